This design comes from an exercise in tuning for small area, a short achievable clock period and few clock cycles on the open sky130 flow, not from production work. RTL that was checked went through simulation tests only; none was proved equivalent to the original. Order is by start time. A run may have started before the one above it ended, and the first run may already hold edits. Not every run is shown, and edits may drop behaviour that the tests do not exercise. For runs 2 to 4, only the layout was checked, not whether the RTL still works. Power figures rest on the tool's default switching activity, not on a simulated workload.

**flow/run.sh**
```bash
#!/bin/bash
# synth_recipe.tcl (not shown) runs the flow's synth.tcl, then flattens the netlist and writes it again
# the make line also repeats each setting of config.mk as NAME=value (left out here)
make -C /OpenROAD-flow-scripts/flow DESIGN_CONFIG=/design/flow/config.mk WORK_HOME=/design/flow/orfs CLKGATE_MAP_FILE= SYNTH_SCRIPT=/design/flow/synth_recipe.tcl finish
```
**flow/config.mk**
```make
export PLATFORM = sky130hd
export DESIGN_NAME = genetic_generation_engine_core
export DESIGN_NICKNAME = genetic_generation_engine_core
export VERILOG_FILES = /design/flow/design.v
export SDC_FILE = /design/flow/constraint.sdc
export NUM_CORES = 4
export LEC_CHECK = 0
export CAP_MARGIN = 20
export CORE_MARGIN = 2
export CORE_UTILIZATION = 40
export SLEW_MARGIN = 20
```
**flow/design.v**
```verilog
`default_nettype none
package gge_pkg;
  localparam logic [31:0] LfsrTaps = 32'h80200003;
  localparam logic [31:0] SeedReset = 32'd1;
  localparam logic [15:0] XoverReset = 16'd45875;
  localparam logic [15:0] MutReset = 16'd66;
  function automatic logic [31:0] lfsr_step(input logic [31:0] v);
    lfsr_step = v[0] ? ((v >> 1) ^ LfsrTaps) : (v >> 1);
  endfunction
  function automatic logic [31:0] lfsr_jump(input logic [31:0] v, input int n);
    logic [31:0] x;
    x = v;
    for (int k = 0; k < n; k++) x = x[0] ? ((x >> 1) ^ LfsrTaps) : (x >> 1);
    lfsr_jump = x;
  endfunction
  function automatic logic [3:0] ones8(input logic [7:0] v);
    logic [3:0] n;
    n = '0;
    for (int b = 0; b < 8; b++) n = n + {3'd0, v[b]};
    ones8 = n;
  endfunction
  function automatic logic [5:0] rstep(input logic [5:0] r, input logic b, input logic [6:0] d);
    logic [6:0] t;
    t = {r, b};
    rstep = (t >= d) ? 6'(t - d) : t[5:0];
  endfunction
  function automatic logic [5:0] addmod(input logic [5:0] a, input logic [5:0] b,
                                        input logic [6:0] d);
    logic [6:0] t;
    t = {1'b0, a} + {1'b0, b};
    addmod = (t >= d) ? 6'(t - d) : t[5:0];
  endfunction
  function automatic logic [5:0] cmod(input logic [1:0] sel, input logic [6:0] d);
    logic [5:0] v;
    v = '0;
    if (d >= 7'd8) begin
      case (sel)
        2'd0: v = 6'd7;
        2'd1: v = 6'd3;
        2'd2: v = 6'(d - 7'd1);
        default: v = 6'(d - 7'd5);
      endcase
    end else begin
      case (d[2:0])
        3'd1: v = 6'd0;
        3'd2: v = 6'd1;                                           
        3'd3: case (sel) 2'd0: v = 6'd1; 2'd1: v = 6'd0; 2'd2: v = 6'd2; default: v = 6'd1; endcase
        3'd4: case (sel) 2'd0: v = 6'd3; 2'd1: v = 6'd3; 2'd2: v = 6'd3; default: v = 6'd3; endcase
        3'd5: case (sel) 2'd0: v = 6'd2; 2'd1: v = 6'd3; 2'd2: v = 6'd4; default: v = 6'd0; endcase
        3'd6: case (sel) 2'd0: v = 6'd1; 2'd1: v = 6'd3; 2'd2: v = 6'd5; default: v = 6'd1; endcase
        3'd7: case (sel) 2'd0: v = 6'd0; 2'd1: v = 6'd3; 2'd2: v = 6'd6; default: v = 6'd2; endcase
        default: v = 6'd0;
      endcase
    end
    cmod = v;
  endfunction
  function automatic logic [5:0] p16(input logic [6:0] d);
    logic [5:0] v;
    if (d >= 7'd17) v = 6'd16;
    else case (d[4:0])
      5'd1: v = 6'd0;  5'd2: v = 6'd0;  5'd3: v = 6'd1;  5'd4: v = 6'd0;
      5'd5: v = 6'd1;  5'd6: v = 6'd4;  5'd7: v = 6'd2;  5'd8: v = 6'd0;
      5'd9: v = 6'd7;  5'd10: v = 6'd6; 5'd11: v = 6'd5; 5'd12: v = 6'd4;
      5'd13: v = 6'd3; 5'd14: v = 6'd2; 5'd15: v = 6'd1; default: v = 6'd0;
    endcase
    p16 = v;
  endfunction
endpackage
`default_nettype wire
`default_nettype none
module genetic_generation_engine_core (
  input  wire logic clk,
  input  wire logic rst,
  input  wire logic in_valid,
  output logic      in_ready,
  input  wire logic [11:0] in_data,
  output logic      out_valid,
  input  wire logic out_ready,
  output logic [16:0] out_data,
  input  wire logic cfg_valid,
  output logic      cfg_ready,
  input  wire logic [1:0] cfg_index,
  input  wire logic [31:0] cfg_data
);
  localparam logic [2:0] PH_IDLE = 3'd0, PH_SUM = 3'd1, PH_MOD = 3'd2, PH_SEL = 3'd3,
                         PH_XO = 3'd4, PH_MUT = 3'd5;
  logic [2:0] ph;
  logic [2:0] cnt;
  logic dirty;                        
  logic [7:0] pop [8];
  logic [7:0] nx [8];                 
  logic [31:0] lfsr;
  logic [15:0] xthr, mthr;
  logic [6:0] s;                      
  logic [6:0] acc;
  logic [6:0] cum [7];                
  logic [5:0] r;                      
  logic [5:0] pw;                     
  logic [5:0] pb;                     
  logic [7:0] ob;
  logic [3:0] of;
  logic [2:0] oslot;
  logic ov;
  assign cfg_ready = 1'b1;
  assign in_ready = (ph == PH_IDLE);
  assign out_valid = ov;
  assign out_data = {oslot, ob, of, ob == 8'hFF, oslot == 3'd7};
  wire take = in_valid && (ph == PH_IDLE);
  wire take_run = take && in_data[11];
  wire take_load = take && !in_data[11];
  wire s_zero = (s == 7'd0);
  wire [6:0] dv = s_zero ? 7'd8 : s;
  wire [7:0] pcur = pop[cnt];
  wire [3:0] fcur = gge_pkg::ones8(pcur);
  wire [6:0] acc_in = (cnt == 3'd0) ? 7'd0 : acc;
  wire [6:0] acc_nx = acc_in + {3'd0, fcur};
  wire [31:0] l8 = gge_pkg::lfsr_jump(lfsr, 8);
  wire [3:0] chunk = l8[31 - 4 * cnt -: 4];
  logic [5:0] r_mod;
  logic [5:0] pw1, pw2, pw3, pw4;
  always_comb begin
    r_mod = (cnt == 3'd0) ? 6'd0 : r;
    for (int k = 3; k >= 0; k--) r_mod = gge_pkg::rstep(r_mod, chunk[k], dv);
    pw1 = gge_pkg::rstep((cnt == 3'd0) ? gge_pkg::p16(dv) : pw, 1'b0, dv);
    pw2 = gge_pkg::rstep(pw1, 1'b0, dv);
    pw3 = gge_pkg::rstep(pw2, 1'b0, dv);
    pw4 = gge_pkg::rstep(pw3, 1'b0, dv);
  end
  wire [5:0] a_neg = (pw == 6'd0) ? 6'd0 : 6'(dv - {1'b0, pw});
  wire [5:0] b_neg = (pb == 6'd0) ? 6'd0 : 6'(dv - {1'b0, pb});
  wire [5:0] k_plus = gge_pkg::addmod(a_neg, pb, dv);       
  wire [5:0] k_minus = gge_pkg::addmod(a_neg, b_neg, dv);   
  logic [31:0] y;
  always_comb begin
    case (cnt)
      3'd0: y = gge_pkg::lfsr_jump(lfsr, 8);
      3'd1: y = gge_pkg::lfsr_jump(lfsr, 7);
      3'd2: y = gge_pkg::lfsr_jump(lfsr, 6);
      3'd3: y = gge_pkg::lfsr_jump(lfsr, 5);
      3'd4: y = gge_pkg::lfsr_jump(lfsr, 4);
      3'd5: y = gge_pkg::lfsr_jump(lfsr, 3);
      default: y = gge_pkg::lfsr_jump(lfsr, 2);
    endcase
  end
  wire [5:0] r_dbl = gge_pkg::addmod(r, r, dv);
  wire [5:0] k_tap = gge_pkg::addmod(y[21] ? pw : pb, gge_pkg::cmod(y[1:0], dv), dv);
  wire [5:0] r_back = y[31] ? gge_pkg::addmod(r_dbl, k_tap, dv) : r_dbl;
  logic [2:0] sel_idx;
  always_comb begin
    sel_idx = 3'd0;
    for (int j = 0; j < 7; j++) sel_idx = sel_idx + {2'd0, cum[j] <= {1'b0, r}};
    if (s_zero) sel_idx = r[2:0];
  end
  wire [7:0] psel = pop[sel_idx];
  wire [31:0] xd = gge_pkg::lfsr_step(lfsr);
  wire [31:0] xe = gge_pkg::lfsr_step(xd);
  wire xhit = xd[31:16] < xthr;
  wire [7:0] xmask = 8'((9'd1 << xe[2:0]) - 9'd1);
  wire [7:0] xa = nx[{cnt[1:0], 1'b0}];
  wire [7:0] xb = nx[{cnt[1:0], 1'b1}];
  wire [7:0] xc0 = (xa & xmask) | (xb & ~xmask);
  wire [7:0] xc1 = (xb & xmask) | (xa & ~xmask);
  logic [7:0] flip;
  always_comb begin
    logic [31:0] m;
    m = lfsr;
    for (int j = 0; j < 8; j++) begin
      m = gge_pkg::lfsr_step(m);
      flip[j] = m[31:16] < mthr;
    end
  end
  wire [7:0] mfin = nx[cnt] ^ flip;
  wire [3:0] mfit = gge_pkg::ones8(mfin);
  wire mut_go = (ph == PH_MUT) && (!ov || out_ready);
  always_ff @(posedge clk) begin
    if (rst) begin
      ph <= PH_IDLE; cnt <= '0; dirty <= 1'b0; s <= '0; ov <= 1'b0;
      lfsr <= gge_pkg::SeedReset; xthr <= gge_pkg::XoverReset; mthr <= gge_pkg::MutReset;
      for (int i = 0; i < 8; i++) pop[i] <= '0;
    end else begin
      if (cfg_valid) begin
        case (cfg_index)
          2'd0: lfsr <= (cfg_data == 32'd0) ? 32'd1 : cfg_data;
          2'd1: xthr <= cfg_data[15:0];
          2'd2: mthr <= cfg_data[15:0];
          default: ;
        endcase
      end
      if (ov && out_ready) ov <= 1'b0;
      case (ph)
        PH_IDLE: begin
          if (take_load) begin
            pop[in_data[10:8]] <= in_data[7:0];
            dirty <= 1'b1;
          end
          if (take_run) begin
            ph <= dirty ? PH_SUM : PH_MOD;
            cnt <= 3'd1;
          end
        end
        PH_SUM: begin
          cnt <= cnt + 3'd1;
          if (cnt == 3'd7) begin
            s <= acc_nx; dirty <= 1'b0; ph <= PH_MOD;
          end
        end
        PH_MOD: begin
          cnt <= cnt + 3'd1;
          if (cnt == 3'd7) ph <= PH_SEL;
        end
        PH_SEL: begin
          cnt <= cnt + 3'd1;
          if (cnt == 3'd7) begin
            ph <= PH_XO; lfsr <= gge_pkg::lfsr_jump(lfsr, 8);
          end
        end
        PH_XO: begin
          lfsr <= xhit ? xe : xd;
          cnt <= cnt + 3'd1;
          if (cnt == 3'd3) begin
            ph <= PH_MUT; cnt <= 3'd0;
          end
        end
        PH_MUT: begin
          if (mut_go) begin
            lfsr <= gge_pkg::lfsr_jump(lfsr, 8);
            pop[cnt] <= mfin;
            ov <= 1'b1;
            s <= ((cnt == 3'd0) ? 7'd0 : s) + {3'd0, mfit};
            cnt <= cnt + 3'd1;
            if (cnt == 3'd7) ph <= PH_IDLE;
          end
        end
        default: ph <= PH_IDLE;
      endcase
    end
  end
  wire do_cum = (ph == PH_SUM) || (ph == PH_MOD) || (take_run && !dirty) || (take_run && dirty);
  wire do_mod = (ph == PH_MOD) || (take_run && !dirty);
  always_ff @(posedge clk) begin
    if (do_cum) begin
      acc <= acc_nx;
      if (cnt != 3'd7) cum[cnt] <= acc_nx;
    end
    if (do_mod) begin
      r <= r_mod;
      if (cnt == 3'd7) begin
        pw <= k_minus; pb <= k_plus;
      end else pw <= pw4;
      if (cnt == 3'd4) pb <= pw2;
    end
    if (ph == PH_SEL) begin
      nx[3'd7 - cnt] <= psel;
      r <= r_back;
    end
    if (ph == PH_XO && xhit) begin
      nx[{cnt[1:0], 1'b0}] <= xc0;
      nx[{cnt[1:0], 1'b1}] <= xc1;
    end
    if (mut_go) begin
      ob <= mfin; of <= mfit; oslot <= cnt;
    end
  end
endmodule
`default_nettype wire
```
**flow/constraint.sdc**
```tcl
create_clock -name core_clock -period 8.0 [get_ports {clk}]
set_input_delay 1.6000 -clock core_clock [delete_from_list [all_inputs] [get_ports {clk}]]
set_output_delay 1.6000 -clock core_clock [all_outputs]
set_load 0.01 [all_outputs]
```
==> flow_summary.toml, run 1 <==
[critical_path]
crit_buf_inv = 6
crit_type = "flip-flop to flip-flop"
path_max_fanout = 4
start_kind = "flip-flop"
r2r_setup_slack_ns = -0.23
end_kind = "flip-flop"
worst-r2r-cell-count = 45
cp.required_ns = 8.31
r2r-start = "lfsr[1]"
cpMaxStageDelayCell = "fa_2"
crit_top_cell = "inv_2"
cpPeakStageDelay_ns = 0.58
crit_arrival_ns = 8.55
critical_path.top_delay_family = "compound AO/OA/AOI/OAI gates"
reg2reg_to = "r[5]"

[die]
die_w_um = 264
boundaryPins = 71
initial_core_util = 0.403
fp.dieH_um = 264
coreArea_mm2 = 0.0670
fp-row-count = 95
die-area_mm2 = 0.0696

[timing]
tns_ns = -1.21
timing.fmax_mhz = 121
worst_slack_ns = -0.234
maxSlewViolCount = 0
worst_pin_slew_ns = 1.13
skew_ns = 0.0210
rsz0062_at_grt = "true"
hold_viol_final = 0
finalSetupViolCount = 6
fin_crit_sh = 1.03
post-route-min-period_ns = 8.23
slew_headroom = 0.245

[clock_network]
htree_levels = 2
clk_pin_slew_worst_paths_ns = 0.07
cts_tree = "done"
clock_sinks = 299
cts_root_buf = "clkbuf_16"
cts_buffers = 36
clock_latency_ns = 0.57
clockBufferDepth = 3

[grt]
antenna_found_initial = 2
grt_pass1_wl_um = 137000
grt_pass1_vias = 23900
grt_max_degree = 55
track_usage = 0.250
grt_overflow = 0

[placement]
io_buffers = 69
placed_cell_area_mm2 = 0.0300
dp_hpwl_um = 64200
place.gp.congestion = 0.911

[final_layout]
stdcell_area_mm2 = 0.0320
drive_gt1_frac = 0.199
area_delta_synth_final_pct = 18.6
fin_util = 0.478
antenna_cells = 0
nNetsFinal = 3490

[synth]
synth-compound-area-share = 0.173
synth_area_mm2 = 0.0270
synth_edf_count = 217
async_reset_ff_frac = 0
seq_area_frac_synth = 0.302
synthMuxAreaShare = 0.112
ys_warn_count = 1
syn-num-nets = 3264
synth_comb_area_leader = "adder cells"
syn_area_per_cell_um2 = 9.50
synthXorXnorAreaFrac = 0.0417
synthCells = 2842
ys.flop_type = "edfxtp_1"
yosys.area_share.adder = 0.181
yosys.area_share.simple = 0.149
yosys_register_bits = 299
synth_cell_types = 93

[detailed_routing]
first_iter_violations = 2089
vias = 23700
firstDrtPassIters = 7
wl_per_cell_um = 22.4
drcViolationCount = 0
postRouteAntennaNets = 0
routed_via_density = 5.98
wirelength_um = 88900

[outcome]
failed_checks = "setup timing"
status = "complete, but fails checks"

[flow_run]
cap_violations = 0

[hold_path]
worstHoldStart = "xthr[2]"
min_path_cells = 2
min_to = "xthr[2]"
min_path_type = "flip-flop to flip-flop"
-- cells in the final DEF (no fill, tap or decap), drive strengths merged, types with 68 or more instances in the layout --
cell           instances
ha                   341
edfxtp               217
a21o                  71
inv                  151
o21ai                109
nor2                 182
dfxtp                 82
buf                  253
clkdlybuf4s50         68
a21oi                221
nor3                  73
nand2                272
mux2                 119
-- cells by family after synthesis --
| kind of cell | Yosys count |
|---|---|
| adder cells (fa/ha/maj) | 372 |
| multiplexers | 225 |
| other | 1 |
| AO/OA/AOI/OAI | 708 |
| flip-flops | 299 |
| XOR/XNOR | 120 |
| AND/OR/NAND/NOR | 834 |
| buffers and inverters | 283 |
-- metal layers --
metal  share of wire  GRT usage  wire (um)  vias to the layer above
li1                -          -          -                    11100
met1            0.42      0.319      37000                    11600
met2            0.48      0.429      42900                      908
met3           0.065     0.0333       5730                      184
met4           0.036     0.0964       3220                        0
met5               0          0          0                        -
-- flip-flops by register name, summed over array words and instances (netlist names), 3 cells and up, named ones only --
name and cells:
nx 64, cnt 3, acc 7, oslot 3
ph 3, xthr 16, cum 49, pb 6
of 4, s 7, pw 6, pop 64
lfsr 32, mthr 16, r 6, ob 8
-- cells in the mapped netlist, types with 15 or more instances --
cell	instances	area [um^2]
nand2_1	271	1020
a22oi_1	24	180
nand3_1	65	325
a21o_1	71	533
mux2i_1	56	561
or3_1	15	93.8
mux4_2	50	1130
a21oi_1	219	1100
a311oi_1	31	272
a211oi_1	22	165
nor4_1	16	100
edfxtp_1	217	6520
nand2b_1	29	181
o21a_1	30	225
buf_2	24	120
nand4_1	32	200
mux2_2	117	1320
nor2b_1	42	263
a31oi_1	18	113
o211ai_1	20	150
and3_1	55	344
a311o_1	15	150
xnor2_1	66	578
fa_1	30	601
o21ai_0	104	521
nor3_1	72	360
xor2_1	49	429
ha_1	341	4270
clkbuf_1	93	349
o22ai_1	27	169
inv_1	149	559
nor2_1	181	679
o21bai_1	19	143
dfxtp_1	82	1640
-- layout make-up --
| cell class | count | area, um^2 |
|---|---|---|
| tap | 873 | 1090 |
| clock buffer | 42 | 953 |
| clock inverter | 24 | 235 |
| multi-input combinational | 2260 | 18400 |
| timing repair buffer | 321 | 2640 |
| fill | 6287 | 35000 |
| sequential | 299 | 8170 |
| inverter | 150 | 571 |
-- how the worst max path moves through the flow --
stage	start	to	slack, ns	cells after the start
detailed placement	lfsr[1]	r[5]	-0.40	40
finish	lfsr[1]	r[5]	-0.23	45
CTS	lfsr[0]	r[5]	-0.10	43
floorplan	lfsr[0]	r[5]	-0.24	47
global route	lfsr[1]	r[4]	-0.68	47
global placement	lfsr[1]	r[5]	-0.16	40
-- worst min-delay path, stage by stage (launching register included) --
cell	delay, ns
dfxtp_1	0.31
nand2_1	0.05
a21oi_1	0.05
-- stage by stage --
| stage | cells | setup WS (ns) | hold slack, ns |
|---|---|---|---|
| after CTS | 3949 | -0.102 | 0.456 |
| after floorplan | 2842 | -0.240 | 0.436 |
| final | 3969 | -0.234 | 0.456 |
| after detailed placement | 3854 | -0.405 | 0.448 |
| after global placement | 3853 | -0.156 | 0.443 |
| after global routing | 3969 | -0.678 | 0.469 |
-- timing repair --
action / 4_1_cts / 5_1_grt
setup endpoints to repair: 11 / 15
gates resized for setup: 36 / 52
pin swaps: 48 / 48
setup buffers: 29 / 20
hold buffers: 0 / 0
Testbench counts, summed over its fixed seeds: cycles 5,728.
Power of run 1 is not shown: default switching activity piles up to over one toggle a cycle in this logic, so the estimate is an artifact.
==> inputs of run 2 (changes only) <==
==> flow/design.v (replaced) <==
`default_nettype none
package gge_pkg;
  localparam logic [31:0] LfsrTaps = 32'h80200003;
  localparam logic [31:0] SeedReset = 32'd1;
  localparam logic [15:0] XoverReset = 16'd45875;
  localparam logic [15:0] MutReset = 16'd66;
  function automatic logic [31:0] lfsr_step(input logic [31:0] v);
    lfsr_step = v[0] ? ((v >> 1) ^ LfsrTaps) : (v >> 1);
  endfunction
  function automatic logic [31:0] lfsr_jump(input logic [31:0] v, input int n);
    logic [31:0] x;
    x = v;
    for (int k = 0; k < n; k++) x = x[0] ? ((x >> 1) ^ LfsrTaps) : (x >> 1);
    lfsr_jump = x;
  endfunction
  function automatic logic [31:0] lfsr_back(input logic [31:0] v, input int n);
    logic [31:0] x;
    x = v;
    for (int k = 0; k < n; k++) x = {x[30:0], 1'b0} ^ (x[31] ? 32'h00400007 : 32'h0);
    lfsr_back = x;
  endfunction
  function automatic logic [3:0] ones8(input logic [7:0] v);
    logic [3:0] n;
    n = '0;
    for (int b = 0; b < 8; b++) n = n + {3'd0, v[b]};
    ones8 = n;
  endfunction
  function automatic logic [5:0] rstep(input logic [5:0] r, input logic b, input logic [6:0] d);
    logic [7:0] t;
    t = {1'b0, r, b} - {1'b0, d};
    rstep = t[7] ? {r[4:0], b} : t[5:0];
  endfunction
  function automatic logic [5:0] addmod(input logic [5:0] a, input logic [5:0] b,
                                        input logic [6:0] d);
    logic [6:0] u;
    logic [7:0] t;
    u = {1'b0, a} + {1'b0, b};
    t = {1'b0, u} - {1'b0, d};
    addmod = t[7] ? u[5:0] : t[5:0];
  endfunction
  function automatic logic [5:0] dbladd(input logic [5:0] r, input logic [5:0] k,
                                        input logic [6:0] d);
    logic [7:0] t, t1, t2;
    t = {1'b0, r, 1'b0} + {2'b0, k};
    t1 = t - {1'b0, d};
    t2 = t - {d, 1'b0};
    dbladd = !t2[7] ? t2[5:0] : (!t1[7] ? t1[5:0] : t[5:0]);
  endfunction
  function automatic logic [5:0] cmod(input logic [1:0] sel, input logic [6:0] d);
    logic [5:0] v;
    v = '0;
    if (d >= 7'd8) begin
      case (sel)
        2'd0: v = 6'd7;
        2'd1: v = 6'd3;
        2'd2: v = 6'(d - 7'd1);
        default: v = 6'(d - 7'd5);
      endcase
    end else begin
      case (d[2:0])
        3'd1: v = 6'd0;
        3'd2: v = 6'd1;                                           
        3'd3: case (sel) 2'd0: v = 6'd1; 2'd1: v = 6'd0; 2'd2: v = 6'd2; default: v = 6'd1; endcase
        3'd4: case (sel) 2'd0: v = 6'd3; 2'd1: v = 6'd3; 2'd2: v = 6'd3; default: v = 6'd3; endcase
        3'd5: case (sel) 2'd0: v = 6'd2; 2'd1: v = 6'd3; 2'd2: v = 6'd4; default: v = 6'd0; endcase
        3'd6: case (sel) 2'd0: v = 6'd1; 2'd1: v = 6'd3; 2'd2: v = 6'd5; default: v = 6'd1; endcase
        3'd7: case (sel) 2'd0: v = 6'd0; 2'd1: v = 6'd3; 2'd2: v = 6'd6; default: v = 6'd2; endcase
        default: v = 6'd0;
      endcase
    end
    cmod = v;
  endfunction
  localparam logic [127:0] KTab0 = 128'h000000000000000080a828aa80222a88;
  localparam logic [127:0] KTab1 = 128'h0000000000000000c8004488c0c2aa00;
  localparam logic [127:0] KTab2 = 128'h000000000000000068389c8c84403240;
  localparam logic [127:0] KTab3 = 128'h0000000000000000bd82e82a70c0c000;
  localparam logic [127:0] KTab4 = 128'h000000000000000062f1ac568d0c0000;
  localparam logic [127:0] KTab5 = 128'h0000000000000000f008100000000000;
  localparam logic [127:0] KTab6 = 128'h000000000000000020a0a8880800a2a0;
  localparam logic [127:0] KTab7 = 128'h00000000000000000c0020e064088220;
  localparam logic [127:0] KTab8 = 128'h0000000000000000800ac4341ca64080;
  localparam logic [127:0] KTab9 = 128'h0000000000000000a11ecff416be4400;
  localparam logic [127:0] KTab10 = 128'h00000000000000001640888068000000;
  localparam logic [127:0] KTab11 = 128'h000000000000000013d0000800000000;
  function automatic logic [11:0] ktab(input logic [6:0] s);
    ktab = {KTab11[s], KTab10[s], KTab9[s], KTab8[s], KTab7[s], KTab6[s],
            KTab5[s], KTab4[s], KTab3[s], KTab2[s], KTab1[s], KTab0[s]};
  endfunction
endpackage
`default_nettype wire
`default_nettype none
module genetic_generation_engine_core (
  input  wire logic clk,
  input  wire logic rst,
  input  wire logic in_valid,
  output logic      in_ready,
  input  wire logic [11:0] in_data,
  output logic      out_valid,
  input  wire logic out_ready,
  output logic [16:0] out_data,
  input  wire logic cfg_valid,
  output logic      cfg_ready,
  input  wire logic [1:0] cfg_index,
  input  wire logic [31:0] cfg_data
);
  localparam logic [3:0] MOD_LAST = 4'd10;
  localparam logic [1:0] PH_IDLE = 2'd0, PH_SUM = 2'd1, PH_MOD = 2'd2, PH_SEL = 2'd3;
  logic [1:0] ph;
  logic mut;                          
  logic [3:0] cnt;
  wire [2:0] c3 = cnt[2:0];
  logic z0;                           
  logic dirty;                        
  logic [7:0] pop [8];
  logic [7:0] nx [8];                 
  logic [31:0] lfsr;
  logic [15:0] xthr, mthr;
  logic [6:0] s;                      
  logic [6:0] acc;
  logic [6:0] cum [7];                
  logic [5:0] r;                      
  logic [2:0] chk;                    
  logic [5:0] ktr;                    
  logic [7:0] flr;                    
  logic [3:0] xh;                     
  logic [2:0] xl [4];                 
  logic [7:0] ob;
  logic [3:0] of;
  logic [2:0] oslot;
  logic ov;
  assign cfg_ready = 1'b1;
  assign in_ready = (ph == PH_IDLE) && !mut;
  assign out_valid = ov;
  assign out_data = {oslot, ob, of, ob == 8'hFF, oslot == 3'd7};
  wire take = in_valid && in_ready;
  wire take_run = take && in_data[11];
  wire take_load = take && !in_data[11];
  wire s_zero = (s == 7'd0);
  wire [6:0] dv = s;
  logic s_pend;                       
  logic [11:0] kreg;                  
  wire [7:0] pcur = pop[c3];
  wire [3:0] fcur = gge_pkg::ones8(pcur);
  wire [6:0] acc_in = (c3 == 3'd0) ? 7'd0 : acc;
  wire [6:0] acc_nx = acc_in + {3'd0, fcur};
  wire mod0 = (take_run && !dirty) || (ph == PH_MOD && z0);
  wire [31:0] l8 = gge_pkg::lfsr_jump(lfsr, 8);
  wire [31:0] h = {nx[0], nx[2], nx[1], nx[3]};      
  wire [32:0] hsrc = {1'b0, z0 ? l8 : h};
  wire [3:0] cnt1 = cnt + 4'd1;
  wire [2:0] chk_nx = hsrc[32 - 3 * cnt1 -: 3];
  logic [5:0] r_mod;
  always_comb begin
    r_mod = r;
    for (int k = 2; k >= 0; k--) r_mod = gge_pkg::rstep(r_mod, chk[k], dv);
  end
  wire [6:0] dv0 = s_pend ? s + {3'd0, of} : s;
  logic [5:0] r_first;
  always_comb begin
    case (dv0)
      7'd1: r_first = 6'd0;
      7'd2: r_first = {5'd0, l8[30]};
      7'd3: r_first = (l8[31:30] == 2'd3) ? 6'd0 : {4'd0, l8[31:30]};
      default: r_first = {4'd0, l8[31:30]};
    endcase
  end
  wire [31:0] xd = gge_pkg::lfsr_step(lfsr);
  wire [31:0] xe = gge_pkg::lfsr_step(xd);
  wire xhit = xd[31:16] < xthr;
  wire xroll = (ph == PH_MOD) && (cnt >= 4'd1) && (cnt <= 4'd4);
  logic [31:0] y, yz;
  always_comb begin
    y = h;
    if (ph == PH_SEL) begin
      case (c3)
        3'd0: y = gge_pkg::lfsr_back(h, 1);
        3'd1: y = gge_pkg::lfsr_back(h, 2);
        3'd2: y = gge_pkg::lfsr_back(h, 3);
        3'd3: y = gge_pkg::lfsr_back(h, 4);
        3'd4: y = gge_pkg::lfsr_back(h, 5);
        default: y = gge_pkg::lfsr_back(h, 6);
      endcase
    end
    case (c3)
      3'd0: yz = h;
      3'd1: yz = gge_pkg::lfsr_back(h, 1);
      3'd2: yz = gge_pkg::lfsr_back(h, 2);
      3'd3: yz = gge_pkg::lfsr_back(h, 3);
      3'd4: yz = gge_pkg::lfsr_back(h, 4);
      3'd5: yz = gge_pkg::lfsr_back(h, 5);
      3'd6: yz = gge_pkg::lfsr_back(h, 6);
      default: yz = gge_pkg::lfsr_back(h, 7);
    endcase
  end
  wire [5:0] k_tap = gge_pkg::addmod(y[21] ? kreg[5:0] : kreg[11:6], gge_pkg::cmod(y[1:0], dv), dv);
  wire [5:0] ktr_nx = y[31] ? k_tap : 6'd0;
  wire [5:0] r_back = gge_pkg::dbladd(r, ktr, dv);
  logic [2:0] sel_idx;
  always_comb begin
    sel_idx = 3'd0;
    for (int j = 0; j < 7; j++) sel_idx = sel_idx + {2'd0, cum[j] <= {1'b0, r}};
    if (s_zero) sel_idx = yz[2:0];
  end
  wire [7:0] psel = pop[sel_idx];
  logic [7:0] flip;
  always_comb begin
    logic [31:0] m;
    m = lfsr;
    for (int j = 0; j < 8; j++) begin
      m = gge_pkg::lfsr_step(m);
      flip[j] = m[31:16] < mthr;
    end
  end
  wire [1:0] q = c3[2:1];
  wire [7:0] xa = nx[{q, 1'b0}];
  wire [7:0] xb = nx[{q, 1'b1}];
  wire [7:0] xmask = xh[q] ? 8'((9'd1 << xl[q]) - 9'd1) : 8'hFF;
  wire [7:0] child = c3[0] ? ((xb & xmask) | (xa & ~xmask)) : ((xa & xmask) | (xb & ~xmask));
  wire [7:0] mfin = child ^ flr;
  wire [3:0] mfit = gge_pkg::ones8(mfin);
  wire mut_go = mut && (!ov || out_ready);
  wire sel_last = (ph == PH_SEL) && (c3 == 3'd7);
  wire flip_go = sel_last || (mut_go && c3 != 3'd7);
  always_ff @(posedge clk) begin
    if (rst) begin
      ph <= PH_IDLE; mut <= 1'b0; cnt <= '0; z0 <= 1'b1; dirty <= 1'b0; s <= '0; ov <= 1'b0;
      s_pend <= 1'b0;
      lfsr <= gge_pkg::SeedReset; xthr <= gge_pkg::XoverReset; mthr <= gge_pkg::MutReset;
      for (int i = 0; i < 8; i++) pop[i] <= '0;
    end else begin
      if (cfg_valid) begin
        case (cfg_index)
          2'd0: lfsr <= (cfg_data == 32'd0) ? 32'd1 : cfg_data;
          2'd1: xthr <= cfg_data[15:0];
          2'd2: mthr <= cfg_data[15:0];
          default: ;
        endcase
      end
      if (ov && out_ready) ov <= 1'b0;
      s_pend <= 1'b0;
      if (s_pend) s <= s + {3'd0, of};
      if (mod0) lfsr <= l8;
      if (xroll) lfsr <= xhit ? xe : xd;
      if (flip_go) lfsr <= gge_pkg::lfsr_jump(lfsr, 8);
      case (ph)
        PH_IDLE: begin
          if (take_load) begin
            pop[in_data[10:8]] <= in_data[7:0];
            dirty <= 1'b1;
          end
          if (take_run) begin
            ph <= dirty ? PH_SUM : PH_MOD;
            cnt <= 4'd1; z0 <= 1'b0;
          end
          if (mut_go) begin
            pop[c3] <= mfin;
            ov <= 1'b1;
            s <= (c3 == 3'd0) ? 7'd0 : s + {3'd0, of};
            s_pend <= (c3 == 3'd7);
            cnt <= (c3 == 3'd7) ? 4'd0 : cnt1;
            z0 <= (c3 == 3'd7);
            if (c3 == 3'd7) mut <= 1'b0;
          end
        end
        PH_SUM: begin
          cnt <= cnt1;
          if (cnt == 4'd7) begin
            s <= acc_nx; dirty <= 1'b0; ph <= PH_MOD; cnt <= 4'd0; z0 <= 1'b1;
          end
        end
        PH_MOD: begin
          cnt <= cnt1; z0 <= 1'b0;
          if (cnt == MOD_LAST) begin
            ph <= PH_SEL; cnt <= 4'd0; z0 <= 1'b1;
          end
        end
        default: begin   
          cnt <= cnt1; z0 <= 1'b0;
          if (cnt == 4'd7) begin
            ph <= PH_IDLE; mut <= 1'b1; cnt <= 4'd0; z0 <= 1'b1;
          end
        end
      endcase
    end
  end
  wire do_cum = (ph == PH_SUM) || (ph == PH_MOD && cnt[3] == 1'b0) || take_run;
  wire do_mod = (ph == PH_MOD) || (take_run && !dirty);
  always_ff @(posedge clk) begin
    if (do_cum) begin
      acc <= acc_nx;
      if (c3 != 3'd7) cum[c3] <= acc_nx;
    end
    if (do_mod) begin
      r <= z0 ? r_first : r_mod;
      chk <= chk_nx;
    end
    if (ph == PH_MOD) kreg <= gge_pkg::ktab(s);
    if (mod0) begin
      nx[0] <= l8[31:24]; nx[2] <= l8[23:16]; nx[1] <= l8[15:8]; nx[3] <= l8[7:0];
    end
    if (xroll) begin
      xh[2'(cnt - 4'd1)] <= xhit;
      xl[2'(cnt - 4'd1)] <= xe[2:0];
    end
    if ((ph == PH_MOD && cnt == MOD_LAST) || ph == PH_SEL) ktr <= ktr_nx;
    if (ph == PH_SEL) begin
      nx[3'd7 - c3] <= psel;
      r <= r_back;
    end
    if (flip_go) flr <= flip;
    if (mut_go) begin
      ob <= mfin; of <= mfit; oslot <= c3;
    end
  end
endmodule
`default_nettype wire
==> run 2 against run 1 <==
- fmax rose by 15%
- setup slack better by 1.1 ns
- critical path depth decreased by 22
- global-route usage is 0.34 points lower
- now clean on timing, DRC and antenna
- highest routed layer unchanged
- area after synthesis down 4.6%
- synthesized cell count decreased by 7.3%
- critical endpoint is now r[4]
- register-to-register slack better by 1.1 ns
- core utilization fell by 2.9 points
- count of clock-buffer cells in the layout is 9 higher
- die area down 4.5%
- worst hold slack got worse by 0.0036 ns
==> flow_summary.toml, run 2 <==
[die]
initial_core_util = 0.402
die-area_mm2 = 0.0665
coreArea_mm2 = 0.0641
fp.dieH_um = 258
die_w_um = 258
fp-row-count = 93
boundaryPins = 71

[timing]
finalSetupViolCount = 0
tns_ns = 0
skew_ns = 0.0196
maxSlewViolCount = 0
fin_crit_sh = 0.894
rsz0062_at_grt = "false"
post-route-min-period_ns = 7.15
timing.fmax_mhz = 140
worst_pin_slew_ns = 1.10
slew_headroom = 0.262
hold_viol_final = 0

[placement]
place.gp.congestion = 0.962
dp_hpwl_um = 60900
dp_cells = 3474
placed_cell_area_mm2 = 0.0274
io_buffers = 69

[final_layout]
antenna_cells = 0
largestRegisters = "nx: 64 flops, pop: 64 flops, cum: 49 flops"
stdcell_area_mm2 = 0.0288
final_cell_count_no_fill = 3549
mostFrequentLayoutCells = "ha_1, edfxtp_1, nor2_1"
fin_util = 0.449
final_common_cell = "ha_1"
drive_gt1_frac = 0.0984
area_delta_synth_final_pct = 11.7
nNetsFinal = 3013
nFillCells = 5999

[detailed_routing]
first_iter_violations = 1962
firstDrtPassIters = 6
drcViolationCount = 0
vias = 21400
postRouteAntennaNets = 0
wirelength_um = 82700
routed_via_density = 6.03
wl_per_cell_um = 23.3

[clock_network]
cts_tree = "done"
cts_root_buf = "clkbuf_16"
clockBufferDepth = 3
clk_pin_slew_worst_paths_ns = 0.06
hold_buffers = 0
cts_resized = 0
clock_latency_ns = 0.58
clock_sinks = 335
cts_buffers = 40
htree_levels = 2
post_cts_buffers = 0

[flow_run]
cap_violations = 0

[critical_path]
end_kind = "flip-flop"
crit_arrival_ns = 7.48
cp.required_ns = 8.32
path_max_fanout = 25
crit_type = "flip-flop to flip-flop"
start_kind = "flip-flop"

[synth]
synth_edf_count = 250
synth_area_mm2 = 0.0258
synth_cell_types = 88
synthCells = 2635
ys_top_cells_by_area = "edfxtp_1, ha_1, dfxtp_1"
seq_area_frac_synth = 0.357
post-synth-top-count-cell = "ha_1"
synth_area_leader_cell = "edfxtp_1"
ys.flop_type = "edfxtp_1"
syn_area_per_cell_um2 = 9.78
synthTopCellsByCount = "ha_1, edfxtp_1, nor2_1, nand2_1, a21oi_1"
async_reset_ff_frac = 0
yosys_register_bits = 335
syn-num-nets = 2986
ys_warn_count = 1
synth_top_cell_area_share = 0.291

[hold_path]
min_path_type = "flip-flop to flip-flop"

[grt]
grt_max_degree = 73
grt_overflow = 0
antenna_found_initial = 0
grt_pass1_vias = 21100
track_usage = 0.246
grt_pass1_wl_um = 127000

[outcome]
status = "finished clean"
-- run 2: kinds of logic (layout without fill, tap and decap cells) --
kind of cell,count (synthesis),count (layout),share of synthesized area
DFF,335,335,0.357
and+or+nand+nor,743,743,0.131
other,1,1,0.000146
muxes,162,162,0.0973
AOI/OAI and AO/OA,697,697,0.178
adders and majority gates,300,300,0.152
buffers and inverters,284,343,0.0424
xor gates and xnor gates,113,113,0.0417
-- run 2: worst paths after layout --
kind | end | from | depth (start not counted) | slack [ns]
setup / recovery | r[4] | s[5] | 23 | 0.85
hold / removal | mthr[10] | mthr[10] | 2 | 0.45
setup reg to reg | r[4] | s[5] | 23 | 0.85
hold reg to reg | mthr[10] | mthr[10] | 2 | 0.45
-- run 2: cell type report --
class                   instances  area [um^2]  area share
multi-input cells            2016        15500       0.538
flip-flops and latches        335         9210       0.320
repair buffers                125         1110      0.0384
clock buffers                  51         1080      0.0376
well taps                     855         1070      0.0372
inverters                     144          542      0.0188
clock inverters                23          299      0.0104
-- run 2: critical path: stages (launching register included) --
cell      delay (ns)
dfxtp_1         0.91
inv_1           0.14
ha_1            0.36
or3_1           0.11
o21ai_0         0.07
a21oi_1         0.56
mux2i_1         0.27
ha_1            0.33
nor2b_1         0.11
o21ai_0         0.11
a21oi_1         0.20
o21ai_0         0.14
a21oi_1         0.77
mux2_2          0.46
inv_1           0.07
ha_1            0.21
nor2b_1         0.13
o21ai_0         0.15
nand2b_1        0.11
a21o_1          0.19
a21o_1          0.19
a31oi_1         0.71
mux2_2          0.41
a22o_1          0.21
-- run 2: through the flow --
stage          setup slack, ns  hold slack (ns)
2_1_floorplan             1.49            0.436
3_3_place_gp              1.14            0.445
3_5_place_dp             0.975            0.449
4_1_cts                  0.957            0.457
5_1_grt                  0.260            0.475
6_report                 0.847            0.452
-- run 2: per-layer routing --
metal | global-route usage | wire [um] | vias to the layer above
met4 | 0.0996 | 3450 | 0
li1 | - | - | 9833
met3 | 0.0344 | 6080 | 179
met1 | 0.326 | 34400 | 10400
met2 | 0.406 | 38700 | 946
met5 | 0 | 0 | -
Power of run 2 is not shown: the default activity estimate is doubtful for this run.
==> inputs of run 3 (changes only) <==
--- a/flow/config.mk
+++ b/flow/config.mk
@@ -8,4 +8,5 @@
 export CAP_MARGIN = 20
 export CORE_MARGIN = 2
 export CORE_UTILIZATION = 40
+export SETUP_SLACK_MARGIN = 4.5
 export SLEW_MARGIN = 20
==> run 3 against run 2 <==
- sequential cell count stayed put
- final area is 14% higher
- critical path type unchanged
- critical path depth is 4 lower
- area after synthesis stayed put
- largest cell class unchanged
- synthesized cell count stayed put
- core utilization is 6.1 points higher
- register-to-register slack better by 2.1 ns
- cell count is 5.0% higher
- still clean on timing, DRC and antenna
- die area stayed put
==> flow_summary.toml, run 3 <==
[timing]
post-route-min-period_ns = 5.08
slew_headroom = 0.339
worst_pin_slew_ns = 0.964
rsz0062_at_grt = "true"
timing.fmax_mhz = 197
maxSlewViolCount = 0
finalSetupViolCount = 0
skew_ns = 0.0412
fin_crit_sh = 0.636
tns_ns = 0
hold_viol_final = 0

[die]
boundaryPins = 71
die_w_um = 258
fp-row-count = 93
die-area_mm2 = 0.0665
initial_core_util = 0.402
coreArea_mm2 = 0.0641
fp.dieH_um = 258

[detailed_routing]
vias = 23000
routed_via_density = 6.16
postRouteAntennaNets = 0
firstDrtPassIters = 6
first_iter_violations = 2356
drcViolationCount = 0
wirelength_um = 90000
wl_per_cell_um = 24.1

[synth]
async_reset_ff_frac = 0
yosys_register_bits = 335
ys_warn_count = 1
post-synth-top-count-cell = "ha_1"
ys.flop_type = "edfxtp_1"
synthTopCellsByCount = "ha_1, edfxtp_1, nor2_1, nand2_1, a21oi_1"
syn-num-nets = 2986
synthMuxAreaShare = 0.0973
ys_top_cells_by_area = "edfxtp_1, ha_1, dfxtp_1"
synth_cell_types = 88
synth_comb_area_leader = "compound AO/OA/AOI/OAI gates"
synth_edf_count = 250
yosys.area_share.simple = 0.131
syn_area_per_cell_um2 = 9.78
yosys.area_share.adder = 0.152
synth_area_mm2 = 0.0258
synthCells = 2635
synth-compound-area-share = 0.178
synth_area_leader_cell = "edfxtp_1"
seq_area_frac_synth = 0.357
synth_top_cell_area_share = 0.291
synthXorXnorAreaFrac = 0.0417

[placement]
place.gp.congestion = 0.914
io_buffers = 69
dp_hpwl_um = 59800

[flow_run]
cap_violations = 0

[hold_path]
min_path_type = "flip-flop to flip-flop"

[grt]
grt_overflow = 0
grtUsageMet3 = 0.0380
use_met1 = 0.355
grt_util_met2 = 0.425
grt_max_degree = 73
antenna_found_initial = 0
grt-busiest-layer = "met2"
grt_pass1_vias = 22400
grt_pass1_wl_um = 136000
track_usage = 0.264

[final_layout]
seqCellArea_mm2 = 0.00925
multi_input_area_mm2 = 0.0174
nFillCells = 5626
drive_gt1_frac = 0.255
area_delta_synth_final_pct = 26.9
largestRegisters = "nx: 64 flops, pop: 64 flops, cum: 49 flops"
nNetsFinal = 3200
mostFrequentLayoutCells = "ha_1, edfxtp_1, nor2_1"
antenna_cells = 0

[critical_path]
cp.required_ns = 8.29
crit_arrival_ns = 5.38
start_kind = "flip-flop"
crit_type = "flip-flop to flip-flop"
end_kind = "flip-flop"
cpPeakStageDelay_ns = 0.50
path_max_fanout = 8
cp_cell_sequence = "inv_4 > ha_4 > nor2b_4 > o21a_1 > o21a_1 > o21ai_1 > nand2b_1 > a21oi_2 > o21bai_1 > fa_1 > fa_2 > fa_2 > fa_1 > a21oi_4 > buf_8 > mux4_2 > mux2i_4 > buf_12 > mux2i_1"
cpMaxStageDelayCell = "fa_1"

[clock_network]
hold_buffers = 0
clock_latency_ns = 0.59
cts_root_buf = "clkbuf_16"
clockBufferDepth = 3
cts_buffers = 40
cts_tree = "done"
clk_pin_slew_worst_paths_ns = 0.06
clock_sinks = 335
htree_levels = 2

[outcome]
status = "finished clean"
[run 3: cell counts after synthesis]
Identical to the previous run, type by type.
[run 3: area by class of cell]
type                            count  share of cell area
Timing Repair Buffer              307              0.0953
Multi-Input combinational cell   2020               0.531
Timing Repair inverter              1            0.000268
Inverter                          144              0.0203
Sequential cell                   335               0.283
Clock buffer                       46              0.0313
Clock inverter                     20             0.00627
Tap cell                          855              0.0327
[run 3: worst max-delay path, delay by kind of cell (launching register included)]
kind	cells	cell delay, ns
AND/OR/NAND/NOR	2	0.22
multiplexers	3	0.66
adder cells (fa/ha/maj)	5	2.05
buffers and inverters	3	0.50
AO/OA/AOI/OAI	6	0.91
flip-flops	1	0.48
[run 3: worst paths after layout]
kind | cells after the start | to | slack, ns | start
setup reg to reg | 19 | nx[1][6] | 2.92 | r[1]
setup / recovery | 19 | nx[1][6] | 2.92 | r[1]
hold / removal | 2 | xthr[10] | 0.46 | xthr[10]
hold reg to reg | 2 | xthr[10] | 0.46 | xthr[10]
[run 3: kinds of logic after synthesis]
group | Yosys count
AO/OA/AOI/OAI | 697
XOR/XNOR | 113
adder cells (fa/ha/maj) | 300
buffers and inverters | 284
flip-flops | 335
multiplexers | 162
other | 1
AND/OR/NAND/NOR | 743
[run 3: metal layers]
layer | vias up | wire length (um)
met5 | - | 0
met4 | 0 | 4090
met3 | 247 | 7680
met2 | 1182 | 41800
met1 | 11300 | 36400
li1 | 10300 | -
[run 3: per-stage QoR]
| stage | hold WS, ns | setup WS, ns | util | instances | cell area [um^2] |
|---|---|---|---|---|---|
| 6_report | 0.459 | 2.92 | 0.510 | 3728 | 32700 |
| 2_1_floorplan | 0.436 | 2.51 | - | 2635 | 26500 |
| 4_1_cts | 0.461 | 2.98 | 0.497 | 3694 | 31900 |
| 3_5_place_dp | 0.453 | 1.59 | 0.433 | 3457 | 27800 |
| 5_1_grt | 0.471 | 2.73 | 0.510 | 3728 | 32700 |
| 3_3_place_gp | 0.444 | 1.78 | 0.433 | 3457 | 27800 |
[run 3: what timing repair did]
item / CTS / global route
gates resized for setup: 288 / 114
cloned: 10 / 1
endpoints found under the setup margin: 353 / 288
setup buffers: 161 / 32
pin swaps: 79 / 44
Power of run 3 is not shown: the default activity estimate is doubtful for this run.
==> inputs of run 4 (changes only) <==
--- a/flow/config.mk
+++ b/flow/config.mk
@@ -8,5 +8,5 @@
 export CAP_MARGIN = 20
 export CORE_MARGIN = 2
 export CORE_UTILIZATION = 40
-export SETUP_SLACK_MARGIN = 4.5
+export SETUP_SLACK_MARGIN = 3
 export SLEW_MARGIN = 20
==> run 4 against run 3 <==
- final area down 4.6%
- non-clock buffer count down 60
- sequential cell count unchanged
- routed wire length down 3.6%
- clock skew down 0.022 ns
- fmax down 2.6%
- area after synthesis unchanged
- critical path type unchanged
==> flow_summary.toml, run 4 <==
[timing]
maxSlewViolCount = 0
finalSetupViolCount = 0
hold_viol_final = 0
worst_pin_slew_ns = 1.37
slew_headroom = 0.0824
tns_ns = 0
worst_slack_ns = 2.78
skew_ns = 0.0195
timing.fmax_mhz = 192
fin_crit_sh = 0.653
rsz0062_at_grt = "true"
post-route-min-period_ns = 5.22

[synth]
post-synth-top-count-cell = "ha_1"
syn_area_per_cell_um2 = 9.78
ys.flop_type = "edfxtp_1"
syn-num-nets = 2986
yosys_register_bits = 335
async_reset_ff_frac = 0
synth_area_mm2 = 0.0258
ys_warn_count = 1
synthCells = 2635
synth_edf_count = 250
synth_area_leader_cell = "edfxtp_1"
ys_top_cells_by_area = "edfxtp_1, ha_1, dfxtp_1"
synthTopCellsByCount = "ha_1, edfxtp_1, nor2_1, nand2_1, a21oi_1"
synth_cell_types = 88
seq_area_frac_synth = 0.357
synth_top_cell_area_share = 0.291

[clock_network]
hold_buffers = 0
clock_latency_ns = 0.57
cts_buffers = 40
clock_sinks = 335
cts_root_buf = "clkbuf_16"
htree_levels = 2
clockBufferDepth = 3
clk_pin_slew_worst_paths_ns = 0.06
cts_tree = "done"

[critical_path]
crit_arrival_ns = 5.50
r2r-start = "r[2]"
worst-r2r-cell-count = 19
crit_type = "flip-flop to flip-flop"
startpoint = "r[2]"
start_kind = "flip-flop"
path_max_fanout = 7
r2r_setup_slack_ns = 2.78
end_kind = "flip-flop"
cp.required_ns = 8.28
reg2reg_to = "nx[1][6]"

[final_layout]
stdcell_area_mm2 = 0.0312
area_delta_synth_final_pct = 21.0
final_common_cell = "ha_1"
drive_gt1_frac = 0.197
largestRegisters = "nx: 64 flops, pop: 64 flops, cum: 49 flops"
mostFrequentLayoutCells = "ha_1, edfxtp_1, nor2_1, nand2_1, a21oi_1"
nNetsFinal = 3137

[hold_path]
min_path_type = "flip-flop to flip-flop"
min_path_cells = 2
min_to = "xthr[6]"
worstHoldStart = "xthr[6]"

[die]
die_w_um = 258
fp-row-count = 93
die-area_mm2 = 0.0665
initial_core_util = 0.402
boundaryPins = 71
fp.dieH_um = 258
coreArea_mm2 = 0.0641

[placement]
io_buffers = 69
placed_cell_area_mm2 = 0.0275
dp_slack_ns = 1.57
place.gp.congestion = 0.919
dp_hpwl_um = 59600

[outcome]
status = "finished clean"

[grt]
grt_pass1_vias = 21400
grt_max_degree = 74
grt_pass1_wl_um = 130000
track_usage = 0.253
antenna_found_initial = 0
grt_overflow = 0

[detailed_routing]
routed_via_density = 6.05
wirelength_um = 86700
drcViolationCount = 0
vias = 22200
wl_per_cell_um = 23.6
first_iter_violations = 2144
postRouteAntennaNets = 0
firstDrtPassIters = 8

[flow_run]
cap_violations = 0
## run 4: worst max-delay path, stage by stage (launching register included)
cell	delay, ns
edfxtp_1	0.44
clkinvlp_4	0.25
ha_4	0.30
o21a_1	0.10
o21a_1	0.16
o21ai_1	0.11
nand2b_1	0.09
a21oi_2	0.16
o21bai_1	0.09
fa_1	0.48
fa_2	0.54
fa_2	0.40
fa_1	0.50
a21oi_4	0.22
buf_12	0.14
buf_16	0.12
mux4_2	0.35
mux2i_4	0.19
buf_12	0.16
mux2i_1	0.07
## run 4: what timing repair did
| action | in CTS | in global routing |
|---|---|---|
| resized for setup | 145 | 116 |
| pin swaps | 54 | 66 |
| endpoints found under the setup margin | 165 | 148 |
| gates cloned | 5 | 3 |
| setup buffers | 78 | 49 |
## run 4: kinds of logic (layout without fill, tap and decap cells)
| family | after synthesis | in the layout | share of synthesized area |
|---|---|---|---|
| and+or+nand+nor | 743 | 744 | 0.131 |
| AOI/OAI and AO/OA | 697 | 697 | 0.178 |
| DFF | 335 | 335 | 0.357 |
| adders and majority gates | 300 | 300 | 0.152 |
| buffers and inverters | 284 | 463 | 0.0424 |
| muxes | 162 | 162 | 0.0973 |
| xor gates and xnor gates | 113 | 113 | 0.0417 |
| other | 1 | 2 | 0.000146 |
## run 4: cell type report
class	instances	area, um^2
Clock buffer	55	1130
Multi-Input combinational cell	2017	16500
Clock inverter	16	130
Sequential cell	335	9250
Timing Repair Buffer	247	2480
Inverter	144	637
Fill cell	5820	32900
Antenna cell	1	2.50
Tap cell	855	1070
Timing Repair inverter	1	8.76
## run 4: per-layer routing
metal  up-vias  routed length, um  global-route usage
li1      10100                  -                   -
met1     10800              35900               0.342
met2      1064              40400               0.408
met3       244               6730              0.0384
met4         0               3740               0.100
met5         -                  0                   0
## run 4: worst max-delay path by stage
stage	to	slack, ns	cells after the start
floorplan	r[4]	2.51	26
global placement	r[4]	1.69	25
detailed placement	ktr[3]	1.57	25
CTS	nx[0][2]	2.77	19
global route	ktr[4]	2.55	29
finish	nx[1][6]	2.78	19
## run 4: per-stage QoR
step	utilization	hold slack (ns)	cells
6_report	0.486	0.455	3671
5_1_grt	0.486	0.480	3670
4_1_cts	0.471	0.457	3617
3_5_place_dp	0.429	0.449	3463
3_3_place_gp	0.429	0.443	3462
2_1_floorplan	-	0.436	2635
Power of run 4 is not shown: the default activity estimate is doubtful for this run.
==> inputs of run 5 (changes only) <==
--- a/flow/design.v
+++ b/flow/design.v
@@ -30,6 +30,21 @@
     t = {1'b0, r, b} - {1'b0, d};
     rstep = t[7] ? {r[4:0], b} : t[5:0];
   endfunction
+  function automatic logic [5:0] qstep(input logic [5:0] r, input logic [1:0] b,
+                                       input logic [6:0] d, input logic [7:0] d3);
+    logic [8:0] t1, t2, t3;
+    t1 = {1'b0, r, b} - {2'b0, d};
+    t2 = {1'b0, r, b} - {1'b0, d, 1'b0};
+    t3 = {1'b0, r, b} - {1'b0, d3};
+    qstep = !t3[8] ? t3[5:0] : (!t2[8] ? t2[5:0] : (!t1[8] ? t1[5:0] : {r[3:0], b}));
+  endfunction
+  localparam logic [255:0] SmallMod0 = 256'h2aaaaaaa4aaaaaaa52aaaaaa54aaaaaa952aaaaa294aaaaa2492aaaa0000aaaa;
+  localparam logic [255:0] SmallMod1 = 256'h4ccc0ccc8ccccccc64cc30cc98cccccc264cc30c318ccccc492400000000cccc;
+  localparam logic [255:0] SmallMod2 = 256'h70f030f010f000f080f0c0f0e0f0f0f038700c3042100000000000000000f0f0;
+  localparam logic [255:0] SmallMod3 = 256'h7f003f001f000f0007000300010000000000000000000000000000000000ff00;
+  function automatic logic [3:0] smallmod(input logic [3:0] v, input logic [3:0] d);
+    smallmod = {SmallMod3[{d, v}], SmallMod2[{d, v}], SmallMod1[{d, v}], SmallMod0[{d, v}]};
+  endfunction
   function automatic logic [5:0] addmod(input logic [5:0] a, input logic [5:0] b,
                                         input logic [6:0] d);
     logic [6:0] u;
@@ -103,14 +118,13 @@
   input  wire logic [1:0] cfg_index,
   input  wire logic [31:0] cfg_data
 );
-  localparam logic [3:0] MOD_LAST = 4'd10;
-  localparam logic [1:0] PH_IDLE = 2'd0, PH_SUM = 2'd1, PH_MOD = 2'd2, PH_SEL = 2'd3;
+  localparam logic [3:0] MOD_LAST = 4'd7;
+  localparam logic [1:0] PH_IDLE = 2'd0, PH_MOD = 2'd2, PH_SEL = 2'd3;
   logic [1:0] ph;
   logic mut;                          
   logic [3:0] cnt;
   wire [2:0] c3 = cnt[2:0];
   logic z0;                           
-  logic dirty;                        
   logic [7:0] pop [8];
   logic [7:0] nx [8];                 
   logic [31:0] lfsr;
@@ -119,7 +133,8 @@
   logic [6:0] acc;
   logic [6:0] cum [7];                
   logic [5:0] r;                      
-  logic [2:0] chk;                    
+  logic [3:0] chk;                    
+  logic [7:0] d3;                     
   logic [5:0] ktr;                    
   logic [7:0] flr;                    
   logic [3:0] xh;                     
@@ -138,49 +153,44 @@
   wire s_zero = (s == 7'd0);
   wire [6:0] dv = s;
   logic s_pend;                       
+  logic ld_pend;                      
+  logic [3:0] ld_new, ld_old;
   logic [11:0] kreg;                  
-  wire [7:0] pcur = pop[c3];
-  wire [3:0] fcur = gge_pkg::ones8(pcur);
-  wire [6:0] acc_in = (c3 == 3'd0) ? 7'd0 : acc;
-  wire [6:0] acc_nx = acc_in + {3'd0, fcur};
-  wire mod0 = (take_run && !dirty) || (ph == PH_MOD && z0);
+  logic [3:0] fq;
+  wire [3:0] fcur = gge_pkg::ones8(pop[c3]);
+  wire [6:0] acc_in = (cnt == 4'd1) ? 7'd0 : acc;
+  wire [6:0] acc_nx = acc_in + {3'd0, fq};
+  wire mod0 = take_run;
   wire [31:0] l8 = gge_pkg::lfsr_jump(lfsr, 8);
   wire [31:0] h = {nx[0], nx[2], nx[1], nx[3]};      
-  wire [32:0] hsrc = {1'b0, z0 ? l8 : h};
+  wire [31:0] hsrc = z0 ? l8 : h;
   wire [3:0] cnt1 = cnt + 4'd1;
-  wire [2:0] chk_nx = hsrc[32 - 3 * cnt1 -: 3];
-  logic [5:0] r_mod;
-  always_comb begin
-    r_mod = r;
-    for (int k = 2; k >= 0; k--) r_mod = gge_pkg::rstep(r_mod, chk[k], dv);
-  end
-  wire [6:0] dv0 = s_pend ? s + {3'd0, of} : s;
-  logic [5:0] r_first;
-  always_comb begin
-    case (dv0)
-      7'd1: r_first = 6'd0;
-      7'd2: r_first = {5'd0, l8[30]};
-      7'd3: r_first = (l8[31:30] == 2'd3) ? 6'd0 : {4'd0, l8[31:30]};
-      default: r_first = {4'd0, l8[31:30]};
-    endcase
-  end
+  wire [3:0] chk_nx = hsrc[31 - 4 * c3 - 4 -: 4];
+  wire [5:0] r_mod = gge_pkg::qstep(gge_pkg::qstep(r, chk[3:2], dv, d3), chk[1:0], dv, d3);
+  wire [3:0] s_add = s_pend ? of : (ld_pend ? ld_new : 4'd0);
+  wire [3:0] s_sub = ld_pend ? ld_old : 4'd0;
+  wire [6:0] dv0 = s + {3'd0, s_add} - {3'd0, s_sub};
+  wire [5:0] r_first = (dv0[6:4] != 3'd0) ? {2'd0, l8[31:28]} :
+                       {2'd0, gge_pkg::smallmod(l8[31:28], dv0[3:0])};
   wire [31:0] xd = gge_pkg::lfsr_step(lfsr);
   wire [31:0] xe = gge_pkg::lfsr_step(xd);
   wire xhit = xd[31:16] < xthr;
   wire xroll = (ph == PH_MOD) && (cnt >= 4'd1) && (cnt <= 4'd4);
-  logic [31:0] y, yz;
+  logic [3:0] yb, yb_nx;
+  logic [31:0] yz;
   always_comb begin
-    y = h;
-    if (ph == PH_SEL) begin
+    logic [31:0] t;
+    t = gge_pkg::lfsr_back(h, 6);
+    if (ph == PH_MOD) t = (cnt == 4'd6) ? h : gge_pkg::lfsr_back(h, 1);
+    else
       case (c3)
-        3'd0: y = gge_pkg::lfsr_back(h, 1);
-        3'd1: y = gge_pkg::lfsr_back(h, 2);
-        3'd2: y = gge_pkg::lfsr_back(h, 3);
-        3'd3: y = gge_pkg::lfsr_back(h, 4);
-        3'd4: y = gge_pkg::lfsr_back(h, 5);
-        default: y = gge_pkg::lfsr_back(h, 6);
+        3'd0: t = gge_pkg::lfsr_back(h, 2);
+        3'd1: t = gge_pkg::lfsr_back(h, 3);
+        3'd2: t = gge_pkg::lfsr_back(h, 4);
+        3'd3: t = gge_pkg::lfsr_back(h, 5);
+        default: t = gge_pkg::lfsr_back(h, 6);
       endcase
-    end
+    yb_nx = {t[31], t[21], t[1], t[0]};
     case (c3)
       3'd0: yz = h;
       3'd1: yz = gge_pkg::lfsr_back(h, 1);
@@ -192,8 +202,8 @@
       default: yz = gge_pkg::lfsr_back(h, 7);
     endcase
   end
-  wire [5:0] k_tap = gge_pkg::addmod(y[21] ? kreg[5:0] : kreg[11:6], gge_pkg::cmod(y[1:0], dv), dv);
-  wire [5:0] ktr_nx = y[31] ? k_tap : 6'd0;
+  wire [5:0] k_tap = gge_pkg::addmod(yb[2] ? kreg[5:0] : kreg[11:6], gge_pkg::cmod(yb[1:0], dv), dv);
+  wire [5:0] ktr_nx = yb[3] ? k_tap : 6'd0;
   wire [5:0] r_back = gge_pkg::dbladd(r, ktr, dv);
   logic [2:0] sel_idx;
   always_comb begin
@@ -223,8 +233,8 @@
   wire flip_go = sel_last || (mut_go && c3 != 3'd7);
   always_ff @(posedge clk) begin
     if (rst) begin
-      ph <= PH_IDLE; mut <= 1'b0; cnt <= '0; z0 <= 1'b1; dirty <= 1'b0; s <= '0; ov <= 1'b0;
-      s_pend <= 1'b0;
+      ph <= PH_IDLE; mut <= 1'b0; cnt <= '0; z0 <= 1'b1; s <= '0; ov <= 1'b0;
+      s_pend <= 1'b0; ld_pend <= 1'b0;
       lfsr <= gge_pkg::SeedReset; xthr <= gge_pkg::XoverReset; mthr <= gge_pkg::MutReset;
       for (int i = 0; i < 8; i++) pop[i] <= '0;
     end else begin
@@ -238,7 +248,8 @@
       end
       if (ov && out_ready) ov <= 1'b0;
       s_pend <= 1'b0;
-      if (s_pend) s <= s + {3'd0, of};
+      ld_pend <= 1'b0;
+      if (s_pend || ld_pend) s <= dv0;
       if (mod0) lfsr <= l8;
       if (xroll) lfsr <= xhit ? xe : xd;
       if (flip_go) lfsr <= gge_pkg::lfsr_jump(lfsr, 8);
@@ -246,10 +257,10 @@
         PH_IDLE: begin
           if (take_load) begin
             pop[in_data[10:8]] <= in_data[7:0];
-            dirty <= 1'b1;
+            ld_pend <= 1'b1;
           end
           if (take_run) begin
-            ph <= dirty ? PH_SUM : PH_MOD;
+            ph <= PH_MOD;
             cnt <= 4'd1; z0 <= 1'b0;
           end
           if (mut_go) begin
@@ -262,12 +273,6 @@
             if (c3 == 3'd7) mut <= 1'b0;
           end
         end
-        PH_SUM: begin
-          cnt <= cnt1;
-          if (cnt == 4'd7) begin
-            s <= acc_nx; dirty <= 1'b0; ph <= PH_MOD; cnt <= 4'd0; z0 <= 1'b1;
-          end
-        end
         PH_MOD: begin
           cnt <= cnt1; z0 <= 1'b0;
           if (cnt == MOD_LAST) begin
@@ -283,16 +288,27 @@
       endcase
     end
   end
-  wire do_cum = (ph == PH_SUM) || (ph == PH_MOD && cnt[3] == 1'b0) || take_run;
-  wire do_mod = (ph == PH_MOD) || (take_run && !dirty);
+  wire do_cum = (ph == PH_MOD) || take_run;
+  wire do_mod = (ph == PH_MOD) || take_run;
   always_ff @(posedge clk) begin
     if (do_cum) begin
+      fq <= fcur;
       acc <= acc_nx;
-      if (c3 != 3'd7) cum[c3] <= acc_nx;
+      case (cnt)
+        4'd1: cum[0] <= {3'd0, acc_nx[3:0]};
+        4'd2: cum[1] <= {2'd0, acc_nx[4:0]};
+        4'd3: cum[2] <= {2'd0, acc_nx[4:0]};
+        4'd4: cum[3] <= {1'd0, acc_nx[5:0]};
+        4'd5: cum[4] <= {1'd0, acc_nx[5:0]};
+        4'd6: cum[5] <= {1'd0, acc_nx[5:0]};
+        4'd7: cum[6] <= {1'd0, acc_nx[5:0]};
+        default: ;
+      endcase
     end
     if (do_mod) begin
       r <= z0 ? r_first : r_mod;
       chk <= chk_nx;
+      d3 <= {1'b0, dv0} + {dv0, 1'b0};
     end
     if (ph == PH_MOD) kreg <= gge_pkg::ktab(s);
     if (mod0) begin
@@ -302,12 +318,17 @@
       xh[2'(cnt - 4'd1)] <= xhit;
       xl[2'(cnt - 4'd1)] <= xe[2:0];
     end
+    if ((ph == PH_MOD && cnt >= 4'd6) || ph == PH_SEL) yb <= yb_nx;
     if ((ph == PH_MOD && cnt == MOD_LAST) || ph == PH_SEL) ktr <= ktr_nx;
     if (ph == PH_SEL) begin
       nx[3'd7 - c3] <= psel;
       r <= r_back;
     end
     if (flip_go) flr <= flip;
+    if (take_load) begin
+      ld_new <= gge_pkg::ones8(in_data[7:0]);
+      ld_old <= gge_pkg::ones8(pop[in_data[10:8]]);
+    end
     if (mut_go) begin
       ob <= mfin; of <= mfit; oslot <= c3;
     end
--- a/flow/config.mk
+++ b/flow/config.mk
@@ -8,5 +8,5 @@
 export CAP_MARGIN = 20
 export CORE_MARGIN = 2
 export CORE_UTILIZATION = 40
-export SETUP_SLACK_MARGIN = 3
+export SETUP_SLACK_MARGIN = 4.5
 export SLEW_MARGIN = 20
==> run 5 against run 4 <==
- still clean
- die area is 7.8% higher
- core utilization is 1.7 points higher
- fmax is 1.3% higher
- routed wire length is 9.5% higher
- via count is 7.9% higher
- non-clock buffer count is 61 higher
- synthesized cell count is 6.6% higher
- count of clock-buffer cells in the layout is 2 lower
- sequential share of layout area is 1.8 points lower
- critical path type unchanged
==> flow_summary.toml, run 5 <==
[outcome]
status = "finished clean"

[clock_network]
clockBufferDepth = 3
hold_buffers = 0
clock_latency_ns = 0.60
cts_tree = "done"
cts_buffers = 41
clock_sinks = 348
clk_pin_slew_worst_paths_ns = 0.06
htree_levels = 2
cts_root_buf = "clkbuf_16"

[synth]
syn-num-nets = 3215
synthCells = 2809
post-synth-top-count-cell = "ha_1"
yosys_register_bits = 348
ys_warn_count = 2
synth_top_cell_area_share = 0.284
seq_area_frac_synth = 0.345
ys.flop_type = "edfxtp_1"
synth_edf_count = 263
synth_cell_types = 85
ys_top_cells_by_area = "edfxtp_1, ha_1, dfxtp_1"
syn_area_per_cell_um2 = 9.90
async_reset_ff_frac = 0
synthTopCellsByCount = "ha_1, nor2_1, edfxtp_1, a21oi_1, nand2_1"
synth_area_mm2 = 0.0278
synth_area_leader_cell = "edfxtp_1"

[hold_path]
worstHoldStart = "xthr[6]"
min_path_cells = 2
min_path_type = "flip-flop to flip-flop"
min_to = "xthr[6]"

[detailed_routing]
wirelength_um = 95000
postRouteAntennaNets = 0
routed_via_density = 6.01
wl_per_cell_um = 23.8
vias = 24000
first_iter_violations = 2316
drcViolationCount = 0
firstDrtPassIters = 6

[final_layout]
seqCellArea_mm2 = 0.00964
drive_gt1_frac = 0.242
nFillCells = 6200
mostFrequentLayoutCells = "ha_1, edfxtp_1, nor2_1"
final_common_cell = "ha_1"
final_cell_count_no_fill = 3986
largestRegisters = "nx: 64 flops, pop: 64 flops, cum: 38 flops"
area_delta_synth_final_pct = 24.5
nNetsFinal = 3427
multi_input_area_mm2 = 0.0187

[critical_path]
start_kind = "flip-flop"
crit_type = "flip-flop to flip-flop"
crit_arrival_ns = 5.45
worst-r2r-cell-count = 21
path_max_fanout = 5
cp.required_ns = 8.30
end_kind = "flip-flop"
reg2reg_to = "nx[1][2]"
r2r_setup_slack_ns = 2.84
r2r-start = "r[1]"

[timing]
rsz0062_at_grt = "true"
hold_viol_final = 0
timing.fmax_mhz = 194
slew_headroom = 0.267
tns_ns = 0
maxSlewViolCount = 0
fin_crit_sh = 0.644
finalSetupViolCount = 0
worst_pin_slew_ns = 1.10
skew_ns = 0.0322
post-route-min-period_ns = 5.16

[power_and_ir_drop]
ir_drop_uv = 389
powerDensity_mw_per_mm2 = 383
leakage_nw = 13.7

[grt]
grt_max_degree = 52
antenna_found_initial = 3
track_usage = 0.258
grt_pass1_wl_um = 141000
grt_overflow = 0
grt_pass1_vias = 23300

[die]
boundaryPins = 71
fp-row-count = 96
die_w_um = 268
initial_core_util = 0.405
fp.dieH_um = 268
coreArea_mm2 = 0.0687
die-area_mm2 = 0.0717

[flow_run]
cap_violations = 0

[placement]
dp_cells = 3713
io_buffers = 69
dp_hpwl_um = 65500
place.gp.congestion = 0.959
-- run 5: changes by cell type after synthesis, moves of 22 or more --
cell | before | now
mux2i_1 | 67 | 150
nand2_1 | 237 | 186
ha_1 | 278 | 317
inv_1 | 138 | 172
a21oi_1 | 191 | 216
nor2_1 | 246 | 268
-- run 5: area by class of cell --
cell class	instances	area share
Timing Repair Buffer	308	0.0876
Timing Repair inverter	2	0.000289
Tap cell	931	0.0336
Inverter	181	0.0224
Antenna cell	1	0.0000723
Sequential cell	348	0.278
Clock buffer	53	0.0321
Multi-Input combinational cell	2139	0.540
Clock inverter	23	0.00499
-- run 5: layer usage --
metal	GRT usage	part of all wire	vias to the layer above	wire, um
met4	0.111	0.049	4	4700
met5	0	0.00024	-	23
li1	-	-	10800	-
met1	0.333	0.40	11700	38300
met2	0.429	0.47	1149	44500
met3	0.0407	0.078	303	7380
-- run 5: worst max-delay path: stages (launching register included) --
cell and delay, ns:
edfxtp_1 0.42, clkinv_4 0.14, ha_4 0.24, nor2b_4 0.12, o21a_1 0.16, o21a_1 0.16
o21ai_1 0.14, nand2b_1 0.09, a21oi_2 0.14, a31oi_2 0.07, fa_1 0.56, fa_1 0.43
fa_2 0.36, fa_2 0.64, o21ai_4 0.07, buf_12 0.17, buf_12 0.12, buf_16 0.13
mux2i_1 0.13, mux2i_1 0.12, mux2i_4 0.34, a21oi_1 0.11
-- run 5: worst max-delay path by stage --
stage	from	endpoint
after floorplan	in_data[8]	ld_old[1]
after global placement	r[1]	nx[4][0]
after detailed placement	r[0]	nx[4][0]
after CTS	r[1]	nx[4][7]
after global routing	r[1]	nx[1][1]
final	r[1]	nx[1][2]
-- run 5: kinds of logic (layout without fill, tap and decap cells) --
group                    after synthesis  after routing  synth area share
AO/OA/AOI/OAI                        677            677             0.155
flip-flops                           348            348             0.345
other                                  1              2          0.000135
AND/OR/NAND/NOR                      744            744             0.125
multiplexers                         246            246             0.120
buffers and inverters                322            567            0.0448
XOR/XNOR                             116            116            0.0400
adder cells (fa/ha/maj)              355            355             0.170
-- run 5: what timing repair did --
action / CTS / global route
resized for setup: 265 / 176
pin swaps: 55 / 76
gates cloned: 10 / 2
setup buffers: 121 / 63
setup endpoints to repair: 371 / 271
hold endpoints to repair: 0 / 0
-- run 5: metrics by stage --
step	power, W	area, um^2	hold slack (ns)	worst slack, ns	utilization
final	0.0132	34600	0.455	2.84	0.504
after global routing	0.0140	34600	0.479	2.65	0.504
after CTS	0.0118	33300	0.456	2.92	0.484
after detailed placement	0.00906	29800	0.448	2.00	0.434
after global placement	0.00884	29800	0.443	2.19	0.434
after floorplan	0.00735	28400	0.436	3.10	-
-- run 5: where the power goes --
part	switching (W)	leakage [nW]	total [W]	internal, W
clock network	0.000816	0.630	0.00184	0.00102
registers	0.000195	3.21	0.00253	0.00233
logic	0.00480	9.86	0.00888	0.00408
total	0.00581	13.7	0.0132	0.00743
Testbench counts for the RTL of run 5, summed over its fixed seeds: cycles 4,704.
==> inputs of run 6 (changes only) <==
--- a/flow/design.v
+++ b/flow/design.v
@@ -19,6 +19,28 @@
     for (int k = 0; k < n; k++) x = {x[30:0], 1'b0} ^ (x[31] ? 32'h00400007 : 32'h0);
     lfsr_back = x;
   endfunction
+  function automatic logic lt16(input logic [15:0] a, input logic [15:0] b);
+    logic [15:0] l, g;
+    l = ~a & b;
+    g = a & ~b;
+    for (int w = 1; w < 16; w = w * 2)
+      for (int i = 0; i < 16; i = i + 2 * w) begin
+        l[i] = l[i + w] | (~g[i + w] & l[i]);
+        g[i] = g[i + w] | (~l[i + w] & g[i]);
+      end
+    lt16 = l[0];
+  endfunction
+  function automatic logic lt7(input logic [6:0] a, input logic [6:0] b);
+    logic [7:0] l, g;
+    l = {1'b0, ~a & b};
+    g = {1'b0, a & ~b};
+    for (int w = 1; w < 8; w = w * 2)
+      for (int i = 0; i < 8; i = i + 2 * w) begin
+        l[i] = l[i + w] | (~g[i + w] & l[i]);
+        g[i] = g[i + w] | (~l[i + w] & g[i]);
+      end
+    lt7 = l[0];
+  endfunction
   function automatic logic [3:0] ones8(input logic [7:0] v);
     logic [3:0] n;
     n = '0;
@@ -174,7 +196,7 @@
                        {2'd0, gge_pkg::smallmod(l8[31:28], dv0[3:0])};
   wire [31:0] xd = gge_pkg::lfsr_step(lfsr);
   wire [31:0] xe = gge_pkg::lfsr_step(xd);
-  wire xhit = xd[31:16] < xthr;
+  wire xhit = gge_pkg::lt16(xd[31:16], xthr);
   wire xroll = (ph == PH_MOD) && (cnt >= 4'd1) && (cnt <= 4'd4);
   logic [3:0] yb, yb_nx;
   logic [31:0] yz;
@@ -205,20 +227,26 @@
   wire [5:0] k_tap = gge_pkg::addmod(yb[2] ? kreg[5:0] : kreg[11:6], gge_pkg::cmod(yb[1:0], dv), dv);
   wire [5:0] ktr_nx = yb[3] ? k_tap : 6'd0;
   wire [5:0] r_back = gge_pkg::dbladd(r, ktr, dv);
-  logic [2:0] sel_idx;
+  logic [7:0] below, sel_oh;          
+  logic [7:0] psel;
   always_comb begin
-    sel_idx = 3'd0;
-    for (int j = 0; j < 7; j++) sel_idx = sel_idx + {2'd0, cum[j] <= {1'b0, r}};
-    if (s_zero) sel_idx = yz[2:0];
+    for (int j = 0; j < 7; j++) below[j] = gge_pkg::lt7({1'b0, r}, cum[j]);
+    below[7] = 1'b1;
+    for (int j = 0; j < 8; j++) begin
+      if (s_zero) sel_oh[j] = yz[2:0] == 3'(j);
+      else if (j == 0) sel_oh[j] = below[0];
+      else sel_oh[j] = below[j] && !below[j - 1];
+    end
+    psel = '0;
+    for (int j = 0; j < 8; j++) psel = psel | (pop[j] & {8{sel_oh[j]}});
   end
-  wire [7:0] psel = pop[sel_idx];
   logic [7:0] flip;
   always_comb begin
     logic [31:0] m;
     m = lfsr;
     for (int j = 0; j < 8; j++) begin
       m = gge_pkg::lfsr_step(m);
-      flip[j] = m[31:16] < mthr;
+      flip[j] = gge_pkg::lt16(m[31:16], mthr);
     end
   end
   wire [1:0] q = c3[2:1];
@@ -289,11 +317,18 @@
     end
   end
   wire do_cum = (ph == PH_MOD) || take_run;
-  wire do_mod = (ph == PH_MOD) || take_run;
   always_ff @(posedge clk) begin
+    fq <= fcur;
+    acc <= acc_nx;
+    r <= (ph == PH_SEL) ? r_back : (z0 ? r_first : r_mod);
+    chk <= chk_nx;
+    d3 <= {1'b0, dv0} + {dv0, 1'b0};
+    kreg <= gge_pkg::ktab(s);
+    yb <= yb_nx;
+    ktr <= ktr_nx;
+    ld_new <= gge_pkg::ones8(in_data[7:0]);
+    ld_old <= gge_pkg::ones8(pop[in_data[10:8]]);
     if (do_cum) begin
-      fq <= fcur;
-      acc <= acc_nx;
       case (cnt)
         4'd1: cum[0] <= {3'd0, acc_nx[3:0]};
         4'd2: cum[1] <= {2'd0, acc_nx[4:0]};
@@ -305,12 +340,6 @@
         default: ;
       endcase
     end
-    if (do_mod) begin
-      r <= z0 ? r_first : r_mod;
-      chk <= chk_nx;
-      d3 <= {1'b0, dv0} + {dv0, 1'b0};
-    end
-    if (ph == PH_MOD) kreg <= gge_pkg::ktab(s);
     if (mod0) begin
       nx[0] <= l8[31:24]; nx[2] <= l8[23:16]; nx[1] <= l8[15:8]; nx[3] <= l8[7:0];
     end
@@ -318,17 +347,8 @@
       xh[2'(cnt - 4'd1)] <= xhit;
       xl[2'(cnt - 4'd1)] <= xe[2:0];
     end
-    if ((ph == PH_MOD && cnt >= 4'd6) || ph == PH_SEL) yb <= yb_nx;
-    if ((ph == PH_MOD && cnt == MOD_LAST) || ph == PH_SEL) ktr <= ktr_nx;
-    if (ph == PH_SEL) begin
-      nx[3'd7 - c3] <= psel;
-      r <= r_back;
-    end
+    if (ph == PH_SEL) nx[3'd7 - c3] <= psel;
     if (flip_go) flr <= flip;
-    if (take_load) begin
-      ld_new <= gge_pkg::ones8(in_data[7:0]);
-      ld_old <= gge_pkg::ones8(pop[in_data[10:8]]);
-    end
     if (mut_go) begin
       ob <= mfin; of <= mfit; oslot <= c3;
     end
==> run 6 against run 5 <==
- core utilization grew 1.2 points
- area after synthesis shrank 6.8%
- register-to-register slack gained 0.29 ns
- setup slack gained 0.29 ns
- cell count shrank 1.6%
- global-route usage grew 1.5 points
- count of clock-buffer cells in the layout grew 6
- non-clock buffer count grew 34
- synthesized cell count grew 0.64%
- critical endpoint is now of[1]
- still clean on timing, DRC and antenna
==> flow_summary.toml, run 6 <==
[outcome]
status = "finished clean"

[die]
coreArea_mm2 = 0.0642
fp.dieH_um = 259
die-area_mm2 = 0.0669
boundaryPins = 71
fp-row-count = 93
die_w_um = 259
initial_core_util = 0.404

[synth]
synth_area_leader_cell = "edfxtp_1"
ys_top_cells_by_area = "edfxtp_1, dfxtp_1, ha_1"
async_reset_ff_frac = 0
ys.flop_type = "edfxtp_1"
post-synth-top-count-cell = "nor2_1"
synthCells = 2827
synth_top_cell_area_share = 0.237
synth_edf_count = 205
yosys_register_bits = 348
syn_area_per_cell_um2 = 9.17
syn-num-nets = 3058
synth_cell_types = 84
ys_warn_count = 2
synthTopCellsByCount = "nor2_1, nand2_1, a21oi_1, edfxtp_1, inv_1"
synth_area_mm2 = 0.0259
seq_area_frac_synth = 0.348

[timing]
maxSlewViolCount = 0
slew_headroom = 0.197
rsz0062_at_grt = "true"
timing.fmax_mhz = 206
skew_ns = 0.0768
finalSetupViolCount = 0
tns_ns = 0
fin_crit_sh = 0.608
worst_pin_slew_ns = 1.20
hold_viol_final = 0
post-route-min-period_ns = 4.86

[detailed_routing]
postRouteAntennaNets = 0
wl_per_cell_um = 24.3
wirelength_um = 95500
first_iter_violations = 3172
drcViolationCount = 0
firstDrtPassIters = 6
vias = 24400
routed_via_density = 6.23

[grt]
track_usage = 0.273
grt_pass1_vias = 23000
grt_pass1_wl_um = 141000
grt_overflow = 0
grt_max_degree = 51
antenna_found_initial = 3

[critical_path]
path_max_fanout = 5
cp.required_ns = 8.36
r2r_setup_slack_ns = 3.14
end_kind = "flip-flop"
worst-r2r-cell-count = 17
crit_arrival_ns = 5.22
crit_end = "of[1]"
start_kind = "flip-flop"
crit_type = "flip-flop to flip-flop"
reg2reg_to = "of[1]"

[final_layout]
final_cell_count_no_fill = 3922
area_delta_synth_final_pct = 27.9
drive_gt1_frac = 0.261
nFillCells = 5653
antenna_cells = 0
final_common_cell = "nor2_1"
fin_util = 0.516
mostFrequentLayoutCells = "nor2_1, nand2_1, buf_4"
largestRegisters = "nx: 64 flops, pop: 64 flops, cum: 38 flops"
nNetsFinal = 3262

[placement]
place.gp.congestion = 0.934
dp_cells = 3603
io_buffers = 69
dp_hpwl_um = 63300

[hold_path]
min_path_type = "flip-flop to flip-flop"
min_path_cells = 2
worstHoldStart = "xthr[6]"

[power_and_ir_drop]
powerDensity_mw_per_mm2 = 358
leakage_nw = 12.5
ir_drop_uv = 261

[flow_run]
cap_violations = 0

[clock_network]
clock_sinks = 348
htree_levels = 2
clockBufferDepth = 3
cts_root_buf = "clkbuf_16"
clock_latency_ns = 0.63
cts_buffers = 44
cts_tree = "done"
clk_pin_slew_worst_paths_ns = 0.06
hold_buffers = 0
run 6: cell types whose count changed after synthesis, moves of 16 or more:
cell,previous run,this run
edfxtp_1,263,205
o21a_1,24,8
a22oi_1,14,34
mux2i_1,150,98
nand3_1,36,53
dfxtp_1,85,143
o21ai_0,132,155
ha_1,317,146
clkbuf_1,102,151
nand2_1,186,242
maj3_1,0,61
o22ai_1,16,34
mux2_2,29,12
run 6: area by class of cell:
class	instances	area, um^2	area share
inverters	173	744	0.0225
well taps	855	1070	0.0323
repair buffers	342	3300	0.0994
repair inverters	3	18.8	0.000566
clock buffers	59	1220	0.0368
multi-input cells	2119	17400	0.525
flip-flops and latches	348	9110	0.275
clock inverters	23	283	0.00853
run 6: how the worst min path moves through the flow:
stage                         end
after floorplan           xthr[0]
after global placement    xthr[0]
after detailed placement  xthr[6]
after CTS                 xthr[6]
after global routing      xthr[6]
final                     xthr[6]
run 6: logic make-up after synthesis:
| group | share of synthesized area |
|---|---|
| AOI/OAI and AO/OA | 0.197 |
| xor gates and xnor gates | 0.0442 |
| adders and majority gates | 0.125 |
| buffers and inverters | 0.0530 |
| DFF | 0.348 |
| muxes | 0.0943 |
| other | 0.000145 |
| and+or+nand+nor | 0.139 |
run 6: routing by layer:
| layer | share of wire | global-route usage |
|---|---|---|
| met4 | 0.044 | 0.0909 |
| met2 | 0.45 | 0.437 |
| met1 | 0.40 | 0.371 |
| met3 | 0.098 | 0.0510 |
| met5 | 0.00012 | 0 |
run 6: what timing repair did:
item | in CTS | in global routing
setup buffers | 156 | 69
pin swaps | 97 | 98
resized for setup | 332 | 185
setup endpoints to repair | 315 | 256
gates cloned | 7 | 5
run 6: worst max-delay path, stage by stage, from the launching register on:
cell and delay [ns]:
dfxtp_4 0.36, buf_12 0.11, mux4_2 0.54, buf_4 0.17, nor2_2 0.16, xnor2_2 0.16
mux4_2 0.37, mux2i_4 0.21, xnor2_2 0.20, inv_1 0.11, fa_1 0.53, fa_1 0.45
fa_2 0.48, inv_2 0.08, ha_4 0.13, inv_2 0.03, fa_1 0.47, inv_1 0.04
run 6: power breakdown:
part           switching, W  internal, W  total [W]  leakage [nW]
registers          0.000257      0.00224    0.00250          3.15
clock network      0.000829      0.00124    0.00207         0.727
logic               0.00398      0.00334    0.00732          8.66
run 6: stage by stage:
stage / hold WS, ns / cell area [um^2] / setup WS (ns) / total power, W
global route: 0.490 / 33200 / 3.00 / 0.0126
CTS: 0.459 / 31700 / 3.14 / 0.0109
global placement: 0.445 / 27600 / 2.17 / 0.00775
detailed placement: 0.452 / 27600 / 2.14 / 0.00792
floorplan: 0.430 / 26400 / 3.21 / 0.00653
finish: 0.462 / 33200 / 3.14 / 0.0119
Testbench counts for the RTL of run 6, summed over its fixed seeds: cycles 4,704.
==> inputs of run 7 (changes only) <==
--- a/flow/config.mk
+++ b/flow/config.mk
@@ -8,5 +8,5 @@
 export CAP_MARGIN = 20
 export CORE_MARGIN = 2
 export CORE_UTILIZATION = 40
-export SETUP_SLACK_MARGIN = 4.5
+export SETUP_SLACK_MARGIN = 2.5
 export SLEW_MARGIN = 20
==> run 7 against run 6 <==
- still clean
- area after synthesis unchanged
- synthesized cell count unchanged
- routed wire length decreased by 8.4%
- first-iteration DRC count fell by 13%
- clock power decreased by 7%
- worst hold slack worse by 0.0083 ns
- fmax down 6.6%
- sequential cell count unchanged
- count of clock-buffer cells in the layout down 3
- sequential share of layout area rose by 3.8 points
- highest routed layer is now met4
==> flow_summary.toml, run 7 <==
[outcome]
status = "finished clean"

[placement]
dp_hpwl_um = 63600
io_buffers = 69
dp_slack_ns = 2.15
placed_cell_area_mm2 = 0.0274
place.gp.congestion = 0.916

[die]
die_w_um = 259
initial_core_util = 0.404
fp.dieH_um = 259
coreArea_mm2 = 0.0642
die-area_mm2 = 0.0669
boundaryPins = 71
fp-row-count = 93

[power_and_ir_drop]
ir_drop_uv = 238
leakage_nw = 10.8
powerDensity_mw_per_mm2 = 336

[final_layout]
nFillCells = 6092
nNetsFinal = 3046
fin_util = 0.450
stdcell_area_mm2 = 0.0289
mostFrequentLayoutCells = "nor2_1, nand2_1, a21oi_1"
largestRegisters = "nx: 64 flops, pop: 64 flops, cum: 38 flops"
drive_gt1_frac = 0.0860
area_delta_synth_final_pct = 11.4
final_common_cell = "nor2_1"
antenna_cells = 0

[clock_network]
clock_sinks = 348
hold_buffers = 0
cts_buffers = 43
htree_levels = 2
cts_root_buf = "clkbuf_16"
clk_pin_slew_worst_paths_ns = 0.06
clockBufferDepth = 3
cts_tree = "done"
clock_latency_ns = 0.60

[timing]
tns_ns = 0
maxSlewViolCount = 0
finalSetupViolCount = 0
worst_pin_slew_ns = 1.10
skew_ns = 0.0356
slew_headroom = 0.244
rsz0062_at_grt = "true"
timing.fmax_mhz = 192
worst_slack_ns = 2.80
hold_viol_final = 0
worst_hold_slack_ns = 0.454
fin_crit_sh = 0.651
post-route-min-period_ns = 5.20

[grt]
grt_overflow = 0
track_usage = 0.256
grt_max_degree = 68
grt_pass1_vias = 21500
grt_pass1_wl_um = 133000
antenna_found_initial = 4

[critical_path]
cp.required_ns = 8.34
cpMaxStageDelayCell = "fa_1"
path_max_fanout = 25
cp_cell_sequence = "buf_4 > mux4_2 > or3_1 > ha_1 > nand2_1 > xnor2_1 > mux2i_1 > xnor2_1 > inv_1 > fa_1 > fa_1 > fa_1 > inv_1 > ha_1 > inv_1 > fa_1 > inv_1"
start_kind = "flip-flop"
cpPeakStageDelay_ns = 0.54
end_kind = "flip-flop"
crit_type = "flip-flop to flip-flop"
crit_arrival_ns = 5.54

[synth]
synth_area_mm2 = 0.0259
synth_area_leader_cell = "edfxtp_1"
ys_top_cells_by_area = "edfxtp_1, dfxtp_1, ha_1"
synthTopCellsByCount = "nor2_1, nand2_1, a21oi_1, edfxtp_1, inv_1"
seq_area_frac_synth = 0.348
async_reset_ff_frac = 0
ys.flop_type = "edfxtp_1"
post-synth-top-count-cell = "nor2_1"
synthCells = 2827
syn-num-nets = 3058
yosys_register_bits = 348
synth_edf_count = 205
syn_area_per_cell_um2 = 9.17
ys_warn_count = 2
synth_top_cell_area_share = 0.237
synth_cell_types = 84

[detailed_routing]
firstDrtPassIters = 6
drcViolationCount = 0
vias = 22700
postRouteAntennaNets = 0
wirelength_um = 87400
first_iter_violations = 2748
routed_via_density = 6.13
wl_per_cell_um = 23.6

[flow_run]
cap_violations = 0

[hold_path]
min_path_type = "flip-flop to flip-flop"
==> run 7: cell types whose count changed in the layout (fill, tap and decap cells not counted), moves of 16 or more <==
cell,before,now
ha_1,115,145
inv_2,17,1
buf_12,23,1
dfxtp_1,111,138
buf_4,211,59
xnor2_1,61,79
ha_4,27,0
o21ai_0,128,155
inv_1,128,160
a21oi_2,32,2
buf_6,30,0
a21oi_1,184,229
mux2i_1,79,98
dfxtp_4,21,0
==> run 7: timing repair <==
item,CTS,global route
cloned,0,1
setup buffers,0,11
gates resized for setup,4,17
setup endpoints to repair,14,15
==> run 7: area by class of cell <==
type | count | area [um^2] | share of cell area
clock buffers | 56 | 1140 | 0.0396
clock inverters | 23 | 209 | 0.00723
inverters | 173 | 661 | 0.0229
multi-input cells | 2119 | 15600 | 0.540
flip-flops and latches | 348 | 9020 | 0.312
well taps | 855 | 1070 | 0.0370
repair buffers | 130 | 1180 | 0.0409
==> run 7: cells by family (layout without fill, tap and decap cells) <==
group | Yosys count | in the layout | share of synthesized area
AOI/OAI and AO/OA | 787 | 787 | 0.197
xor gates and xnor gates | 119 | 119 | 0.0442
adders and majority gates | 251 | 251 | 0.125
buffers and inverters | 360 | 382 | 0.0530
DFF | 348 | 348 | 0.348
muxes | 169 | 169 | 0.0943
other | 1 | 1 | 0.000145
and+or+nand+nor | 792 | 792 | 0.139
==> run 7: report_power, final <==
group          switching (W)  internal, W  total (W)
Clock               0.000835      0.00109    0.00192
Combinational        0.00320      0.00210    0.00530
Sequential          0.000259      0.00223    0.00249
==> run 7: layer usage <==
| layer | part of all wire | GRT usage | vias up | routed length [um] |
|---|---|---|---|---|
| met4 | 0.032 | 0.0835 | 0 | 2840 |
| met1 | 0.42 | 0.361 | 11000 | 37100 |
| li1 | - | - | 10400 | - |
| met3 | 0.093 | 0.0429 | 170 | 8170 |
| met2 | 0.45 | 0.400 | 1184 | 39300 |
| met5 | 0 | 0 | - | 0 |
==> run 7: stage by stage <==
step	cells	power (W)
after floorplan	2827	0.00625
after global placement	3612	0.00756
after detailed placement	3612	0.00767
after CTS	3691	0.00964
after global routing	3704	0.0104
final	3704	0.00971
==> run 7: worst paths after layout <==
check	from	slack [ns]	cells after the start	end
setup / recovery	flip-flop	2.80	17	of[1]
hold / removal	xthr[7]	0.45	2	xthr[7]
setup reg to reg	flip-flop	2.80	17	of[1]
hold reg to reg	xthr[7]	0.45	2	xthr[7]
==> run 7: critical path: cells and delay by family (launching register included) <==
| family | cells | cell delay [ns] |
|---|---|---|
| xor+xnor | 2 | 0.38 |
| fa+ha+maj | 6 | 2.40 |
| buf+inv | 5 | 0.64 |
| flops | 1 | 0.30 |
| mux | 2 | 0.71 |
| simple gates | 2 | 0.51 |
==> inputs of run 8 (changes only) <==
--- a/flow/design.v
+++ b/flow/design.v
@@ -42,10 +42,15 @@
     lt7 = l[0];
   endfunction
   function automatic logic [3:0] ones8(input logic [7:0] v);
-    logic [3:0] n;
-    n = '0;
-    for (int b = 0; b < 8; b++) n = n + {3'd0, v[b]};
-    ones8 = n;
+    logic [1:0] a, b, c, d;
+    logic [2:0] ab, cd;
+    a = {1'b0, v[0]} + {1'b0, v[1]};
+    b = {1'b0, v[2]} + {1'b0, v[3]};
+    c = {1'b0, v[4]} + {1'b0, v[5]};
+    d = {1'b0, v[6]} + {1'b0, v[7]};
+    ab = {1'b0, a} + {1'b0, b};
+    cd = {1'b0, c} + {1'b0, d};
+    ones8 = {1'b0, ab} + {1'b0, cd};
   endfunction
   function automatic logic [5:0] rstep(input logic [5:0] r, input logic b, input logic [6:0] d);
     logic [7:0] t;
--- a/flow/config.mk
+++ b/flow/config.mk
@@ -7,6 +7,6 @@
 export LEC_CHECK = 0
 export CAP_MARGIN = 20
 export CORE_MARGIN = 2
-export CORE_UTILIZATION = 40
+export CORE_UTILIZATION = 60
 export SETUP_SLACK_MARGIN = 2.5
 export SLEW_MARGIN = 20
==> run 8 against run 7 <==
- worst hold slack better by 0.016 ns
- core utilization up 21 points
- via count up 1.1%
- register-to-register slack worse by 0.11 ns
- fmax down 3.2%
- final area down 1.4%
- critical endpoint is now ld_old[2]
- die area down 33%
- clock power about the same
- sequential cell count unchanged
==> flow_summary.toml, run 8 <==
[final_layout]
fin_util = 0.664
multi_input_area_mm2 = 0.0156
antenna_cells = 0
drive_gt1_frac = 0.0902
nNetsFinal = 3016
seqCellArea_mm2 = 0.00902
nFillCells = 3488
largestRegisters = "nx: 64 flops, pop: 64 flops, cum: 38 flops"
mostFrequentLayoutCells = "nand2_1, nor2_1, a21oi_1"
area_delta_synth_final_pct = 9.66
final_common_cell = "nand2_1"

[grt]
grt_pass1_wl_um = 128000
grt_max_degree = 61
antenna_found_initial = 5
track_usage = 0.372
grt_overflow = 0
grt_pass1_vias = 21700

[critical_path]
cpPeakStageDelay_ns = 1.10
path_max_fanout = 18
crit_arrival_ns = 5.83
end_kind = "flip-flop"
crit_type = "input port to flip-flop"
crit_top_cell = "fa_1"
worst-r2r-cell-count = 16
start_kind = "input port"
cp.required_ns = 8.45
crit_buf_inv = 2
r2r_setup_slack_ns = 2.69
reg2reg_to = "flr[7]"
cpMaxStageDelayCell = "clkdlybuf4s50_1"
critical_path.top_delay_family = "adder cells"
cp_cell_sequence = "clkdlybuf4s50_1 > mux4_2 > mux2i_1 > fa_1 > fa_1 > fa_1 > inv_1 > ha_1 > fa_1 > xor2_1"
r2r-start = "lfsr[3]"

[die]
die-area_mm2 = 0.0450
initial_core_util = 0.606
die_w_um = 212
boundaryPins = 71
fp-row-count = 76
fp.dieH_um = 212
coreArea_mm2 = 0.0429

[detailed_routing]
wirelength_um = 84100
wl_per_cell_um = 24.7
routed_via_density = 6.75
postRouteAntennaNets = 0
first_iter_violations = 3140
drcViolationCount = 0
firstDrtPassIters = 9
vias = 23000

[timing]
finalSetupViolCount = 0
worst_hold_slack_ns = 0.470
hold_viol_final = 0
post-route-min-period_ns = 5.38
timing.fmax_mhz = 186
skew_ns = 0.0313
rsz0062_at_grt = "true"
tns_ns = 0
slew_headroom = 0.219
fin_crit_sh = 0.672
maxSlewViolCount = 0
worst_pin_slew_ns = 1.16

[clock_network]
hold_buffers = 0
clockBufferDepth = 3
cts_tree = "done"
clk_pin_slew_worst_paths_ns = 0.06
clock_latency_ns = 0.58
cts_buffers = 40
clock_sinks = 348
htree_levels = 2
cts_root_buf = "clkbuf_16"

[power_and_ir_drop]
powerDensity_mw_per_mm2 = 345
power_w = 0.00982
leakage_nw = 10.8
ir_drop_uv = 262

[synth]
ys_warn_count = 2
yosys_register_bits = 348
synth_top_cell_area_share = 0.237
synthCells = 2812
ys.flop_type = "edfxtp_1"
async_reset_ff_frac = 0
syn_area_per_cell_um2 = 9.24
synth_area_leader_cell = "edfxtp_1"
ys_top_cells_by_area = "edfxtp_1, dfxtp_1, ha_1"
seq_area_frac_synth = 0.347
syn-num-nets = 3044
post-synth-top-count-cell = "nand2_1"
synth_area_mm2 = 0.0260
synth_cell_types = 86
synth_edf_count = 205
synthTopCellsByCount = "nand2_1, nor2_1, a21oi_1, edfxtp_1"

[outcome]
status = "finished clean"

[placement]
place.gp.congestion = 0.959
dp_hpwl_um = 61100
io_buffers = 69

[hold_path]
min_path_type = "flip-flop to flip-flop"
worstHoldStart = "xthr[5]"
min_path_cells = 2
min_to = "xthr[5]"

[flow_run]
cap_violations = 0
## run 8: cell count changes after synthesis, moves of 9 or more
cell	before	now
o21ai_0	155	142
nor3_1	47	32
nand2_1	242	266
nor2b_1	51	63
a22oi_1	34	17
nand3_1	53	43
o211ai_1	39	27
a222oi_1	12	26
a31oi_1	32	23
a211oi_1	29	39
a21oi_1	231	219
## run 8: kinds of logic (layout without fill, tap and decap cells)
group / count (synthesis) / count (layout) / share of synthesized area
xor+xnor: 122 / 122 / 0.0452
compound gates: 764 / 764 / 0.194
mux: 169 / 169 / 0.0954
flops: 348 / 348 / 0.347
buf+inv: 361 / 364 / 0.0532
simple gates: 788 / 788 / 0.137
other cells: 1 / 1 / 0.000144
fa+ha+maj: 259 / 259 / 0.128
## run 8: per-stage QoR
step,setup WS [ns],cells,cell area [um^2]
floorplan,2.55,2812,26000
finish,2.62,3400,28500
detailed placement,1.77,3319,27000
global route,2.42,3400,28500
global placement,1.87,3319,27000
CTS,2.52,3392,28400
## run 8: routing by layer
metal,share of wire,GRT usage,vias to the layer above
met2,0.44,0.562,1421
met3,0.11,0.0688,224
met5,0,0,-
li1,-,-,10300
met4,0.040,0.157,0
met1,0.40,0.527,11100
## run 8: what timing repair did
action,CTS,global route
pin swaps,0,1
gates resized for setup,9,15
gates cloned,0,1
setup endpoints to repair,8,11
setup buffers,0,7
## run 8: how the worst max path moves through the flow
| stage | start | to | slack, ns | cells past startpoint |
|---|---|---|---|---|
| 2_1_floorplan | s[2] | r[5] | 2.55 | 24 |
| 3_3_place_gp | s[2] | r[3] | 1.87 | 25 |
| 3_5_place_dp | s[2] | r[3] | 1.77 | 25 |
| 4_1_cts | flip-flop | of[2] | 2.52 | 17 |
| 5_1_grt | s[2] | r[3] | 2.42 | 25 |
| 6_report | in_data[8] | ld_old[2] | 2.62 | 10 |
## run 8: where the power goes
part	internal [W]	switching, W	leakage (nW)	total, W
clock	0.00113	0.000759	0.652	0.00189
sequential	0.00223	0.000259	3.13	0.00249
combinational	0.00219	0.00325	7.03	0.00544
total	0.00555	0.00427	10.8	0.00982
## run 8: cell type report
cell class | instances | area share
well taps | 585 | 0.0257
clock inverters | 14 | 0.00637
repair buffers | 122 | 0.0396
clock buffers | 59 | 0.0405
inverters | 169 | 0.0223
multi-input cells | 2103 | 0.549
flip-flops and latches | 348 | 0.317
## run 8: worst min-delay path, cell delays in order (launching register included)
cell      delay (ns)
dfxtp_1         0.32
nand2_1         0.05
nand3b_1        0.07
Testbench counts for the RTL of run 8, summed over its fixed seeds: cycles 4,704.
==> inputs of run 9 (changes only) <==
--- a/flow/config.mk
+++ b/flow/config.mk
@@ -7,6 +7,6 @@
 export LEC_CHECK = 0
 export CAP_MARGIN = 20
 export CORE_MARGIN = 2
-export CORE_UTILIZATION = 60
+export CORE_UTILIZATION = 40
 export SETUP_SLACK_MARGIN = 2.5
 export SLEW_MARGIN = 20
==> run 9 against run 8 <==
- setup slack improved by 0.11 ns
- critical path depth grew 6
- first-iteration DRC count down 19%
- cell count rose by 8.2%
- largest cell class unchanged
- sequential share of layout area decreased by 0.46 points
- total power hardly changed
- clock power increased by 4%
- largest power group unchanged
==> flow_summary.toml, run 9 <==
[outcome]
status = "finished clean"

[final_layout]
mostFrequentLayoutCells = "nand2_1, nor2_1, a21oi_1"
antenna_cells = 0
area_delta_synth_final_pct = 11.3
drive_gt1_frac = 0.0932
nFillCells = 6148
nNetsFinal = 3021
final_common_cell = "nand2_1"
largestRegisters = "nx: 64 flops, pop: 64 flops, cum: 38 flops"

[synth]
synthTopCellsByCount = "nand2_1, nor2_1, a21oi_1, edfxtp_1"
ys_top_cells_by_area = "edfxtp_1, dfxtp_1, ha_1"
syn-num-nets = 3044
ys_warn_count = 2
synth-compound-area-share = 0.194
synth_edf_count = 205
synth_cell_types = 86
synth_top_cell_area_share = 0.237
async_reset_ff_frac = 0
synth_comb_area_leader = "compound AO/OA/AOI/OAI gates"
synth_area_leader_cell = "edfxtp_1"
yosys_register_bits = 348
synthCells = 2812
syn_area_per_cell_um2 = 9.24
ys.flop_type = "edfxtp_1"
seq_area_frac_synth = 0.347
yosys.area_share.adder = 0.128
post-synth-top-count-cell = "nand2_1"
synthXorXnorAreaFrac = 0.0452
synth_area_mm2 = 0.0260
synthMuxAreaShare = 0.0954
yosys.area_share.simple = 0.137

[detailed_routing]
vias = 22600
firstDrtPassIters = 8
wl_per_cell_um = 23.4
first_iter_violations = 2549
wirelength_um = 86100
routed_via_density = 6.15
drcViolationCount = 0
postRouteAntennaNets = 0

[critical_path]
crit_arrival_ns = 5.60
cp.required_ns = 8.33
cp_cell_sequence = "buf_12 > mux4_2 > or3_1 > ha_1 > a221oi_1 > xnor2_1 > mux2i_1 > xnor2_1 > fa_1 > inv_1 > fa_1 > inv_1 > ha_1 > inv_1 > fa_1 > xnor2_1"
critical_path.top_delay_family = "adder cells"
start_kind = "flip-flop"
cpPeakStageDelay_ns = 0.59
path_max_fanout = 18
crit_buf_inv = 4
end_kind = "flip-flop"
cpMaxStageDelayCell = "mux4_2"
crit_type = "flip-flop to flip-flop"

[die]
boundaryPins = 71
fp.dieH_um = 259
fp-row-count = 93
coreArea_mm2 = 0.0643
die_w_um = 259
die-area_mm2 = 0.0670
initial_core_util = 0.404

[power_and_ir_drop]
powerDensity_mw_per_mm2 = 339
leakage_nw = 10.9
p_int_w = 0.00552
comb_power_share = 0.546
seqPwrFrac = 0.253
power_frac_clock = 0.200
swShare = 0.437
ir_drop_uv = 216
p_sw_w = 0.00429

[grt]
grt_pass1_wl_um = 132000
grt_max_degree = 52
grt_pass1_vias = 21900
antenna_found_initial = 1
track_usage = 0.252
grt_overflow = 0

[clock_network]
cts_buffers = 42
clockBufferDepth = 3
htree_levels = 2
hold_buffers = 0
cts_tree = "done"
clk_pin_slew_worst_paths_ns = 0.06
clock_sinks = 348
clock_latency_ns = 0.60
cts_root_buf = "clkbuf_16"

[timing]
post-route-min-period_ns = 5.27
worst_slack_ns = 2.73
maxSlewViolCount = 0
fin_crit_sh = 0.659
skew_ns = 0.0261
finalSetupViolCount = 0
tns_ns = 0
timing.fmax_mhz = 190
hold_viol_final = 0
slew_headroom = 0.252
rsz0062_at_grt = "false"
worst_pin_slew_ns = 1.09

[flow_run]
cap_violations = 0

[placement]
dp_slack_ns = 1.82
io_buffers = 69
dp_hpwl_um = 62100
place.gp.congestion = 0.902

[hold_path]
min_path_type = "flip-flop to flip-flop"
[run 9: cell types whose count changed in the layout (fill, tap and decap cells not counted), sizes merged]
cell / before / now
buf: 53 / 56
clkbuf: 60 / 59
clkdlybuf4s50: 68 / 67
clkinv: 19 / 21
clkinvlp: 1 / 3
dlymetal6s2s: 0 / 1
inv: 159 / 161
[run 9: per-stage QoR]
step	cell area, um^2	cells	hold WS (ns)	power (W)	utilization
2_1_floorplan	26000	2812	0.430	0.00623	-
3_3_place_gp	27400	3596	0.463	0.00753	0.426
3_5_place_dp	27400	3596	0.472	0.00766	0.426
4_1_cts	28800	3674	0.480	0.00967	0.448
5_1_grt	28900	3678	0.488	0.0105	0.449
6_report	28900	3678	0.479	0.00982	0.449
[run 9: worst paths after layout]
check	startpoint	end	slack [ns]	cells after the start
worst max-delay path	flip-flop	of[2]	2.73	16
worst min-delay path	xthr[0]	xthr[0]	0.48	2
worst max register to register	flip-flop	of[2]	2.73	16
worst min register to register	xthr[0]	xthr[0]	0.48	2
[run 9: final cells by class]
type	instances	area [um^2]	area share
tap	855	1070	0.0370
inverter	169	634	0.0219
clock inverter	20	265	0.00917
sequential	348	9030	0.312
clock buffer	58	1130	0.0392
timing repair buffer	125	1140	0.0395
multi-input combinational	2103	15600	0.541
[run 9: cells by family after synthesis]
kind of cell	after synthesis
and+or+nand+nor	788
AOI/OAI and AO/OA	764
buffers and inverters	361
DFF	348
adders and majority gates	259
muxes	169
xor gates and xnor gates	122
other	1
[run 9: layer usage]
metal,GRT usage,share of wire
met1,0.335,0.42
met2,0.413,0.47
met3,0.0327,0.072
met4,0.104,0.040
met5,0,0
[run 9: power by group through the flow]
stage	logic [W]	registers [W]	clock network [W]
2_1_floorplan	0.00388	0.00235	0
3_3_place_gp	0.00502	0.00251	0
3_5_place_dp	0.00514	0.00251	0
4_1_cts	0.00519	0.00248	0.00199
5_1_grt	0.00593	0.00250	0.00206
6_report	0.00536	0.00249	0.00197
[run 9: worst reg2reg max path, delay by kind of cell, from the launching register on]
| family | cells | cell delay (ns) |
|---|---|---|
| buf+inv | 4 | 0.40 |
| compound gates | 1 | 0.39 |
| flops | 1 | 0.40 |
| mux | 2 | 0.71 |
| simple gates | 1 | 0.42 |
| fa+ha+maj | 5 | 1.80 |
| xor+xnor | 3 | 0.89 |
[run 9: timing repair]
item / CTS / global route
gates resized for setup: 6 / 19
pin swaps: 0 / 1
setup endpoints to repair: 8 / 27
gates cloned: 0 / 1
setup buffers: 0 / 3
==> inputs of run 10 (changes only) <==
--- a/flow/config.mk
+++ b/flow/config.mk
@@ -5,6 +5,7 @@
 export SDC_FILE = /design/flow/constraint.sdc
 export NUM_CORES = 4
 export LEC_CHECK = 0
+export ABC_AREA = 1
 export CAP_MARGIN = 20
 export CORE_MARGIN = 2
 export CORE_UTILIZATION = 40
==> run 10 against run 9 <==
- global-route usage is 1.5 points higher
- cell count grew 26%
- routed wire length grew 9.6%
- clock skew is 0.0061 ns higher
- worst hold slack worse by 0.0028 ns
- sequential share of layout area shrank 0.84 points
- non-clock buffer count is 22 lower
- critical path type is now input port to flip-flop
- largest cell class unchanged
==> flow_summary.toml, run 10 <==
[synth]
synth_edf_count = 205
synth_cell_types = 76
yosys_register_bits = 348
async_reset_ff_frac = 0
synthCells = 3740
synth-compound-area-share = 0.224
synthXorXnorAreaFrac = 0.0253
ys_top_cells_by_area = "edfxtp_1, nand2_1, dfxtp_1"
yosys.area_share.simple = 0.229
syn_area_per_cell_um2 = 7.18
synth_top_cell_area_share = 0.229
ys.flop_type = "edfxtp_1"
synthMuxAreaShare = 0.00498
seq_area_frac_synth = 0.336
yosys.area_share.adder = 0.0938
post-synth-top-count-cell = "nand2_1"
synth_area_mm2 = 0.0269
syn-num-nets = 3972
synth_comb_area_leader = "simple AND/OR/NAND/NOR gates"
synthTopCellsByCount = "nand2_1, inv_1, o21ai_0, nor2_1, a21oi_1"
ys_warn_count = 2
synth_area_leader_cell = "edfxtp_1"

[detailed_routing]
wl_met1_um = 42100
postRouteAntennaNets = 0
routed.top_layer = "met4"
wirelength_um = 94400
firstDrtPassIters = 7
drcViolationCount = 0
routed_via_density = 5.69
met2WireLength_um = 41900
wl_per_cell_um = 20.4
vias = 26300
first_iter_violations = 3103
wl_met3_um = 7300

[timing]
slew_headroom = 0.228
hold_viol_final = 0
worst_slack_ns = 2.62
worst_pin_slew_ns = 1.15
maxSlewViolCount = 0
post-route-min-period_ns = 5.38
tns_ns = 0
skew_ns = 0.0322
fin_crit_sh = 0.673
finalSetupViolCount = 0
rsz0062_at_grt = "false"
timing.fmax_mhz = 186

[critical_path]
startpoint = "in_data[9]"
cp.required_ns = 8.46
crit_type = "input port to flip-flop"
crit_arrival_ns = 5.84
cpPeakStageDelay_ns = 0.98
start_kind = "input port"
crit_buf_inv = 3
path_max_fanout = 21
cp_cell_sequence = "clkdlybuf4s50_1 > inv_1 > a21oi_1 > a221oi_1 > a31oi_1 > fa_1 > fa_1 > fa_1 > inv_1 > ha_1 > fa_1 > xor2_1"
critical_path.top_delay_family = "adder cells"
cpMaxStageDelayCell = "clkdlybuf4s50_1"
end_kind = "flip-flop"
crit_top_cell = "fa_1"

[power_and_ir_drop]
ir_drop_uv = 191
powerDensity_mw_per_mm2 = 341
leakage_nw = 12.8

[die]
initial_core_util = 0.402
fp-row-count = 95
die_w_um = 263
boundaryPins = 71
die-area_mm2 = 0.0692
fp.dieH_um = 263
coreArea_mm2 = 0.0668

[clock_network]
cts_buffers = 42
cts_tree = "done"
clock_sinks = 348
clk_pin_slew_worst_paths_ns = 0.06
post_cts_buffers = 0
clock_latency_ns = 0.59
cts_root_buf = "clkbuf_16"
clockBufferDepth = 3
htree_levels = 2

[placement]
place.gp.congestion = 0.999
dp_slack_ns = 2.12
dp_cells = 4554
dp_hpwl_um = 69400
io_buffers = 69

[final_layout]
antenna_cells = 0
mostFrequentLayoutCells = "nand2_1, inv_1, o21ai_0"
nNetsFinal = 3958
drive_gt1_frac = 0.0591
final_cell_count_no_fill = 4628
final_common_cell = "nand2_1"
largestRegisters = "nx: 64 flops, pop: 64 flops, cum: 38 flops"
nFillCells = 6890
area_delta_synth_final_pct = 10.6

[grt]
grt_max_degree = 76
grt_pass1_wl_um = 145000
track_usage = 0.267
grt_overflow = 0
grt_pass1_vias = 23900
antenna_found_initial = 1

[outcome]
status = "finished clean"

[flow_run]
cap_violations = 0

[hold_path]
worstHoldStart = "xthr[0]"
min_path_type = "flip-flop to flip-flop"
run 10: stage by stage:
step	total power, W	instance area (um^2)	util	hold slack, ns
2_1_floorplan	0.00659	26900	-	0.445
3_3_place_gp	0.00806	28300	0.423	0.464
3_5_place_dp	0.00810	28300	0.423	0.463
4_1_cts	0.0101	29700	0.444	0.477
5_1_grt	0.0110	29700	0.445	0.495
6_report	0.0101	29700	0.445	0.476
run 10: final timing paths:
| kind | end | slack [ns] | cells after the start |
|---|---|---|---|
| worst min-delay path | xthr[0] | 0.48 | 2 |
| worst max register to register | of[2] | 2.88 | 20 |
| worst min register to register | xthr[0] | 0.48 | 2 |
| worst max-delay path | ld_old[2] | 2.62 | 12 |
run 10: timing repair:
action	in CTS	in global routing
cloned	0	0
resized for setup	1	8
setup endpoints to repair	2	32
hold buffers	0	0
endpoints found under the hold margin	0	0
run 10: logic make-up (layout without fill, tap and decap cells):
group / count (synthesis) / count (layout)
compound gates: 1053 / 1053
xor+xnor: 73 / 73
fa+ha+maj: 181 / 181
buf+inv: 602 / 617
flops: 348 / 348
mux: 10 / 10
other cells: 1 / 1
simple gates: 1472 / 1472
run 10: where the power goes:
part / switching, W / total, W / internal [W]
sequential: 0.000242 / 0.00250 / 0.00226
clock: 0.000795 / 0.00195 / 0.00116
combinational: 0.00374 / 0.00568 / 0.00194
total: 0.00477 / 0.0101 / 0.00536
run 10: per-layer routing:
| layer | global-route usage | up-vias |
|---|---|---|
| met5 | 0 | - |
| met2 | 0.420 | 1172 |
| met4 | 0.0865 | 0 |
| li1 | - | 12700 |
| met1 | 0.381 | 12300 |
| met3 | 0.0311 | 172 |
run 10: area by class of cell:
| class | count | area [um^2] | area share |
|---|---|---|---|
| Sequential cell | 348 | 9020 | 0.304 |
| Clock inverter | 13 | 125 | 0.00421 |
| Tap cell | 873 | 1090 | 0.0368 |
| Multi-Input combinational cell | 2790 | 15600 | 0.524 |
| Timing Repair Buffer | 103 | 962 | 0.0324 |
| Inverter | 441 | 1660 | 0.0560 |
| Clock buffer | 60 | 1260 | 0.0425 |
run 10: tightest hold or removal path: stages (launching register included):
cell	delay, ns
dfxtp_1	0.32
nand2_1	0.05
o211ai_1	0.06
==> inputs of run 11 (changes only) <==
--- a/flow/config.mk
+++ b/flow/config.mk
@@ -5,9 +5,8 @@
 export SDC_FILE = /design/flow/constraint.sdc
 export NUM_CORES = 4
 export LEC_CHECK = 0
-export ABC_AREA = 1
 export CAP_MARGIN = 20
 export CORE_MARGIN = 2
 export CORE_UTILIZATION = 40
-export SETUP_SLACK_MARGIN = 2.5
+export SETUP_SLACK_MARGIN = 3.2
 export SLEW_MARGIN = 20
==> run 11 against run 10 <==
- still clean
- die area decreased by 3.3%
- clock skew rose by 0.013 ns
- fmax rose by 10%
- sequential cell count unchanged
- global-route usage fell by 0.99 points
- count of clock-buffer cells in the layout shrank 6
- via count is 13% lower
- register-to-register slack gained 0.23 ns
- clock power up 5%
- sequential share of layout area grew 0.17 points
- largest cell class unchanged
==> flow_summary.toml, run 11 <==
[outcome]
status = "finished clean"

[critical_path]
end_kind = "flip-flop"
cp.required_ns = 8.36
crit_type = "flip-flop to flip-flop"
crit_arrival_ns = 5.25
crit_buf_inv = 5
cpPeakStageDelay_ns = 0.51
cp_cell_sequence = "buf_6 > mux4_2 > or3_4 > ha_4 > nand2_4 > xnor2_2 > mux2i_2 > xnor2_2 > fa_1 > fa_1 > inv_1 > fa_1 > inv_1 > ha_2 > inv_2 > fa_2 > inv_1"
path_max_fanout = 4
cpMaxStageDelayCell = "mux4_2"
start_kind = "flip-flop"
critical_path.top_delay_family = "adder cells"

[clock_network]
clock_sinks = 348
clockBufferDepth = 3
htree_levels = 2
cts_root_buf = "clkbuf_16"
clock_latency_ns = 0.61
cts_buffers = 44
cts_tree = "done"
hold_buffers = 0
clk_pin_slew_worst_paths_ns = 0.06

[placement]
place.gp.congestion = 0.922
dp_hpwl_um = 64000
io_buffers = 69
placed_cell_area_mm2 = 0.0274

[hold_path]
min_path_type = "flip-flop to flip-flop"

[synth]
seq_area_frac_synth = 0.347
post-synth-top-count-cell = "nand2_1"
ys.flop_type = "edfxtp_1"
synthTopCellsByCount = "nand2_1, nor2_1, a21oi_1, edfxtp_1"
synthMuxAreaShare = 0.0954
yosys.area_share.adder = 0.128
ys_top_cells_by_area = "edfxtp_1, dfxtp_1, ha_1"
synth_cell_types = 86
synth_comb_area_leader = "compound AO/OA/AOI/OAI gates"
syn_area_per_cell_um2 = 9.24
synth_area_leader_cell = "edfxtp_1"
synth_area_mm2 = 0.0260
yosys.area_share.simple = 0.137
yosys_register_bits = 348
async_reset_ff_frac = 0
synthXorXnorAreaFrac = 0.0452
ys_warn_count = 2
synth_top_cell_area_share = 0.237
synth-compound-area-share = 0.194
syn-num-nets = 3044
synthCells = 2812
synth_edf_count = 205

[detailed_routing]
postRouteAntennaNets = 0
first_iter_violations = 2648
wl_per_cell_um = 23.9
vias = 22900
wirelength_um = 88900
drcViolationCount = 0
routed_via_density = 6.15
firstDrtPassIters = 9

[die]
die_w_um = 259
boundaryPins = 71
fp.dieH_um = 259
initial_core_util = 0.404
die-area_mm2 = 0.0670
fp-row-count = 93
coreArea_mm2 = 0.0643

[timing]
timing.fmax_mhz = 204
hold_viol_final = 0
post-route-min-period_ns = 4.89
slew_headroom = 0.261
worst_hold_slack_ns = 0.465
finalSetupViolCount = 0
tns_ns = 0
maxSlewViolCount = 0
worst_pin_slew_ns = 1.08
fin_crit_sh = 0.611
rsz0062_at_grt = "true"
skew_ns = 0.0452

[final_layout]
drive_gt1_frac = 0.122
nNetsFinal = 3056
area_delta_synth_final_pct = 14.0
stdcell_area_mm2 = 0.0296
largestRegisters = "nx: 64 flops, pop: 64 flops, cum: 38 flops"
mostFrequentLayoutCells = "nand2_1, nor2_1, a21oi_1"
fin_util = 0.460
nFillCells = 6140
multi_input_area_mm2 = 0.0159
final_common_cell = "nand2_1"
seqCellArea_mm2 = 0.00904

[grt]
grt_pass1_wl_um = 133000
grt_overflow = 0
track_usage = 0.257
antenna_found_initial = 1
grt_pass1_vias = 21500
grt_max_degree = 51

[power_and_ir_drop]
ir_drop_uv = 257
leakage_nw = 11.2
powerDensity_mw_per_mm2 = 346

[flow_run]
cap_violations = 0
[run 11: changes by cell type after synthesis, moves of 31 or more]
| cell | change |
|---|---|
| a211oi_1 | +31 |
| a21oi_1 | -125 |
| inv_1 | -251 |
| maj3_1 | +63 |
| mux2i_1 | +89 |
| mux4_2 | +61 |
| nand2_1 | -556 |
| nand2b_1 | +32 |
| nand3_1 | -111 |
| nor2_1 | -90 |
| nor2b_1 | +63 |
| o211ai_1 | -31 |
| o21ai_0 | -257 |
| xnor2_1 | +53 |
[run 11: area by class of cell]
class / instances / share of cell area
Antenna cell: 2 / 0.000169
Clock buffer: 54 / 0.0398
Clock inverter: 27 / 0.0105
Inverter: 169 / 0.0218
Multi-Input combinational cell: 2103 / 0.536
Sequential cell: 348 / 0.305
Tap cell: 855 / 0.0361
Timing Repair Buffer: 158 / 0.0500
[run 11: cell families after synthesis]
family | Yosys count
buffers and inverters | 361
multiplexers | 169
XOR/XNOR | 122
flip-flops | 348
AND/OR/NAND/NOR | 788
other | 1
AO/OA/AOI/OAI | 764
adder cells (fa/ha/maj) | 259
[run 11: power breakdown]
group | switching, W | internal [W]
Clock | 0.000838 | 0.00122
Combinational | 0.00332 | 0.00237
Sequential | 0.000261 | 0.00224
Total | 0.00442 | 0.00582
[run 11: per-stage QoR]
step	power (W)	setup slack [ns]	instances
after detailed placement	0.00766	1.98	3594
after CTS	0.00988	3.15	3696
after global routing	0.0109	3.00	3714
final	0.0102	3.11	3716
after global placement	0.00753	2.06	3594
after floorplan	0.00625	3.21	2812
[run 11: metal layers]
| metal | up-vias | wire (um) | global-route usage |
|---|---|---|---|
| met5 | - | 0 | 0 |
| li1 | 10300 | - | - |
| met1 | 11100 | 37800 | 0.350 |
| met2 | 1147 | 41000 | 0.413 |
| met3 | 223 | 6670 | 0.0348 |
| met4 | 0 | 3440 | 0.102 |
[run 11: timing repair]
item                                    CTS  global route
endpoints found under the setup margin   85            73
cloned                                    1             1
hold endpoints to repair                  0             0
setup buffers                            20            17
pin swaps                                 7            14
resized for setup                        55            52
[run 11: final timing paths]
| kind | cells after the start | end | start | slack [ns] |
|---|---|---|---|---|
| min | 2 | xthr[0] | xthr[0] | 0.46 |
| max | 17 | of[1] | flip-flop | 3.11 |
| max reg2reg | 17 | of[1] | flip-flop | 3.11 |
| min reg2reg | 2 | xthr[0] | xthr[0] | 0.46 |
[run 11: worst reg2reg max path, stage by stage, from the launching register on]
cell	delay, ns
dfxtp_4	0.38
buf_6	0.12
mux4_2	0.52
or3_4	0.41
ha_4	0.29
nand2_4	0.05
xnor2_2	0.16
mux2i_2	0.29
xnor2_2	0.16
fa_1	0.46
fa_1	0.51
inv_1	0.05
fa_1	0.43
inv_1	0.09
ha_2	0.19
inv_2	0.04
fa_2	0.51
inv_1	0.04
==> inputs of run 12 (changes only) <==
--- a/flow/config.mk
+++ b/flow/config.mk
@@ -10,3 +10,4 @@
 export CORE_UTILIZATION = 40
 export SETUP_SLACK_MARGIN = 3.2
 export SLEW_MARGIN = 20
+export TNS_END_PERCENT = 5
==> run 12 against run 11 <==
- still clean
- via count is 1.0% lower
- final area is 1.2% lower
- routed wire length is 1.8% lower
- clock skew is 0.0094 ns lower
- sequential share of layout area is 0.37 points higher
- fmax hardly changed
- total power is 2.5% lower
- non-clock buffer count is 5 lower
- largest power group unchanged
- highest routed layer unchanged
==> flow_summary.toml, run 12 <==
[outcome]
status = "finished clean"

[critical_path]
start_kind = "input port"
end_kind = "flip-flop"
crit_type = "input port to flip-flop"
cp.required_ns = 8.45
crit_arrival_ns = 5.35
path_max_fanout = 20

[die]
fp-row-count = 93
boundaryPins = 71
fp.dieH_um = 259
die-area_mm2 = 0.0670
coreArea_mm2 = 0.0643
initial_core_util = 0.404
die_w_um = 259

[synth]
synth_area_leader_cell = "edfxtp_1"
post-synth-top-count-cell = "nand2_1"
ys_top_cells_by_area = "edfxtp_1, dfxtp_1, ha_1"
syn-num-nets = 3044
seq_area_frac_synth = 0.347
ys_warn_count = 2
yosys_register_bits = 348
synth_area_mm2 = 0.0260
async_reset_ff_frac = 0
syn_area_per_cell_um2 = 9.24
synth_top_cell_area_share = 0.237
ys.flop_type = "edfxtp_1"
synthTopCellsByCount = "nand2_1, nor2_1, a21oi_1, edfxtp_1"
synth_cell_types = 86
synth_edf_count = 205
synthCells = 2812

[final_layout]
area_delta_synth_final_pct = 12.6
seqCellArea_mm2 = 0.00904
nNetsFinal = 3049
final_common_cell = "nand2_1"
largestRegisters = "nx: 64 flops, pop: 64 flops, cum: 38 flops"
mostFrequentLayoutCells = "nand2_1, nor2_1, a21oi_1"
final_cell_count_no_fill = 3703
multi_input_area_mm2 = 0.0159
drive_gt1_frac = 0.115
nFillCells = 6100

[detailed_routing]
vias = 22600
wl_per_cell_um = 23.6
routed_via_density = 6.11
postRouteAntennaNets = 0
firstDrtPassIters = 9
wirelength_um = 87300
first_iter_violations = 2373
drcViolationCount = 0

[flow_run]
cap_violations = 0

[timing]
finalSetupViolCount = 0
timing.fmax_mhz = 204
slew_headroom = 0.237
rsz0062_at_grt = "true"
skew_ns = 0.0358
worst_pin_slew_ns = 1.11
hold_viol_final = 0
worst_hold_slack_ns = 0.477
fin_crit_sh = 0.611
post-route-min-period_ns = 4.89
maxSlewViolCount = 0
tns_ns = 0

[clock_network]
clockBufferDepth = 3
clock_latency_ns = 0.59
clock_sinks = 348
cts_tree = "done"
cts_buffers = 42
htree_levels = 2
hold_buffers = 0
clk_pin_slew_worst_paths_ns = 0.06
cts_root_buf = "clkbuf_16"

[power_and_ir_drop]
ir_drop_uv = 239
powerDensity_mw_per_mm2 = 341
leakage_nw = 11.0
power_w = 0.00998

[grt]
grt_max_degree = 53
grt_pass1_wl_um = 134000
grt_overflow = 0
antenna_found_initial = 0
track_usage = 0.257
grt_pass1_vias = 22100

[hold_path]
min_path_type = "flip-flop to flip-flop"

[placement]
dp_hpwl_um = 62900
dp_cells = 3597
io_buffers = 69
place.gp.congestion = 0.923
[run 12: where the power goes]
| part | internal [W] | switching, W | total (W) | leakage (nW) |
|---|---|---|---|---|
| combinational | 0.00236 | 0.00334 | 0.00570 | 7.25 |
| sequential | 0.00223 | 0.000254 | 0.00249 | 3.13 |
| clock | 0.000997 | 0.000789 | 0.00179 | 0.612 |
[run 12: logic make-up after synthesis]
logic type      synth area share
mux                       0.0954
fa+ha+maj                  0.128
compound gates             0.194
other cells             0.000144
flops                      0.347
simple gates               0.137
buf+inv                   0.0532
xor+xnor                  0.0452
[run 12: worst paths after layout]
check / startpoint / endpoint / slack (ns) / cells after the start
worst max-delay path: in_data[9] / ld_old[2] / 3.11 / 11
worst max register to register: flip-flop / of[1] / 3.12 / 15
worst min register to register: xthr[0] / xthr[0] / 0.48 / 2
worst min-delay path: xthr[0] / xthr[0] / 0.48 / 2
[run 12: critical path, cell delays in order]
cell and delay, ns:
clkdlybuf4s50_1 0.49, buf_8 0.22, mux4_2 0.53, mux2i_1 0.20
fa_1 0.48, fa_1 0.47, fa_1 0.50, inv_1 0.05
ha_1 0.21, fa_1 0.44, xor2_1 0.15
[run 12: metrics by stage]
step | cell area [um^2] | utilization | setup WS [ns]
finish | 29300 | 0.455 | 3.11
global route | 29200 | 0.455 | 3.03
CTS | 29000 | 0.450 | 3.07
detailed placement | 27400 | 0.426 | 1.65
global placement | 27400 | 0.426 | 1.71
floorplan | 26000 | - | 3.15
[run 12: layout make-up]
class / count / share of cell area
antenna: 1 / 0.0000856
clock buffer: 56 / 0.0389
clock inverter: 18 / 0.00355
inverter: 169 / 0.0223
multi-input combinational: 2103 / 0.543
sequential: 348 / 0.309
tap: 855 / 0.0366
timing repair buffer: 153 / 0.0463
[run 12: routing by layer]
layer | track usage | vias to the layer above | wire, um
met5 | 0 | - | 0
met4 | 0.110 | 0 | 3650
met3 | 0.0430 | 208 | 6880
met2 | 0.415 | 1077 | 40500
met1 | 0.340 | 11000 | 36200
li1 | - | 10300 | -
[run 12: timing repair]
item,in CTS,in global routing
setup buffers,19,12
gates resized for setup,48,44
endpoints found under the setup margin,110,202
pin swaps,12,16
==> inputs of run 13 (changes only) <==
--- a/flow/config.mk
+++ b/flow/config.mk
@@ -8,6 +8,5 @@
 export CAP_MARGIN = 20
 export CORE_MARGIN = 2
 export CORE_UTILIZATION = 40
-export SETUP_SLACK_MARGIN = 3.2
+export SETUP_SLACK_MARGIN = 3.8
 export SLEW_MARGIN = 20
-export TNS_END_PERCENT = 5
==> run 13 against run 12 <==
- fmax rose by 3.8%
- clock skew is 0.0088 ns lower
- sequential cell count unchanged
- cell count rose by 1.3%
- clock power increased by 17%
- count of clock-buffer cells in the layout shrank 5
- critical path type is now flip-flop to flip-flop
==> flow_summary.toml, run 13 <==
[outcome]
status = "finished clean"

[die]
die-area_mm2 = 0.0670
fp.dieH_um = 259
initial_core_util = 0.404
boundaryPins = 71
die_w_um = 259
coreArea_mm2 = 0.0643
fp-row-count = 93

[synth]
synth_edf_count = 205
ys.flop_type = "edfxtp_1"
synth_area_leader_cell = "edfxtp_1"
syn-num-nets = 3044
yosys_register_bits = 348
synth_cell_types = 86
synthTopCellsByCount = "nand2_1, nor2_1, a21oi_1, edfxtp_1"
syn_area_per_cell_um2 = 9.24
ys_warn_count = 2
async_reset_ff_frac = 0
synthCells = 2812
synth_top_cell_area_share = 0.237
synth_area_mm2 = 0.0260
seq_area_frac_synth = 0.347
ys_top_cells_by_area = "edfxtp_1, dfxtp_1, ha_1"
post-synth-top-count-cell = "nand2_1"

[timing]
skew_ns = 0.0270
hold_viol_final = 0
slew_headroom = 0.254
tns_ns = 0
worst_pin_slew_ns = 1.11
timing.fmax_mhz = 212
rsz0062_at_grt = "true"
fin_crit_sh = 0.589
maxSlewViolCount = 0
finalSetupViolCount = 0
post-route-min-period_ns = 4.71

[critical_path]
crit_type = "flip-flop to flip-flop"
crit_arrival_ns = 5.04
reg2reg_to = "of[1]"
start_kind = "flip-flop"
r2r_setup_slack_ns = 3.29
cp.required_ns = 8.32
path_max_fanout = 5
end_kind = "flip-flop"
worst-r2r-cell-count = 16

[final_layout]
largestRegisters = "nx: 64 flops, pop: 64 flops, cum: 38 flops"
drive_gt1_frac = 0.161
nNetsFinal = 3095
nFillCells = 6021
final_common_cell = "nand2_1"
area_delta_synth_final_pct = 16.9
mostFrequentLayoutCells = "nand2_1, nor2_1, a21oi_1"

[placement]
place.gp.congestion = 0.935
io_buffers = 69
dp_hpwl_um = 63400

[clock_network]
cts_root_buf = "clkbuf_16"
clk_pin_slew_worst_paths_ns = 0.06
hold_buffers = 0
htree_levels = 2
clockBufferDepth = 3
cts_tree = "done"
clock_latency_ns = 0.58
cts_buffers = 42
clock_sinks = 348

[grt]
grt_pass1_vias = 22100
grt_overflow = 0
grt_pass1_wl_um = 136000
track_usage = 0.262
antenna_found_initial = 0
grt_max_degree = 74

[hold_path]
min_path_cells = 2
worstHoldStart = "xthr[0]"
min_path_type = "flip-flop to flip-flop"
min_to = "xthr[0]"

[power_and_ir_drop]
leakage_nw = 11.4
ir_drop_uv = 221
powerDensity_mw_per_mm2 = 361
power_w = 0.0110

[detailed_routing]
first_iter_violations = 2286
wl_per_cell_um = 23.9
postRouteAntennaNets = 0
wirelength_um = 89600
firstDrtPassIters = 7
routed_via_density = 6.12
drcViolationCount = 0
vias = 23000

[flow_run]
cap_violations = 0
-- run 13: cell counts after synthesis --
No cell type changed its count.
-- run 13: layout make-up --
class / count / area, um^2 / share of cell area
diodes: 1 / 2.50 / 0.0000824
clock buffers: 51 / 1130 / 0.0371
clock inverters: 26 / 350 / 0.0115
inverters: 169 / 684 / 0.0225
multi-input cells: 2104 / 16300 / 0.537
flip-flops and latches: 348 / 9060 / 0.298
well taps: 855 / 1070 / 0.0352
repair buffers: 198 / 1770 / 0.0583
-- run 13: stage by stage --
stage | setup slack, ns | hold WS (ns) | instances | util | instance area [um^2]
3_3_place_gp | 2.04 | 0.461 | 3596 | 0.428 | 27500
6_report | 3.29 | 0.473 | 3752 | 0.472 | 30400
5_1_grt | 3.15 | 0.501 | 3751 | 0.472 | 30400
4_1_cts | 3.23 | 0.476 | 3719 | 0.463 | 29800
2_1_floorplan | 3.27 | 0.430 | 2812 | - | 26200
3_5_place_dp | 2.03 | 0.465 | 3596 | 0.428 | 27500
-- run 13: kinds of logic (layout without fill, tap and decap cells) --
| group | count (synthesis) | count (layout) | share of synthesized area |
|---|---|---|---|
| and+or+nand+nor | 788 | 788 | 0.137 |
| other | 1 | 2 | 0.000144 |
| adders and majority gates | 259 | 259 | 0.128 |
| xor gates and xnor gates | 122 | 122 | 0.0452 |
| muxes | 169 | 169 | 0.0954 |
| buffers and inverters | 361 | 444 | 0.0532 |
| AOI/OAI and AO/OA | 764 | 765 | 0.194 |
| DFF | 348 | 348 | 0.347 |
-- run 13: per-layer routing --
metal  global-route usage  vias to the layer above  wire length (um)
met1                0.355                    11300             37800
met5                    0                        -                 0
met3               0.0304                      178              6300
met4               0.0989                        0              3160
met2                0.429                     1077             42300
li1                     -                    10400                 -
-- run 13: worst max path at each step --
| stage | from | to | slack [ns] | cells past startpoint |
|---|---|---|---|---|
| 6_report | flip-flop | of[1] | 3.29 | 16 |
| 5_1_grt | flip-flop | of[1] | 3.15 | 16 |
| 4_1_cts | flip-flop | of[1] | 3.23 | 16 |
| 3_5_place_dp | in_data[9] | ld_old[2] | 2.03 | 10 |
| 3_3_place_gp | in_data[9] | ld_old[2] | 2.04 | 10 |
| 2_1_floorplan | flip-flop | of[2] | 3.27 | 17 |
-- run 13: power breakdown --
part | leakage [nW] | total (W) | internal (W) | switching, W
Sequential | 3.14 | 0.00249 | 0.00224 | 0.000256
Clock | 0.721 | 0.00209 | 0.00127 | 0.000821
Combinational | 7.56 | 0.00639 | 0.00281 | 0.00359
Total | 11.4 | 0.0110 | 0.00631 | 0.00467
-- run 13: critical path, stage by stage, from the launching register on --
cell,delay [ns]
dfxtp_4,0.39
mux4_2,0.53
or3_4,0.42
ha_4,0.29
nand2_4,0.06
xnor2_4,0.15
mux2i_2,0.28
xnor2_2,0.16
fa_1,0.46
fa_1,0.49
inv_1,0.05
fa_2,0.42
inv_2,0.08
ha_4,0.13
inv_2,0.04
fa_2,0.50
inv_1,0.03
-- run 13: what timing repair did --
action                                  4_1_cts  5_1_grt
setup buffers                                45       32
pin swaps                                    43       38
gates resized for setup                     127       76
endpoints found under the setup margin      205      139
gates cloned                                  1        0
==> inputs of run 14 (changes only) <==
--- a/flow/config.mk
+++ b/flow/config.mk
@@ -10,3 +10,4 @@
 export CORE_UTILIZATION = 40
 export SETUP_SLACK_MARGIN = 3.8
 export SLEW_MARGIN = 20
+export TNS_END_PERCENT = 5
==> run 14 against run 13 <==
- sequential power about the same
- critical path depth down 5
- synthesized cell count unchanged
- worst hold slack better by 0.0030 ns
- register-to-register slack worse by 0.16 ns
- still clean
- clock power about the same
==> flow_summary.toml, run 14 <==
[outcome]
status = "finished clean"

[power_and_ir_drop]
ir_drop_uv = 241
powerDensity_mw_per_mm2 = 355
leakage_nw = 11.2
power_w = 0.0106

[synth]
synth_area_mm2 = 0.0260
syn-num-nets = 3044
synth_edf_count = 205
ys.flop_type = "edfxtp_1"
synth_top_cell_area_share = 0.237
ys_warn_count = 2
synthCells = 2812
syn_area_per_cell_um2 = 9.24
async_reset_ff_frac = 0
seq_area_frac_synth = 0.347
synthTopCellsByCount = "nand2_1, nor2_1, a21oi_1, edfxtp_1"
synth_cell_types = 86
synth_area_leader_cell = "edfxtp_1"
post-synth-top-count-cell = "nand2_1"
yosys_register_bits = 348
ys_top_cells_by_area = "edfxtp_1, dfxtp_1, ha_1"

[detailed_routing]
first_iter_violations = 2744
postRouteAntennaNets = 0
drcViolationCount = 0
routed_via_density = 6.19
wirelength_um = 90100
vias = 23000
wl_per_cell_um = 24.2
firstDrtPassIters = 7

[die]
initial_core_util = 0.404
die_w_um = 259
boundaryPins = 71
die-area_mm2 = 0.0670
fp.dieH_um = 259
coreArea_mm2 = 0.0643
fp-row-count = 93

[clock_network]
clk_pin_slew_worst_paths_ns = 0.06
hold_buffers = 0
clock_sinks = 348
cts_buffers = 44
clockBufferDepth = 3
htree_levels = 2
cts_tree = "done"
cts_root_buf = "clkbuf_16"
clock_latency_ns = 0.60

[critical_path]
cp_cell_sequence = "clkdlybuf4s50_1 > buf_8 > mux4_2 > mux2i_2 > fa_2 > fa_1 > fa_1 > inv_1 > ha_2 > fa_2 > xor2_1"
crit_arrival_ns = 5.36
path_max_fanout = 20
critical_path.top_delay_family = "adder cells"
cp.required_ns = 8.46
worst-r2r-cell-count = 15
reg2reg_to = "of[1]"
crit_type = "input port to flip-flop"
crit_buf_inv = 3
cpMaxStageDelayCell = "mux4_2"
start_kind = "input port"
r2r_setup_slack_ns = 3.13
end_kind = "flip-flop"
cpPeakStageDelay_ns = 0.55
startpoint = "in_data[9]"

[hold_path]
min_to = "xthr[10]"
worstHoldStart = "xthr[10]"
min_path_type = "flip-flop to flip-flop"
min_path_cells = 2

[final_layout]
nNetsFinal = 3065
largestRegisters = "nx: 64 flops, pop: 64 flops, cum: 38 flops"
antenna_cells = 0
final_common_cell = "nand2_1"
drive_gt1_frac = 0.128
mostFrequentLayoutCells = "nand2_1, nor2_1, a21oi_1"
area_delta_synth_final_pct = 14.6

[timing]
worst_pin_slew_ns = 1.20
slew_headroom = 0.192
hold_viol_final = 0
skew_ns = 0.0376
maxSlewViolCount = 0
rsz0062_at_grt = "true"
finalSetupViolCount = 0
post-route-min-period_ns = 4.90
fin_crit_sh = 0.613
timing.fmax_mhz = 204
tns_ns = 0

[grt]
grt_pass1_vias = 22200
grt_overflow = 0
grt_pass1_wl_um = 137000
grt_max_degree = 69
antenna_found_initial = 0
track_usage = 0.265

[placement]
place.gp.congestion = 0.958
dp_hpwl_um = 64100
io_buffers = 69

[flow_run]
cap_violations = 0
[run 14: final cells by class]
| cell class | instances | area [um^2] |
|---|---|---|
| Fill cell | 6039 | 34600 |
| Sequential cell | 348 | 9050 |
| Clock buffer | 63 | 1200 |
| Inverter | 169 | 656 |
| Tap cell | 855 | 1070 |
| Clock inverter | 19 | 265 |
| Timing Repair Buffer | 167 | 1540 |
| Multi-Input combinational cell | 2103 | 16000 |
[run 14: layer usage]
layer	vias up	wire, um	share of wire	track usage
met1	11300	37200	0.41	0.361
met4	0	3770	0.042	0.111
li1	10400	-	-	-
met5	-	0	0	0
met2	1180	41600	0.46	0.424
met3	223	7640	0.085	0.0347
[run 14: cells by family (layout without fill, tap and decap cells)]
| group | after synthesis | in the layout | synth area share |
|---|---|---|---|
| AO/OA/AOI/OAI | 764 | 764 | 0.194 |
| multiplexers | 169 | 169 | 0.0954 |
| adder cells (fa/ha/maj) | 259 | 259 | 0.128 |
| AND/OR/NAND/NOR | 788 | 788 | 0.137 |
| buffers and inverters | 361 | 418 | 0.0532 |
| other | 1 | 1 | 0.000144 |
| XOR/XNOR | 122 | 122 | 0.0452 |
| flip-flops | 348 | 348 | 0.347 |
[run 14: worst max-delay path by stage]
stage	to	slack, ns	depth (start not counted)
after global placement	pop[2][4]	2.33	8
after detailed placement	pop[0][7]	2.24	10
after global routing	of[1]	3.01	16
final	ld_old[2]	3.10	11
after CTS	of[1]	3.11	16
after floorplan	of[2]	3.23	17
[run 14: power breakdown]
part | internal, W | leakage (nW) | switching, W
clock network | 0.00122 | 0.704 | 0.000838
logic | 0.00257 | 7.33 | 0.00345
registers | 0.00223 | 3.14 | 0.000260
[run 14: per-stage QoR]
stage          utilization  area (um^2)  hold WS (ns)  instances  worst slack (ns)
2_1_floorplan            -        26000         0.430       2812              3.23
3_3_place_gp         0.425        27400         0.445       3591              2.33
3_5_place_dp         0.425        27400         0.466       3591              2.24
4_1_cts              0.461        29700         0.474       3723              3.11
5_1_grt              0.463        29800         0.506       3724              3.01
6_report             0.463        29800         0.476       3724              3.10
[run 14: repair_timing]
action,in CTS,in global routing
gates cloned,2,0
setup buffers,48,1
setup endpoints to repair,266,247
gates resized for setup,111,12
pin swaps,32,7
endpoints found under the hold margin,0,0
[run 14: worst register-to-register path: stages (launching register included)]
cell and delay, ns:
dfxtp_4 0.38, mux4_2 0.55, or3_4 0.43, nor2_1 0.13
xnor2_1 0.19, mux2i_1 0.14, xnor2_1 0.46, fa_1 0.53
fa_1 0.49, inv_1 0.05, fa_1 0.42, inv_1 0.07
ha_2 0.18, inv_2 0.04, fa_2 0.52, inv_1 0.04
==> inputs of run 15 (changes only) <==
--- a/flow/config.mk
+++ b/flow/config.mk
@@ -8,6 +8,5 @@
 export CAP_MARGIN = 20
 export CORE_MARGIN = 2
 export CORE_UTILIZATION = 40
-export SETUP_SLACK_MARGIN = 3.8
+export SETUP_SLACK_MARGIN = 4.2
 export SLEW_MARGIN = 20
-export TNS_END_PERCENT = 5
==> run 15 against run 14 <==
- still clean on timing, DRC and antenna
- critical path depth rose by 5
- sequential share of layout area is 1.8 points lower
- sequential cell count unchanged
- first-iteration DRC count decreased by 11%
- register-to-register slack better by 0.15 ns
- critical path type is now flip-flop to flip-flop
- largest cell class unchanged
- largest power group unchanged
==> flow_summary.toml, run 15 <==
[clock_network]
cts_buffers = 41
clock_latency_ns = 0.58
htree_levels = 2
cts_root_buf = "clkbuf_16"
clockBufferDepth = 3
cts_tree = "done"
clk_pin_slew_worst_paths_ns = 0.05
hold_buffers = 0
clock_sinks = 348

[synth]
synthTopCellsByCount = "nand2_1, nor2_1, a21oi_1, edfxtp_1"
async_reset_ff_frac = 0
synth_area_mm2 = 0.0260
syn-num-nets = 3044
synth_cell_types = 86
synth_area_leader_cell = "edfxtp_1"
synth_edf_count = 205
post-synth-top-count-cell = "nand2_1"
synth_top_cell_area_share = 0.237
synthCells = 2812
syn_area_per_cell_um2 = 9.24
yosys_register_bits = 348
ys.flop_type = "edfxtp_1"
ys_warn_count = 2
seq_area_frac_synth = 0.347
ys_top_cells_by_area = "edfxtp_1, dfxtp_1, ha_1"

[critical_path]
crit_top_cell = "inv_2"
start_kind = "flip-flop"
worst-r2r-cell-count = 16
end_kind = "flip-flop"
r2r_setup_slack_ns = 3.28
cp.required_ns = 8.33
reg2reg_to = "of[1]"
crit_arrival_ns = 5.05
path_max_fanout = 13
crit_type = "flip-flop to flip-flop"
cpMaxStageDelayCell = "fa_1"
cpPeakStageDelay_ns = 0.57
cp_cell_sequence = "mux4_2 > or3_4 > ha_4 > nand2_4 > xnor2_4 > mux2i_2 > xnor2_2 > fa_1 > fa_1 > inv_2 > fa_2 > inv_2 > ha_4 > inv_2 > fa_2 > inv_2"

[grt]
grt_util_met2 = 0.444
grt_pass1_vias = 22500
grt-busiest-layer = "met2"
track_usage = 0.267
antenna_found_initial = 2
grtUsageMet3 = 0.0366
use_met1 = 0.353
grt_overflow = 0
grt_pass1_wl_um = 138000
grt_max_degree = 55

[hold_path]
min_path_cells = 2
min_path_type = "flip-flop to flip-flop"
min_to = "xthr[0]"
worstHoldStart = "xthr[0]"

[detailed_routing]
wl_per_cell_um = 24.0
firstDrtPassIters = 6
first_iter_violations = 2451
drcViolationCount = 0
routed_via_density = 6.11
postRouteAntennaNets = 0
wirelength_um = 92100
vias = 23500

[timing]
hold_viol_final = 0
post-route-min-period_ns = 4.72
maxSlewViolCount = 0
timing.fmax_mhz = 212
slew_headroom = 0.352
worst_pin_slew_ns = 0.966
skew_ns = 0.0200
rsz0062_at_grt = "true"
tns_ns = 0
finalSetupViolCount = 0
fin_crit_sh = 0.590

[die]
initial_core_util = 0.404
coreArea_mm2 = 0.0643
die_w_um = 259
boundaryPins = 71
fp.dieH_um = 259
die-area_mm2 = 0.0670
fp-row-count = 93

[power_and_ir_drop]
power_frac_clock = 0.176
p_int_w = 0.00663
ir_drop_uv = 269
swShare = 0.421
comb_power_share = 0.606
powerDensity_mw_per_mm2 = 361
p_sw_w = 0.00483
seqPwrFrac = 0.218
leakage_nw = 12.1

[final_layout]
multi_input_area_mm2 = 0.0167
final_common_cell = "nor2_1"
nFillCells = 5896
nNetsFinal = 3187
mostFrequentLayoutCells = "nor2_1, nand2_1, a21oi_1"
largestRegisters = "nx: 64 flops, pop: 64 flops, cum: 38 flops"
fin_util = 0.494
area_delta_synth_final_pct = 22.3
seqCellArea_mm2 = 0.00909
drive_gt1_frac = 0.215

[placement]
io_buffers = 69
place.gp.congestion = 0.923
dp_hpwl_um = 63800

[flow_run]
cap_violations = 0

[outcome]
status = "finished clean"
## run 15: final cells by class
| type | instances | area share |
|---|---|---|
| Inverter | 169 | 0.0224 |
| Clock buffer | 53 | 0.0361 |
| Timing Repair Buffer | 292 | 0.0862 |
| Antenna cell | 1 | 0.0000788 |
| Clock inverter | 21 | 0.00863 |
| Sequential cell | 348 | 0.286 |
| Multi-Input combinational cell | 2103 | 0.527 |
| Tap cell | 855 | 0.0337 |
## run 15: logic make-up after synthesis
family,share of synthesized area
buffers and inverters,0.0532
and+or+nand+nor,0.137
DFF,0.347
AOI/OAI and AO/OA,0.194
muxes,0.0954
xor gates and xnor gates,0.0452
other,0.000144
adders and majority gates,0.128
## run 15: metal layers
metal	vias up	wire length [um]	part of all wire
met1	11500	37200	0.40
met5	-	0	0
met2	1138	43400	0.47
li1	10600	-	-
met4	0	3830	0.042
met3	232	7660	0.083
## run 15: metrics by stage
| stage | power [W] | worst slack, ns | hold WS (ns) | area, um^2 | instances |
|---|---|---|---|---|---|
| after floorplan | 0.00649 | 3.27 | 0.430 | 26300 | 2812 |
| after global placement | 0.00764 | 2.14 | 0.458 | 27600 | 3596 |
| after detailed placement | 0.00780 | 2.10 | 0.459 | 27600 | 3596 |
| after CTS | 0.0108 | 3.24 | 0.472 | 30800 | 3777 |
| after global routing | 0.0121 | 3.14 | 0.492 | 31800 | 3841 |
| final | 0.0115 | 3.28 | 0.469 | 31800 | 3842 |
## run 15: power by group through the flow
stage / clock [W] / sequential (W) / combinational (W)
after floorplan: 0 / 0.00235 / 0.00414
after global placement: 0 / 0.00254 / 0.00510
after detailed placement: 0 / 0.00254 / 0.00526
after CTS: 0.00205 / 0.00249 / 0.00628
final: 0.00202 / 0.00250 / 0.00694
after global routing: 0.00212 / 0.00251 / 0.00749
## run 15: worst max path at each step
| stage | end | startpoint | slack [ns] | cells past startpoint |
|---|---|---|---|---|
| final | of[1] | flip-flop | 3.28 | 16 |
| after global routing | of[1] | flip-flop | 3.14 | 16 |
| after CTS | of[1] | flip-flop | 3.24 | 16 |
| after detailed placement | ld_old[2] | in_data[8] | 2.10 | 10 |
| after global placement | ld_old[2] | in_data[8] | 2.14 | 10 |
| after floorplan | of[2] | flip-flop | 3.27 | 17 |
## run 15: timing repair
action / CTS / global route
setup buffers: 105 / 63
pin swaps: 62 / 71
gates cloned: 2 / 1
setup endpoints to repair: 301 / 201
gates resized for setup: 254 / 103
## run 15: critical path, delay by kind of cell (launching register included)
family | cells | cell delay [ns]
XOR/XNOR | 2 | 0.27
flip-flops | 1 | 0.52
adder cells (fa/ha/maj) | 6 | 2.36
AND/OR/NAND/NOR | 2 | 0.49
buffers and inverters | 4 | 0.21
multiplexers | 2 | 0.64
==> inputs of run 16 (changes only) <==
--- a/flow/config.mk
+++ b/flow/config.mk
@@ -8,5 +8,5 @@
 export CAP_MARGIN = 20
 export CORE_MARGIN = 2
 export CORE_UTILIZATION = 40
-export SETUP_SLACK_MARGIN = 4.2
+export SETUP_SLACK_MARGIN = 3.5
 export SLEW_MARGIN = 20
==> run 16 against run 15 <==
- count of clock-buffer cells in the layout fell by 1
- highest routed layer unchanged
- critical path depth did not move
- first-iteration DRC count rose by 0.78%
- final area fell by 5.3%
- non-clock buffer count fell by 111
- largest power group unchanged
- cell count fell by 2.9%
- critical path type unchanged
==> flow_summary.toml, run 16 <==
[placement]
io_buffers = 69
place.gp.congestion = 0.938
dp_hpwl_um = 63000

[power_and_ir_drop]
powerDensity_mw_per_mm2 = 356
leakage_nw = 11.3
ir_drop_uv = 282

[synth]
synth_area_mm2 = 0.0260
synth-compound-area-share = 0.194
ys_top_cells_by_area = "edfxtp_1, dfxtp_1, ha_1"
seq_area_frac_synth = 0.347
synth_top_cell_area_share = 0.237
yosys_register_bits = 348
ys.flop_type = "edfxtp_1"
synth_area_leader_cell = "edfxtp_1"
syn-num-nets = 3044
synthCells = 2812
synth_cell_types = 86
synth_comb_area_leader = "compound AO/OA/AOI/OAI gates"
async_reset_ff_frac = 0
syn_area_per_cell_um2 = 9.24
synth_edf_count = 205
synthMuxAreaShare = 0.0954
synthXorXnorAreaFrac = 0.0452
synthTopCellsByCount = "nand2_1, nor2_1, a21oi_1, edfxtp_1"
post-synth-top-count-cell = "nand2_1"
ys_warn_count = 2
yosys.area_share.simple = 0.137
yosys.area_share.adder = 0.128

[final_layout]
antenna_cells = 0
largestRegisters = "nx: 64 flops, pop: 64 flops, cum: 38 flops"
drive_gt1_frac = 0.140
multi_input_area_mm2 = 0.0161
area_delta_synth_final_pct = 15.8
nNetsFinal = 3077
final_common_cell = "nand2_1"
seqCellArea_mm2 = 0.00905
nFillCells = 6101
mostFrequentLayoutCells = "nand2_1, nor2_1, a21oi_1"

[die]
initial_core_util = 0.404
die-area_mm2 = 0.0670
die_w_um = 259
boundaryPins = 71
fp.dieH_um = 259
coreArea_mm2 = 0.0643
fp-row-count = 93

[critical_path]
cp.required_ns = 8.34
worst-r2r-cell-count = 16
start_kind = "flip-flop"
r2r_setup_slack_ns = 3.12
end_kind = "flip-flop"
path_max_fanout = 12
crit_type = "flip-flop to flip-flop"
reg2reg_to = "of[1]"
crit_arrival_ns = 5.22
crit_end = "of[1]"

[grt]
grt_pass1_wl_um = 135000
track_usage = 0.259
antenna_found_initial = 0
grt_max_degree = 57
grt_pass1_vias = 22200
grt_overflow = 0

[clock_network]
clk_pin_slew_worst_paths_ns = 0.06
clockBufferDepth = 3
clock_latency_ns = 0.59
cts_tree = "done"
htree_levels = 2
cts_root_buf = "clkbuf_16"
clock_sinks = 348
hold_buffers = 0
cts_buffers = 42

[timing]
post-route-min-period_ns = 4.88
tns_ns = 0
worst_hold_slack_ns = 0.479
worst_pin_slew_ns = 1.07
rsz0062_at_grt = "true"
timing.fmax_mhz = 205
skew_ns = 0.0262
hold_viol_final = 0
finalSetupViolCount = 0
fin_crit_sh = 0.610
slew_headroom = 0.286
maxSlewViolCount = 0

[outcome]
status = "finished clean"

[detailed_routing]
routed_via_density = 6.15
postRouteAntennaNets = 0
wirelength_um = 88800
vias = 22900
drcViolationCount = 0
first_iter_violations = 2470
wl_per_cell_um = 23.8
firstDrtPassIters = 7

[hold_path]
min_path_type = "flip-flop to flip-flop"

[flow_run]
cap_violations = 0
run 16: cell count changes in the layout (fill, tap and decap cells not counted), sizes merged:
cell | previous run | this run
clkinv | 20 | 23
clkdlybuf4s15 | 1 | 0
bufinv | 6 | 4
clkinvlp | 11 | 7
clkdlybuf4s50 | 62 | 65
dlygate4sd2 | 3 | 1
buf | 223 | 108
inv | 153 | 159
diode | 1 | 0
bufbuf | 1 | 4
run 16: kinds of logic (layout without fill, tap and decap cells):
kind of cell,Yosys count,after routing
xor+xnor,122,122
mux,169,169
fa+ha+maj,259,259
flops,348,348
compound gates,764,764
simple gates,788,788
buf+inv,361,426
other cells,1,1
run 16: power breakdown:
part	switching, W	leakage, nW	internal (W)
Clock	0.000813	0.665	0.00113
Sequential	0.000253	3.14	0.00223
Combinational	0.00355	7.53	0.00272
Total	0.00462	11.3	0.00609
run 16: per-layer routing:
layer / track usage / wire length, um
met2: 0.420 / 41300
met4: 0.121 / 4290
met5: 0 / 0
met3: 0.0314 / 6400
met1: 0.344 / 36900
run 16: how the worst min path moves through the flow:
| stage | start | slack, ns | depth (start not counted) | end |
|---|---|---|---|---|
| 3_3_place_gp | xthr[0] | 0.46 | 2 | xthr[0] |
| 3_5_place_dp | xthr[3] | 0.47 | 2 | xthr[3] |
| 5_1_grt | xthr[3] | 0.49 | 2 | xthr[3] |
| 6_report | xthr[10] | 0.48 | 2 | xthr[10] |
| 2_1_floorplan | xthr[0] | 0.43 | 2 | xthr[0] |
| 4_1_cts | xthr[10] | 0.48 | 2 | xthr[10] |
run 16: worst max-delay path, stage by stage (launching register included):
cell	delay, ns
dfxtp_2	0.59
mux4_2	0.40
or3_4	0.43
ha_4	0.29
nand2_4	0.06
xnor2_4	0.16
mux2i_2	0.28
xnor2_2	0.12
fa_1	0.51
fa_1	0.51
inv_2	0.04
fa_1	0.45
inv_2	0.08
ha_4	0.13
inv_2	0.04
fa_2	0.50
inv_1	0.04
run 16: timing repair:
item	in CTS	in global routing
gates resized for setup	84	77
pin swaps	20	42
cloned	4	2
setup endpoints to repair	174	148
setup buffers	24	26
run 16: metrics by stage:
stage          cell area, um^2  utilization  cells  setup slack (ns)  total power [W]
2_1_floorplan            26100            -   2812              3.23          0.00627
3_3_place_gp             27400        0.427   3600              2.12          0.00757
3_5_place_dp             27400        0.427   3600              2.08          0.00770
4_1_cts                  29400        0.458   3704              3.10           0.0101
5_1_grt                  30100        0.467   3732              2.99           0.0114
6_report                 30100        0.467   3732              3.12           0.0107
run 16: layout make-up:
cell class	instances	area share
Timing Repair Buffer	181	0.0591
Tap cell	855	0.0356
Sequential cell	348	0.301
Clock buffer	52	0.0376
Inverter	169	0.0218
Multi-Input combinational cell	2103	0.537
Clock inverter	24	0.00803

## re-timing with driven ports
How much do the figures lean on ideal ports? The routed layouts below were timed once more, with nothing changed but the port constraints.
Step 1 assumes that a clkbuf_16 drives the clock port and a buf_2 every other input.
Step 2 adds t to the input delays and takes it off the output delays; t is the mean of the earliest and latest rising clock arrival at the registers after step 1. Input paths then give back, and output paths get back, about the clock's delay inside the block.
a / b / c = ideal / step 1 / step 2; a / b = the first two.
run | shift t [ns] | setup slack, ns | worst slew at a driven data input, ns
run 1 | 0.623 | -0.234 / -0.234 / -0.234 | 0.04
run 2 | 0.636 | 0.847 / 0.847 / 0.847 | 0.04
run 3 | 0.628 | 2.915 / 2.915 / 2.915 | 0.05
run 4 | 0.627 | 2.779 / 2.779 / 2.602 | 0.05
run 5 | 0.645 | 2.845 / 2.845 / 2.845 | 0.06
run 6 | 0.655 | 3.139 / 3.139 / 3.049 | 0.06
run 7 | 0.653 | 2.795 / 2.795 / 2.427 | 0.05
run 8 | 0.625 | 2.621 / 2.661 / 2.036 | 0.04
run 9 | 0.647 | 2.727 / 2.727 / 2.274 | 0.04
run 10 | 0.639 | 2.616 / 2.659 / 2.020 | 0.05
run 11 | 0.653 | 3.109 / 3.109 / 2.752 | 0.04
run 12 | 0.637 | 3.108 / 3.116 / 2.509 | 0.05
run 13 | 0.624 | 3.288 / 3.288 / 3.174 | 0.06
run 14 | 0.644 | 3.098 / 3.125 / 2.481 | 0.05
run 15 | 0.631 | 3.280 / 3.280 / 3.222 | 0.09
run 16 | 0.643 | 3.116 / 3.116 / 2.998 | 0.05
For run 14, which loses most, drivers alone change the setup slack by +0.027 ns; drivers and shift together by -0.617 ns.
